Background: an optimization exercise with open tools, aiming at small area, a short achievable clock period and few clock cycles. Do not read the settings as production practice.
Function was checked by simulation only, so behaviour that the tests miss may differ from the original.
Runs are listed by start time; runs that overlapped did not see each other's results, and the first one shown may already differ from the original design.
Not every run is shown, and edits may drop behaviour that the tests do not exercise.
No activity file was given, so power comes from the tool's default toggle rates.

==> design/flow/design.v <==
`default_nettype none
package apto_pkg;
    localparam int MAX_POINTS = 32;
    localparam int IW         = 5;     
    localparam int RAW_W      = 41;    
    localparam int X_W        = 22;    
    localparam int Y_W        = 20;    
    localparam int C_W        = 22;    
    localparam int AZ_HALF = 648000;
    localparam int AZ_FULL = 1296000;
    localparam int HA_HALF = 43200;
    localparam int HA_FULL = 86400;
endpackage
`default_nettype wire
`default_nettype none
module apto_ram #(
    parameter int WIDTH = 8,
    parameter int DEPTH = 32,
    localparam int AW = (DEPTH > 1) ? $clog2(DEPTH) : 1
) (
    input  wire logic             i_clk,
    input  wire logic             i_wr_en,
    input  wire logic [AW-1:0]    i_wr_addr,
    input  wire logic [WIDTH-1:0] i_wr_data,
    input  wire logic [AW-1:0]    i_rd_addr,
    output logic      [WIDTH-1:0] o_rd_data
);
    logic [WIDTH-1:0] r_mem [DEPTH];
    always_ff @(posedge i_clk) begin
        if (i_wr_en) begin
            r_mem[i_wr_addr] <= i_wr_data;
        end
    end
    assign o_rd_data = r_mem[i_rd_addr];
endmodule
`default_nettype wire
`default_nettype none
module apto_cost (
    input  wire logic               i_clk,
    input  wire logic               i_alt_az,
    input  wire logic [19:0]        i_pen,
    input  wire logic signed [21:0] i_xa,
    input  wire logic signed [19:0] i_ya,
    input  wire logic signed [21:0] i_xb,
    input  wire logic signed [19:0] i_yb,
    output logic [21:0]             o_cost
);
    logic signed [22:0] r_dx;
    logic signed [20:0] r_dy;
    logic               r_fl;
    always_ff @(posedge i_clk) begin
        r_dx <= 23'(i_xa) - 23'(i_xb);
        r_dy <= 21'(i_ya) - 21'(i_yb);
        r_fl <= !i_alt_az && (i_pen != '0) &&
                (((i_xa < 0) && (i_xb > 0)) || ((i_xa > 0) && (i_xb < 0)));
    end
    logic signed [22:0] cx, ndx, wpos, wneg;
    logic signed [20:0] ady;
    logic               wrap;
    logic signed [22:0] r_cx;
    logic signed [20:0] r_ady;
    logic               r_fl2;
    always_comb begin
        ndx  = -r_dx;
        wpos = 23'sd1296000 - r_dx;
        wneg = 23'sd1296000 + r_dx;
        wrap = i_alt_az && ((r_dx > 23'sd648000) || (r_dx < -23'sd648000));
        if (r_dx < 0) cx = wrap ? wneg : ndx;
        else          cx = wrap ? wpos : r_dx;
        ady  = (r_dy < 0) ? -r_dy : r_dy;
    end
    always_ff @(posedge i_clk) begin
        r_cx  <= cx;
        r_ady <= ady;
        r_fl2 <= r_fl;
    end
    logic [22:0] pf, sy, sx;
    always_comb begin
        pf = r_fl2 ? {3'b0, i_pen} : '0;
        sy = 23'(r_ady) + pf;
        sx = 23'(r_cx) + pf;
    end
    always_ff @(posedge i_clk) begin
        o_cost <= 22'(($signed({2'b0, r_ady}) > r_cx) ? sy : sx);
    end
endmodule
`default_nettype wire
`default_nettype none
import apto_pkg::*;
module alignment_point_tour_optimizer (
    input  wire logic                     i_clk,
    input  wire logic                     i_rst_n,
    input  wire logic                     i_cfg_wr_en,
    input  wire logic [2:0]               i_cfg_index,
    input  wire logic [20:0]              i_cfg_data,
    input  wire logic                     i_in_valid,
    output logic                          o_in_ready,
    input  wire logic [20:0]              i_point_azimuth,
    input  wire logic signed [19:0]       i_point_altitude,
    input  wire logic [16:0]              i_point_right_ascension,
    input  wire logic signed [19:0]       i_point_declination,
    input  wire logic                     i_last_point,
    output logic                          o_out_valid,
    input  wire logic                     i_out_ready,
    output logic [5:0]                    o_visit_index,
    output logic                          o_last_visit
);
    localparam int N  = MAX_POINTS;
    localparam int K  = 2;           
    localparam int NU = K + 2;       
    localparam int XY = X_W + Y_W;
    logic        r_alt_az;
    logic [16:0] r_sidereal;
    logic [19:0] r_penalty;
    logic [20:0] r_start_az;
    logic [19:0] r_start_alt;
    logic [16:0] r_start_ra;
    logic [19:0] r_start_dec;
    always_ff @(posedge i_clk) begin
        if (!i_rst_n) begin
            r_alt_az    <= 1'b0;
            r_sidereal  <= '0;
            r_penalty   <= '0;
            r_start_az  <= '0;
            r_start_alt <= '0;
            r_start_ra  <= '0;
            r_start_dec <= '0;
        end else if (i_cfg_wr_en) begin
            case (i_cfg_index)
                3'd0: r_alt_az    <= i_cfg_data[0];
                3'd1: r_sidereal  <= i_cfg_data[16:0];
                3'd2: r_penalty   <= i_cfg_data[19:0];
                3'd3: r_start_az  <= i_cfg_data[20:0];
                3'd4: r_start_alt <= i_cfg_data[19:0];
                3'd5: r_start_ra  <= i_cfg_data[16:0];
                3'd6: r_start_dec <= i_cfg_data[19:0];
                default: ;
            endcase
        end
    end
    function automatic logic [XY-1:0] conv(input logic [RAW_W-1:0] raw,
                                           input logic altaz,
                                           input logic [16:0] st);
        logic signed [17:0] h;
        logic signed [21:0] hx, x;
        if (altaz) begin
            x = {1'b0, raw[40:20]};
        end else begin
            h = $signed({1'b0, st}) - $signed({1'b0, raw[36:20]});
            for (int k = 0; k < 2; k++) begin
                if (h > 18'sd43200) begin
                    h = h - 18'sd86400;
                end else if (h < -18'sd43200) begin
                    h = h + 18'sd86400;
                end
            end
            hx = {{4{h[17]}}, h};
            x  = (hx <<< 4) - hx;
        end
        conv = {x, raw[19:0]};
    endfunction
    localparam logic [2:0] ST_LOAD = 3'd0, ST_RUN = 3'd1, ST_REV = 3'd2, ST_MV0 = 3'd3,
                           ST_MV = 3'd4, ST_OPRE = 3'd5, ST_OUT = 3'd6;
    localparam logic [1:0] PH_GR = 2'd0, PH_TWO = 2'd1, PH_OR = 2'd2;
    localparam logic [1:0] IS_IDLE = 2'd0, IS_PRO = 2'd1, IS_PASS = 2'd2;
    logic [2:0]  r_st;
    logic [1:0]  r_ph;
    logic [5:0]  r_n;
    logic [4:0]  nm1;
    logic [1:0]  r_iss;
    logic [2:0]  r_ipro;
    logic        r_ipS;
    logic [4:0]  r_ipos, r_ibase;
    logic        r_ifirst;
    logic [N-1:0] r_rem, r_vis;
    logic [4:0]  r_k, r_gb;
    logic        r_firstiter, r_any2, r_anyor;
    logic [4:0]  r_ra, r_rb, r_mh, r_q;
    logic        r_up;
    logic [4:0]  r_ok;
    logic        r_ovalid, r_olast;
    logic [4:0]  r_oidx;
    assign nm1 = 5'(r_n - 6'd1);
    logic             p_we;
    logic [RAW_W-1:0] p_wdata, p_rdata;
    logic [4:0]       p_raddr;
    assign p_we    = (r_st == ST_LOAD) && !r_n[5];
    assign p_wdata = r_alt_az ? {i_point_azimuth, i_point_altitude}
                              : {4'b0, i_point_right_ascension, i_point_declination};
    apto_ram #(.WIDTH(RAW_W), .DEPTH(N)) u_points (
        .i_clk     (i_clk),
        .i_wr_en   (p_we),
        .i_wr_addr (r_n[4:0]),
        .i_wr_data (p_wdata),
        .i_rd_addr (p_raddr),
        .o_rd_data (p_rdata)
    );
    logic [4:0] tmem [N];
    logic       t_we1, t_we2;
    logic [4:0] t_wa1, t_wa2, t_wd1, t_wd2, t_rda, t_rdb, t_aa, t_ab;
    always_ff @(posedge i_clk) begin
        for (int e = 0; e < N; e++) begin
            if (t_we2 && (t_wa2 == 5'(e))) begin
                tmem[e] <= t_wd2;
            end else if (t_we1 && (t_wa1 == 5'(e))) begin
                tmem[e] <= t_wd1;
            end
        end
    end
    assign t_rda = tmem[t_aa];
    assign t_rdb = tmem[t_ab];
    typedef struct packed {
        logic       v;
        logic       s;       
        logic [4:0] pos;     
        logic [4:0] base;    
        logic       first;
        logic       last;
        logic       nop;     
        logic       capv;
        logic [1:0] cap;
        logic       dir;
        logic [4:0] tid;
    } t_tag;
    t_tag tg0, tg1, tg2, tg3, tg4, tg5, tg6, it;
    logic [RAW_W-1:0] x2;
    logic [XY-1:0]    x3, c3;
    logic [K:0][XY-1:0] r_F, r_Nx;
    logic [XY-1:0]    xp1, xp2;
    logic             flush;
    logic [1:0]  n_iss;
    logic [2:0]  n_ipro;
    logic        n_ipS, n_ifirst;
    logic [4:0]  n_ipos, n_ibase;
    logic [N-1:0] n_rem, nmask, rem_bit;
    logic [4:0]  ffs_id;
    logic [6:0]  cd;
    always_comb begin
        nmask = '0;
        for (int e = 0; e < N; e++) begin
            if (6'(e) < r_n) nmask[e] = 1'b1;
        end
        ffs_id = '0;
        for (int e = N - 1; e >= 0; e--) begin
            if (r_rem[e]) ffs_id = 5'(e);
        end
        rem_bit = '0;
        rem_bit[ffs_id] = 1'b1;
    end
    always_comb begin
        it = '0;
        n_iss = r_iss;  n_ipro = r_ipro;  n_ipS = r_ipS;  n_ifirst = r_ifirst;
        n_ipos = r_ipos;  n_ibase = r_ibase;  n_rem = r_rem;
        cd = '0;
        if (r_st == ST_RUN) begin
            case (r_iss)
                IS_PRO: begin
                    it.v = 1'b1;  it.nop = 1'b1;  it.capv = 1'b1;  it.cap = r_ipro[1:0];
                    case (r_ph)
                        PH_GR: begin
                            if (r_k == '0) it.s = 1'b1;
                            else begin
                                it.dir = 1'b1;  it.pos = r_gb;
                            end
                            n_iss = IS_PASS;  n_ifirst = 1'b1;
                            n_rem = ~r_vis & nmask;
                        end
                        PH_TWO: begin
                            it.s   = (r_ipro == 3'd0);
                            it.pos = 5'(r_ipro - 3'd1);
                            n_ipro = r_ipro + 3'd1;
                            if ((r_ipro + 3'd1 > 3'(K)) || (6'(r_ipro) + 6'd1 > r_n)) begin
                                n_iss = IS_PASS;  n_ipos = '0;  n_ibase = '0;
                            end
                        end
                        default: begin
                            it.pos = 5'(r_ipro);
                            n_ipro = r_ipro + 3'd1;
                            if ((r_ipro + 3'd1 > 3'(K - 1)) || (6'(r_ipro) + 6'd1 > 6'(nm1))) begin
                                n_iss = IS_PASS;  n_ipS = 1'b1;  n_ipos = '0;  n_ibase = '0;
                            end
                        end
                    endcase
                end
                IS_PASS: begin
                    it.v = 1'b1;
                    it.base = r_ibase;
                    case (r_ph)
                        PH_GR: begin
                            it.dir   = 1'b1;
                            it.pos   = ffs_id;
                            it.first = r_ifirst;
                            it.last  = ((r_rem & (r_rem - 1'b1)) == '0);
                            n_ifirst = 1'b0;
                            n_rem    = r_rem & ~rem_bit;
                            if (it.last) n_iss = IS_IDLE;
                        end
                        PH_TWO: begin
                            it.pos   = r_ipos;
                            it.first = (r_ipos == r_ibase);
                            it.last  = (r_ipos == nm1);
                            cd = 7'(r_ipos) - 7'(r_ibase) - 7'(K - 1);
                            if (!cd[6] && (cd <= 7'(K))) begin
                                it.capv = 1'b1;  it.cap = cd[1:0];
                            end
                            if (it.last) begin
                                if (7'(r_ibase) + 7'(K) + 7'd2 <= 7'(r_n)) begin
                                    n_ibase = r_ibase + 5'(K);
                                    n_ipos  = r_ibase + 5'(K);
                                end else begin
                                    n_iss = IS_IDLE;
                                end
                            end else begin
                                n_ipos = r_ipos + 5'd1;
                            end
                        end
                        default: begin
                            it.s     = r_ipS;
                            it.pos   = r_ipos;
                            it.first = r_ipS;
                            it.last  = !r_ipS && (r_ipos == nm1);
                            cd = 7'(r_ipos) - 7'(r_ibase) - 7'(K);
                            if (!r_ipS && !cd[6] && (cd <= 7'(K - 1))) begin
                                it.capv = 1'b1;  it.cap = cd[1:0];
                            end
                            if (r_ipS) begin
                                n_ipS = 1'b0;  n_ipos = '0;
                            end else if (it.last) begin
                                if (7'(r_ibase) + 7'(K) + 7'd1 <= 7'(r_n)) begin
                                    n_ibase = r_ibase + 5'(K);
                                    n_ipS   = 1'b1;
                                end else begin
                                    n_iss = IS_IDLE;
                                end
                            end else begin
                                n_ipos = r_ipos + 5'd1;
                            end
                        end
                    endcase
                end
                default: ;
            endcase
        end
    end
    assign p_raddr = tg1.tid;
    assign x3      = conv(x2, r_alt_az, r_sidereal);
    t_tag tg1_n;
    always_comb begin
        tg1_n     = tg0;
        tg1_n.tid = tg0.dir ? tg0.pos : tmem[tg0.pos];
    end
    always_ff @(posedge i_clk) begin
        if (!i_rst_n || flush) begin
            tg0.v <= 1'b0;  tg1.v <= 1'b0;  tg2.v <= 1'b0;  tg3.v <= 1'b0;
            tg4.v <= 1'b0;  tg5.v <= 1'b0;  tg6.v <= 1'b0;
        end else begin
            tg0 <= it;  tg1 <= tg1_n;  tg2 <= tg1;  tg3 <= tg2;
            tg4 <= tg3;  tg5 <= tg4;  tg6 <= tg5;
        end
        x2 <= tg1.s ? (r_alt_az ? {r_start_az, r_start_alt} : {4'b0, r_start_ra, r_start_dec})
                    : p_rdata;
        c3 <= x3;
        for (int u = 0; u <= K; u++) begin
            if (tg2.v && tg2.capv && (tg2.cap == 2'(u))) r_Nx[u] <= x3;
        end
        if (tg2.v && tg2.first) begin
            r_F <= r_Nx;
        end
        if (tg2.v && tg2.first && (r_ph == PH_TWO)) begin
            xp1 <= r_Nx[0];
        end else if (tg3.v) begin
            xp1 <= c3;
        end
        if (tg3.v) begin
            xp2 <= xp1;
        end
    end
    logic [NU-1:0][C_W-1:0] U;
    logic [NU-1:0][XY-1:0]  opa;
    always_comb begin
        for (int u = 0; u < K; u++) opa[u] = r_F[u];
        opa[K]   = (r_ph == PH_OR) ? xp2 : r_F[K];
        opa[K+1] = xp1;
    end
    for (genvar u = 0; u < NU; u++) begin : g_unit
        apto_cost u_cost (
            .i_clk    (i_clk),
            .i_alt_az (r_alt_az),
            .i_pen    (r_penalty),
            .i_xa     ($signed(opa[u][XY-1:Y_W])),
            .i_ya     ($signed(opa[u][Y_W-1:0])),
            .i_xb     ($signed(c3[XY-1:Y_W])),
            .i_yb     ($signed(c3[Y_W-1:0])),
            .o_cost   (U[u])
        );
    end
    logic              d1_v, d1_first, d1_last;
    logic [4:0]        d1_pos, d1_base, d1_tid;
    logic [C_W-1:0]    d1_c;
    logic [K-1:0]      d1_imp, d1_impe, d1_ca, d1_cb;
    logic [K-1:0][4:0] d1_ha;
    logic [K-1:0][24:0] d1_va, d1_vb;
    logic [K-1:0][C_W-1:0] r_E, r_pu;
    logic [K-1:0][24:0] r_G;
    logic       e_v;
    logic [4:0] m;
    assign e_v = tg6.v && !tg6.nop;
    assign m   = tg6.pos;
    always_ff @(posedge i_clk) begin
        if (!i_rst_n || flush) begin
            d1_v <= 1'b0;
        end else begin
            d1_v <= e_v;
        end
        d1_first <= tg6.first;
        d1_last  <= tg6.last;
        d1_pos   <= tg6.pos;
        d1_base  <= tg6.base;
        d1_tid   <= tg6.tid;
        d1_c     <= U[0];
        for (int r = 0; r < K; r++) begin
            d1_imp[r]  <= (7'(m) >= (7'(tg6.base) + 7'(r) + 7'd2)) &&
                          ({1'b0, r_E[r]} + {1'b0, U[K+1]} > {1'b0, r_pu[r]} + {1'b0, U[r+1]});
            d1_impe[r] <= (m == nm1) && ((7'(tg6.base) + 7'(r) + 7'd1) <= 7'(nm1)) && (r_E[r] > U[r]);
            d1_ca[r] <= !tg6.s && ((7'(tg6.base) + 7'(r)) <= 7'(nm1)) &&
                        ((7'(m) < (7'(tg6.base) + 7'(r))) || (7'(m) >= (7'(tg6.base) + 7'(r) + 7'd2)));
            d1_ha[r] <= (7'(m) < (7'(tg6.base) + 7'(r))) ? m : 5'(m - 5'd1);
            d1_va[r] <= 25'(U[K+1]) - 25'(r_pu[r]) - 25'(U[r]);
            d1_cb[r] <= !tg6.s && (m == nm1) && (7'(nm1) > (7'(tg6.base) + 7'(r)));
            d1_vb[r] <= 25'd0 - 25'(U[r]);
            if (e_v) begin
                r_pu[r] <= U[r];
                if (r_ph == PH_TWO) begin
                    if (7'(m) == (7'(tg6.base) + 7'(r))) r_E[r] <= U[K+1];
                end else begin
                    if (!tg6.s && (7'(m) == (7'(tg6.base) + 7'(r)))) r_G[r] <= 25'(U[K+1]);
                    if (!tg6.s && (7'(m) == (7'(tg6.base) + 7'(r) + 7'd1))) r_G[r] <= r_G[r] + 25'(U[K+1]) - 25'(U[K]);
                end
            end
        end
    end
    logic [C_W-1:0]     r_best;
    logic [4:0]         r_btid;
    logic [K-1:0]       r_found;
    logic [K-1:0][4:0]  r_fj;
    logic [K-1:0]       r_have;
    logic [K-1:0][24:0] r_obest;
    logic [K-1:0][4:0]  r_obh;
    logic               r_pend;
    logic [4:0]         r_pbase;
    logic               act_rev, act_mv, grow, ph_done;
    logic [4:0]         a_lo, a_hi, g_b, mv_s, mv_h;
    logic               lt;
    logic [K-1:0]       n_found, n_have;
    logic [K-1:0][4:0]  n_fj, n_obh;
    logic [K-1:0][24:0] n_obest;
    always_comb begin
        act_rev = 1'b0;  act_mv = 1'b0;  grow = 1'b0;  ph_done = 1'b0;
        a_lo = '0;  a_hi = '0;  g_b = '0;  mv_s = '0;  mv_h = '0;
        lt = d1_first || (d1_c < r_best) || ((d1_c == r_best) && (d1_tid < r_btid));
        n_found = r_found;  n_fj = r_fj;
        n_have = r_have;  n_obest = r_obest;  n_obh = r_obh;
        if (d1_v) begin
            if (d1_first) begin
                n_found = '0;
                n_have  = '0;
            end
            case (r_ph)
                PH_GR: begin
                    if (d1_last) begin
                        grow = 1'b1;
                        g_b  = lt ? d1_tid : r_btid;
                    end
                end
                PH_TWO: begin
                    for (int r = 1; r < K; r++) begin
                        if (!n_found[r]) begin
                            if (d1_imp[r]) begin
                                n_found[r] = 1'b1;  n_fj[r] = 5'(d1_pos - 5'd1);
                            end else if (d1_impe[r]) begin
                                n_found[r] = 1'b1;  n_fj[r] = nm1;
                            end
                        end
                    end
                    if (d1_imp[0]) begin
                        act_rev = 1'b1;  a_lo = d1_base;  a_hi = 5'(d1_pos - 5'd1);
                    end else if (d1_impe[0]) begin
                        act_rev = 1'b1;  a_lo = d1_base;  a_hi = nm1;
                    end else if (d1_last) begin
                        for (int r = K - 1; r >= 1; r--) begin
                            if (n_found[r]) begin
                                act_rev = 1'b1;  a_lo = 5'(d1_base + 5'(r));  a_hi = n_fj[r];
                            end
                        end
                        if (!act_rev && (7'(d1_base) + 7'(K) + 7'd2 > 7'(r_n))) ph_done = 1'b1;
                    end
                end
                default: begin
                    for (int r = 0; r < K; r++) begin
                        if (d1_ca[r] && (!n_have[r] || ($signed(d1_va[r]) > $signed(n_obest[r])))) begin
                            n_have[r] = 1'b1;  n_obest[r] = d1_va[r];  n_obh[r] = d1_ha[r];
                        end
                        if (d1_cb[r] && (!n_have[r] || ($signed(d1_vb[r]) > $signed(n_obest[r])))) begin
                            n_have[r] = 1'b1;  n_obest[r] = d1_vb[r];  n_obh[r] = nm1;
                        end
                    end
                end
            endcase
        end
        if (r_pend) begin
            for (int r = K - 1; r >= 0; r--) begin
                if (r_have[r] && ($signed({r_obest[r][24], r_obest[r]} + {r_G[r][24], r_G[r]}) > 0)) begin
                    act_mv = 1'b1;  mv_s = 5'(r_pbase + 5'(r));  mv_h = r_obh[r];
                end
            end
            if (!act_mv && (7'(r_pbase) + 7'(K) + 7'd1 > 7'(r_n))) ph_done = 1'b1;
        end
    end
    assign flush = act_rev || act_mv;
    always_ff @(posedge i_clk) begin
        if (d1_v && (r_ph == PH_GR) && lt) begin
            r_best <= d1_c;
            r_btid <= d1_tid;
        end
        r_found <= n_found;  r_fj <= n_fj;
        if (!r_pend || !act_mv) begin
            r_have <= n_have;  r_obest <= n_obest;  r_obh <= n_obh;
        end
        if (!i_rst_n || flush) begin
            r_pend <= 1'b0;
        end else begin
            r_pend <= d1_v && d1_last && (r_ph == PH_OR);
        end
        r_pbase <= d1_base;
    end
    always_comb begin
        t_we1 = 1'b0;  t_wa1 = r_k;  t_wd1 = g_b;
        t_we2 = 1'b0;  t_wa2 = r_rb; t_wd2 = t_rda;
        t_aa  = r_ra;  t_ab  = r_rb;
        case (r_st)
            ST_RUN: begin
                t_we1 = grow;
            end
            ST_REV: begin
                t_we1 = (r_ra < r_rb);  t_wa1 = r_ra;  t_wd1 = t_rdb;
                t_we2 = (r_ra < r_rb);
            end
            ST_MV0: begin
                t_aa = r_ra;
            end
            ST_MV: begin
                t_aa  = r_up ? 5'(r_ra + 5'd1) : 5'(r_ra - 5'd1);
                t_we1 = 1'b1;  t_wa1 = r_ra;
                t_wd1 = (r_ra == r_mh) ? r_q : t_rda;
            end
            ST_OPRE: begin
                t_aa = '0;
            end
            ST_OUT: begin
                t_aa = r_ok;
            end
            default: ;
        endcase
    end
    logic in_beat, out_beat;
    assign in_beat  = i_in_valid && (r_st == ST_LOAD);
    assign out_beat = r_ovalid && i_out_ready;
    always_ff @(posedge i_clk) begin
        if (!i_rst_n) begin
            r_st     <= ST_LOAD;
            r_n      <= '0;
            r_iss    <= IS_IDLE;
            r_ovalid <= 1'b0;
        end else begin
            r_iss <= n_iss;  r_ipro <= n_ipro;  r_ipS <= n_ipS;  r_ifirst <= n_ifirst;
            r_ipos <= n_ipos;  r_ibase <= n_ibase;  r_rem <= n_rem;
            case (r_st)
                ST_LOAD: begin
                    if (in_beat) begin
                        if (!r_n[5]) r_n <= r_n + 6'd1;
                        if (i_last_point) begin
                            r_st  <= ST_RUN;
                            r_ph  <= PH_GR;
                            r_k   <= '0;
                            r_vis <= '0;
                            r_iss <= IS_PRO;
                            r_ipro <= '0;
                        end
                    end
                end
                ST_RUN: begin
                    if (act_rev) begin
                        r_st  <= ST_REV;
                        r_ra  <= a_lo;
                        r_rb  <= a_hi;
                        r_any2 <= 1'b1;
                        r_iss <= IS_IDLE;
                    end else if (act_mv) begin
                        r_st  <= ST_MV0;
                        r_ra  <= mv_s;
                        r_mh  <= mv_h;
                        r_up  <= (mv_h > mv_s);
                        r_anyor <= 1'b1;
                        r_iss <= IS_IDLE;
                    end else if (grow) begin
                        r_vis[g_b] <= 1'b1;
                        r_gb <= g_b;
                        if (6'(r_k) == 6'(nm1)) begin
                            if (r_n == 6'd1) begin
                                r_st <= ST_OPRE;
                            end else begin
                                r_ph <= PH_TWO;  r_firstiter <= 1'b1;  r_any2 <= 1'b0;
                                r_iss <= IS_PRO;  r_ipro <= '0;
                            end
                        end else begin
                            r_k <= r_k + 5'd1;
                            r_iss <= IS_PRO;  r_ipro <= '0;
                        end
                    end else if (ph_done) begin
                        if (r_ph == PH_TWO) begin
                            if ((!r_firstiter && !r_any2) || (r_n < 6'd3)) begin
                                r_st <= ST_OPRE;
                            end else begin
                                r_ph <= PH_OR;  r_anyor <= 1'b0;
                                r_iss <= IS_PRO;  r_ipro <= '0;
                            end
                        end else begin
                            if (r_anyor) begin
                                r_ph <= PH_TWO;  r_firstiter <= 1'b0;  r_any2 <= 1'b0;
                                r_iss <= IS_PRO;  r_ipro <= '0;
                            end else begin
                                r_st <= ST_OPRE;
                            end
                        end
                    end
                end
                ST_REV: begin
                    if (r_ra < r_rb) begin
                        r_ra <= r_ra + 5'd1;
                        r_rb <= r_rb - 5'd1;
                    end else begin
                        r_st  <= ST_RUN;
                        r_iss <= IS_PRO;  r_ipro <= '0;
                    end
                end
                ST_MV0: begin
                    r_q  <= t_rda;
                    r_st <= ST_MV;
                end
                ST_MV: begin
                    if (r_ra == r_mh) begin
                        r_st  <= ST_RUN;
                        r_iss <= IS_PRO;  r_ipro <= '0;
                    end else begin
                        r_ra <= r_up ? 5'(r_ra + 5'd1) : 5'(r_ra - 5'd1);
                    end
                end
                ST_OPRE: begin
                    r_oidx   <= t_rda;
                    r_olast  <= (r_n == 6'd1);
                    r_ovalid <= 1'b1;
                    r_ok     <= 5'd1;
                    r_st     <= ST_OUT;
                end
                ST_OUT: begin
                    if (out_beat) begin
                        if (r_olast) begin
                            r_ovalid <= 1'b0;
                            r_n      <= '0;
                            r_st     <= ST_LOAD;
                        end else begin
                            r_oidx  <= t_rda;
                            r_olast <= (r_ok == nm1);
                            r_ok    <= r_ok + 5'd1;
                        end
                    end
                end
                default: r_st <= ST_LOAD;
            endcase
        end
    end
    assign o_in_ready    = (r_st == ST_LOAD);
    assign o_out_valid   = r_ovalid;
    assign o_visit_index = {1'b0, r_oidx};
    assign o_last_visit  = r_olast;
endmodule
`default_nettype wire
==> design/flow/run.sh <==
#!/bin/bash
# synth_recipe.tcl (not shown) runs the flow's synth.tcl, then flattens the netlist and writes it again
# the make line also repeats each setting of config.mk as NAME=value (left out here)
make -C /OpenROAD-flow-scripts/flow DESIGN_CONFIG=/design/flow/config.mk WORK_HOME=/design/flow/orfs CLKGATE_MAP_FILE= SYNTH_SCRIPT=/design/flow/synth_recipe.tcl finish
==> design/flow/config.mk <==
export PLATFORM = sky130hd
export DESIGN_NAME = alignment_point_tour_optimizer
export DESIGN_NICKNAME = alignment_point_tour_optimizer
export VERILOG_FILES = /design/flow/design.v
export SDC_FILE = /design/flow/constraint.sdc
export NUM_CORES = 4
export LEC_CHECK = 0
export CAP_MARGIN = 20
export CORE_MARGIN = 2
export CORE_UTILIZATION = 45
export SLEW_MARGIN = 20
export SYNTH_MEMORY_MAX_BITS = 8192
==> design/flow/constraint.sdc <==
create_clock -name core_clock -period 12.0 [get_ports {i_clk}]
set_input_delay 2.4000 -clock core_clock [delete_from_list [all_inputs] [get_ports {i_clk}]]
set_output_delay 2.4000 -clock core_clock [all_outputs]
set_load 0.01 [all_outputs]
==> results.toml, run 1 <==
[detailed_routing]
ant_nets = 0
vias = 111900
first_pass_iters = 6
drt_first_iter_violations = 11500
routedWlPerCell_um = 26.44
wl_um = 501400
viasPerCell = 5.904
drc = 0

[synthesis]
synth_cells = 13690
ys_ff_latch = 3123
ys_types = 118
synth.cell_area_um2 = 161800
synth_edf_count = 2297
synth_top_area_share = 0.4264
synthFlopType = "edfxtp_1"
syn_nets = 14940
async_flop_share = 0
synth_area_leaders = "edfxtp_1 (43%), dfxtp_1 (10%), ha_1 (8.3%)"
syn_area_per_cell_um2 = 11.82
synth_area_leader_cell = "edfxtp_1"
synth_seq_area_share = 0.5286
yosysWarnings = 4

[timing]
fin_crit_sh = 0.6799
max_freq_mhz = 122.6
tightest_slew_ns = 1.235
fin_skew_ns = 0.08180
worst_slack_ns = 3.841
slew_headroom = 0.1766
setup_tns_ns = 0
final-hold-violation-count = 0
setup_viol_count_final = 0
rsz0062_at_grt = "no"
timing.final.crit_period_ns = 8.159
maxSlewViolCount = 0

[clock_network]
post-cts-setup-buffers = 0
cts_tree = "done"
ctsResizeCount = 0
worstSkewPairLatency_ns = 0.96
cts_buffer_depth = 4
htree_levels = 5
clk_pin_slew_ns = 0.06
numClockSinks = 3123
cts_root_buffer = "clkbuf_16"
cts-buffers-inserted = 334
ctsHoldBuffers = 0

[setup_path]
cp-start-kind = "flop"
r2r_setup_slack_ns = 3.84
setup.worst_path.start = "r_sidereal[0]$_SDFFE_PN0P_"
worstReg2RegStart = "r_sidereal[0]$_SDFFE_PN0P_"
required_ns = 12.67
critPathKind = "reg2reg"
max_stage_delay_ns = 0.83
crit_fanout = 9
crit_path_end_kind = "flop"
critPathArrivalTime_ns = 8.83
ff2ff_path_depth = 28
crit_path_top_delay_cell = "o41ai_1"
reg2reg_to = "r_Nx[124]$_DFFE_PP_"

[layout]
multi_input_area_um2 = 71460
drive_above_1_share = 0.1084
layout.nets = 15130
final_core_util = 0.5046
nFillCells = 31600
syn_to_final_growth_pct = 11.78
register_area_um2 = 85540

[power_and_ir_drop]
leakagePower_uw = 0.06790
internal-power_uw = 26650
pwr-share-comb = 0.402
netSwitchingPower_uw = 16680
power_per_cell_area_nw_per_um2 = 239.7
ir_drop_mv = 0.1808
swShare = 0.3850
p_clk_frac = 0.246
power_frac_seq = 0.353

[floorplanning]
core-area_um2 = 358400
ios = 117
die_h_um = 603.6
die_area_um2 = 364300
rows = 220
start_util = 0.4514
fp.dieW_um = 603.6

[hold_path]
worstHoldStart = "g_unit[2].u_cost.r_fl$_DFF_P_"
hold-path-cell-count = 0
hold-path-endpoint = "g_unit[2].u_cost.r_fl2$_DFF_P_"
hp-class = "reg2reg"

[global_route]
antenna_found_initial = 37
grt_pass1_vias = 107300
globalRouteOverflowTotal = 0
grt_pass1_wl_um = 727000
grt_usage = 0.2693
grt_max_degree = 120

[placement]
dpl.hpwl_um = 351800
dp_slack_ns = 3.922
portBuffers = 115
routabilityCongestion = 1.032

[status]
status = "finished clean"

[run]
drv_cap = 0
-- power groups by stage --
stage	clock [uW]	sequential (uW)	combinational, uW
floorplan	0	14400	12500
global placement	0	15500	17100
detailed placement	0	15500	17200
CTS	10800	15300	17400
global route	11200	15400	19300
finish	10600	15300	17400
-- how the worst max path moves through the flow --
| stage | end | slack [ns] | depth (start not counted) |
|---|---|---|---|
| finish | r_Nx[124]$_DFFE_PP_ | 3.84 | 28 |
| global route | r_Nx[122]$_DFFE_PP_ | 3.02 | 28 |
| CTS | r_Nx[124]$_DFFE_PP_ | 3.88 | 28 |
| detailed placement | r_Nx[124]$_DFFE_PP_ | 3.92 | 28 |
| global placement | r_Nx[38]$_DFFE_PP_ | 3.83 | 28 |
| floorplan | tg0[10]$_SDFFCE_PN0N_ | 5.29 | 17 |
-- registers in the layout, summed over array words and instances (netlist names), 41 cells and up, named ones only --
signal                cells
x2                       41
xp2                      42
tmem                    160
r_E                      44
xp1                      42
d1_va                    48
g_unit.u_cost.r_cx       92
g_unit.u_cost.o_cost     88
r_pu                     44
r_obest                  50
r_F                     126
r_G                      50
g_unit.u_cost.r_dx       92
g_unit.u_cost.r_dy       84
g_unit.u_cost.r_ady      84
r_Nx                    126
u_points.r_mem         1312
c3                       42
d1_vb                    46
-- cell usage in the layout (no fill, tap or decap), types with 43 or more instances in the layout --
cell / synthesis / final
clkbuf_1: 425 / 58
dfxtp_1: 826 / 819
nor4_1: 88 / 87
or3_1: 74 / 73
nand2b_1: 111 / 110
a21o_1: 185 / 185
mux2i_1: 266 / 266
fa_1: 71 / 71
a22oi_1: 114 / 114
ha_1: 1070 / 1069
a211oi_1: 141 / 132
clkinv_1: 11 / 48
and3_1: 85 / 84
nor2b_1: 162 / 161
xor2_1: 219 / 219
o21ai_0: 590 / 590
and2_1: 131 / 129
mux2_2: 177 / 177
nand3_1: 274 / 274
edfxtp_1: 2297 / 2297
a21oi_1: 924 / 918
a31oi_1: 125 / 119
o21bai_1: 73 / 73
nand4_1: 116 / 116
nor2_1: 925 / 888
a22o_1: 44 / 43
nand2_1: 935 / 934
nor3_1: 319 / 310
clkbuf_16: 0 / 343
o211ai_1: 50 / 50
inv_1: 934 / 932
buf_4: 1 / 220
o31ai_1: 77 / 73
clkdlybuf4s50_1: 0 / 115
o21a_1: 128 / 128
xnor2_1: 524 / 524
mux4_2: 412 / 412
a221oi_1: 51 / 51
clkinv_2: 0 / 49
a21boi_0: 65 / 64
-- cells by family after synthesis --
family | after synthesis | synth area share
multiplexers | 855 | 0.08613
XOR/XNOR | 749 | 0.04083
buffers and inverters | 1429 | 0.03331
AO/OA/AOI/OAI | 3010 | 0.1207
other | 1 | 0.00002318
flip-flops | 3123 | 0.5286
adder cells (fa/ha/maj) | 1142 | 0.09160
AND/OR/NAND/NOR | 3380 | 0.09886
-- metal layers --
layer / up-vias / share of wire / track usage
li1: 51600 / - / -
met1: 55340 / 0.43 / 0.3685
met2: 4092 / 0.46 / 0.4338
met3: 899 / 0.069 / 0.04010
met4: 10 / 0.039 / 0.1005
met5: - / 0.00014 / 0
-- cell type report --
type	instances	area share
diodes	30	0.0004151
flip-flops and latches	3123	0.4730
multi-input cells	9137	0.3952
inverters	947	0.01971
repair buffers	342	0.01625
well taps	4773	0.03303
clock buffers	429	0.05080
clock inverters	180	0.01162
-- worst max-delay path, delay by kind of cell (launching register included) --
| family | cells | cell delay (ns) |
|---|---|---|
| compound gates | 14 | 4.10 |
| xor+xnor | 3 | 0.70 |
| simple gates | 5 | 1.48 |
| flops | 1 | 0.32 |
| fa+ha+maj | 3 | 0.91 |
| buf+inv | 3 | 0.40 |
-- through the flow --
stage,hold slack (ns),cell area [um^2],power (uW),std cells
2_1_floorplan,0.3096,161800,26920,13690
3_3_place_gp,0.3109,169400,32580,18320
3_5_place_dp,0.3240,169400,32720,18320
4_1_cts,0.3359,180700,43420,18930
5_1_grt,0.3356,180800,45850,18940
6_report,0.3326,180800,43340,18960
-- synth_stat cells, drive strengths merged, types with 162 or more instances --
master	n
a21o	185
a21oi	924
clkbuf	426
dfxtp	826
edfxtp	2297
ha	1070
inv	936
mux2	177
mux2i	266
mux4	412
nand2	936
nand3	275
nor2	926
nor2b	162
nor3	319
o21ai	601
xnor2	529
xor2	220
Testbench counts, summed over its fixed seeds: cycles 20,498.
==> run 2: changes to the inputs <==
--- a/design/flow/design.v
+++ b/design/flow/design.v
@@ -138,26 +138,32 @@
             endcase
         end
     end
-    function automatic logic [XY-1:0] conv(input logic [RAW_W-1:0] raw,
+    function automatic logic [24:0] conv_a(input logic [20:0] xr,
                                            input logic altaz,
                                            input logic [16:0] st);
-        logic signed [17:0] h;
-        logic signed [21:0] hx, x;
-        if (altaz) begin
-            x = {1'b0, raw[40:20]};
-        end else begin
-            h = $signed({1'b0, st}) - $signed({1'b0, raw[36:20]});
-            for (int k = 0; k < 2; k++) begin
-                if (h > 18'sd43200) begin
-                    h = h - 18'sd86400;
-                end else if (h < -18'sd43200) begin
-                    h = h + 18'sd86400;
-                end
-            end
-            hx = {{4{h[17]}}, h};
-            x  = (hx <<< 4) - hx;
-        end
-        conv = {x, raw[19:0]};
+        logic signed [17:0] h0;
+        logic signed [2:0]  q;
+        h0 = $signed({1'b0, st}) - $signed({1'b0, xr[16:0]});
+        if (h0 > 18'sd129600)       q = 3'sd2;
+        else if (h0 > 18'sd43200)   q = 3'sd1;
+        else if (h0 < -18'sd129600) q = -3'sd2;
+        else if (h0 < -18'sd43200)  q = -3'sd1;
+        else                        q = 3'sd0;
+        if (altaz) conv_a = {3'b0, 1'b0, xr};
+        else       conv_a = {q, {4{h0[17]}}, h0};
+    endfunction
+    function automatic logic signed [21:0] conv_b(input logic [24:0] a, input logic altaz);
+        logic signed [23:0] hx, cq;
+        hx = {{2{a[21]}}, a[21:0]};
+        case (a[24:22])
+            3'b001:  cq = 24'sd1296000;
+            3'b010:  cq = 24'sd2592000;
+            3'b111:  cq = -24'sd1296000;
+            3'b110:  cq = -24'sd2592000;
+            default: cq = 24'sd0;
+        endcase
+        if (altaz) conv_b = a[21:0];
+        else       conv_b = 22'((hx <<< 4) - hx - cq);
     endfunction
     localparam logic [2:0] ST_LOAD = 3'd0, ST_RUN = 3'd1, ST_REV = 3'd2, ST_MV0 = 3'd3,
                            ST_MV = 3'd4, ST_OPRE = 3'd5, ST_OUT = 3'd6;
@@ -184,13 +190,43 @@
     logic             p_we;
     logic [RAW_W-1:0] p_wdata, p_rdata;
     logic [4:0]       p_raddr;
-    assign p_we    = (r_st == ST_LOAD) && !r_n[5];
-    assign p_wdata = r_alt_az ? {i_point_azimuth, i_point_altitude}
-                              : {4'b0, i_point_right_ascension, i_point_declination};
+    logic             r_in_v;
+    logic [RAW_W-1:0] r_in;
+    logic [4:0]       r_in_a;
+    logic [XY-1:0]    cv, r_sconv;
+    logic             r_ca_v;
+    logic [4:0]       r_ca_a;
+    logic [24:0]      r_ca_x;
+    logic [19:0]      r_ca_y;
+    logic [RAW_W-1:0] ca_in;
+    always_ff @(posedge i_clk) begin
+        if (!i_rst_n) begin
+            r_in_v <= 1'b0;
+            r_ca_v <= 1'b0;
+        end else begin
+            r_in_v <= i_in_valid && (r_st == ST_LOAD) && !r_n[5];
+            r_ca_v <= r_in_v;
+        end
+        r_ca_a <= r_in_a;
+        r_ca_x <= conv_a(ca_in[40:20], r_alt_az, r_sidereal);
+        r_ca_y <= ca_in[19:0];
+        r_in   <= r_alt_az ? {i_point_azimuth, i_point_altitude}
+                           : {4'b0, i_point_right_ascension, i_point_declination};
+        r_in_a <= r_n[4:0];
+        if (!r_ca_v) begin
+            r_sconv <= cv;
+        end
+    end
+    assign ca_in   = r_in_v ? r_in
+                            : (r_alt_az ? {r_start_az, r_start_alt}
+                                        : {4'b0, r_start_ra, r_start_dec});
+    assign cv      = {conv_b(r_ca_x, r_alt_az), r_ca_y};
+    assign p_we    = r_ca_v;
+    assign p_wdata = {cv[XY-2:Y_W], cv[Y_W-1:0]};
     apto_ram #(.WIDTH(RAW_W), .DEPTH(N)) u_points (
         .i_clk     (i_clk),
         .i_wr_en   (p_we),
-        .i_wr_addr (r_n[4:0]),
+        .i_wr_addr (r_ca_a),
         .i_wr_data (p_wdata),
         .i_rd_addr (p_raddr),
         .o_rd_data (p_rdata)
@@ -222,9 +258,8 @@
         logic       dir;
         logic [4:0] tid;
     } t_tag;
-    t_tag tg0, tg1, tg2, tg3, tg4, tg5, tg6, it;
-    logic [RAW_W-1:0] x2;
-    logic [XY-1:0]    x3, c3;
+    t_tag tg0, tg1, tg2, tg3, tg4, tg5, it;
+    logic [XY-1:0]    x2n, c3;
     logic [K:0][XY-1:0] r_F, r_Nx;
     logic [XY-1:0]    xp1, xp2;
     logic             flush;
@@ -232,7 +267,12 @@
     logic [2:0]  n_ipro;
     logic        n_ipS, n_ifirst;
     logic [4:0]  n_ipos, n_ibase;
-    logic [N-1:0] n_rem, nmask, rem_bit;
+    logic [N-1:0] n_rem, nmask, rem_bit, gsrc;
+    logic         grow, grow_next;
+    logic [C_W-1:0] r_best;
+    logic [4:0]     r_btid;
+    logic           r_ghave, r_gsk, r_grow, g_e, g_have, g_lt;
+    logic [4:0]     g_b;
     logic [4:0]  ffs_id;
     logic [6:0]  cd;
     always_comb begin
@@ -240,9 +280,10 @@
         for (int e = 0; e < N; e++) begin
             if (6'(e) < r_n) nmask[e] = 1'b1;
         end
+        gsrc = (r_iss == IS_IDLE) ? (~r_vis & nmask) : r_rem;
         ffs_id = '0;
         for (int e = N - 1; e >= 0; e--) begin
-            if (r_rem[e]) ffs_id = 5'(e);
+            if (gsrc[e]) ffs_id = 5'(e);
         end
         rem_bit = '0;
         rem_bit[ffs_id] = 1'b1;
@@ -258,10 +299,7 @@
                     it.v = 1'b1;  it.nop = 1'b1;  it.capv = 1'b1;  it.cap = r_ipro[1:0];
                     case (r_ph)
                         PH_GR: begin
-                            if (r_k == '0) it.s = 1'b1;
-                            else begin
-                                it.dir = 1'b1;  it.pos = r_gb;
-                            end
+                            it.s  = 1'b1;
                             n_iss = IS_PASS;  n_ifirst = 1'b1;
                             n_rem = ~r_vis & nmask;
                         end
@@ -275,6 +313,7 @@
                         end
                         default: begin
                             it.pos = 5'(r_ipro);
+                            it.cap = 2'(r_ipro + 3'd1);
                             n_ipro = r_ipro + 3'd1;
                             if ((r_ipro + 3'd1 > 3'(K - 1)) || (6'(r_ipro) + 6'd1 > 6'(nm1))) begin
                                 n_iss = IS_PASS;  n_ipS = 1'b1;  n_ipos = '0;  n_ibase = '0;
@@ -290,9 +329,9 @@
                             it.dir   = 1'b1;
                             it.pos   = ffs_id;
                             it.first = r_ifirst;
-                            it.last  = ((r_rem & (r_rem - 1'b1)) == '0);
+                            it.last  = ((gsrc & (gsrc - 1'b1)) == '0);
                             n_ifirst = 1'b0;
-                            n_rem    = r_rem & ~rem_bit;
+                            n_rem    = gsrc & ~rem_bit;
                             if (it.last) n_iss = IS_IDLE;
                         end
                         PH_TWO: begin
@@ -321,7 +360,7 @@
                             it.last  = !r_ipS && (r_ipos == nm1);
                             cd = 7'(r_ipos) - 7'(r_ibase) - 7'(K);
                             if (!r_ipS && !cd[6] && (cd <= 7'(K - 1))) begin
-                                it.capv = 1'b1;  it.cap = cd[1:0];
+                                it.capv = 1'b1;  it.cap = 2'(cd + 7'd1);
                             end
                             if (r_ipS) begin
                                 n_ipS = 1'b0;  n_ipos = '0;
@@ -338,48 +377,59 @@
                         end
                     endcase
                 end
-                default: ;
+                default: begin
+                    if ((r_ph == PH_GR) && grow_next) begin
+                        it.v     = 1'b1;
+                        it.dir   = 1'b1;
+                        it.pos   = ffs_id;
+                        it.first = 1'b1;
+                        it.last  = ((gsrc & (gsrc - 1'b1)) == '0);
+                        n_rem    = gsrc & ~rem_bit;
+                        n_ifirst = 1'b0;
+                        n_iss    = it.last ? IS_IDLE : IS_PASS;
+                    end
+                end
             endcase
         end
     end
     assign p_raddr = tg1.tid;
-    assign x3      = conv(x2, r_alt_az, r_sidereal);
-    t_tag tg1_n;
+    assign x2n = tg1.s ? r_sconv
+                       : {(r_alt_az ? 1'b0 : p_rdata[RAW_W-1]), p_rdata};
+    t_tag tg1_n, inj;
     always_comb begin
+        inj      = '0;
+        inj.v    = 1'b1;  inj.nop = 1'b1;  inj.capv = 1'b1;  inj.dir = 1'b1;
+        inj.pos  = g_b;   inj.tid = g_b;
         tg1_n     = tg0;
         tg1_n.tid = tg0.dir ? tg0.pos : tmem[tg0.pos];
     end
     always_ff @(posedge i_clk) begin
         if (!i_rst_n || flush) begin
             tg0.v <= 1'b0;  tg1.v <= 1'b0;  tg2.v <= 1'b0;  tg3.v <= 1'b0;
-            tg4.v <= 1'b0;  tg5.v <= 1'b0;  tg6.v <= 1'b0;
+            tg4.v <= 1'b0;  tg5.v <= 1'b0;
         end else begin
-            tg0 <= it;  tg1 <= tg1_n;  tg2 <= tg1;  tg3 <= tg2;
-            tg4 <= tg3;  tg5 <= tg4;  tg6 <= tg5;
+            tg0 <= it;  tg1 <= grow_next ? inj : tg1_n;  tg2 <= tg1;  tg3 <= tg2;
+            tg4 <= tg3;  tg5 <= tg4;
         end
-        x2 <= tg1.s ? (r_alt_az ? {r_start_az, r_start_alt} : {4'b0, r_start_ra, r_start_dec})
-                    : p_rdata;
-        c3 <= x3;
+        c3 <= x2n;
         for (int u = 0; u <= K; u++) begin
-            if (tg2.v && tg2.capv && (tg2.cap == 2'(u))) r_Nx[u] <= x3;
+            if (tg1.v && tg1.capv && (tg1.cap == 2'(u))) r_Nx[u] <= x2n;
         end
-        if (tg2.v && tg2.first) begin
+        if (tg1.v && tg1.first) begin
             r_F <= r_Nx;
         end
-        if (tg2.v && tg2.first && (r_ph == PH_TWO)) begin
+        if (tg1.v && tg1.first && (r_ph == PH_TWO)) begin
             xp1 <= r_Nx[0];
-        end else if (tg3.v) begin
+        end else begin
             xp1 <= c3;
         end
-        if (tg3.v) begin
-            xp2 <= xp1;
-        end
+        xp2 <= xp1;
     end
     logic [NU-1:0][C_W-1:0] U;
     logic [NU-1:0][XY-1:0]  opa;
     always_comb begin
-        for (int u = 0; u < K; u++) opa[u] = r_F[u];
-        opa[K]   = (r_ph == PH_OR) ? xp2 : r_F[K];
+        opa[0] = (r_ph == PH_OR) ? xp2 : r_F[0];
+        for (int u = 1; u <= K; u++) opa[u] = r_F[u];
         opa[K+1] = xp1;
     end
     for (genvar u = 0; u < NU; u++) begin : g_unit
@@ -394,143 +444,164 @@
             .o_cost   (U[u])
         );
     end
+    always_comb begin
+        g_e    = tg5.v && !tg5.nop && (r_ph == PH_GR) && !(r_gsk && (tg5.tid == r_gb));
+        g_have = !tg5.first && r_ghave;
+        g_lt   = !g_have || (U[0] < r_best) || ((U[0] == r_best) && (tg5.tid < r_btid));
+        grow   = r_grow;
+        g_b    = r_btid;
+        grow_next = grow && (6'(r_k) != 6'(nm1));
+    end
+    always_ff @(posedge i_clk) begin
+        if (tg5.v && !tg5.nop && (r_ph == PH_GR)) begin
+            r_ghave <= g_have || g_e;
+            if (g_e && g_lt) begin
+                r_best <= U[0];
+                r_btid <= tg5.tid;
+            end
+        end
+        if (!i_rst_n) begin
+            r_grow <= 1'b0;
+        end else begin
+            r_grow <= tg5.v && !tg5.nop && (r_ph == PH_GR) && tg5.last && (r_st == ST_RUN);
+        end
+    end
+    localparam logic [24:0] V_MIN = 25'h1000000;
     logic              d1_v, d1_first, d1_last;
-    logic [4:0]        d1_pos, d1_base, d1_tid;
-    logic [C_W-1:0]    d1_c;
-    logic [K-1:0]      d1_imp, d1_impe, d1_ca, d1_cb;
+    logic [4:0]        d1_pos, d1_base;
+    logic [K-1:0]      d1_pa, d1_pb;
     logic [K-1:0][4:0] d1_ha;
-    logic [K-1:0][24:0] d1_va, d1_vb;
-    logic [K-1:0][C_W-1:0] r_E, r_pu;
-    logic [K-1:0][24:0] r_G;
+    logic [K-1:0][24:0] d1_w, d1_nu;
+    logic [K-1:0][C_W-1:0] r_pu;
+    logic [K-1:0][24:0] r_G, r_B;
     logic       e_v;
     logic [4:0] m;
-    assign e_v = tg6.v && !tg6.nop;
-    assign m   = tg6.pos;
+    logic [K-1:0][6:0] rw;
+    assign e_v = tg5.v && !tg5.nop;
+    assign m   = tg5.pos;
+    always_comb begin
+        for (int r = 0; r < K; r++) rw[r] = 7'(tg5.base) + 7'(r);
+    end
     always_ff @(posedge i_clk) begin
         if (!i_rst_n || flush) begin
             d1_v <= 1'b0;
         end else begin
-            d1_v <= e_v;
+            d1_v <= e_v && (r_ph != PH_GR);
         end
-        d1_first <= tg6.first;
-        d1_last  <= tg6.last;
-        d1_pos   <= tg6.pos;
-        d1_base  <= tg6.base;
-        d1_tid   <= tg6.tid;
-        d1_c     <= U[0];
+        d1_first <= tg5.first;
+        d1_last  <= tg5.last;
+        d1_pos   <= tg5.pos;
+        d1_base  <= tg5.base;
         for (int r = 0; r < K; r++) begin
-            d1_imp[r]  <= (7'(m) >= (7'(tg6.base) + 7'(r) + 7'd2)) &&
-                          ({1'b0, r_E[r]} + {1'b0, U[K+1]} > {1'b0, r_pu[r]} + {1'b0, U[r+1]});
-            d1_impe[r] <= (m == nm1) && ((7'(tg6.base) + 7'(r) + 7'd1) <= 7'(nm1)) && (r_E[r] > U[r]);
-            d1_ca[r] <= !tg6.s && ((7'(tg6.base) + 7'(r)) <= 7'(nm1)) &&
-                        ((7'(m) < (7'(tg6.base) + 7'(r))) || (7'(m) >= (7'(tg6.base) + 7'(r) + 7'd2)));
-            d1_ha[r] <= (7'(m) < (7'(tg6.base) + 7'(r))) ? m : 5'(m - 5'd1);
-            d1_va[r] <= 25'(U[K+1]) - 25'(r_pu[r]) - 25'(U[r]);
-            d1_cb[r] <= !tg6.s && (m == nm1) && (7'(nm1) > (7'(tg6.base) + 7'(r)));
-            d1_vb[r] <= 25'd0 - 25'(U[r]);
+            d1_w[r]  <= 25'(U[K+1]) - 25'(U[r+1]) - 25'(r_pu[r]);
+            d1_nu[r] <= 25'd0 - 25'((r_ph == PH_TWO) ? U[r] : U[r+1]);
+            if (r_ph == PH_TWO) begin
+                d1_pa[r] <= (7'(m) >= rw[r] + 7'd2);
+                d1_pb[r] <= (m == nm1) && (rw[r] + 7'd1 <= 7'(nm1));
+                d1_ha[r] <= 5'(m - 5'd1);
+            end else begin
+                d1_pa[r] <= !tg5.s && (rw[r] <= 7'(nm1)) &&
+                            ((7'(m) < rw[r]) || (7'(m) >= rw[r] + 7'd2));
+                d1_pb[r] <= !tg5.s && (m == nm1) && (7'(nm1) > rw[r]);
+                d1_ha[r] <= (7'(m) < rw[r]) ? m : 5'(m - 5'd1);
+            end
             if (e_v) begin
-                r_pu[r] <= U[r];
-                if (r_ph == PH_TWO) begin
-                    if (7'(m) == (7'(tg6.base) + 7'(r))) r_E[r] <= U[K+1];
-                end else begin
-                    if (!tg6.s && (7'(m) == (7'(tg6.base) + 7'(r)))) r_G[r] <= 25'(U[K+1]);
-                    if (!tg6.s && (7'(m) == (7'(tg6.base) + 7'(r) + 7'd1))) r_G[r] <= r_G[r] + 25'(U[K+1]) - 25'(U[K]);
+                r_pu[r] <= (r_ph == PH_TWO) ? U[r] : U[r+1];
+                if (r_ph == PH_OR) begin
+                    if (!tg5.s && (7'(m) == rw[r])) r_G[r] <= 25'(U[K+1]);
+                    if (!tg5.s && (7'(m) == rw[r] + 7'd1)) r_G[r] <= r_G[r] + 25'(U[K+1]) - 25'(U[0]);
                 end
             end
         end
     end
-    logic [C_W-1:0]     r_best;
-    logic [4:0]         r_btid;
     logic [K-1:0]       r_found;
-    logic [K-1:0][4:0]  r_fj;
-    logic [K-1:0]       r_have;
-    logic [K-1:0][24:0] r_obest;
-    logic [K-1:0][4:0]  r_obh;
+    logic [K-1:0][4:0]  r_fj, r_obh;
     logic               r_pend;
     logic [4:0]         r_pbase;
-    logic               act_rev, act_mv, grow, ph_done;
-    logic [4:0]         a_lo, a_hi, g_b, mv_s, mv_h;
-    logic               lt;
-    logic [K-1:0]       n_found, n_have;
-    logic [K-1:0][4:0]  n_fj, n_obh;
-    logic [K-1:0][24:0] n_obest;
+    logic               r_act_rev, r_act_mv, r_ph_done;
+    logic [4:0]         r_a_lo, r_a_hi, r_mv_s, r_mv_h;
+    logic               act_rev, act_mv, ph_done;
+    logic [4:0]         a_lo, a_hi, mv_s, mv_h;
+    logic               c_rev, c_mv, c_done;
+    logic [4:0]         c_lo, c_hi, c_s, c_h;
+    logic [K-1:0]       cA, cB1, cBw, n_found;
+    logic [K-1:0][4:0]  n_fj;
+    logic               busy;
+    assign busy    = r_act_rev || r_act_mv;
+    assign act_rev = r_act_rev;  assign a_lo = r_a_lo;  assign a_hi = r_a_hi;
+    assign act_mv  = r_act_mv;   assign mv_s = r_mv_s;  assign mv_h = r_mv_h;
+    assign ph_done = r_ph_done;
     always_comb begin
-        act_rev = 1'b0;  act_mv = 1'b0;  grow = 1'b0;  ph_done = 1'b0;
-        a_lo = '0;  a_hi = '0;  g_b = '0;  mv_s = '0;  mv_h = '0;
-        lt = d1_first || (d1_c < r_best) || ((d1_c == r_best) && (d1_tid < r_btid));
-        n_found = r_found;  n_fj = r_fj;
-        n_have = r_have;  n_obest = r_obest;  n_obh = r_obh;
-        if (d1_v) begin
-            if (d1_first) begin
-                n_found = '0;
-                n_have  = '0;
-            end
-            case (r_ph)
-                PH_GR: begin
-                    if (d1_last) begin
-                        grow = 1'b1;
-                        g_b  = lt ? d1_tid : r_btid;
-                    end
-                end
-                PH_TWO: begin
-                    for (int r = 1; r < K; r++) begin
-                        if (!n_found[r]) begin
-                            if (d1_imp[r]) begin
-                                n_found[r] = 1'b1;  n_fj[r] = 5'(d1_pos - 5'd1);
-                            end else if (d1_impe[r]) begin
-                                n_found[r] = 1'b1;  n_fj[r] = nm1;
-                            end
-                        end
-                    end
-                    if (d1_imp[0]) begin
-                        act_rev = 1'b1;  a_lo = d1_base;  a_hi = 5'(d1_pos - 5'd1);
-                    end else if (d1_impe[0]) begin
-                        act_rev = 1'b1;  a_lo = d1_base;  a_hi = nm1;
-                    end else if (d1_last) begin
-                        for (int r = K - 1; r >= 1; r--) begin
-                            if (n_found[r]) begin
-                                act_rev = 1'b1;  a_lo = 5'(d1_base + 5'(r));  a_hi = n_fj[r];
-                            end
-                        end
-                        if (!act_rev && (7'(d1_base) + 7'(K) + 7'd2 > 7'(r_n))) ph_done = 1'b1;
+        c_rev = 1'b0;  c_mv = 1'b0;  c_done = 1'b0;
+        c_lo = '0;  c_hi = '0;  c_s = '0;  c_h = '0;
+        for (int r = 0; r < K; r++) begin
+            cA[r]  = d1_pa[r] && ($signed(d1_w[r]) > $signed(r_B[r]));
+            cB1[r] = d1_pb[r] && ($signed(d1_nu[r]) > $signed(r_B[r]));
+            cBw[r] = $signed(d1_nu[r]) > $signed(d1_w[r]);
+        end
+        n_found = d1_first ? '0 : r_found;
+        n_fj    = r_fj;
+        if (d1_v && (r_ph == PH_TWO)) begin
+            for (int r = 1; r < K; r++) begin
+                if (!n_found[r]) begin
+                    if (cA[r]) begin
+                        n_found[r] = 1'b1;  n_fj[r] = d1_ha[r];
+                    end else if (cB1[r]) begin
+                        n_found[r] = 1'b1;  n_fj[r] = nm1;
                     end
                 end
-                default: begin
-                    for (int r = 0; r < K; r++) begin
-                        if (d1_ca[r] && (!n_have[r] || ($signed(d1_va[r]) > $signed(n_obest[r])))) begin
-                            n_have[r] = 1'b1;  n_obest[r] = d1_va[r];  n_obh[r] = d1_ha[r];
-                        end
-                        if (d1_cb[r] && (!n_have[r] || ($signed(d1_vb[r]) > $signed(n_obest[r])))) begin
-                            n_have[r] = 1'b1;  n_obest[r] = d1_vb[r];  n_obh[r] = nm1;
-                        end
+            end
+            if (cA[0]) begin
+                c_rev = 1'b1;  c_lo = d1_base;  c_hi = d1_ha[0];
+            end else if (cB1[0]) begin
+                c_rev = 1'b1;  c_lo = d1_base;  c_hi = nm1;
+            end else if (d1_last) begin
+                for (int r = K - 1; r >= 1; r--) begin
+                    if (n_found[r]) begin
+                        c_rev = 1'b1;  c_lo = 5'(d1_base + 5'(r));  c_hi = n_fj[r];
                     end
                 end
-            endcase
+                if (!c_rev && (7'(d1_base) + 7'(K) + 7'd2 > 7'(r_n))) c_done = 1'b1;
+            end
         end
         if (r_pend) begin
             for (int r = K - 1; r >= 0; r--) begin
-                if (r_have[r] && ($signed({r_obest[r][24], r_obest[r]} + {r_G[r][24], r_G[r]}) > 0)) begin
-                    act_mv = 1'b1;  mv_s = 5'(r_pbase + 5'(r));  mv_h = r_obh[r];
+                if ($signed({r_B[r][24], r_B[r]} + {r_G[r][24], r_G[r]}) > 0) begin
+                    c_mv = 1'b1;  c_s = 5'(r_pbase + 5'(r));  c_h = r_obh[r];
                 end
             end
-            if (!act_mv && (7'(r_pbase) + 7'(K) + 7'd1 > 7'(r_n))) ph_done = 1'b1;
+            if (!c_mv && (7'(r_pbase) + 7'(K) + 7'd1 > 7'(r_n))) c_done = 1'b1;
         end
     end
-    assign flush = act_rev || act_mv;
+    assign flush = r_act_rev || r_act_mv;
     always_ff @(posedge i_clk) begin
-        if (d1_v && (r_ph == PH_GR) && lt) begin
-            r_best <= d1_c;
-            r_btid <= d1_tid;
-        end
         r_found <= n_found;  r_fj <= n_fj;
-        if (!r_pend || !act_mv) begin
-            r_have <= n_have;  r_obest <= n_obest;  r_obh <= n_obh;
+        for (int r = 0; r < K; r++) begin
+            if (r_ph == PH_TWO) begin
+                if (e_v && (7'(m) == rw[r])) r_B[r] <= 25'd0 - 25'(U[K+1]);
+            end else if (d1_v && !(r_pend && c_mv)) begin
+                if (d1_first) begin
+                    r_B[r] <= V_MIN;
+                end else if (d1_pb[r] && (cA[r] ? cBw[r] : cB1[r])) begin
+                    r_B[r] <= d1_nu[r];  r_obh[r] <= nm1;
+                end else if (cA[r]) begin
+                    r_B[r] <= d1_w[r];   r_obh[r] <= d1_ha[r];
+                end
+            end
         end
         if (!i_rst_n || flush) begin
-            r_pend <= 1'b0;
+            r_pend    <= 1'b0;
+            r_act_rev <= 1'b0;
+            r_act_mv  <= 1'b0;
+            r_ph_done <= 1'b0;
         end else begin
-            r_pend <= d1_v && d1_last && (r_ph == PH_OR);
+            r_pend    <= d1_v && d1_last && (r_ph == PH_OR);
+            r_act_rev <= c_rev;
+            r_act_mv  <= c_mv;
+            r_ph_done <= c_done;
         end
+        r_a_lo  <= c_lo;  r_a_hi <= c_hi;
+        r_mv_s  <= c_s;   r_mv_h <= c_h;
         r_pbase <= d1_base;
     end
     always_comb begin
@@ -583,6 +654,7 @@
                             r_ph  <= PH_GR;
                             r_k   <= '0;
                             r_vis <= '0;
+                            r_gsk <= 1'b0;
                             r_iss <= IS_PRO;
                             r_ipro <= '0;
                         end
@@ -604,7 +676,8 @@
                         r_iss <= IS_IDLE;
                     end else if (grow) begin
                         r_vis[g_b] <= 1'b1;
-                        r_gb <= g_b;
+                        r_gb  <= g_b;
+                        r_gsk <= 1'b1;
                         if (6'(r_k) == 6'(nm1)) begin
                             if (r_n == 6'd1) begin
                                 r_st <= ST_OPRE;
@@ -614,7 +687,6 @@
                             end
                         end else begin
                             r_k <= r_k + 5'd1;
-                            r_iss <= IS_PRO;  r_ipro <= '0;
                         end
                     end else if (ph_done) begin
                         if (r_ph == PH_TWO) begin
--- a/design/flow/config.mk
+++ b/design/flow/config.mk
@@ -8,5 +8,6 @@
 export CAP_MARGIN = 20
 export CORE_MARGIN = 2
 export CORE_UTILIZATION = 45
+export SETUP_SLACK_MARGIN = 5
 export SLEW_MARGIN = 20
 export SYNTH_MEMORY_MAX_BITS = 8192
==> run 2 against run 1 <==
Against the previous run: final area shrank 0.90%; critical path depth decreased by 15; first-iteration DRC count is 1.1% higher; fmax increased by 39%; final cell count shrank 0.30%; sequential share of layout area increased by 0.076 points; critical endpoint is now tmem[12][4]$_DFFE_PP_.
==> results.toml, run 2 <==
[status]
status = "finished clean"

[clock_network]
ctsHoldBuffers = 0
ctsResizeCount = 0
post-cts-setup-buffers = 0
cts-buffers-inserted = 340
cts_root_buffer = "clkbuf_16"
clk_pin_slew_ns = 0.06
cts_tree = "done"
htree_levels = 5
worstSkewPairLatency_ns = 0.97
numClockSinks = 3145
cts_buffer_depth = 4

[power_and_ir_drop]
leakagePower_uw = 0.06683
power_per_cell_area_nw_per_um2 = 280.1
ir_drop_mv = 0.4376
design_power_total_uw = 50200

[timing]
slew_headroom = 0.1927
fin_skew_ns = 0.09962
max_freq_mhz = 170.2
maxSlewViolCount = 0
fin_crit_sh = 0.4897
rsz0062_at_grt = "no"
setup_viol_count_final = 0
timing.final.crit_period_ns = 5.877
final-hold-violation-count = 0
setup_tns_ns = 0
tightest_slew_ns = 1.206

[synthesis]
synth_cells = 13680
synth_top_area_share = 0.4100
synth.cell_area_um2 = 160300
ys_ff_latch = 3145
synth_edf_count = 2189
synth_area_leaders = "edfxtp_1 (41%), dfxtp_1 (12%), ha_1 (7.3%)"
synthFlopType = "edfxtp_1"
yosys.cell_count.top_type = "edfxtp_1"
synth_seq_area_share = 0.5293
syn_area_per_cell_um2 = 11.72
async_flop_share = 0
syn_nets = 14810
yosysWarnings = 4
ys_types = 105
synth_area_leader_cell = "edfxtp_1"
synth_common_cells = "edfxtp_1 (2189), nand2_1 (1071), dfxtp_1 (956)"

[floorplanning]
die_h_um = 600.9
rows = 219
ios = 117
start_util = 0.4512
core-area_um2 = 355400
fp.dieW_um = 600.9
die_area_um2 = 361100

[layout]
drive_above_1_share = 0.1072
largest_reg_flops = 1312
syn_to_final_growth_pct = 11.77
final_core_util = 0.5043
final_cell_mix = "edfxtp_1 (2189), nand2_1 (1070), dfxtp_1 (943), ha_1 (938), nor2_1 (823)"
instances_no_fill = 18900
stdcell_area_um2 = 179200
final_common_cell = "edfxtp_1"
reg_top3 = "u_points.r_mem (1312), tmem (160)"
top_register = "u_points.r_mem"
layout.nets = 14970
nFillCells = 31170

[hold_path]
hold-path-endpoint = "xp2[5]$_DFF_P_"
hp-class = "reg2reg"
worstHoldStart = "xp1[5]$_DFF_P_"
hold-path-cell-count = 0

[setup_path]
critPathKind = "reg2reg"
crit_fanout = 33
reg2reg_to = "tmem[12][4]$_DFFE_PP_"
r2r_setup_slack_ns = 6.12
ff2ff_path_depth = 13
crit_path_end_kind = "flop"
worstReg2RegStart = "r_ra[0]$_DFFE_PP_"
required_ns = 12.62
critPathArrivalTime_ns = 6.50
cp-start-kind = "flop"

[detailed_routing]
drc = 0
ant_nets = 0
viasPerCell = 5.948
wl_um = 520400
routedWlPerCell_um = 27.53
first_pass_iters = 8
drt_first_iter_violations = 11630
vias = 112400

[global_route]
grt_use_met1 = 0.3638
antenna_found_initial = 37
grt_usage = 0.2804
busiest_layer = "met2"
met2_usage = 0.4584
grt_max_degree = 124
globalRouteOverflowTotal = 0
grt_pass1_wl_um = 746800
grt_pass1_vias = 107500
met3_usage = 0.03663

[placement]
dpl.hpwl_um = 365500
portBuffers = 115
dp_cells = 18250
routabilityCongestion = 1.028
place_area_um2 = 167900

[run]
drv_cap = 0
[run 2: final cells by class]
| class | count | area [um^2] | share of cell area |
|---|---|---|---|
| diodes | 24 | 60.06 | 0.0003351 |
| clock buffers | 454 | 9399 | 0.05245 |
| clock inverters | 177 | 1841 | 0.01027 |
| inverters | 821 | 3085 | 0.01722 |
| multi-input cells | 9176 | 70920 | 0.3957 |
| flip-flops and latches | 3145 | 84910 | 0.4738 |
| well taps | 4751 | 5944 | 0.03317 |
| repair buffers | 356 | 3055 | 0.01705 |
[run 2: worst max path at each step]
stage	from	endpoint	slack [ns]
after floorplan	i_rst_n	r_ifirst$_DFFE_PP_	6.16
after global routing	r_ra[0]$_DFFE_PP_	tmem[29][4]$_DFFE_PP_	5.95
after detailed placement	r_B[25]$_DFFE_PP_	r_B[1]$_DFFE_PP_	6.12
after global placement	r_B[25]$_DFFE_PP_	r_B[0]$_DFFE_PP_	6.33
final	r_ra[0]$_DFFE_PP_	tmem[12][4]$_DFFE_PP_	6.12
after CTS	r_B[25]$_DFFE_PP_	r_B[0]$_DFFE_PP_	6.10
[run 2: logic make-up (layout without fill, tap and decap cells)]
group           after synthesis  in the layout  synth area share
mux                         877            877           0.08808
other cells                   1             25        0.00002339
buf+inv                    1356           1808           0.03247
fa+ha+maj                  1022           1022           0.08351
xor+xnor                    681            681           0.03720
flops                      3145           3145            0.5293
simple gates               3677           3677            0.1103
compound gates             2918           2918            0.1191
[run 2: per-stage QoR]
stage          setup slack (ns)  hold slack [ns]
2_1_floorplan             6.163           0.3096
3_3_place_gp              6.333           0.3421
3_5_place_dp              6.117           0.3355
4_1_cts                   6.097           0.3426
5_1_grt                   5.952           0.3478
6_report                  6.123           0.3438
[run 2: worst max-delay path, cell delays in order, from the launching register on]
cell,delay (ns)
edfxtp_1,0.61
inv_1,0.20
ha_1,0.25
mux2_2,0.30
a22oi_1,0.30
o221a_2,0.77
nor3_2,0.28
a32oi_1,0.29
o2bb2ai_1,0.11
a2111oi_0,0.57
a31o_2,0.24
buf_4,0.47
o21a_2,0.91
mux2i_1,0.18
[run 2: where the power goes]
part	internal, uW	switching [uW]
Combinational	7670	13900
Clock	6090	4460
Sequential	16300	1730
Total	30100	20100
[run 2: routing by layer]
layer / vias to the layer above / routed length [um]
met2: 4321 / 242700
li1: 51420 / -
met3: 1187 / 32980
met1: 55500 / 212400
met5: - / 104
met4: 14 / 32290
Testbench counts for the RTL of run 2, summed over its fixed seeds: cycles 19,566.
==> run 3: changes to the inputs <==
--- a/design/flow/design.v
+++ b/design/flow/design.v
@@ -170,6 +170,7 @@
     localparam logic [1:0] PH_GR = 2'd0, PH_TWO = 2'd1, PH_OR = 2'd2;
     localparam logic [1:0] IS_IDLE = 2'd0, IS_PRO = 2'd1, IS_PASS = 2'd2;
     logic [2:0]  r_st;
+    logic        r_rdy;      
     logic [1:0]  r_ph;
     logic [5:0]  r_n;
     logic [4:0]  nm1;
@@ -261,14 +262,14 @@
     t_tag tg0, tg1, tg2, tg3, tg4, tg5, it;
     logic [XY-1:0]    x2n, c3;
     logic [K:0][XY-1:0] r_F, r_Nx;
-    logic [XY-1:0]    xp1, xp2;
+    logic [XY-1:0]    xp1, xp2, cx3, cx4, cx5, r_bxy;
     logic             flush;
     logic [1:0]  n_iss;
     logic [2:0]  n_ipro;
     logic        n_ipS, n_ifirst;
     logic [4:0]  n_ipos, n_ibase;
     logic [N-1:0] n_rem, nmask, rem_bit, gsrc;
-    logic         grow, grow_next;
+    logic         grow;
     logic [C_W-1:0] r_best;
     logic [4:0]     r_btid;
     logic           r_ghave, r_gsk, r_grow, g_e, g_have, g_lt;
@@ -280,7 +281,7 @@
         for (int e = 0; e < N; e++) begin
             if (6'(e) < r_n) nmask[e] = 1'b1;
         end
-        gsrc = (r_iss == IS_IDLE) ? (~r_vis & nmask) : r_rem;
+        gsrc = (r_iss == IS_PASS) ? r_rem : (~r_vis & nmask);
         ffs_id = '0;
         for (int e = N - 1; e >= 0; e--) begin
             if (gsrc[e]) ffs_id = 5'(e);
@@ -299,9 +300,24 @@
                     it.v = 1'b1;  it.nop = 1'b1;  it.capv = 1'b1;  it.cap = r_ipro[1:0];
                     case (r_ph)
                         PH_GR: begin
-                            it.s  = 1'b1;
-                            n_iss = IS_PASS;  n_ifirst = 1'b1;
-                            n_rem = ~r_vis & nmask;
+                            it = '0;
+                            if (r_ipro != '0) begin
+                                n_ipro = r_ipro - 3'd1;
+                            end else begin
+                                it.v     = 1'b1;
+                                it.dir   = 1'b1;
+                                it.pos   = ffs_id;
+                                it.base  = r_ibase;
+                                it.first = 1'b1;
+                                it.last  = ((gsrc & (gsrc - 1'b1)) == '0);
+                                n_rem    = gsrc & ~rem_bit;
+                                n_iss    = IS_PASS;
+                                if (it.last) begin
+                                    n_iss   = (6'(r_ibase) + 6'd1 < r_n) ? IS_PRO : IS_IDLE;
+                                    n_ipro  = 3'd3;
+                                    n_ibase = r_ibase + 5'd1;
+                                end
+                            end
                         end
                         PH_TWO: begin
                             it.s   = (r_ipro == 3'd0);
@@ -328,11 +344,13 @@
                         PH_GR: begin
                             it.dir   = 1'b1;
                             it.pos   = ffs_id;
-                            it.first = r_ifirst;
                             it.last  = ((gsrc & (gsrc - 1'b1)) == '0);
-                            n_ifirst = 1'b0;
                             n_rem    = gsrc & ~rem_bit;
-                            if (it.last) n_iss = IS_IDLE;
+                            if (it.last) begin
+                                n_iss   = (6'(r_ibase) + 6'd1 < r_n) ? IS_PRO : IS_IDLE;
+                                n_ipro  = 3'd3;
+                                n_ibase = r_ibase + 5'd1;
+                            end
                         end
                         PH_TWO: begin
                             it.pos   = r_ipos;
@@ -377,29 +395,15 @@
                         end
                     endcase
                 end
-                default: begin
-                    if ((r_ph == PH_GR) && grow_next) begin
-                        it.v     = 1'b1;
-                        it.dir   = 1'b1;
-                        it.pos   = ffs_id;
-                        it.first = 1'b1;
-                        it.last  = ((gsrc & (gsrc - 1'b1)) == '0);
-                        n_rem    = gsrc & ~rem_bit;
-                        n_ifirst = 1'b0;
-                        n_iss    = it.last ? IS_IDLE : IS_PASS;
-                    end
-                end
+                default: ;
             endcase
         end
     end
     assign p_raddr = tg1.tid;
     assign x2n = tg1.s ? r_sconv
                        : {(r_alt_az ? 1'b0 : p_rdata[RAW_W-1]), p_rdata};
-    t_tag tg1_n, inj;
+    t_tag tg1_n;
     always_comb begin
-        inj      = '0;
-        inj.v    = 1'b1;  inj.nop = 1'b1;  inj.capv = 1'b1;  inj.dir = 1'b1;
-        inj.pos  = g_b;   inj.tid = g_b;
         tg1_n     = tg0;
         tg1_n.tid = tg0.dir ? tg0.pos : tmem[tg0.pos];
     end
@@ -408,16 +412,26 @@
             tg0.v <= 1'b0;  tg1.v <= 1'b0;  tg2.v <= 1'b0;  tg3.v <= 1'b0;
             tg4.v <= 1'b0;  tg5.v <= 1'b0;
         end else begin
-            tg0 <= it;  tg1 <= grow_next ? inj : tg1_n;  tg2 <= tg1;  tg3 <= tg2;
+            tg0 <= it;  tg1 <= tg1_n;  tg2 <= tg1;  tg3 <= tg2;
             tg4 <= tg3;  tg5 <= tg4;
         end
         c3 <= x2n;
         for (int u = 0; u <= K; u++) begin
             if (tg1.v && tg1.capv && (tg1.cap == 2'(u))) r_Nx[u] <= x2n;
         end
-        if (tg1.v && tg1.first) begin
+        if (r_ph == PH_GR) begin
+            if (tg1.v && tg1.first && (tg1.base == '0)) begin
+                r_F[0] <= r_sconv;
+            end else if (tg5.v && tg5.last) begin
+                r_F[0] <= (g_e && g_lt) ? cx5 : r_bxy;
+            end
+        end else if (tg1.v && tg1.first) begin
             r_F <= r_Nx;
         end
+        cx3 <= c3;  cx4 <= cx3;  cx5 <= cx4;
+        if (g_e && g_lt) begin
+            r_bxy <= cx5;
+        end
         if (tg1.v && tg1.first && (r_ph == PH_TWO)) begin
             xp1 <= r_Nx[0];
         end else begin
@@ -450,7 +464,6 @@
         g_lt   = !g_have || (U[0] < r_best) || ((U[0] == r_best) && (tg5.tid < r_btid));
         grow   = r_grow;
         g_b    = r_btid;
-        grow_next = grow && (6'(r_k) != 6'(nm1));
     end
     always_ff @(posedge i_clk) begin
         if (tg5.v && !tg5.nop && (r_ph == PH_GR)) begin
@@ -505,8 +518,8 @@
                 d1_pb[r] <= !tg5.s && (m == nm1) && (7'(nm1) > rw[r]);
                 d1_ha[r] <= (7'(m) < rw[r]) ? m : 5'(m - 5'd1);
             end
+            r_pu[r] <= (r_ph == PH_TWO) ? U[r] : U[r+1];
             if (e_v) begin
-                r_pu[r] <= (r_ph == PH_TWO) ? U[r] : U[r+1];
                 if (r_ph == PH_OR) begin
                     if (!tg5.s && (7'(m) == rw[r])) r_G[r] <= 25'(U[K+1]);
                     if (!tg5.s && (7'(m) == rw[r] + 7'd1)) r_G[r] <= r_G[r] + 25'(U[K+1]) - 25'(U[0]);
@@ -634,11 +647,12 @@
         endcase
     end
     logic in_beat, out_beat;
-    assign in_beat  = i_in_valid && (r_st == ST_LOAD);
+    assign in_beat  = i_in_valid && r_rdy;
     assign out_beat = r_ovalid && i_out_ready;
     always_ff @(posedge i_clk) begin
         if (!i_rst_n) begin
             r_st     <= ST_LOAD;
+            r_rdy    <= 1'b1;
             r_n      <= '0;
             r_iss    <= IS_IDLE;
             r_ovalid <= 1'b0;
@@ -651,12 +665,14 @@
                         if (!r_n[5]) r_n <= r_n + 6'd1;
                         if (i_last_point) begin
                             r_st  <= ST_RUN;
+                            r_rdy <= 1'b0;
                             r_ph  <= PH_GR;
                             r_k   <= '0;
                             r_vis <= '0;
                             r_gsk <= 1'b0;
                             r_iss <= IS_PRO;
                             r_ipro <= '0;
+                            r_ibase <= '0;
                         end
                     end
                 end
@@ -740,6 +756,7 @@
                             r_ovalid <= 1'b0;
                             r_n      <= '0;
                             r_st     <= ST_LOAD;
+                            r_rdy    <= 1'b1;
                         end else begin
                             r_oidx  <= t_rda;
                             r_olast <= (r_ok == nm1);
@@ -747,11 +764,14 @@
                         end
                     end
                 end
-                default: r_st <= ST_LOAD;
+                default: begin
+                    r_st  <= ST_LOAD;
+                    r_rdy <= 1'b1;
+                end
             endcase
         end
     end
-    assign o_in_ready    = (r_st == ST_LOAD);
+    assign o_in_ready    = r_rdy;
     assign o_out_valid   = r_ovalid;
     assign o_visit_index = {1'b0, r_oidx};
     assign o_last_visit  = r_olast;
==> design/flow/flow/run.sh (new file) <==
#!/bin/bash
# Standard layout, with timing repair aiming well below the clock period.
set -euo pipefail
echo "export SETUP_SLACK_MARGIN = 7.5" >> config.mk
bash standard.sh > standard.log 2>&1
==> design/flow/standard.sh (new file) <==
#!/bin/bash
# synth_recipe.tcl (not shown) runs the flow's synth.tcl, then flattens the netlist and writes it again
# the make line also repeats each setting of config.mk as NAME=value (left out here)
make -C /OpenROAD-flow-scripts/flow DESIGN_CONFIG=/design/flow/config.mk WORK_HOME=/design/flow/orfs CLKGATE_MAP_FILE= SYNTH_SCRIPT=/design/flow/synth_recipe.tcl "${@:-finish}"
--- a/design/flow/config.mk
+++ b/design/flow/config.mk
@@ -8,6 +8,6 @@
 export CAP_MARGIN = 20
 export CORE_MARGIN = 2
 export CORE_UTILIZATION = 45
-export SETUP_SLACK_MARGIN = 5
 export SLEW_MARGIN = 20
 export SYNTH_MEMORY_MAX_BITS = 8192
+export SETUP_SLACK_MARGIN = 7.5
removed: design/flow/run.sh
==> run 3 against run 2 <==
Against the previous run: fmax increased by 23%; non-clock buffer count rose by 101; largest power group unchanged; sequential power up 4%; combinational power grew 3%; clock-buffer cell count is 9 lower.
==> results.toml, run 3 <==
[status]
status = "finished clean"

[synthesis]
synth_seq_area_share = 0.5311
syn_nets = 15420
synthFlopType = "edfxtp_1"
synth.cell_area_um2 = 165700
syn_area_per_cell_um2 = 11.62
synth_area_leader_cell = "edfxtp_1"
synth_top_area_share = 0.3898
ys_ff_latch = 3320
yosys.cell_count.top_type = "edfxtp_1"
synth_common_cells = "edfxtp_1 (2151), nand2_1 (1204), dfxtp_1 (1169)"
yosysWarnings = 4
ys_types = 104
synth_area_leaders = "edfxtp_1 (39%), dfxtp_1 (14%), ha_1 (7.3%)"
synth_cells = 14260
async_flop_share = 0
synth_edf_count = 2151

[clock_network]
cts_root_buffer = "clkbuf_16"
worstSkewPairLatency_ns = 0.99
cts-buffers-inserted = 350
clk_pin_slew_ns = 0.07
numClockSinks = 3320
htree_levels = 5
cts_tree = "done"
cts_buffer_depth = 4

[detailed_routing]
drc = 0
drt_first_iter_violations = 12330
first_pass_iters = 9
vias = 117400
ant_nets = 0
wl_um = 548500
viasPerCell = 5.964
routedWlPerCell_um = 27.86

[timing]
rsz0062_at_grt = "yes"
setup_tns_ns = 0
fin_crit_sh = 0.3969
final-hold-violation-count = 0
tightest_slew_ns = 1.216
slew_headroom = 0.1809
timing.final.crit_period_ns = 4.762
fin_skew_ns = 0.1054
setup_viol_count_final = 0
hold_ws_ns = 0.2628
max_freq_mhz = 210.0
maxSlewViolCount = 0

[global_route]
grt_usage = 0.2859
grt_pass1_vias = 111300
antenna_found_initial = 46
grt_pass1_wl_um = 782800
grt_max_degree = 122
globalRouteOverflowTotal = 0

[hold_path]
worstHoldStart = "cx4[15]$_DFF_P_"
hp-class = "reg2reg"
hold-path-endpoint = "cx5[15]$_DFF_P_"
hold-path-cell-count = 0

[floorplanning]
rows = 222
die_area_um2 = 373100
core-area_um2 = 366100
ios = 117
fp.dieW_um = 610.8
start_util = 0.4526
die_h_um = 610.8

[layout]
top_register = "u_points.r_mem"
register_area_um2 = 88060
drive_above_1_share = 0.1264
final_common_cell = "edfxtp_1"
final_cell_mix = "edfxtp_1 (2151), nand2_1 (1195), dfxtp_1 (1131), ha_1 (966), nor2_1 (864)"
syn_to_final_growth_pct = 13.08
multi_input_area_um2 = 74050
nFillCells = 31990
reg_top3 = "u_points.r_mem (1312), tmem (160)"
largest_reg_flops = 1312
layout.nets = 15690

[setup_path]
max_stage_delay_ns = 0.54
reg2reg_to = "r_B[38]$_DFFE_PP_"
cp-start-kind = "flop"
required_ns = 12.63
crit_fanout = 7
crit_path_top_delay_cell = "or4_4"
setup.worst_path.start = "r_G[0]$_DFFE_PP_"
crit_path_cell_trace = "ha_2 -> inv_2 -> fa_1 -> nand2b_1 -> a221o_1 -> or4_1 -> or4_4 -> a2111oi_4 -> nand4_1 -> a2111oi_4 -> nand4_1 -> and2_4 -> o21ai_4 -> buf_12 -> buf_12 -> a41o_4"
crit_path_end_kind = "flop"
critPathKind = "reg2reg"
worstReg2RegStart = "r_G[0]$_DFFE_PP_"
r2r_setup_slack_ns = 7.24
critPathArrivalTime_ns = 5.39
ff2ff_path_depth = 16

[power_and_ir_drop]
leakagePower_uw = 0.06966
ir_drop_mv = 0.4553
power_per_cell_area_nw_per_um2 = 278.3

[placement]
dpl.hpwl_um = 388500
routabilityCongestion = 1.002
portBuffers = 115

[run]
drv_cap = 0
==> run 3: cell types whose count changed after synthesis, sizes merged, moves of 46 or more <==
cell    change
dfxtp     +213
nand2     +133
o21ai      +80
nor2       +46
nand2b     +49
mux2       +64
==> run 3: how the worst max path moves through the flow <==
stage                   endpoint  cells past startpoint
3_5_place_dp   r_B[44]$_DFFE_PP_                     14
4_1_cts        r_B[38]$_DFFE_PP_                     16
5_1_grt        r_B[38]$_DFFE_PP_                     16
3_3_place_gp   r_B[44]$_DFFE_PP_                     14
6_report       r_B[38]$_DFFE_PP_                     16
2_1_floorplan   r_B[0]$_DFFE_PP_                     15
==> run 3: cells by family after synthesis <==
family	share of synthesized area
and+or+nand+nor	0.1107
buffers and inverters	0.03206
muxes	0.08837
xor gates and xnor gates	0.03884
other	0.00002263
AOI/OAI and AO/OA	0.1154
DFF	0.5311
adders and majority gates	0.08353
==> run 3: what timing repair did <==
item | CTS | global route
setup endpoints to repair | 629 | 451
setup buffers | 42 | 32
gates resized for setup | 166 | 116
pin swaps | 27 | 16
hold endpoints to repair | 0 | 0
gates cloned | 9 | 2
hold buffers | 0 | 0
==> run 3: per-layer routing <==
metal	wire (um)	part of all wire	up-vias	global-route usage
li1	-	-	53520	-
met1	234000	0.43	58040	0.3941
met2	249300	0.45	4793	0.4518
met3	37560	0.068	1069	0.03642
met4	27590	0.050	2	0.1288
met5	20	0.000036	-	0
==> run 3: metrics by stage <==
| stage | instance area [um^2] | instances | total power, uW | worst slack, ns | utilization |
|---|---|---|---|---|---|
| 2_1_floorplan | 165800 | 14260 | 32780 | 7.495 | - |
| 3_3_place_gp | 173500 | 18900 | 40310 | 6.222 | 0.4739 |
| 3_5_place_dp | 173600 | 18900 | 40490 | 6.229 | 0.4741 |
| 4_1_cts | 186300 | 19600 | 51810 | 7.220 | 0.5090 |
| 5_1_grt | 187300 | 19670 | 55050 | 7.125 | 0.5117 |
| 6_report | 187400 | 19690 | 52150 | 7.238 | 0.5118 |
==> run 3: power breakdown <==
part | total [uW] | leakage [uW] | switching (uW) | internal (uW)
Clock | 11000 | 0.00566 | 4730 | 6220
Sequential | 18900 | 0.0295 | 1950 | 16900
Combinational | 22300 | 0.0345 | 14100 | 8230
Total | 52200 | 0.0697 | 20800 | 31400
==> run 3: worst max-delay path: cells and delay by family, from the launching register on <==
kind / cells / cell delay, ns
buffers and inverters: 3 / 0.34
adders and majority gates: 2 / 0.68
DFF: 1 / 0.40
AOI/OAI and AO/OA: 5 / 1.21
and+or+nand+nor: 6 / 1.82
==> run 3: final cells by class <==
cell class,count,share of cell area
flip-flops and latches,3320,0.4700
multi-input cells,9553,0.3952
clock buffers,445,0.05124
well taps,4816,0.03216
repair buffers,457,0.02262
inverters,842,0.01714
clock inverters,198,0.01079
diodes,58,0.0007747
Testbench counts for the RTL of run 3, summed over its fixed seeds: cycles 18,186.
==> run 4: changes to the inputs <==
--- a/design/flow/design.v
+++ b/design/flow/design.v
@@ -320,10 +320,10 @@
                             end
                         end
                         PH_TWO: begin
-                            it.s   = (r_ipro == 3'd0);
-                            it.pos = 5'(r_ipro - 3'd1);
+                            it.pos = 5'(r_ipro);
+                            it.cap = 2'(r_ipro + 3'd1);
                             n_ipro = r_ipro + 3'd1;
-                            if ((r_ipro + 3'd1 > 3'(K)) || (6'(r_ipro) + 6'd1 > r_n)) begin
+                            if ((r_ipro + 3'd1 > 3'(K - 1)) || (6'(r_ipro) + 6'd1 > 6'(nm1))) begin
                                 n_iss = IS_PASS;  n_ipos = '0;  n_ibase = '0;
                             end
                         end
@@ -357,7 +357,7 @@
                             it.first = (r_ipos == r_ibase);
                             it.last  = (r_ipos == nm1);
                             cd = 7'(r_ipos) - 7'(r_ibase) - 7'(K - 1);
-                            if (!cd[6] && (cd <= 7'(K))) begin
+                            if (!cd[6] && (cd != '0) && (cd <= 7'(K))) begin
                                 it.capv = 1'b1;  it.cap = cd[1:0];
                             end
                             if (it.last) begin
@@ -426,14 +426,15 @@
                 r_F[0] <= (g_e && g_lt) ? cx5 : r_bxy;
             end
         end else if (tg1.v && tg1.first) begin
-            r_F <= r_Nx;
+            r_F[0] <= (tg1.base == '0) ? r_sconv : r_F[K];
+            for (int u = 1; u <= K; u++) r_F[u] <= r_Nx[u];
         end
         cx3 <= c3;  cx4 <= cx3;  cx5 <= cx4;
         if (g_e && g_lt) begin
             r_bxy <= cx5;
         end
         if (tg1.v && tg1.first && (r_ph == PH_TWO)) begin
-            xp1 <= r_Nx[0];
+            xp1 <= (tg1.base == '0) ? r_sconv : r_F[K];
         end else begin
             xp1 <= c3;
         end
--- a/design/flow/config.mk
+++ b/design/flow/config.mk
@@ -5,6 +5,7 @@
 export SDC_FILE = /design/flow/constraint.sdc
 export NUM_CORES = 4
 export LEC_CHECK = 0
+export ABC_AREA = 1
 export CAP_MARGIN = 20
 export CORE_MARGIN = 2
 export CORE_UTILIZATION = 45
==> run 4 against run 3 <==
Against the previous run: first-iteration DRC count up 3.4%; register-to-register slack better by 0.23 ns; critical endpoint is now r_B[8]$_DFFE_PP_; die area down 2.6%; sequential power down 4%; setup slack better by 0.23 ns; clock-buffer cell count up 7; clock skew down 0.014 ns; clock power about the same.
==> results.toml, run 4 <==
[status]
status = "finished clean"

[global_route]
grt_usage = 0.2794
antenna_found_initial = 36
met3_usage = 0.03212
grt_use_met1 = 0.3705
grt_pass1_vias = 118000
globalRouteOverflowTotal = 0
met2_usage = 0.4573
busiest_layer = "met2"
grt_max_degree = 181
grt_pass1_wl_um = 765100

[timing]
rsz0062_at_grt = "yes"
hold_ws_ns = 0.3207
fin_skew_ns = 0.09161
worst_slack_ns = 7.470
slew_headroom = 0.1019
fin_crit_sh = 0.3775
timing.final.crit_period_ns = 4.530
max_freq_mhz = 220.8
final-hold-violation-count = 0
setup_tns_ns = 0
setup_viol_count_final = 0
tightest_slew_ns = 1.347
maxSlewViolCount = 0

[synthesis]
synth_cells = 16990
syn_nets = 18150
ys_ff_latch = 3278
synth_edf_count = 2109
synth_common_cells = "nand2_1 (2341), edfxtp_1 (2109), o21ai_0 (2053)"
synth.cell_area_um2 = 161400
synth_top_area_share = 0.3925
yosys.cell_count.top_type = "nand2_1"
synthFlopType = "edfxtp_1"
yosysWarnings = 4
synth_area_leaders = "edfxtp_1 (39%), dfxtp_1 (15%), ha_1 (7.5%)"
syn_area_per_cell_um2 = 9.500
synth_seq_area_share = 0.5375
synth_area_leader_cell = "edfxtp_1"
async_flop_share = 0
ys_types = 82

[setup_path]
critPathKind = "reg2reg"
worstReg2RegStart = "r_G[25]$_DFFE_PP_"
r2r_setup_slack_ns = 7.47
crit_path_end_kind = "flop"
max_stage_delay_ns = 0.37
crit_fanout = 6
critPathArrivalTime_ns = 5.12
required_ns = 12.59
ff2ff_path_depth = 30
reg2reg_to = "r_B[8]$_DFFE_PP_"
critPathCapture = "r_B[8]$_DFFE_PP_"
crit_path_top_delay_cell = "edfxtp_1"
cp-start-kind = "flop"
setup.worst_path.start = "r_G[25]$_DFFE_PP_"

[detailed_routing]
first_pass_iters = 11
drc = 0
wl_um = 527300
vias = 125400
drt_first_iter_violations = 12740
routedWlPerCell_um = 23.65
viasPerCell = 5.623
ant_nets = 0

[layout]
final_core_util = 0.5158
register_area_um2 = 86830
syn_to_final_growth_pct = 13.96
multi_input_area_um2 = 67120
final_common_cell = "nand2_1"
nFillCells = 32180
top_register = "u_points.r_mem"
reg_top3 = "u_points.r_mem (1312), tmem (160), r_F (126)"
layout.nets = 18340
largest_reg_flops = 1312
drive_above_1_share = 0.08338
final_cell_mix = "nand2_1 (2288), edfxtp_1 (2109), o21ai_0 (1950), nor2_1 (1925), inv_1 (1808)"
stdcell_area_um2 = 183900

[placement]
routabilityCongestion = 1.003
portBuffers = 115
dpl.hpwl_um = 361800
dp_slack_ns = 6.225
place_area_um2 = 168000

[power_and_ir_drop]
ir_drop_mv = 0.5907
leakagePower_uw = 0.07492
power_per_cell_area_nw_per_um2 = 280.1

[floorplanning]
ios = 117
core-area_um2 = 356500
die_h_um = 602.8
die_area_um2 = 363400
rows = 219
start_util = 0.4527
fp.dieW_um = 602.8

[clock_network]
cts-buffers-inserted = 347
worstSkewPairLatency_ns = 0.97
cts_root_buffer = "clkbuf_16"
cts_tree = "done"
numClockSinks = 3278
clk_pin_slew_ns = 0.06
ctsHoldBuffers = 0
htree_levels = 5
cts_buffer_depth = 4

[run]
drv_cap = 0

[hold_path]
hp-class = "reg2reg"
-- run 4: cell count changes after synthesis, sizes merged, moves of 309 or more --
cell	delta
inv	+1021
mux2i	-309
mux4	-412
nand2	+1142
nor2	+1088
o21ai	+1327
o22ai	+355
-- run 4: metrics by stage --
stage               power [uW]  instances
floorplan                30880      16990
global placement         37680      21400
detailed placement       37900      21400
CTS                      49670      22100
global route             54530      22280
finish                   51500      22300
-- run 4: worst max-delay path, delay by kind of cell (launching register included) --
kind                       cells  cell delay, ns
AOI/OAI and AO/OA              5            0.94
xor gates and xnor gates       1            0.11
adders and majority gates      2            0.55
buffers and inverters          9            0.87
DFF                            1            0.37
and+or+nand+nor               13            1.37
-- run 4: area by class of cell --
cell class	instances	share of cell area
Inverter	1875	0.03902
Sequential cell	3278	0.4722
Antenna cell	70	0.0009525
Timing Repair inverter	3	0.0001633
Clock inverter	185	0.01198
Tap cell	4751	0.03233
Multi-Input combinational cell	11210	0.3650
Clock buffer	452	0.05255
Timing Repair Buffer	475	0.02588
-- run 4: cell families after synthesis --
family	Yosys count	synth area share
other	1	0.00002324
and+or+nand+nor	5307	0.1343
buffers and inverters	2506	0.05887
adders and majority gates	1050	0.08523
xor gates and xnor gates	711	0.03864
muxes	56	0.003854
DFF	3278	0.5375
AOI/OAI and AO/OA	4078	0.1416
-- run 4: where the power goes --
part	leakage, uW	internal [uW]	switching, uW
Sequential	0.0291	16300	1980
Clock	0.00581	6560	4600
Combinational	0.0400	7800	14300
-- run 4: worst min path at each step --
stage                           start           endpoint  slack (ns)  cells after the start
floorplan              cx3[0]$_DFF_P_     cx4[0]$_DFF_P_        0.31                      0
global placement      cx4[38]$_DFF_P_    cx5[38]$_DFF_P_        0.31                      0
detailed placement  r_in_a[0]$_DFF_P_  r_ca_a[0]$_DFF_P_        0.31                      0
CTS                   cx4[24]$_DFF_P_    cx5[24]$_DFF_P_        0.32                      0
global route          cx3[21]$_DFF_P_    cx4[21]$_DFF_P_        0.33                      0
finish                cx4[13]$_DFF_P_    cx5[13]$_DFF_P_        0.32                      0
-- run 4: layer usage --
| layer | part of all wire | up-vias |
|---|---|---|
| met2 | 0.46 | 4834 |
| met3 | 0.068 | 1082 |
| met4 | 0.053 | 4 |
| met1 | 0.42 | 60160 |
| met5 | 0.000051 | - |
| li1 | - | 59290 |
-- run 4: timing repair --
action                                  in CTS  in global routing
cloned                                      10                 16
endpoints found under the setup margin     682                743
resized for setup                          240                336
pin swaps                                   32                118
setup buffers                               48                112
Testbench counts for the RTL of run 4, summed over its fixed seeds: cycles 18,057.
==> run 5: changes to the inputs <==
--- a/design/flow/design.v
+++ b/design/flow/design.v
@@ -171,7 +171,9 @@
     localparam logic [1:0] IS_IDLE = 2'd0, IS_PRO = 2'd1, IS_PASS = 2'd2;
     logic [2:0]  r_st;
     logic        r_rdy;      
-    logic [1:0]  r_ph;
+    logic [1:0]  r_ph;       
+    logic [1:0]  r_iph, n_iph;   
+    logic        l_or, l_two;    
     logic [5:0]  r_n;
     logic [4:0]  nm1;
     logic [1:0]  r_iss;
@@ -191,7 +193,7 @@
     logic             p_we;
     logic [RAW_W-1:0] p_wdata, p_rdata;
     logic [4:0]       p_raddr;
-    logic             r_in_v;
+    logic             r_in_v, r_in_last, r_ca_last;
     logic [RAW_W-1:0] r_in;
     logic [4:0]       r_in_a;
     logic [XY-1:0]    cv, r_sconv;
@@ -204,9 +206,13 @@
         if (!i_rst_n) begin
             r_in_v <= 1'b0;
             r_ca_v <= 1'b0;
+            r_in_last <= 1'b0;
+            r_ca_last <= 1'b0;
         end else begin
             r_in_v <= i_in_valid && (r_st == ST_LOAD) && !r_n[5];
             r_ca_v <= r_in_v;
+            r_in_last <= in_beat && i_last_point;
+            r_ca_last <= r_in_last;
         end
         r_ca_a <= r_in_a;
         r_ca_x <= conv_a(ca_in[40:20], r_alt_az, r_sidereal);
@@ -257,6 +263,8 @@
         logic       capv;
         logic [1:0] cap;
         logic       dir;
+        logic       sk;      
+        logic [1:0] ph;      
         logic [4:0] tid;
     } t_tag;
     t_tag tg0, tg1, tg2, tg3, tg4, tg5, it;
@@ -272,7 +280,9 @@
     logic         grow;
     logic [C_W-1:0] r_best;
     logic [4:0]     r_btid;
-    logic           r_ghave, r_gsk, r_grow, g_e, g_have, g_lt;
+    logic           r_ghave, r_gsk, r_grow, g_e, g_have, g_lt, g_fin;
+    logic [N-1:0]   g_lmask;
+    logic [4:0]     g_left;
     logic [4:0]     g_b;
     logic [4:0]  ffs_id;
     logic [6:0]  cd;
@@ -292,13 +302,14 @@
     always_comb begin
         it = '0;
         n_iss = r_iss;  n_ipro = r_ipro;  n_ipS = r_ipS;  n_ifirst = r_ifirst;
-        n_ipos = r_ipos;  n_ibase = r_ibase;  n_rem = r_rem;
+        n_ipos = r_ipos;  n_ibase = r_ibase;  n_rem = r_rem;  n_iph = r_iph;
+        l_or = 1'b0;  l_two = 1'b0;
         cd = '0;
         if (r_st == ST_RUN) begin
             case (r_iss)
                 IS_PRO: begin
                     it.v = 1'b1;  it.nop = 1'b1;  it.capv = 1'b1;  it.cap = r_ipro[1:0];
-                    case (r_ph)
+                    case (r_iph)
                         PH_GR: begin
                             it = '0;
                             if (r_ipro != '0) begin
@@ -313,7 +324,7 @@
                                 n_rem    = gsrc & ~rem_bit;
                                 n_iss    = IS_PASS;
                                 if (it.last) begin
-                                    n_iss   = (6'(r_ibase) + 6'd1 < r_n) ? IS_PRO : IS_IDLE;
+                                    n_iss   = (6'(r_ibase) + 6'd2 < r_n) ? IS_PRO : IS_IDLE;
                                     n_ipro  = 3'd3;
                                     n_ibase = r_ibase + 5'd1;
                                 end
@@ -340,21 +351,21 @@
                 IS_PASS: begin
                     it.v = 1'b1;
                     it.base = r_ibase;
-                    case (r_ph)
+                    case (r_iph)
                         PH_GR: begin
                             it.dir   = 1'b1;
                             it.pos   = ffs_id;
                             it.last  = ((gsrc & (gsrc - 1'b1)) == '0);
                             n_rem    = gsrc & ~rem_bit;
                             if (it.last) begin
-                                n_iss   = (6'(r_ibase) + 6'd1 < r_n) ? IS_PRO : IS_IDLE;
+                                n_iss   = (6'(r_ibase) + 6'd2 < r_n) ? IS_PRO : IS_IDLE;
                                 n_ipro  = 3'd3;
                                 n_ibase = r_ibase + 5'd1;
                             end
                         end
                         PH_TWO: begin
                             it.pos   = r_ipos;
-                            it.first = (r_ipos == r_ibase);
+                            it.first = (r_ibase == '0) ? (r_ipos == '0) : (r_ipos == r_ibase + 5'd1);
                             it.last  = (r_ipos == nm1);
                             cd = 7'(r_ipos) - 7'(r_ibase) - 7'(K - 1);
                             if (!cd[6] && (cd != '0) && (cd <= 7'(K))) begin
@@ -363,7 +374,9 @@
                             if (it.last) begin
                                 if (7'(r_ibase) + 7'(K) + 7'd2 <= 7'(r_n)) begin
                                     n_ibase = r_ibase + 5'(K);
-                                    n_ipos  = r_ibase + 5'(K);
+                                    n_ipos  = r_ibase + 5'(K + 1);
+                                end else if ((r_firstiter || r_any2) && (r_n >= 6'd3)) begin
+                                    n_iss = IS_PRO;  n_ipro = '0;  n_iph = PH_OR;  l_or = 1'b1;
                                 end else begin
                                     n_iss = IS_IDLE;
                                 end
@@ -386,6 +399,8 @@
                                 if (7'(r_ibase) + 7'(K) + 7'd1 <= 7'(r_n)) begin
                                     n_ibase = r_ibase + 5'(K);
                                     n_ipS   = 1'b1;
+                                end else if (r_anyor) begin
+                                    n_iss = IS_PRO;  n_ipro = '0;  n_iph = PH_TWO;  l_two = 1'b1;
                                 end else begin
                                     n_iss = IS_IDLE;
                                 end
@@ -398,12 +413,21 @@
                 default: ;
             endcase
         end
+        it.ph = r_iph;
     end
     assign p_raddr = tg1.tid;
     assign x2n = tg1.s ? r_sconv
                        : {(r_alt_az ? 1'b0 : p_rdata[RAW_W-1]), p_rdata};
-    t_tag tg1_n;
+    t_tag tg1_n, ld_it;
     always_comb begin
+        ld_it       = '0;
+        ld_it.v     = 1'b1;
+        ld_it.dir   = 1'b1;
+        ld_it.pos   = r_ca_a;
+        ld_it.first = (r_ca_a == '0);
+        ld_it.last  = r_ca_last;
+        ld_it.sk    = !r_ca_v;
+        ld_it.ph    = PH_GR;
         tg1_n     = tg0;
         tg1_n.tid = tg0.dir ? tg0.pos : tmem[tg0.pos];
     end
@@ -412,20 +436,18 @@
             tg0.v <= 1'b0;  tg1.v <= 1'b0;  tg2.v <= 1'b0;  tg3.v <= 1'b0;
             tg4.v <= 1'b0;  tg5.v <= 1'b0;
         end else begin
-            tg0 <= it;  tg1 <= tg1_n;  tg2 <= tg1;  tg3 <= tg2;
+            tg0 <= (r_ca_v || r_ca_last) ? ld_it : it;  tg1 <= tg1_n;  tg2 <= tg1;  tg3 <= tg2;
             tg4 <= tg3;  tg5 <= tg4;
         end
         c3 <= x2n;
         for (int u = 0; u <= K; u++) begin
             if (tg1.v && tg1.capv && (tg1.cap == 2'(u))) r_Nx[u] <= x2n;
         end
-        if (r_ph == PH_GR) begin
-            if (tg1.v && tg1.first && (tg1.base == '0)) begin
-                r_F[0] <= r_sconv;
-            end else if (tg5.v && tg5.last) begin
-                r_F[0] <= (g_e && g_lt) ? cx5 : r_bxy;
-            end
-        end else if (tg1.v && tg1.first) begin
+        if (tg1.v && tg1.first && (tg1.ph == PH_GR) && (tg1.base == '0)) begin
+            r_F[0] <= r_sconv;
+        end else if (tg5.v && tg5.last && (tg5.ph == PH_GR)) begin
+            r_F[0] <= (g_e && g_lt) ? cx5 : r_bxy;
+        end else if (tg1.v && tg1.first && (tg1.ph != PH_GR)) begin
             r_F[0] <= (tg1.base == '0) ? r_sconv : r_F[K];
             for (int u = 1; u <= K; u++) r_F[u] <= r_Nx[u];
         end
@@ -433,8 +455,8 @@
         if (g_e && g_lt) begin
             r_bxy <= cx5;
         end
-        if (tg1.v && tg1.first && (r_ph == PH_TWO)) begin
-            xp1 <= (tg1.base == '0) ? r_sconv : r_F[K];
+        if (tg1.v && tg1.first && (tg1.ph == PH_TWO)) begin
+            xp1 <= (tg1.base == '0) ? r_sconv : r_Nx[1];
         end else begin
             xp1 <= c3;
         end
@@ -443,7 +465,7 @@
     logic [NU-1:0][C_W-1:0] U;
     logic [NU-1:0][XY-1:0]  opa;
     always_comb begin
-        opa[0] = (r_ph == PH_OR) ? xp2 : r_F[0];
+        opa[0] = (tg2.ph == PH_OR) ? xp2 : r_F[0];
         for (int u = 1; u <= K; u++) opa[u] = r_F[u];
         opa[K+1] = xp1;
     end
@@ -460,14 +482,21 @@
         );
     end
     always_comb begin
-        g_e    = tg5.v && !tg5.nop && (r_ph == PH_GR) && !(r_gsk && (tg5.tid == r_gb));
+        g_e    = tg5.v && !tg5.nop && !tg5.sk && (tg5.ph == PH_GR) && !(r_gsk && (tg5.tid == r_gb));
         g_have = !tg5.first && r_ghave;
         g_lt   = !g_have || (U[0] < r_best) || ((U[0] == r_best) && (tg5.tid < r_btid));
         grow   = r_grow;
         g_b    = r_btid;
+        g_fin  = (6'(r_k) + 6'd2 == r_n);
+        g_lmask = ~r_vis & nmask;
+        g_lmask[r_btid] = 1'b0;
+        g_left = '0;
+        for (int e = 0; e < N; e++) begin
+            if (g_lmask[e]) g_left = g_left | 5'(e);
+        end
     end
     always_ff @(posedge i_clk) begin
-        if (tg5.v && !tg5.nop && (r_ph == PH_GR)) begin
+        if (tg5.v && !tg5.nop && (tg5.ph == PH_GR)) begin
             r_ghave <= g_have || g_e;
             if (g_e && g_lt) begin
                 r_best <= U[0];
@@ -477,7 +506,7 @@
         if (!i_rst_n) begin
             r_grow <= 1'b0;
         end else begin
-            r_grow <= tg5.v && !tg5.nop && (r_ph == PH_GR) && tg5.last && (r_st == ST_RUN);
+            r_grow <= tg5.v && !tg5.nop && (tg5.ph == PH_GR) && tg5.last && (r_st == ST_RUN);
         end
     end
     localparam logic [24:0] V_MIN = 25'h1000000;
@@ -487,7 +516,8 @@
     logic [K-1:0][4:0] d1_ha;
     logic [K-1:0][24:0] d1_w, d1_nu;
     logic [K-1:0][C_W-1:0] r_pu;
-    logic [K-1:0][24:0] r_G, r_B;
+    logic [K-1:0][24:0] r_G, r_B, r_nE, r_nEn, dB;
+    logic [1:0]         d1_ph;
     logic       e_v;
     logic [4:0] m;
     logic [K-1:0][6:0] rw;
@@ -500,16 +530,17 @@
         if (!i_rst_n || flush) begin
             d1_v <= 1'b0;
         end else begin
-            d1_v <= e_v && (r_ph != PH_GR);
+            d1_v <= e_v && (tg5.ph != PH_GR);
         end
         d1_first <= tg5.first;
+        d1_ph    <= tg5.ph;
         d1_last  <= tg5.last;
         d1_pos   <= tg5.pos;
         d1_base  <= tg5.base;
         for (int r = 0; r < K; r++) begin
             d1_w[r]  <= 25'(U[K+1]) - 25'(U[r+1]) - 25'(r_pu[r]);
-            d1_nu[r] <= 25'd0 - 25'((r_ph == PH_TWO) ? U[r] : U[r+1]);
-            if (r_ph == PH_TWO) begin
+            d1_nu[r] <= 25'd0 - 25'((tg5.ph == PH_TWO) ? U[r] : U[r+1]);
+            if (tg5.ph == PH_TWO) begin
                 d1_pa[r] <= (7'(m) >= rw[r] + 7'd2);
                 d1_pb[r] <= (m == nm1) && (rw[r] + 7'd1 <= 7'(nm1));
                 d1_ha[r] <= 5'(m - 5'd1);
@@ -519,9 +550,9 @@
                 d1_pb[r] <= !tg5.s && (m == nm1) && (7'(nm1) > rw[r]);
                 d1_ha[r] <= (7'(m) < rw[r]) ? m : 5'(m - 5'd1);
             end
-            r_pu[r] <= (r_ph == PH_TWO) ? U[r] : U[r+1];
+            r_pu[r] <= (tg5.ph == PH_TWO) ? U[r] : U[r+1];
             if (e_v) begin
-                if (r_ph == PH_OR) begin
+                if (tg5.ph == PH_OR) begin
                     if (!tg5.s && (7'(m) == rw[r])) r_G[r] <= 25'(U[K+1]);
                     if (!tg5.s && (7'(m) == rw[r] + 7'd1)) r_G[r] <= r_G[r] + 25'(U[K+1]) - 25'(U[0]);
                 end
@@ -549,13 +580,14 @@
         c_rev = 1'b0;  c_mv = 1'b0;  c_done = 1'b0;
         c_lo = '0;  c_hi = '0;  c_s = '0;  c_h = '0;
         for (int r = 0; r < K; r++) begin
-            cA[r]  = d1_pa[r] && ($signed(d1_w[r]) > $signed(r_B[r]));
-            cB1[r] = d1_pb[r] && ($signed(d1_nu[r]) > $signed(r_B[r]));
+            dB[r]  = (d1_ph == PH_TWO) ? r_nE[r] : r_B[r];
+            cA[r]  = d1_pa[r] && ($signed(d1_w[r]) > $signed(dB[r]));
+            cB1[r] = d1_pb[r] && ($signed(d1_nu[r]) > $signed(dB[r]));
             cBw[r] = $signed(d1_nu[r]) > $signed(d1_w[r]);
         end
         n_found = d1_first ? '0 : r_found;
         n_fj    = r_fj;
-        if (d1_v && (r_ph == PH_TWO)) begin
+        if (d1_v && (d1_ph == PH_TWO)) begin
             for (int r = 1; r < K; r++) begin
                 if (!n_found[r]) begin
                     if (cA[r]) begin
@@ -591,9 +623,15 @@
     always_ff @(posedge i_clk) begin
         r_found <= n_found;  r_fj <= n_fj;
         for (int r = 0; r < K; r++) begin
-            if (r_ph == PH_TWO) begin
-                if (e_v && (7'(m) == rw[r])) r_B[r] <= 25'd0 - 25'(U[K+1]);
-            end else if (d1_v && !(r_pend && c_mv)) begin
+            if (e_v && (tg5.ph == PH_TWO) && (7'(m) == rw[r])) begin
+                r_nE[r] <= 25'd0 - 25'(U[K+1]);
+            end else if (e_v && (tg5.ph == PH_TWO) && tg5.first && (tg5.base != '0)) begin
+                r_nE[r] <= r_nEn[r];
+            end
+            if (e_v && (tg5.ph == PH_TWO) && (7'(m) == rw[r] + 7'(K))) begin
+                r_nEn[r] <= 25'd0 - 25'(U[K+1]);
+            end
+            if (d1_v && (d1_ph == PH_OR) && !(r_pend && c_mv)) begin
                 if (d1_first) begin
                     r_B[r] <= V_MIN;
                 end else if (d1_pb[r] && (cA[r] ? cBw[r] : cB1[r])) begin
@@ -609,7 +647,7 @@
             r_act_mv  <= 1'b0;
             r_ph_done <= 1'b0;
         end else begin
-            r_pend    <= d1_v && d1_last && (r_ph == PH_OR);
+            r_pend    <= d1_v && d1_last && (d1_ph == PH_OR);
             r_act_rev <= c_rev;
             r_act_mv  <= c_mv;
             r_ph_done <= c_done;
@@ -625,6 +663,7 @@
         case (r_st)
             ST_RUN: begin
                 t_we1 = grow;
+                t_we2 = grow && g_fin;  t_wa2 = 5'(r_k + 5'd1);  t_wd2 = g_left;
             end
             ST_REV: begin
                 t_we1 = (r_ra < r_rb);  t_wa1 = r_ra;  t_wd1 = t_rdb;
@@ -657,8 +696,18 @@
             r_n      <= '0;
             r_iss    <= IS_IDLE;
             r_ovalid <= 1'b0;
+            r_ph     <= PH_GR;
+            r_iph    <= PH_GR;
+            r_k      <= '0;
+            r_vis    <= '0;
+            r_gsk    <= 1'b0;
         end else begin
             r_iss <= n_iss;  r_ipro <= n_ipro;  r_ipS <= n_ipS;  r_ifirst <= n_ifirst;
+            r_iph <= n_iph;
+            if (l_or) r_anyor <= 1'b0;
+            if (l_two) begin
+                r_firstiter <= 1'b0;  r_any2 <= 1'b0;
+            end
             r_ipos <= n_ipos;  r_ibase <= n_ibase;  r_rem <= n_rem;
             case (r_st)
                 ST_LOAD: begin
@@ -667,13 +716,10 @@
                         if (i_last_point) begin
                             r_st  <= ST_RUN;
                             r_rdy <= 1'b0;
-                            r_ph  <= PH_GR;
-                            r_k   <= '0;
-                            r_vis <= '0;
-                            r_gsk <= 1'b0;
-                            r_iss <= IS_PRO;
-                            r_ipro <= '0;
-                            r_ibase <= '0;
+                            r_iss   <= (r_n >= 6'd2) ? IS_PRO : IS_IDLE;
+                            r_iph   <= PH_GR;
+                            r_ipro  <= 3'd5;
+                            r_ibase <= 5'd1;
                         end
                     end
                 end
@@ -695,12 +741,12 @@
                         r_vis[g_b] <= 1'b1;
                         r_gb  <= g_b;
                         r_gsk <= 1'b1;
-                        if (6'(r_k) == 6'(nm1)) begin
+                        if (g_fin || (r_n == 6'd1)) begin
                             if (r_n == 6'd1) begin
                                 r_st <= ST_OPRE;
                             end else begin
                                 r_ph <= PH_TWO;  r_firstiter <= 1'b1;  r_any2 <= 1'b0;
-                                r_iss <= IS_PRO;  r_ipro <= '0;
+                                r_iss <= IS_PRO;  r_ipro <= '0;  r_iph <= PH_TWO;
                             end
                         end else begin
                             r_k <= r_k + 5'd1;
@@ -710,13 +756,11 @@
                             if ((!r_firstiter && !r_any2) || (r_n < 6'd3)) begin
                                 r_st <= ST_OPRE;
                             end else begin
-                                r_ph <= PH_OR;  r_anyor <= 1'b0;
-                                r_iss <= IS_PRO;  r_ipro <= '0;
+                                r_ph <= PH_OR;
                             end
                         end else begin
                             if (r_anyor) begin
-                                r_ph <= PH_TWO;  r_firstiter <= 1'b0;  r_any2 <= 1'b0;
-                                r_iss <= IS_PRO;  r_ipro <= '0;
+                                r_ph <= PH_TWO;
                             end else begin
                                 r_st <= ST_OPRE;
                             end
@@ -729,7 +773,7 @@
                         r_rb <= r_rb - 5'd1;
                     end else begin
                         r_st  <= ST_RUN;
-                        r_iss <= IS_PRO;  r_ipro <= '0;
+                        r_iss <= IS_PRO;  r_ipro <= '0;  r_iph <= PH_TWO;
                     end
                 end
                 ST_MV0: begin
@@ -739,7 +783,7 @@
                 ST_MV: begin
                     if (r_ra == r_mh) begin
                         r_st  <= ST_RUN;
-                        r_iss <= IS_PRO;  r_ipro <= '0;
+                        r_iss <= IS_PRO;  r_ipro <= '0;  r_iph <= PH_OR;
                     end else begin
                         r_ra <= r_up ? 5'(r_ra + 5'd1) : 5'(r_ra - 5'd1);
                     end
@@ -758,6 +802,10 @@
                             r_n      <= '0;
                             r_st     <= ST_LOAD;
                             r_rdy    <= 1'b1;
+                            r_ph     <= PH_GR;
+                            r_k      <= '0;
+                            r_vis    <= '0;
+                            r_gsk    <= 1'b0;
                         end else begin
                             r_oidx  <= t_rda;
                             r_olast <= (r_ok == nm1);
==> run 5 against run 4 <==
Against the previous run: clock-buffer cell count is 47 higher; synthesized cell count is 3.1% higher; synthesized area is 3.4% higher; via count is 3.5% higher; fmax is 2.5% lower; power is 0.65% lower; utilization is 0.14 points lower; die area is 3.3% higher; critical path depth is 16 lower; sequential share of layout area is 0.13 points higher; first-iteration DRC count is 2.9% higher; critical endpoint is now tg1[1]$_DFFE_PN_.
==> results.toml, run 5 <==
[synthesis]
synthFlopType = "edfxtp_1"
synth_area_leaders = "edfxtp_1 (39%), dfxtp_1 (15%), ha_1 (7.3%)"
synth-simple-area-share = 0.1323
synth_compound_area_frac = 0.1420
synth_mux_area_frac = 0.006668
synth_common_cells = "nand2_1 (2344), edfxtp_1 (2179), nor2_1 (2025)"
yosysWarnings = 4
async_flop_share = 0
syn_area_per_cell_um2 = 9.524
synth-xor-area-share = 0.03859
synth_seq_area_share = 0.5381
yosys.cell_count.top_type = "nand2_1"
synth_comb_area_leader = "compound AO/OA/AOI/OAI gates"
syn_nets = 18680
synth.cell_area_um2 = 166800
synth_cells = 17510
synth_edf_count = 2179
synth_adder_area_share = 0.08283
synth_top_area_share = 0.3923
ys_types = 91
ys_ff_latch = 3394
synth_area_leader_cell = "edfxtp_1"

[clock_network]
clk_pin_slew_ns = 0.07
numClockSinks = 3394
cts_buffer_depth = 4
cts-buffers-inserted = 359
cts_tree = "done"
worstSkewPairLatency_ns = 1.02
cts_root_buffer = "clkbuf_16"
htree_levels = 5

[timing]
max_freq_mhz = 215.2
timing.final.crit_period_ns = 4.647
setup_viol_count_final = 0
maxSlewViolCount = 0
rsz0062_at_grt = "yes"
tightest_slew_ns = 1.203
final-hold-violation-count = 0
fin_crit_sh = 0.3872
fin_skew_ns = 0.08489
setup_tns_ns = 0
slew_headroom = 0.1896

[setup_path]
cp_common_cell = "inv_1"
crit_path_cell_trace = "inv_1 -> nor2_1 -> inv_1 -> nor2_1 -> nand2_1 -> inv_1 -> nand2_1 -> o21ai_0 -> a2111oi_1 -> nand4_1 -> a2111oi_0 -> nand4_1 -> o211ai_1 -> o21ai_0"
r2r_setup_slack_ns = 7.35
worstReg2RegStart = "tg0[20]$_DFFE_PN_"
crit_fanout = 5
critPathKind = "reg2reg"
critPathArrivalTime_ns = 5.26
reg2reg_to = "tg1[1]$_DFFE_PN_"
ff2ff_path_depth = 14
required_ns = 12.62
crit_path_top_delay_cell = "a2111oi_1"
crit_path_end_kind = "flop"
cp-start-kind = "flop"
max_stage_delay_ns = 0.85

[detailed_routing]
ant_nets = 0
wl_um = 569800
drc = 0
top_layer_used = "met5"
vias = 129800
routedWlPerCell_um = 24.74
drt_first_iter_violations = 13120
viasPerCell = 5.635
met3_length_um = 38050
wl_met2_um = 263100
first_pass_iters = 6
wl_met1_um = 234100

[power_and_ir_drop]
leakagePower_uw = 0.07721
power_per_cell_area_nw_per_um2 = 269.6
ir_drop_mv = 0.4129

[global_route]
grt_usage = 0.2924
antenna_found_initial = 36
grt_max_degree = 175
grt_pass1_wl_um = 814400
globalRouteOverflowTotal = 0
grt_pass1_vias = 120300

[layout]
syn_to_final_growth_pct = 13.77
nFillCells = 33700
largest_reg_flops = 1312
stdcell_area_um2 = 189800
register_area_um2 = 89850
multi_input_area_um2 = 69060
drive_above_1_share = 0.08551
final_cell_mix = "nand2_1 (2309), edfxtp_1 (2179), nor2_1 (1939), o21ai_0 (1932), inv_1 (1895)"
final_common_cell = "nand2_1"
layout.nets = 18930
reg_top3 = "u_points.r_mem (1312), tmem (160), r_F (126)"
top_register = "u_points.r_mem"

[placement]
place_area_um2 = 174100
routabilityCongestion = 1.019
dpl.hpwl_um = 388700
portBuffers = 115

[floorplanning]
die_area_um2 = 375600
die_h_um = 612.8
ios = 117
core-area_um2 = 368900
rows = 223
fp.dieW_um = 612.8
start_util = 0.4522

[hold_path]
hold-path-endpoint = "cx4[23]$_DFF_P_"
hp-class = "reg2reg"
hold-path-cell-count = 0
worstHoldStart = "cx3[23]$_DFF_P_"

[status]
status = "finished clean"

[run]
drv_cap = 0
run 5: cell types whose count changed after synthesis, sizes merged, moves of 22 or more:
cell	change
xor2	+22
mux2i	+40
a21oi	+117
nor2	+42
edfxtp	+70
dfxtp	+46
inv	+112
run 5: worst max path at each step:
stage	end	depth (start not counted)	slack, ns	start
global placement	r_B[32]$_SDFFCE_PP0P_	22	5.85	d1_ph[0]$_DFF_P_
global route	tmem[27][1]$_DFFE_PP_	24	7.28	r_ra[2]$_DFFE_PP_
finish	tg1[1]$_DFFE_PN_	14	7.35	tg0[20]$_DFFE_PN_
CTS	r_B[26]$_SDFFCE_PP0P_	25	7.48	r_B[25]$_SDFFCE_PP0P_
floorplan	r_gb[0]$_DFFE_PP_	5	6.03	i_rst_n
detailed placement	r_B[32]$_SDFFCE_PP0P_	22	5.89	d1_ph[0]$_DFF_P_
run 5: layer usage:
metal | track usage | up-vias
met5 | 0 | -
met1 | 0.3854 | 62190
met2 | 0.4764 | 5238
met4 | 0.1511 | 10
met3 | 0.03183 | 1270
li1 | - | 61090
run 5: logic make-up (layout without fill, tap and decap cells):
logic type / Yosys count / count (layout)
buffers and inverters: 2623 / 3176
flip-flops: 3394 / 3394
adder cells (fa/ha/maj): 1055 / 1055
XOR/XNOR: 734 / 734
other: 1 / 17
AND/OR/NAND/NOR: 5384 / 5386
multiplexers: 104 / 104
AO/OA/AOI/OAI: 4219 / 4219
run 5: layout make-up:
class                   count  area share
repair inverters            1  0.00002637
repair buffers            523     0.02687
clock inverters           161    0.008624
inverters                1992     0.04028
flip-flops and latches   3394      0.4735
diodes                     16   0.0002110
well taps                4950     0.03264
clock buffers             499     0.05398
multi-input cells       11500      0.3639
run 5: what timing repair did:
action | CTS | global route
resized for setup | 212 | 358
cloned | 5 | 11
setup endpoints to repair | 558 | 544
setup buffers | 50 | 120
pin swaps | 27 | 109
hold buffers | 0 | 0
run 5: stage by stage:
step | util | hold WS (ns) | setup slack (ns) | total power [uW] | std cells
global route | 0.5144 | 0.3029 | 7.284 | 54020 | 23020
CTS | 0.5076 | 0.3018 | 7.482 | 50110 | 22890
global placement | 0.4717 | 0.3099 | 5.845 | 38360 | 22170
detailed placement | 0.4719 | 0.3121 | 5.887 | 38560 | 22170
finish | 0.5145 | 0.3139 | 7.353 | 51170 | 23040
floorplan | - | 0.3096 | 6.032 | 31030 | 17510
run 5: where the power goes:
part	internal, uW	switching [uW]	leakage (uW)	total, uW
Sequential	16800	2070	0.0301	18900
Combinational	7030	14100	0.0413	21100
Clock	6410	4800	0.00580	11200
run 5: critical path, delay by kind of cell, from the launching register on:
family / cells / cell delay [ns]
compound gates: 5 / 2.02
simple gates: 6 / 1.19
flops: 1 / 0.58
buf+inv: 3 / 0.49
Testbench counts for the RTL of run 5, summed over its fixed seeds: cycles 16,719.
==> run 6: changes to the inputs <==
--- a/design/flow/design.v
+++ b/design/flow/design.v
@@ -174,6 +174,8 @@
     logic [1:0]  r_ph;       
     logic [1:0]  r_iph, n_iph;   
     logic        l_or, l_two;    
+    logic        r_kv, r_inp, n_inp, tw_rs, tw_jump;
+    logic [4:0]  r_ka, r_kb, tw_hend, tw_e2, tw_end;
     logic [5:0]  r_n;
     logic [4:0]  nm1;
     logic [1:0]  r_iss;
@@ -264,6 +266,7 @@
         logic [1:0] cap;
         logic       dir;
         logic       sk;      
+        logic       np;      
         logic [1:0] ph;      
         logic [4:0] tid;
     } t_tag;
@@ -303,7 +306,12 @@
         it = '0;
         n_iss = r_iss;  n_ipro = r_ipro;  n_ipS = r_ipS;  n_ifirst = r_ifirst;
         n_ipos = r_ipos;  n_ibase = r_ibase;  n_rem = r_rem;  n_iph = r_iph;
-        l_or = 1'b0;  l_two = 1'b0;
+        l_or = 1'b0;  l_two = 1'b0;  n_inp = 1'b0;
+        tw_hend = (7'(r_ibase) + 7'(2 * K - 1) < 7'(nm1)) ? 5'(r_ibase + 5'(2 * K - 1)) : nm1;
+        tw_e2   = (7'(r_kb) + 7'd1 < 7'(nm1)) ? 5'(r_kb + 5'd1) : nm1;
+        tw_rs   = r_kv && (7'(r_ibase) + 7'(K) <= 7'(r_ka));
+        tw_end  = !tw_rs ? nm1 : ((tw_e2 > tw_hend) ? tw_e2 : tw_hend);
+        tw_jump = tw_rs && (r_ipos == tw_hend) && (7'(r_ka) > 7'(tw_hend) + 7'd2) && (r_ipos != tw_end);
         cd = '0;
         if (r_st == ST_RUN) begin
             case (r_iss)
@@ -365,8 +373,9 @@
                         end
                         PH_TWO: begin
                             it.pos   = r_ipos;
+                            it.np    = r_inp;
                             it.first = (r_ibase == '0) ? (r_ipos == '0) : (r_ipos == r_ibase + 5'd1);
-                            it.last  = (r_ipos == nm1);
+                            it.last  = (r_ipos == tw_end);
                             cd = 7'(r_ipos) - 7'(r_ibase) - 7'(K - 1);
                             if (!cd[6] && (cd != '0) && (cd <= 7'(K))) begin
                                 it.capv = 1'b1;  it.cap = cd[1:0];
@@ -380,6 +389,9 @@
                                 end else begin
                                     n_iss = IS_IDLE;
                                 end
+                            end else if (tw_jump) begin
+                                n_ipos = 5'(r_ka - 5'd1);
+                                n_inp  = 1'b1;
                             end else begin
                                 n_ipos = r_ipos + 5'd1;
                             end
@@ -541,7 +553,7 @@
             d1_w[r]  <= 25'(U[K+1]) - 25'(U[r+1]) - 25'(r_pu[r]);
             d1_nu[r] <= 25'd0 - 25'((tg5.ph == PH_TWO) ? U[r] : U[r+1]);
             if (tg5.ph == PH_TWO) begin
-                d1_pa[r] <= (7'(m) >= rw[r] + 7'd2);
+                d1_pa[r] <= (7'(m) >= rw[r] + 7'd2) && !tg5.np;
                 d1_pb[r] <= (m == nm1) && (rw[r] + 7'd1 <= 7'(nm1));
                 d1_ha[r] <= 5'(m - 5'd1);
             end else begin
@@ -704,6 +716,8 @@
         end else begin
             r_iss <= n_iss;  r_ipro <= n_ipro;  r_ipS <= n_ipS;  r_ifirst <= n_ifirst;
             r_iph <= n_iph;
+            r_inp <= n_inp;
+            if (l_two) r_kv <= 1'b0;
             if (l_or) r_anyor <= 1'b0;
             if (l_two) begin
                 r_firstiter <= 1'b0;  r_any2 <= 1'b0;
@@ -729,6 +743,7 @@
                         r_ra  <= a_lo;
                         r_rb  <= a_hi;
                         r_any2 <= 1'b1;
+                        r_kv <= 1'b1;  r_ka <= a_lo;  r_kb <= a_hi;
                         r_iss <= IS_IDLE;
                     end else if (act_mv) begin
                         r_st  <= ST_MV0;
@@ -745,7 +760,7 @@
                             if (r_n == 6'd1) begin
                                 r_st <= ST_OPRE;
                             end else begin
-                                r_ph <= PH_TWO;  r_firstiter <= 1'b1;  r_any2 <= 1'b0;
+                                r_ph <= PH_TWO;  r_firstiter <= 1'b1;  r_any2 <= 1'b0;  r_kv <= 1'b0;
                                 r_iss <= IS_PRO;  r_ipro <= '0;  r_iph <= PH_TWO;
                             end
                         end else begin
--- a/design/flow/config.mk
+++ b/design/flow/config.mk
@@ -9,6 +9,7 @@
 export CAP_MARGIN = 20
 export CORE_MARGIN = 2
 export CORE_UTILIZATION = 45
+export CTS_BUF_LIST = sky130_fd_sc_hd__clkbuf_8
 export SLEW_MARGIN = 20
 export SYNTH_MEMORY_MAX_BITS = 8192
 export SETUP_SLACK_MARGIN = 7.5
==> run 6 against run 5 <==
Against the previous run: still clean; clock skew rose by 0.0095 ns; sequential share of layout area fell by 0.33 points; clock power fell by 9%; wire length rose by 0.72%; sequential cell count rose by 18; register-to-register slack got worse by 0.36 ns; final area rose by 1.3%; synthesized cell count rose by 0.71%; first-iteration DRC count fell by 4.0%; utilization rose by 0.17 points; synthesized area rose by 0.94%; highest routed layer unchanged.
==> results.toml, run 6 <==
[status]
status = "finished clean"

[timing]
tightest_slew_ns = 1.204
fin_skew_ns = 0.09439
rsz0062_at_grt = "yes"
setup_viol_count_final = 0
setup_tns_ns = 0
worst_slack_ns = 6.990
hold_ws_ns = 0.3178
fin_crit_sh = 0.4175
maxSlewViolCount = 0
timing.final.crit_period_ns = 5.010
slew_headroom = 0.1844
max_freq_mhz = 199.6
final-hold-violation-count = 0

[setup_path]
max_stage_delay_ns = 0.39
crit_path_top_delay_cell = "dfxtp_4"
crit_fanout = 13
r2r_setup_slack_ns = 6.99
cp-start-kind = "flop"
ff2ff_path_depth = 34
crit_cells = 34
critPathArrivalTime_ns = 5.96
cp_common_cell = "inv_1"
crit_path_end_kind = "flop"
reg2reg_to = "r_ipro[1]$_DFFE_PP_"
critPathKind = "reg2reg"
cp_top_family = "compound AO/OA/AOI/OAI gates"
required_ns = 12.95
critPathBufInv = 11
worstReg2RegStart = "r_n[0]$_SDFFE_PN0P_"

[detailed_routing]
drt_first_iter_violations = 12590
vias = 132400
wl_um = 573900
viasPerCell = 5.598
first_pass_iters = 8
ant_nets = 0
drc = 0
routedWlPerCell_um = 24.26

[synthesis]
synth_common_cells = "nand2_1 (2334), edfxtp_1 (2197), nor2_1 (1994)"
syn_area_per_cell_um2 = 9.546
synth.cell_area_um2 = 168400
synthFlopType = "edfxtp_1"
ys_ff_latch = 3412
async_flop_share = 0
synth_area_leader_cell = "edfxtp_1"
ys_types = 95
synth_edf_count = 2197
syn_nets = 18830
synth_area_leaders = "edfxtp_1 (39%), dfxtp_1 (14%), ha_1 (7.4%)"
yosysWarnings = 4
synth_top_area_share = 0.3918
synth_cells = 17640
synth_seq_area_share = 0.5363
yosys.cell_count.top_type = "nand2_1"

[run]
drv_cap = 0

[global_route]
grt_usage = 0.2902
grt_pass1_vias = 125000
grt_pass1_wl_um = 823100
antenna_found_initial = 26
grt_max_degree = 177
globalRouteOverflowTotal = 0

[power_and_ir_drop]
pwr-share-comb = 0.436
leakagePower_uw = 0.07922
internal-power_uw = 29780
design_power_total_uw = 51560
netSwitchingPower_uw = 21780
swShare = 0.4223
p_clk_frac = 0.198
power_frac_seq = 0.366
ir_drop_mv = 0.5074
power_per_cell_area_nw_per_um2 = 268.2

[floorplanning]
ios = 117
fp.dieW_um = 615.7
rows = 224
die_area_um2 = 379100
die_h_um = 615.7
core-area_um2 = 372500
start_util = 0.4520

[layout]
top_register = "u_points.r_mem"
final_common_cell = "nand2_1"
layout.nets = 19400
syn_to_final_growth_pct = 14.18
final_cell_mix = "nand2_1 (2280), edfxtp_1 (2197), inv_1 (2090), nor2_1 (1903), o21ai_0 (1845)"
reg_top3 = "u_points.r_mem (1312), tmem (160), r_F (126)"
drive_above_1_share = 0.1089
nFillCells = 34230
largest_reg_flops = 1312

[placement]
dpl.hpwl_um = 390500
portBuffers = 115
routabilityCongestion = 1.000
dp_slack_ns = 5.237

[hold_path]
hold-path-cell-count = 0
hp-class = "reg2reg"
hold-path-endpoint = "cx5[38]$_DFF_P_"
worstHoldStart = "cx4[38]$_DFF_P_"

[clock_network]
worstSkewPairLatency_ns = 1.25
cts-buffers-inserted = 576
ctsHoldBuffers = 0
cts_buffer_depth = 4
numClockSinks = 3412
cts_tree = "done"
cts_root_buffer = "clkbuf_8"
htree_levels = 6
clk_pin_slew_ns = 0.06
-- run 6: cell count changes after synthesis, sizes merged, moves of 23 or more --
cell,previous run,this run
o221ai,101,78
nand3,498,545
nor3,179,222
xor2,535,565
nor2,2041,2018
ha,973,1001
o22ai,472,512
-- run 6: timing repair --
item	in CTS	in global routing
gates resized for setup	303	452
setup buffers	105	158
endpoints found under the setup margin	559	611
gates cloned	10	12
pin swaps	70	179
-- run 6: cell type report --
class,instances,area (um^2),share of cell area
repair buffers,615,5781,0.03007
diodes,20,50.05,0.0002603
flip-flops and latches,3412,90400,0.4702
clock inverters,386,2241,0.01166
multi-input cells,11610,70930,0.3689
clock buffers,646,8891,0.04625
inverters,1995,7722,0.04017
well taps,4972,6221,0.03236
repair inverters,2,17.52,0.00009111
-- run 6: worst register-to-register path: cells and delay by family, from the launching register on --
kind / cells / cell delay (ns)
AO/OA/AOI/OAI: 9 / 1.31
AND/OR/NAND/NOR: 10 / 1.14
buffers and inverters: 11 / 1.01
adder cells (fa/ha/maj): 3 / 0.77
flip-flops: 1 / 0.39
XOR/XNOR: 1 / 0.16
-- run 6: power by group through the flow --
stage	Clock [uW]	Sequential [uW]	Combinational [uW]
global placement	0	19000	20000
detailed placement	0	19000	20200
floorplan	0	18100	13500
finish	10200	18900	22500
global route	10900	19000	24700
CTS	10400	18800	20800
-- run 6: through the flow --
step / utilization / cells / cell area [um^2]
2_1_floorplan: - / 17640 / 168600
3_3_place_gp: 0.4718 / 22320 / 175700
3_5_place_dp: 0.4718 / 22320 / 175800
4_1_cts: 0.5074 / 23460 / 189000
5_1_grt: 0.5160 / 23640 / 192200
6_report: 0.5162 / 23650 / 192300
-- run 6: kinds of logic after synthesis --
logic type	count (synthesis)	synth area share
AND/OR/NAND/NOR	5421	0.1329
XOR/XNOR	760	0.03958
other	1	0.00002227
buffers and inverters	2629	0.05914
multiplexers	111	0.007052
flip-flops	3412	0.5363
AO/OA/AOI/OAI	4220	0.1407
adder cells (fa/ha/maj)	1085	0.08426
-- run 6: how the worst max path moves through the flow --
stage,to,slack (ns),from
2_1_floorplan,r_gb[0]$_DFFE_PP_,5.88,i_rst_n
3_3_place_gp,r_ipro[1]$_DFFE_PP_,5.05,r_n[3]$_SDFFE_PN0P_
3_5_place_dp,r_ipro[1]$_DFFE_PP_,5.24,r_n[3]$_SDFFE_PN0P_
4_1_cts,r_ipro[1]$_DFFE_PP_,7.00,r_ibase[2]$_DFFE_PP_
5_1_grt,r_ibase[1]$_DFFE_PP_,6.64,r_n[0]$_SDFFE_PN0P_
6_report,r_ipro[1]$_DFFE_PP_,6.99,r_n[0]$_SDFFE_PN0P_
-- run 6: per-layer routing --
metal  wire [um]  vias to the layer above  global-route usage
met4       32140                        6              0.1467
met2      266200                     5153              0.4737
li1            -                    62310                   -
met5          41                        -                   0
met1      235200                    63680              0.3757
met3       40370                     1259             0.04308
Testbench counts for the RTL of run 6, summed over its fixed seeds: cycles 16,160.
==> run 7: changes to the inputs <==
--- a/design/flow/design.v
+++ b/design/flow/design.v
@@ -279,7 +279,7 @@
     logic [2:0]  n_ipro;
     logic        n_ipS, n_ifirst;
     logic [4:0]  n_ipos, n_ibase;
-    logic [N-1:0] n_rem, nmask, rem_bit, gsrc;
+    logic [N-1:0] n_rem, nmask, rem_bit, gsrc, gbmask;
     logic         grow;
     logic [C_W-1:0] r_best;
     logic [4:0]     r_btid;
@@ -294,7 +294,9 @@
         for (int e = 0; e < N; e++) begin
             if (6'(e) < r_n) nmask[e] = 1'b1;
         end
-        gsrc = (r_iss == IS_PASS) ? r_rem : (~r_vis & nmask);
+        gbmask = '0;
+        gbmask[r_gb] = r_gsk;
+        gsrc = ((r_iss == IS_PASS) ? r_rem : (~r_vis & nmask)) & ~gbmask;
         ffs_id = '0;
         for (int e = N - 1; e >= 0; e--) begin
             if (gsrc[e]) ffs_id = 5'(e);
@@ -363,6 +365,7 @@
                         PH_GR: begin
                             it.dir   = 1'b1;
                             it.pos   = ffs_id;
+                            it.sk    = (gsrc == '0);
                             it.last  = ((gsrc & (gsrc - 1'b1)) == '0);
                             n_rem    = gsrc & ~rem_bit;
                             if (it.last) begin
--- a/design/flow/config.mk
+++ b/design/flow/config.mk
@@ -9,7 +9,8 @@
 export CAP_MARGIN = 20
 export CORE_MARGIN = 2
 export CORE_UTILIZATION = 45
-export CTS_BUF_LIST = sky130_fd_sc_hd__clkbuf_8
+export CTS_CLUSTER_DIAMETER = 80
+export CTS_CLUSTER_SIZE = 30
 export SLEW_MARGIN = 20
 export SYNTH_MEMORY_MAX_BITS = 8192
 export SETUP_SLACK_MARGIN = 7.5
==> run 7 against run 6 <==
Against the previous run: fmax is 3.7% lower; global-route usage hardly changed; utilization is 0.97 points lower; combinational power is 3% lower; synthesized area is 0.20% higher; power is 6.9% lower; clock skew is 0.023 ns lower; final cell count is 2.0% lower; register-to-register slack worse by 0.19 ns; non-clock buffer count is 51 higher; sequential cell count stayed put.
==> results.toml, run 7 <==
[global_route]
grt_usage = 0.2906
grt_pass1_wl_um = 821200
grt_max_degree = 180
globalRouteOverflowTotal = 0
antenna_found_initial = 36
grt_pass1_vias = 120700

[clock_network]
cts_tree = "done"
worstSkewPairLatency_ns = 0.98
clk_pin_slew_ns = 0.12
cts_buffer_depth = 4
numClockSinks = 3412
htree_levels = 4
cts-buffers-inserted = 175
cts_root_buffer = "clkbuf_16"

[synthesis]
syn_nets = 19020
synth_top_area_share = 0.3910
synth_edf_count = 2197
syn_area_per_cell_um2 = 9.461
synth_common_cells = "nand2_1 (2429), edfxtp_1 (2197), o21ai_0 (2089)"
synth_area_leader_cell = "edfxtp_1"
ys_types = 85
synth_area_leaders = "edfxtp_1 (39%), dfxtp_1 (14%), ha_1 (7.4%)"
synthFlopType = "edfxtp_1"
async_flop_share = 0
synth.cell_area_um2 = 168700
ys_ff_latch = 3412
synth_seq_area_share = 0.5352
yosys.cell_count.top_type = "nand2_1"
synth_cells = 17830
yosysWarnings = 4

[layout]
final_common_cell = "nand2_1"
layout.nets = 19240
register_area_um2 = 90410
reg_top3 = "u_points.r_mem (1312), tmem (160), r_F (126)"
final_cell_mix = "nand2_1 (2352), edfxtp_1 (2197), nor2_1 (1955), o21ai_0 (1939), inv_1 (1930)"
drive_above_1_share = 0.08935
top_register = "u_points.r_mem"
nFillCells = 34300
largest_reg_flops = 1312
syn_to_final_growth_pct = 11.90
stdcell_area_um2 = 188800
multi_input_area_um2 = 71530

[status]
status = "finished clean"

[timing]
setup_tns_ns = 0
final-hold-violation-count = 0
maxSlewViolCount = 0
setup_viol_count_final = 0
timing.final.crit_period_ns = 5.200
fin_crit_sh = 0.4334
max_freq_mhz = 192.3
tightest_slew_ns = 1.386
slew_headroom = 0.06609
fin_skew_ns = 0.07187
rsz0062_at_grt = "yes"

[setup_path]
critPathKind = "reg2reg"
crit_path_end_kind = "flop"
critPathBufInv = 6
max_stage_delay_ns = 0.46
cp-start-kind = "flop"
required_ns = 12.68
crit_path_top_delay_cell = "edfxtp_1"
cp_top_family = "simple AND/OR/NAND/NOR gates"
cp_common_cell = "o21ai_1"
critPathArrivalTime_ns = 5.88
crit_fanout = 10

[floorplanning]
die_area_um2 = 379800
start_util = 0.4526
rows = 224
fp.dieW_um = 616.3
die_h_um = 616.3
ios = 117
core-area_um2 = 372800

[run]
drv_cap = 0

[detailed_routing]
vias = 131100
routedWlPerCell_um = 24.98
drc = 0
wl_um = 579100
drt_first_iter_violations = 13900
viasPerCell = 5.653
ant_nets = 0
first_pass_iters = 8

[power_and_ir_drop]
power_frac_seq = 0.388
internal-power_uw = 27220
netSwitchingPower_uw = 20760
power_per_cell_area_nw_per_um2 = 254.2
ir_drop_mv = 0.3677
leakagePower_uw = 0.07645
swShare = 0.4327
pwr-share-comb = 0.455
p_clk_frac = 0.157

[placement]
place_area_um2 = 176000
routabilityCongestion = 1.018
dpl.hpwl_um = 398700
portBuffers = 115

[hold_path]
hp-class = "reg2reg"
==> run 7: cells by family after synthesis <==
group	share of synthesized area
compound gates	0.1418
xor+xnor	0.03862
fa+ha+maj	0.08409
buf+inv	0.06068
flops	0.5352
mux	0.005800
other cells	0.00002223
simple gates	0.1338
==> run 7: stage by stage <==
step                hold slack, ns    util  setup WS, ns  power [uW]  cells
global route                0.3137  0.5064         6.513       50760  23170
CTS                         0.3004  0.4957         6.922       46500  22940
finish                      0.3066  0.5065         6.800       47980  23180
floorplan                   0.3096       -         5.767       31020  17830
detailed placement          0.3121  0.4722         5.512       38370  22490
global placement            0.3098  0.4721         5.514       38200  22480
==> run 7: path summary, 6_finish.rpt <==
check	startpoint	end	slack [ns]	depth (start not counted)
setup / recovery	r_ibase[1]$_DFFE_PP_	r_ipro[0]$_DFFE_PP_	6.80	34
hold / removal	cx3[19]$_DFF_P_	cx4[19]$_DFF_P_	0.31	0
setup reg to reg	r_ibase[1]$_DFFE_PP_	r_ipro[0]$_DFFE_PP_	6.80	34
hold reg to reg	cx3[19]$_DFF_P_	cx4[19]$_DFF_P_	0.31	0
==> run 7: area by class of cell <==
class,instances,area share
diodes,25,0.0003314
well taps,4972,0.03295
repair buffers,666,0.03289
flip-flops and latches,3412,0.4789
multi-input cells,11730,0.3789
repair inverters,10,0.0003977
clock inverters,100,0.008788
clock buffers,210,0.02461
inverters,2062,0.04224
==> run 7: power by group through the flow <==
stage / sequential (uW) / combinational [uW] / clock [uW]
CTS: 18600 / 20300 / 7640
detailed placement: 18900 / 19500 / 0
global placement: 18900 / 19300 / 0
global route: 18800 / 24000 / 8020
floorplan: 17900 / 13100 / 0
finish: 18600 / 21800 / 7520
==> run 7: per-layer routing <==
| metal | global-route usage | routed length [um] | vias to the layer above |
|---|---|---|---|
| met5 | 0 | 116 | - |
| met4 | 0.1439 | 34590 | 16 |
| met3 | 0.03449 | 39440 | 1169 |
| met2 | 0.4700 | 264800 | 5042 |
| met1 | 0.3869 | 240100 | 62950 |
| li1 | - | - | 61880 |
==> run 7: timing repair <==
item	4_1_cts	5_1_grt
endpoints found under the setup margin	518	719
hold buffers	0	0
pin swaps	69	178
cloned	16	17
setup buffers	128	201
gates resized for setup	346	567
Testbench counts for the RTL of run 7, summed over its fixed seeds: cycles 15,978.
==> run 8: changes to the inputs <==
--- a/design/flow/design.v
+++ b/design/flow/design.v
@@ -191,7 +191,8 @@
     logic [4:0]  r_ok;
     logic        r_ovalid, r_olast;
     logic [4:0]  r_oidx;
-    assign nm1 = 5'(r_n - 6'd1);
+    logic [4:0]  r_nm1;      
+    assign nm1 = r_nm1;
     logic             p_we;
     logic [RAW_W-1:0] p_wdata, p_rdata;
     logic [4:0]       p_raddr;
@@ -729,7 +730,10 @@
             case (r_st)
                 ST_LOAD: begin
                     if (in_beat) begin
-                        if (!r_n[5]) r_n <= r_n + 6'd1;
+                        if (!r_n[5]) begin
+                            r_n   <= r_n + 6'd1;
+                            r_nm1 <= r_n[4:0];
+                        end
                         if (i_last_point) begin
                             r_st  <= ST_RUN;
                             r_rdy <= 1'b0;
--- a/design/flow/config.mk
+++ b/design/flow/config.mk
@@ -9,8 +9,6 @@
 export CAP_MARGIN = 20
 export CORE_MARGIN = 2
 export CORE_UTILIZATION = 45
-export CTS_CLUSTER_DIAMETER = 80
-export CTS_CLUSTER_SIZE = 30
 export SLEW_MARGIN = 20
 export SYNTH_MEMORY_MAX_BITS = 8192
 export SETUP_SLACK_MARGIN = 7.5
==> run 8 against run 7 <==
Against the previous run: largest power group unchanged; clock skew increased by 0.0089 ns; global-route usage increased by 0.67 points; final area is 3.7% higher; via count is 2.2% higher; sequential share of layout area is 1.6 points lower; sequential cell count increased by 5; clock-buffer cell count grew 257; final cell count up 1.7%; critical path depth decreased by 3; fmax up 1.1%.
==> results.toml, run 8 <==
[detailed_routing]
drc = 0
drt_first_iter_violations = 13280
ant_nets = 0
first_pass_iters = 9
routedWlPerCell_um = 25.04
wl_um = 590500
viasPerCell = 5.680
vias = 133900

[synthesis]
syn_area_per_cell_um2 = 9.477
synth-simple-area-share = 0.1357
synth_edf_count = 2202
syn_nets = 19000
synth-xor-area-share = 0.03871
synth_comb_area_leader = "compound AO/OA/AOI/OAI gates"
synth_adder_area_share = 0.08394
ys_ff_latch = 3417
synth_mux_area_frac = 0.006273
synth_top_area_share = 0.3919
synth_seq_area_share = 0.5360
yosysWarnings = 4
synth_common_cells = "nand2_1 (2441), edfxtp_1 (2202), nor2_1 (2069)"
synth_cells = 17810
synth_area_leaders = "edfxtp_1 (39%), dfxtp_1 (14%), ha_1 (7.4%)"
yosys.cell_count.top_type = "nand2_1"
synth_compound_area_frac = 0.1398
synthFlopType = "edfxtp_1"
async_flop_share = 0
synth.cell_area_um2 = 168700
ys_types = 84
synth_area_leader_cell = "edfxtp_1"

[timing]
setup_viol_count_final = 0
max_freq_mhz = 194.4
setup_tns_ns = 0
rsz0062_at_grt = "yes"
fin_crit_sh = 0.4287
fin_skew_ns = 0.08080
slew_headroom = 0.1525
maxSlewViolCount = 0
final-hold-violation-count = 0
timing.final.crit_period_ns = 5.144
tightest_slew_ns = 1.260
worst_slack_ns = 6.856

[clock_network]
clk_pin_slew_ns = 0.07
cts_root_buffer = "clkbuf_16"
htree_levels = 5
cts_buffer_depth = 4
worstSkewPairLatency_ns = 0.99
cts-buffers-inserted = 361
cts_tree = "done"
numClockSinks = 3417

[layout]
nFillCells = 33620
drive_above_1_share = 0.1115
largest_reg_flops = 1312
stdcell_area_um2 = 195700
syn_to_final_growth_pct = 16.00
layout.nets = 19480
reg_top3 = "u_points.r_mem (1312), tmem (160), r_F (126)"
final_cell_mix = "nand2_1 (2322), edfxtp_1 (2202), nor2_1 (1969), inv_1 (1886), o21ai_0 (1859)"
final_core_util = 0.5251
top_register = "u_points.r_mem"
final_common_cell = "nand2_1"

[placement]
portBuffers = 115
dpl.hpwl_um = 398500
routabilityCongestion = 0.9783
dp_slack_ns = 5.370
place_area_um2 = 176200

[global_route]
busiest_layer = "met2"
met3_usage = 0.03740
globalRouteOverflowTotal = 0
grt_pass1_wl_um = 840500
grt_use_met1 = 0.3908
grt_pass1_vias = 124900
met2_usage = 0.4826
antenna_found_initial = 31
grt_max_degree = 159
grt_usage = 0.2972

[floorplanning]
die_h_um = 616.4
die_area_um2 = 379900
ios = 117
fp.dieW_um = 616.4
rows = 224
core-area_um2 = 372800
start_util = 0.4527

[setup_path]
crit_fanout = 7
crit_path_top_delay_cell = "or4_4"
ff2ff_path_depth = 31
critPathKind = "reg2reg"
cp-start-kind = "flop"
cp_common_cell = "nand2_2"
crit_path_end_kind = "flop"
critPathArrivalTime_ns = 5.82
max_stage_delay_ns = 0.52
required_ns = 12.68

[hold_path]
hp-class = "reg2reg"
hold-path-cell-count = 0

[power_and_ir_drop]
swShare = 0.4129
power_frac_seq = 0.355
netSwitchingPower_uw = 21910
power_per_cell_area_nw_per_um2 = 271.1
pwr-share-comb = 0.431
internal-power_uw = 31160
leakagePower_uw = 0.07995
p_clk_frac = 0.214
ir_drop_mv = 0.4414

[status]
status = "finished clean"

[run]
drv_cap = 0
## run 8: worst paths after layout
check	start	to	slack (ns)
setup reg to reg	r_ibase[1]$_DFFE_PP_	r_ipro[0]$_DFFE_PP_	6.86
setup / recovery	r_ibase[1]$_DFFE_PP_	r_ipro[0]$_DFFE_PP_	6.86
hold reg to reg	cx4[20]$_DFF_P_	cx5[20]$_DFF_P_	0.30
hold / removal	cx4[20]$_DFF_P_	cx5[20]$_DFF_P_	0.30
## run 8: cell families after synthesis
group	count (synthesis)
other	1
and+or+nand+nor	5592
muxes	100
DFF	3417
adders and majority gates	1083
xor gates and xnor gates	744
buffers and inverters	2658
AOI/OAI and AO/OA	4211
## run 8: layout make-up
class	instances	area [um^2]	area share
timing repair buffer	737	7149	0.03653
tap	4972	6221	0.03178
multi-input combinational	11740	71970	0.3677
inverter	2024	7829	0.04000
timing repair inverter	4	28.78	0.0001470
sequential	3417	90560	0.4627
clock buffer	467	9938	0.05077
antenna	18	45.04	0.0002301
clock inverter	198	2002	0.01023
## run 8: routing by layer
metal / routed length (um) / vias up
met5: 35 / -
met2: 271600 / 5442
met3: 42550 / 1311
met4: 34820 / 6
li1: - / 62560
met1: 241500 / 64610
## run 8: through the flow
step	total power (uW)	hold WS [ns]	cells
final	53070	0.3041	23580
after CTS	51030	0.3143	23350
after global routing	55910	0.3131	23570
after detailed placement	38820	0.3121	22480
after global placement	38600	0.3100	22480
after floorplan	31130	0.3096	17810
## run 8: what timing repair did
action                     4_1_cts  5_1_grt
pin swaps                       61      203
setup buffers                  189      187
hold buffers                     0        0
gates cloned                    17       18
resized for setup              427      702
setup endpoints to repair      683      666
## run 8: power groups by stage
stage	Combinational (uW)	Sequential, uW	Clock, uW
2_1_floorplan	13100	18100	0
3_3_place_gp	19600	19000	0
3_5_place_dp	19800	19000	0
4_1_cts	20800	18800	11500
5_1_grt	25100	19000	11900
6_report	22900	18800	11300
## run 8: critical path, delay by kind of cell (launching register included)
kind	cells	cell delay [ns]
AO/OA/AOI/OAI	6	0.93
AND/OR/NAND/NOR	16	1.95
flip-flops	1	0.49
adder cells (fa/ha/maj)	3	0.79
XOR/XNOR	2	0.25
buffers and inverters	4	0.45
Testbench counts for the RTL of run 8, summed over its fixed seeds: cycles 15,978.
==> run 9: changes to the inputs <==
--- a/design/flow/design.v
+++ b/design/flow/design.v
@@ -174,8 +174,10 @@
     logic [1:0]  r_ph;       
     logic [1:0]  r_iph, n_iph;   
     logic        l_or, l_two;    
-    logic        r_kv, r_inp, n_inp, tw_rs, tw_jump;
+    logic        r_kv, r_inp, n_inp, tw_rs, tw_jump, tw_first, tw_last;
     logic [4:0]  r_ka, r_kb, tw_hend, tw_e2, tw_end;
+    logic        r_tw_rs, r_tw_far;
+    logic [4:0]  r_tw_hend, r_tw_end;
     logic [5:0]  r_n;
     logic [4:0]  nm1;
     logic [1:0]  r_iss;
@@ -314,7 +316,9 @@
         tw_e2   = (7'(r_kb) + 7'd1 < 7'(nm1)) ? 5'(r_kb + 5'd1) : nm1;
         tw_rs   = r_kv && (7'(r_ibase) + 7'(K) <= 7'(r_ka));
         tw_end  = !tw_rs ? nm1 : ((tw_e2 > tw_hend) ? tw_e2 : tw_hend);
-        tw_jump = tw_rs && (r_ipos == tw_hend) && (7'(r_ka) > 7'(tw_hend) + 7'd2) && (r_ipos != tw_end);
+        tw_first = (r_ibase == '0) ? (r_ipos == '0) : (r_ipos == r_ibase + 5'd1);
+        tw_jump = !tw_first && r_tw_rs && (r_ipos == r_tw_hend) && r_tw_far && (r_ipos != r_tw_end);
+        tw_last = tw_first ? (r_ipos == nm1) : (r_ipos == r_tw_end);
         cd = '0;
         if (r_st == ST_RUN) begin
             case (r_iss)
@@ -378,8 +382,8 @@
                         PH_TWO: begin
                             it.pos   = r_ipos;
                             it.np    = r_inp;
-                            it.first = (r_ibase == '0) ? (r_ipos == '0) : (r_ipos == r_ibase + 5'd1);
-                            it.last  = (r_ipos == tw_end);
+                            it.first = tw_first;
+                            it.last  = tw_last;
                             cd = 7'(r_ipos) - 7'(r_ibase) - 7'(K - 1);
                             if (!cd[6] && (cd != '0) && (cd <= 7'(K))) begin
                                 it.capv = 1'b1;  it.cap = cd[1:0];
@@ -721,6 +725,10 @@
             r_iss <= n_iss;  r_ipro <= n_ipro;  r_ipS <= n_ipS;  r_ifirst <= n_ifirst;
             r_iph <= n_iph;
             r_inp <= n_inp;
+            r_tw_rs   <= tw_rs;
+            r_tw_hend <= tw_hend;
+            r_tw_end  <= tw_end;
+            r_tw_far  <= (7'(r_ka) > 7'(tw_hend) + 7'd2);
             if (l_two) r_kv <= 1'b0;
             if (l_or) r_anyor <= 1'b0;
             if (l_two) begin
==> run 9 against run 8 <==
Against the previous run: still clean on timing, DRC and antenna; final cell count is 0.56% lower; non-clock buffer count is 193 lower; register-to-register slack better by 0.58 ns; power is 0.51% higher; sequential share of layout area is 0.76 points higher; die area is 0.19% higher; clock power is 4% higher; via count is 1.3% lower; fmax is 13% higher; largest power group unchanged.
==> results.toml, run 9 <==
[placement]
routabilityCongestion = 0.9828
dpl.hpwl_um = 399200
portBuffers = 115
place_area_um2 = 176200

[setup_path]
cp_common_cell = "o21ai_0"
reg2reg_to = "r_Nx[80]$_DFFE_PP_"
crit_path_top_delay_cell = "o211ai_1"
cp-start-kind = "flop"
crit_fanout = 159
critPathArrivalTime_ns = 5.17
critPathKind = "reg2reg"
crit_path_end_kind = "flop"
max_stage_delay_ns = 0.99
r2r_setup_slack_ns = 7.44
crit_path_cell_trace = "clkinv_8 -> buf_12 -> o21ai_0 -> o22ai_1 -> o21ai_0 -> o32ai_1 -> o211ai_1 -> o21ai_0"
ff2ff_path_depth = 8
required_ns = 12.61

[global_route]
grt_max_degree = 185
grt_pass1_wl_um = 830700
grt_usage = 0.2930
globalRouteOverflowTotal = 0
grt_pass1_vias = 124300
antenna_found_initial = 39

[detailed_routing]
drt_first_iter_violations = 13260
drc = 0
wl_um = 579600
viasPerCell = 5.639
routedWlPerCell_um = 24.72
vias = 132200
ant_nets = 0
first_pass_iters = 10

[timing]
slew_headroom = 0.1534
tightest_slew_ns = 1.257
max_freq_mhz = 219.1
timing.final.crit_period_ns = 4.564
setup_viol_count_final = 0
fin_skew_ns = 0.08755
rsz0062_at_grt = "yes"
maxSlewViolCount = 0
fin_crit_sh = 0.3803
setup_tns_ns = 0
final-hold-violation-count = 0

[synthesis]
synth_edf_count = 2214
syn_nets = 19020
syn_area_per_cell_um2 = 9.483
yosys.cell_count.top_type = "nand2_1"
async_flop_share = 0
synth_cells = 17830
ys_types = 74
yosysWarnings = 4
synth_seq_area_share = 0.5371
synthFlopType = "edfxtp_1"
synth_area_leader_cell = "edfxtp_1"
synth.cell_area_um2 = 169100
synth_top_area_share = 0.3933
ys_ff_latch = 3429
synth_common_cells = "nand2_1 (2445), edfxtp_1 (2214), nor2_1 (2066)"
synth_area_leaders = "edfxtp_1 (39%), dfxtp_1 (14%), ha_1 (7.4%)"

[layout]
layout.nets = 19290
drive_above_1_share = 0.09045
final_common_cell = "nand2_1"
reg_top3 = "u_points.r_mem (1312), tmem (160), r_F (126)"
final_cell_mix = "nand2_1 (2399), edfxtp_1 (2214), nor2_1 (1977), o21ai_0 (1932), inv_1 (1918)"
largest_reg_flops = 1312
stdcell_area_um2 = 193300
syn_to_final_growth_pct = 14.36
top_register = "u_points.r_mem"

[power_and_ir_drop]
leakagePower_uw = 0.07885
power_per_cell_area_nw_per_um2 = 275.9
design_power_total_uw = 53340
ir_drop_mv = 0.3650

[clock_network]
ctsHoldBuffers = 0
cts_buffer_depth = 4
cts_tree = "done"
htree_levels = 5
clk_pin_slew_ns = 0.06
numClockSinks = 3429
worstSkewPairLatency_ns = 1.00
cts-buffers-inserted = 367
cts_root_buffer = "clkbuf_16"

[hold_path]
hp-class = "reg2reg"
hold-path-cell-count = 0
hold-path-endpoint = "cx5[5]$_DFF_P_"
worstHoldStart = "cx4[5]$_DFF_P_"

[floorplanning]
ios = 117
die_h_um = 616.9
start_util = 0.4512
core-area_um2 = 374700
fp.dieW_um = 616.9
die_area_um2 = 380600
rows = 225

[run]
drv_cap = 0

[status]
status = "finished clean"
## run 9: how the worst max path moves through the flow
stage                                       start                     to  slack [ns]  cells past startpoint
6_report                                     flop     r_Nx[80]$_DFFE_PP_        7.44                      8
2_1_floorplan                             i_rst_n      r_gb[0]$_DFFE_PP_        5.66                      7
4_1_cts        g_unit[3].u_cost.o_cost[0]$_DFF_P_  r_G[49]$_SDFFCE_PN0P_        7.44                     30
3_5_place_dp                     d1_ph[0]$_DFF_P_   r_B[5]$_SDFFCE_PP0P_        5.37                     22
5_1_grt                         r_gb[1]$_DFFE_PP_    r_rem[16]$_DFFE_PP_        7.14                     46
3_3_place_gp                     d1_ph[0]$_DFF_P_   r_B[8]$_SDFFCE_PP0P_        5.53                     22
## run 9: metrics by stage
stage	utilization	worst slack, ns	hold slack (ns)	cells
finish	0.5160	7.436	0.3211	23450
global route	0.5159	7.137	0.3225	23440
detailed placement	0.4703	5.365	0.3121	22490
global placement	0.4703	5.528	0.3097	22490
floorplan	-	5.660	0.3096	17830
CTS	0.5087	7.436	0.3245	23270
## run 9: critical path: cells and delay by family (launching register included)
kind                   cells  cell delay [ns]
buffers and inverters      2             1.14
flip-flops                 1             0.79
AO/OA/AOI/OAI              6             2.08
## run 9: cell families after synthesis
| group | count (synthesis) | synth area share |
|---|---|---|
| mux | 97 | 0.006076 |
| flops | 3429 | 0.5371 |
| compound gates | 4197 | 0.1391 |
| buf+inv | 2679 | 0.05978 |
| other cells | 1 | 0.00002218 |
| simple gates | 5594 | 0.1353 |
| fa+ha+maj | 1082 | 0.08372 |
| xor+xnor | 749 | 0.03885 |
## run 9: cell type report
type,count,area (um^2)
Antenna cell,45,112.6
Clock buffer,492,10540
Clock inverter,181,1962
Fill cell,34090,181400
Inverter,2031,7855
Multi-Input combinational cell,11730,70650
Sequential cell,3429,90910
Tap cell,4994,6248
Timing Repair Buffer,544,5041
Timing Repair inverter,2,16.27
## run 9: power by group
| part | leakage (uW) | switching [uW] | internal, uW |
|---|---|---|---|
| clock network | 0.00615 | 4890 | 6890 |
| registers | 0.0304 | 2070 | 17000 |
| logic | 0.0423 | 15000 | 7510 |
## run 9: what timing repair did
item | CTS | global route
endpoints found under the setup margin | 545 | 698
pin swaps | 36 | 190
setup buffers | 90 | 129
gates resized for setup | 251 | 436
cloned | 10 | 5
## run 9: per-layer routing
metal	GRT usage	vias up	routed length [um]
met2	0.4745	5234	266700
li1	-	62200	-
met5	0	-	105
met4	0.1616	16	35780
met3	0.03293	1355	38870
met1	0.3845	63420	238100
Testbench counts for the RTL of run 9, summed over its fixed seeds: cycles 15,978.
==> run 10: changes to the inputs <==
--- a/design/flow/design.v
+++ b/design/flow/design.v
@@ -174,10 +174,6 @@
     logic [1:0]  r_ph;       
     logic [1:0]  r_iph, n_iph;   
     logic        l_or, l_two;    
-    logic        r_kv, r_inp, n_inp, tw_rs, tw_jump, tw_first, tw_last;
-    logic [4:0]  r_ka, r_kb, tw_hend, tw_e2, tw_end;
-    logic        r_tw_rs, r_tw_far;
-    logic [4:0]  r_tw_hend, r_tw_end;
     logic [5:0]  r_n;
     logic [4:0]  nm1;
     logic [1:0]  r_iss;
@@ -269,7 +265,6 @@
         logic [1:0] cap;
         logic       dir;
         logic       sk;      
-        logic       np;      
         logic [1:0] ph;      
         logic [4:0] tid;
     } t_tag;
@@ -282,7 +277,7 @@
     logic [2:0]  n_ipro;
     logic        n_ipS, n_ifirst;
     logic [4:0]  n_ipos, n_ibase;
-    logic [N-1:0] n_rem, nmask, rem_bit, gsrc, gbmask;
+    logic [N-1:0] n_rem, nmask, rem_bit, gsrc;
     logic         grow;
     logic [C_W-1:0] r_best;
     logic [4:0]     r_btid;
@@ -297,9 +292,7 @@
         for (int e = 0; e < N; e++) begin
             if (6'(e) < r_n) nmask[e] = 1'b1;
         end
-        gbmask = '0;
-        gbmask[r_gb] = r_gsk;
-        gsrc = ((r_iss == IS_PASS) ? r_rem : (~r_vis & nmask)) & ~gbmask;
+        gsrc = (r_iss == IS_PASS) ? r_rem : (~r_vis & nmask);
         ffs_id = '0;
         for (int e = N - 1; e >= 0; e--) begin
             if (gsrc[e]) ffs_id = 5'(e);
@@ -311,14 +304,7 @@
         it = '0;
         n_iss = r_iss;  n_ipro = r_ipro;  n_ipS = r_ipS;  n_ifirst = r_ifirst;
         n_ipos = r_ipos;  n_ibase = r_ibase;  n_rem = r_rem;  n_iph = r_iph;
-        l_or = 1'b0;  l_two = 1'b0;  n_inp = 1'b0;
-        tw_hend = (7'(r_ibase) + 7'(2 * K - 1) < 7'(nm1)) ? 5'(r_ibase + 5'(2 * K - 1)) : nm1;
-        tw_e2   = (7'(r_kb) + 7'd1 < 7'(nm1)) ? 5'(r_kb + 5'd1) : nm1;
-        tw_rs   = r_kv && (7'(r_ibase) + 7'(K) <= 7'(r_ka));
-        tw_end  = !tw_rs ? nm1 : ((tw_e2 > tw_hend) ? tw_e2 : tw_hend);
-        tw_first = (r_ibase == '0) ? (r_ipos == '0) : (r_ipos == r_ibase + 5'd1);
-        tw_jump = !tw_first && r_tw_rs && (r_ipos == r_tw_hend) && r_tw_far && (r_ipos != r_tw_end);
-        tw_last = tw_first ? (r_ipos == nm1) : (r_ipos == r_tw_end);
+        l_or = 1'b0;  l_two = 1'b0;
         cd = '0;
         if (r_st == ST_RUN) begin
             case (r_iss)
@@ -370,7 +356,6 @@
                         PH_GR: begin
                             it.dir   = 1'b1;
                             it.pos   = ffs_id;
-                            it.sk    = (gsrc == '0);
                             it.last  = ((gsrc & (gsrc - 1'b1)) == '0);
                             n_rem    = gsrc & ~rem_bit;
                             if (it.last) begin
@@ -381,9 +366,8 @@
                         end
                         PH_TWO: begin
                             it.pos   = r_ipos;
-                            it.np    = r_inp;
-                            it.first = tw_first;
-                            it.last  = tw_last;
+                            it.first = (r_ibase == '0) ? (r_ipos == '0) : (r_ipos == r_ibase + 5'd1);
+                            it.last  = (r_ipos == nm1);
                             cd = 7'(r_ipos) - 7'(r_ibase) - 7'(K - 1);
                             if (!cd[6] && (cd != '0) && (cd <= 7'(K))) begin
                                 it.capv = 1'b1;  it.cap = cd[1:0];
@@ -397,9 +381,6 @@
                                 end else begin
                                     n_iss = IS_IDLE;
                                 end
-                            end else if (tw_jump) begin
-                                n_ipos = 5'(r_ka - 5'd1);
-                                n_inp  = 1'b1;
                             end else begin
                                 n_ipos = r_ipos + 5'd1;
                             end
@@ -561,7 +542,7 @@
             d1_w[r]  <= 25'(U[K+1]) - 25'(U[r+1]) - 25'(r_pu[r]);
             d1_nu[r] <= 25'd0 - 25'((tg5.ph == PH_TWO) ? U[r] : U[r+1]);
             if (tg5.ph == PH_TWO) begin
-                d1_pa[r] <= (7'(m) >= rw[r] + 7'd2) && !tg5.np;
+                d1_pa[r] <= (7'(m) >= rw[r] + 7'd2);
                 d1_pb[r] <= (m == nm1) && (rw[r] + 7'd1 <= 7'(nm1));
                 d1_ha[r] <= 5'(m - 5'd1);
             end else begin
@@ -724,12 +705,6 @@
         end else begin
             r_iss <= n_iss;  r_ipro <= n_ipro;  r_ipS <= n_ipS;  r_ifirst <= n_ifirst;
             r_iph <= n_iph;
-            r_inp <= n_inp;
-            r_tw_rs   <= tw_rs;
-            r_tw_hend <= tw_hend;
-            r_tw_end  <= tw_end;
-            r_tw_far  <= (7'(r_ka) > 7'(tw_hend) + 7'd2);
-            if (l_two) r_kv <= 1'b0;
             if (l_or) r_anyor <= 1'b0;
             if (l_two) begin
                 r_firstiter <= 1'b0;  r_any2 <= 1'b0;
@@ -758,7 +733,6 @@
                         r_ra  <= a_lo;
                         r_rb  <= a_hi;
                         r_any2 <= 1'b1;
-                        r_kv <= 1'b1;  r_ka <= a_lo;  r_kb <= a_hi;
                         r_iss <= IS_IDLE;
                     end else if (act_mv) begin
                         r_st  <= ST_MV0;
@@ -775,7 +749,7 @@
                             if (r_n == 6'd1) begin
                                 r_st <= ST_OPRE;
                             end else begin
-                                r_ph <= PH_TWO;  r_firstiter <= 1'b1;  r_any2 <= 1'b0;  r_kv <= 1'b0;
+                                r_ph <= PH_TWO;  r_firstiter <= 1'b1;  r_any2 <= 1'b0;
                                 r_iss <= IS_PRO;  r_ipro <= '0;  r_iph <= PH_TWO;
                             end
                         end else begin
==> run 10 against run 9 <==
Against the previous run: power shrank 3.2%; wire length shrank 2.5%; highest routed layer unchanged; final area fell by 1.7%; combinational power shrank 5%; sequential power about the same; critical path depth grew 12.
==> results.toml, run 10 <==
[layout]
drive_above_1_share = 0.08778
final_common_cell = "nand2_1"
final_cell_mix = "nand2_1 (2372), edfxtp_1 (2184), o21ai_0 (1957), inv_1 (1899), nor2_1 (1888)"
top_register = "u_points.r_mem"
stdcell_area_um2 = 190100
largest_reg_flops = 1312
layout.nets = 18960
instances_no_fill = 23070
syn_to_final_growth_pct = 14.27
nFillCells = 33540
reg_top3 = "u_points.r_mem (1312), tmem (160), r_F (126)"

[floorplanning]
fp.dieW_um = 612
die_h_um = 612
die_area_um2 = 374500
start_util = 0.4513
ios = 117
rows = 223
core-area_um2 = 368600

[timing]
slew_headroom = 0.1873
rsz0062_at_grt = "yes"
fin_skew_ns = 0.08051
fin_crit_sh = 0.3695
timing.final.crit_period_ns = 4.434
worst_slack_ns = 7.566
tightest_slew_ns = 1.219
final-hold-violation-count = 0
hold_ws_ns = 0.3223
setup_viol_count_final = 0
maxSlewViolCount = 0
setup_tns_ns = 0
max_freq_mhz = 225.5

[detailed_routing]
ant_nets = 0
vias = 129600
wl_um = 565000
drt_first_iter_violations = 13910
first_pass_iters = 9
viasPerCell = 5.620
routedWlPerCell_um = 24.50
drc = 0

[setup_path]
crit_path_end_kind = "flop"
crit_path_top_delay_cell = "edfxtp_1"
setup.worst_path.start = "r_ra[0]$_DFFE_PP_"
critPathArrivalTime_ns = 5.09
cp-start-kind = "flop"
cp_top_family = "compound AO/OA/AOI/OAI gates"
critPathKind = "reg2reg"
crit_fanout = 18
required_ns = 12.65
crit_path_cell_trace = "inv_2 -> ha_4 -> nand3_1 -> o21ai_0 -> nand3_1 -> nand3_2 -> buf_6 -> buf_4 -> nor2_1 -> nand2_1 -> o22ai_1 -> a221oi_1 -> nand2_2 -> a2111oi_4 -> nand4_1 -> o21ai_2 -> o21ai_1 -> bufinv_8 -> buf_8 -> o21ai_0"
critPathBufInv = 5
max_stage_delay_ns = 0.49
worstReg2RegStart = "r_ra[0]$_DFFE_PP_"

[global_route]
grt_pass1_wl_um = 810300
grt_usage = 0.2914
globalRouteOverflowTotal = 0
grt_pass1_vias = 120600
antenna_found_initial = 39
grt_max_degree = 193

[clock_network]
worstSkewPairLatency_ns = 0.98
cts-buffers-inserted = 363
cts_root_buffer = "clkbuf_16"
clk_pin_slew_ns = 0.06
numClockSinks = 3399
cts_tree = "done"
htree_levels = 5
cts_buffer_depth = 4

[synthesis]
synth_seq_area_share = 0.5405
yosysWarnings = 4
synth_top_area_share = 0.3943
synth_mux_area_frac = 0.005453
synth.cell_area_um2 = 166300
synth_edf_count = 2184
syn_nets = 18640
synth-simple-area-share = 0.1322
ys_ff_latch = 3399
synth_compound_area_frac = 0.1411
synth_adder_area_share = 0.08318
async_flop_share = 0
synth_area_leader_cell = "edfxtp_1"
ys_types = 83
synth_common_cells = "nand2_1 (2419), edfxtp_1 (2184), o21ai_0 (2075)"
synth_comb_area_leader = "compound AO/OA/AOI/OAI gates"
synth_cells = 17470
synth_area_leaders = "edfxtp_1 (39%), dfxtp_1 (15%), ha_1 (7.3%)"
synth-xor-area-share = 0.03807
synthFlopType = "edfxtp_1"
yosys.cell_count.top_type = "nand2_1"
syn_area_per_cell_um2 = 9.520

[hold_path]
worstHoldStart = "cx3[2]$_DFF_P_"
hp-class = "reg2reg"

[placement]
dpl.hpwl_um = 386600
portBuffers = 115
routabilityCongestion = 1.018
place_area_um2 = 173800
dp_slack_ns = 5.634
dp_cells = 22150

[power_and_ir_drop]
leakagePower_uw = 0.07763
ir_drop_mv = 0.3922
power_per_cell_area_nw_per_um2 = 271.6

[run]
drv_cap = 0

[status]
status = "finished clean"
## run 10: path summary, 6_finish.rpt
check                                       endpoint  slack (ns)  depth (start not counted)
worst max-delay path            tmem[1][2]$_DFFE_PP_        7.57                         20
worst min-delay path                  cx4[2]$_DFF_P_        0.32                          0
worst max register to register  tmem[1][2]$_DFFE_PP_        7.57                         20
worst min register to register        cx4[2]$_DFF_P_        0.32                          0
## run 10: kinds of logic after synthesis
family,count (synthesis)
AO/OA/AOI/OAI,4202
other,1
AND/OR/NAND/NOR,5388
adder cells (fa/ha/maj),1057
buffers and inverters,2618
flip-flops,3399
multiplexers,86
XOR/XNOR,723
## run 10: repair_timing
item                                    4_1_cts  5_1_grt
endpoints found under the setup margin      668      563
pin swaps                                    40      121
endpoints found under the hold margin         0        0
hold buffers                                  0        0
cloned                                        7        6
setup buffers                                73      140
gates resized for setup                     254      370
## run 10: routing by layer
layer  track usage  wire, um
met2        0.4735    261200
met4        0.1383     30430
met1        0.3865    233700
met3       0.03693     39560
met5             0       179
## run 10: layout make-up
class | instances | area [um^2] | share of cell area
diodes | 15 | 37.54 | 0.0001975
clock buffers | 464 | 10130 | 0.05328
clock inverters | 209 | 2083 | 0.01096
inverters | 1994 | 7719 | 0.04061
multi-input cells | 11460 | 68500 | 0.3603
flip-flops and latches | 3399 | 90000 | 0.4735
well taps | 4950 | 6193 | 0.03258
repair buffers | 577 | 5430 | 0.02857
## run 10: power by group
group	total, uW	switching (uW)	internal, uW	leakage (uW)
logic	21300	14300	6990	0.0415
clock network	11500	4860	6650	0.00597
registers	18800	1910	16900	0.0302
total	51600	21100	30500	0.0776
## run 10: through the flow
stage	utilization	total power, uW
floorplan	-	31040
global placement	0.4713	38470
detailed placement	0.4714	38630
CTS	0.5090	50490
global route	0.5156	54370
finish	0.5157	51630
Testbench counts for the RTL of run 10, summed over its fixed seeds: cycles 16,719.

==> static timing again, ports no longer ideal <==
Ports are ideal in the flow. The routed layouts listed here were re-timed in OpenROAD. Step 1 (the two cells are an assumption about what drives the block):
set clk [get_ports {i_clk}]
set_driving_cell -lib_cell sky130_fd_sc_hd__clkbuf_16 $clk
set_driving_cell -lib_cell sky130_fd_sc_hd__buf_2 [delete_from_list [all_inputs] $clk]
Step 2 times the ports against the registers' clock, not the clock port: input delays grow and output delays shrink by t, the midpoint of the rising clock arrivals with the driver on. a / b / c = no drivers / after step 1 / after step 2; a / b = the first two.
run	t (ns)	slack for setup (ns)	worst hold slack (ns)	worst setup path at the end	clock arrival spread, ns
run 1	1.024	3.841 / 3.841 / 3.841	0.333 / 0.333 / 0.333	register to register	0.094 / 0.095
run 2	1.057	6.123 / 6.123 / 6.123	0.344 / 0.344 / 0.344	register to register	0.120 / 0.120
run 3	1.069	7.238 / 7.238 / 6.610	0.263 / 0.263 / 0.263	input to register	0.108 / 0.108
run 4	1.034	7.470 / 7.458 / 6.730	0.321 / 0.321 / 0.321	input to register	0.104 / 0.103
run 5	1.071	7.353 / 7.353 / 6.766	0.314 / 0.314 / 0.314	input to register	0.093 / 0.093
run 6	1.310	6.990 / 6.990 / 6.525	0.318 / 0.318 / 0.318	input to register	0.113 / 0.113
run 7	1.061	6.800 / 6.800 / 6.747	0.307 / 0.307 / 0.307	input to register	0.096 / 0.096
run 8	1.067	6.856 / 6.856 / 6.710	0.304 / 0.304 / 0.304	input to register	0.084 / 0.084
run 9	1.063	7.436 / 7.436 / 6.674	0.321 / 0.321 / 0.321	input to register	0.094 / 0.094
run 10	1.043	7.566 / 7.521 / 6.834	0.322 / 0.322 / 0.322	input to register	0.085 / 0.085
After both steps every run listed still meets setup and hold. For run 9, which loses most, drivers alone change the setup slack by 0.000 ns; drivers and shift together by -0.762 ns.
